Background: an optimization exercise with open tools, aiming at small area, a short achievable clock period and few clock cycles per item. Do not read the settings as production practice. RTL that was checked went through simulation tests only; none was proved equivalent to the original. The runs stand in the order in which they began. Some may have run side by side, so a run need not build on the results above it, and the first need not be the original design. Some runs may be left out. An edit can pass the tests and still lose a function that they never use. No functional check of the RTL was part of runs 6 to 11. Power figures rest on the tool's default switching activity, not on a simulated workload.

### flow/run.sh
#!/bin/bash
# synth_recipe.tcl (not shown) runs the flow's synth.tcl, then flattens the netlist and writes it again
# the make line also repeats each setting of config.mk as NAME=value (left out here)
make -C /OpenROAD-flow-scripts/flow DESIGN_CONFIG=/design/flow/config.mk WORK_HOME=/design/flow/orfs CLKGATE_MAP_FILE= SYNTH_SCRIPT=/design/flow/synth_recipe.tcl finish
### flow/config.mk
export PLATFORM = sky130hd
export DESIGN_NAME = bounded_fifo_with_keyed_removal_core
export DESIGN_NICKNAME = bounded_fifo_with_keyed_removal_core
export VERILOG_FILES = /design/flow/design.v
export SDC_FILE = /design/flow/constraint.sdc
export NUM_CORES = 4
export LEC_CHECK = 0
export CAP_MARGIN = 20
export CORE_MARGIN = 2
export CORE_UTILIZATION = 40
export SLEW_MARGIN = 20
### flow/constraint.sdc
create_clock -name core_clock -period 5.5 [get_ports {clk}]
set_input_delay 1.1000 -clock core_clock [delete_from_list [all_inputs] [get_ports {clk}]]
set_output_delay 1.1000 -clock core_clock [all_outputs]
set_load 0.01 [all_outputs]
### flow/design.v
`timescale 1ns / 1ps
package bfkr_pkg;
    localparam int FIELD_W = 16;
    localparam int LIMIT_W = 5;
    localparam int COUNT_OUT_W = 5;
    localparam logic [LIMIT_W-1:0] LIMIT_RESET = 5'd16;
    typedef enum logic [1:0] {
        REQ_ENQ = 2'd0,
        REQ_DEQ = 2'd1,
        REQ_RET = 2'd2
    } req_t;
    typedef struct packed {
        logic [FIELD_W-1:0] proc_num;
        logic [FIELD_W-1:0] arrival_time;
        logic [FIELD_W-1:0] cpu_time;
    } rec_t;
    typedef enum logic [2:0] {
        ST_IDLE,
        ST_DECODE,
        ST_SCAN,
        ST_SHIFT,
        ST_DONE
    } ctrl_state_t;
    typedef enum logic [1:0] {
        PTR_HOLD,
        PTR_CLEAR,
        PTR_INC
    } ptr_op_t;
    typedef struct packed {
        logic    load_req;
        ptr_op_t ptr_op;
        logic    rd_plus1;
        logic    enq_write;
        logic    shift_write;
        logic    take;
        logic    cnt_dec;
        logic    res_load;
    } dp_cmd_t;
    typedef struct packed {
        req_t req;
        logic req_valid_code;
        logic can_enq;
        logic cnt_zero;
        logic key_match;
        logic ptr_last;
        logic slot_free;
    } dp_stat_t;
endpackage
`timescale 1ns / 1ps
module bfkr_ctrl (
    input  logic                clk,
    input  logic                rst_n,
    input  logic                in_valid,
    output logic                in_ready,
    input  bfkr_pkg::dp_stat_t  stat,
    output bfkr_pkg::dp_cmd_t   cmd
);
    bfkr_pkg::ctrl_state_t state_reg;
    bfkr_pkg::ctrl_state_t state_next;
    logic                  match_eff;
    assign match_eff = (stat.req == bfkr_pkg::REQ_DEQ) || stat.key_match;
    always_ff @(posedge clk or negedge rst_n)
    begin
        if (!rst_n)
        begin
            state_reg <= bfkr_pkg::ST_IDLE;
        end
        else
        begin
            state_reg <= state_next;
        end
    end
    always_comb
    begin
        state_next = state_reg;
        unique case (state_reg)
            bfkr_pkg::ST_IDLE:
            begin
                if (in_valid)
                begin
                    state_next = bfkr_pkg::ST_DECODE;
                end
            end
            bfkr_pkg::ST_DECODE:
            begin
                if (stat.req_valid_code && stat.req != bfkr_pkg::REQ_ENQ && !stat.cnt_zero)
                begin
                    state_next = bfkr_pkg::ST_SCAN;
                end
                else
                begin
                    state_next = bfkr_pkg::ST_DONE;
                end
            end
            bfkr_pkg::ST_SCAN:
            begin
                if (match_eff)
                begin
                    state_next = bfkr_pkg::ST_SHIFT;
                end
                else if (stat.ptr_last)
                begin
                    state_next = bfkr_pkg::ST_DONE;
                end
            end
            bfkr_pkg::ST_SHIFT:
            begin
                if (stat.ptr_last)
                begin
                    state_next = bfkr_pkg::ST_DONE;
                end
            end
            bfkr_pkg::ST_DONE:
            begin
                if (stat.slot_free)
                begin
                    state_next = bfkr_pkg::ST_IDLE;
                end
            end
            default:
            begin
                state_next = bfkr_pkg::ST_IDLE;
            end
        endcase
    end
    always_comb
    begin
        cmd          = '0;
        cmd.ptr_op   = bfkr_pkg::PTR_HOLD;
        in_ready     = 1'b0;
        unique case (state_reg)
            bfkr_pkg::ST_IDLE:
            begin
                in_ready     = 1'b1;
                cmd.load_req = in_valid;
            end
            bfkr_pkg::ST_DECODE:
            begin
                if (stat.req_valid_code && stat.req == bfkr_pkg::REQ_ENQ)
                begin
                    cmd.enq_write = stat.can_enq;
                end
                else if (stat.req_valid_code && !stat.cnt_zero)
                begin
                    cmd.ptr_op = bfkr_pkg::PTR_CLEAR;
                end
            end
            bfkr_pkg::ST_SCAN:
            begin
                if (match_eff)
                begin
                    cmd.take     = 1'b1;
                    cmd.rd_plus1 = 1'b1;
                end
                else if (!stat.ptr_last)
                begin
                    cmd.ptr_op = bfkr_pkg::PTR_INC;
                end
            end
            bfkr_pkg::ST_SHIFT:
            begin
                if (stat.ptr_last)
                begin
                    cmd.cnt_dec = 1'b1;
                end
                else
                begin
                    cmd.shift_write = 1'b1;
                    cmd.ptr_op      = bfkr_pkg::PTR_INC;
                    cmd.rd_plus1    = 1'b1;
                end
            end
            bfkr_pkg::ST_DONE:
            begin
                cmd.res_load = stat.slot_free;
            end
            default:
            begin
                in_ready = 1'b0;
            end
        endcase
    end
endmodule
`timescale 1ns / 1ps
module bfkr_datapath #(
    parameter int DEPTH = 16
) (
    input  logic                                  clk,
    input  logic                                  rst_n,
    input  bfkr_pkg::dp_cmd_t                     cmd,
    output bfkr_pkg::dp_stat_t                    stat,
    input  logic [1:0]                            req_type,
    input  logic [bfkr_pkg::FIELD_W-1:0]          proc_num,
    input  logic [bfkr_pkg::FIELD_W-1:0]          arrival_time,
    input  logic [bfkr_pkg::FIELD_W-1:0]          cpu_time,
    input  logic [bfkr_pkg::FIELD_W-1:0]          search_key,
    input  logic                                  cfg_valid,
    output logic                                  cfg_ready,
    input  logic [bfkr_pkg::LIMIT_W-1:0]          queue_limit,
    output logic                                  out_valid,
    input  logic                                  out_ready,
    output logic                                  status,
    output logic [bfkr_pkg::FIELD_W-1:0]          out_proc_num,
    output logic [bfkr_pkg::FIELD_W-1:0]          out_arrival_time,
    output logic [bfkr_pkg::FIELD_W-1:0]          out_cpu_time,
    output logic                                  queue_empty,
    output logic [bfkr_pkg::COUNT_OUT_W-1:0]      record_count
);
    localparam int CW   = $clog2(DEPTH + 1);
    localparam int IW   = $clog2(DEPTH);
    localparam int CMPW = (CW > bfkr_pkg::LIMIT_W) ? CW : bfkr_pkg::LIMIT_W;
    localparam logic [CW-1:0] DEPTH_C = CW'(DEPTH);
    logic [3*bfkr_pkg::FIELD_W-1:0] mem [DEPTH];
    logic [1:0]                   req_reg;
    bfkr_pkg::rec_t               rec_reg;
    logic [bfkr_pkg::FIELD_W-1:0] key_reg;
    logic [CW-1:0]                count_reg;
    logic [CW-1:0]                count_next;
    logic [CW-1:0]                ptr_reg;
    logic [CW-1:0]                ptr_next;
    logic [CW-1:0]                rd_addr;
    logic [CW-1:0]                ptr_plus1;
    bfkr_pkg::rec_t               rd_data_reg;
    bfkr_pkg::rec_t               taken_reg;
    logic                         fail_reg;
    logic [bfkr_pkg::LIMIT_W-1:0] limit_reg;
    logic                         out_valid_reg;
    logic [CMPW-1:0]              count_w;
    logic [CMPW-1:0]              limit_w;
    assign cfg_ready = 1'b1;
    assign ptr_plus1 = ptr_reg + CW'(1);
    assign count_w   = CMPW'(count_reg);
    assign limit_w   = CMPW'(limit_reg);
    always_comb
    begin
        case (cmd.ptr_op)
            bfkr_pkg::PTR_CLEAR: ptr_next = '0;
            bfkr_pkg::PTR_INC:   ptr_next = ptr_plus1;
            default:             ptr_next = ptr_reg;
        endcase
    end
    assign rd_addr = cmd.rd_plus1 ? (ptr_next + CW'(1)) : ptr_next;
    always_comb
    begin
        count_next = count_reg;
        if (cmd.enq_write)
        begin
            count_next = count_reg + CW'(1);
        end
        else if (cmd.cnt_dec)
        begin
            count_next = count_reg - CW'(1);
        end
    end
    assign stat.req            = bfkr_pkg::req_t'(req_reg);
    assign stat.req_valid_code = (req_reg == bfkr_pkg::REQ_ENQ) || (req_reg == bfkr_pkg::REQ_DEQ)
                                 || (req_reg == bfkr_pkg::REQ_RET);
    assign stat.can_enq        = (count_reg < DEPTH_C)
                                 && ((limit_reg == '0) || (count_w < limit_w));
    assign stat.cnt_zero       = (count_reg == '0);
    assign stat.key_match      = (rd_data_reg.arrival_time == key_reg);
    assign stat.ptr_last       = (ptr_plus1 >= count_reg);
    assign stat.slot_free      = !out_valid_reg || out_ready;
    always_ff @(posedge clk)
    begin
        if (cmd.enq_write)
        begin
            mem[count_reg[IW-1:0]] <= rec_reg;
        end
        else if (cmd.shift_write)
        begin
            mem[ptr_reg[IW-1:0]] <= rd_data_reg;
        end
        rd_data_reg <= mem[rd_addr[IW-1:0]];
    end
    always_ff @(posedge clk)
    begin
        if (cmd.load_req)
        begin
            req_reg               <= req_type;
            rec_reg.proc_num      <= proc_num;
            rec_reg.arrival_time  <= arrival_time;
            rec_reg.cpu_time      <= cpu_time;
            key_reg               <= search_key;
        end
        if (cmd.res_load)
        begin
            status           <= fail_reg;
            out_proc_num     <= taken_reg.proc_num;
            out_arrival_time <= taken_reg.arrival_time;
            out_cpu_time     <= taken_reg.cpu_time;
            queue_empty      <= (count_reg == '0);
            record_count     <= count_w[bfkr_pkg::COUNT_OUT_W-1:0];
        end
    end
    always_ff @(posedge clk or negedge rst_n)
    begin
        if (!rst_n)
        begin
            count_reg     <= '0;
            ptr_reg       <= '0;
            fail_reg      <= 1'b1;
            taken_reg     <= '0;
            limit_reg     <= bfkr_pkg::LIMIT_RESET;
            out_valid_reg <= 1'b0;
        end
        else
        begin
            count_reg <= count_next;
            ptr_reg   <= ptr_next;
            if (cmd.load_req)
            begin
                fail_reg  <= 1'b1;
                taken_reg <= '0;
            end
            else if (cmd.take)
            begin
                fail_reg  <= 1'b0;
                taken_reg <= rd_data_reg;
            end
            else if (cmd.enq_write)
            begin
                fail_reg <= 1'b0;
            end
            if (cfg_valid && cfg_ready)
            begin
                limit_reg <= queue_limit;
            end
            if (cmd.res_load)
            begin
                out_valid_reg <= 1'b1;
            end
            else if (out_ready)
            begin
                out_valid_reg <= 1'b0;
            end
        end
    end
    assign out_valid = out_valid_reg;
endmodule
`timescale 1ns / 1ps
module bounded_fifo_with_keyed_removal_core #(
    parameter int DEPTH = 16
) (
    input  logic                              clk,
    input  logic                              rst_n,
    input  logic                              in_valid,
    output logic                              in_ready,
    input  logic [1:0]                        req_type,
    input  logic [bfkr_pkg::FIELD_W-1:0]      proc_num,
    input  logic [bfkr_pkg::FIELD_W-1:0]      arrival_time,
    input  logic [bfkr_pkg::FIELD_W-1:0]      cpu_time,
    input  logic [bfkr_pkg::FIELD_W-1:0]      search_key,
    input  logic                              cfg_valid,
    output logic                              cfg_ready,
    input  logic [bfkr_pkg::LIMIT_W-1:0]      queue_limit,
    output logic                              out_valid,
    input  logic                              out_ready,
    output logic                              status,
    output logic [bfkr_pkg::FIELD_W-1:0]      out_proc_num,
    output logic [bfkr_pkg::FIELD_W-1:0]      out_arrival_time,
    output logic [bfkr_pkg::FIELD_W-1:0]      out_cpu_time,
    output logic                              queue_empty,
    output logic [bfkr_pkg::COUNT_OUT_W-1:0]  record_count
);
    bfkr_pkg::dp_cmd_t  cmd;
    bfkr_pkg::dp_stat_t stat;
    bfkr_ctrl u_ctrl (
        .clk      (clk),
        .rst_n    (rst_n),
        .in_valid (in_valid),
        .in_ready (in_ready),
        .stat     (stat),
        .cmd      (cmd)
    );
    bfkr_datapath #(
        .DEPTH (DEPTH)
    ) u_datapath (
        .clk              (clk),
        .rst_n            (rst_n),
        .cmd              (cmd),
        .stat             (stat),
        .req_type         (req_type),
        .proc_num         (proc_num),
        .arrival_time     (arrival_time),
        .cpu_time         (cpu_time),
        .search_key       (search_key),
        .cfg_valid        (cfg_valid),
        .cfg_ready        (cfg_ready),
        .queue_limit      (queue_limit),
        .out_valid        (out_valid),
        .out_ready        (out_ready),
        .status           (status),
        .out_proc_num     (out_proc_num),
        .out_arrival_time (out_arrival_time),
        .out_cpu_time     (out_cpu_time),
        .queue_empty      (queue_empty),
        .record_count     (record_count)
    );
endmodule
==> reports/summary.txt, run 1 <==
Worst hold slack: 0.223 ns
Share of layout cells above drive strength 1: 0.0981
Maximum capacitance violations: 0
Post-DP HPWL: 56500 um
Final nets: 2938
Max rail drop VDD: 0.380 mV
Synth area leaders: edfxtp_1, o22ai_1, dfrtp_1
Slew headroom: 0.299
Pwr Density: 525 mW/mm^2
Fin. Hold Viols: 0
Root Buffer: clkbuf_16
Mean Syn Cell Area: 14.2 um^2
Vias per cell: 5.84
Detailed Routing Iterations Pass 1: 6
Largest net degree at the start of global routing: 83
Most common cell after layout, fill and taps aside: edfxtp_1
Syn_nets: 2796
Vias: 24492
Net Sw Frac: 0.335
Max reg flops: 768
TritonCTS clock tree: done
Fin crit period: 5.26 ns
RSZ-0062 raised after global routing: false
Post-synth top flop: edfxtp_1
Diodes inserted: 0
Initial antenna violation count: 0
I/O Buffers: 132
Gpl congestion: 0.793
Clock Path Buffers: 3
YS warnings: 2
DRT iter0 DRCs: 2293
Die area: 0.0984 mm^2
Max Clk Rate: 190 MHz
Hold Crit Class: input pin to async pin
Startpoint Class: register
WL final: 105000 um
Avg WL per Cell: 25.0 um
Worst EP required: 6.05 ns
TritonCTS Buffers: 98
Static Leak: 0.0149 uW
Gate power share: 0.279
Clock transition at the registers of the reported paths: 0.06 ns
Critical Path AT: 5.82 ns
Status: no timing/DRC/antenna violations
Final number of setup-violating endpoints: 0
# clock sinks: 1005
Syn Std Cell Area: 0.0384 mm^2
Global Route Usage Sum: 0.210
Most frequent cells in the layout: edfxtp_1, nand2_1, o22ai_1
H-tree depth: 3
Share of power burned in registers: 0.437
Share of the synthesized area in the top cell type: 0.696
Net Switching: 7900 uW
DRC: 0
EDFF count, synth: 889
Top cell type by total area after synthesis: edfxtp_1
Worst-Skew Late Latency: 0.70 ns
Syn Inst Count: 2700
Overflow after GRT: 0
Int Pwr: 15700 uW
Asr flop ratio synth: 0.0677
First-pass GRT wire length: 156000 um
Die width: 314 um
Layout fillers: 8164
Clock skew: 0.0497 ns
Area growth syn-to-layout: 17.3%
Vias in the first global route: 24603
Final period util: 0.957
Seq/Total Area, Yosys: 0.765
Actual slew at the worst max-slew pin: 1.05 ns
Final slew viol count: 0
Kind of critical path: register to register
Clock group share of total power: 0.284
CP Capture Type: register
# IOs: 134
#FFs+latches synth: 1005
Synth unique cells: 66
FP Rows: 113
Initial Util: 0.404
CP Max Fanout: 26
Die H: 314 um
Setup TNS: 0 ns
Hold-fix buffers, CTS: 0
ANT nets after route: 0
Placeable Area: 0.0950 mm^2
==> through the flow <==
stage               setup slack [ns]  std cells   util  power [uW]  instance area (um^2)
finish                         0.236       4192  0.473       23600                 45000
CTS                            0.125       4188  0.473       23600                 44900
floorplan                     0.0511       2700      -       14400                 38400
detailed placement             0.165       4003  0.439       16900                 41700
global route                 0.00187       4192  0.473       24700                 45000
global placement               0.270       4003  0.439       16800                 41700
==> synth_stat cells, types with 9 or more instances <==
library cell	number
or3_1	34
o211ai_1	36
dfxtp_1	48
buf_4	9
a21oi_1	86
buf_1	9
edfxtp_1	889
o22ai_1	311
nand3_1	64
xor2_1	18
nor3_1	112
or4_1	13
dfrtp_1	66
o21ai_0	61
clkbuf_1	100
ha_1	19
inv_1	22
nand3b_1	13
nand2_1	424
buf_2	55
o221ai_1	37
a31oi_1	73
nor2_1	115
==> critical path, stage by stage (launching register included) <==
cell and delay [ns]:
dfrtp_2 0.43, ha_2 0.23, nand3_1 0.14, xnor2_2 0.22
ha_1 0.27, o21ai_0 0.10, o221ai_2 0.14, nand2b_1 0.16
or2_2 0.32, ha_4 0.28, or3b_1 0.37, and2_2 0.22
inv_2 0.06, ha_2 0.30, nor4b_4 0.24, nand2_1 0.08
o31ai_1 0.14, a21oi_4 0.08, buf_4 0.29, nand2b_1 0.24
o2111ai_1 0.32, o31ai_1 0.11, or3_1 0.37
==> worst paths after layout <==
path,startpoint,cells after the start,to,slack [ns]
worst max-delay path,u_datapath.ptr_reg[0],22,u_datapath.rd_data_reg[44],0.24
worst min-delay path,rst_n,1,u_datapath.limit_reg[1],0.22
worst max register to register,u_datapath.ptr_reg[0],22,u_datapath.rd_data_reg[44],0.24
worst min register to register,u_datapath.taken_reg[31],0,u_datapath.out_arrival_time[15],0.44
max in group asynchronous,rst_n,2,u_datapath.taken_reg[24],4.30
min in group core_clock,u_datapath.taken_reg[31],0,u_datapath.out_arrival_time[15],0.44
==> layout make-up <==
type | count | area [um^2] | area share
Timing Repair Buffer | 219 | 2320 | 0.0516
Multi-Input combinational cell | 1494 | 8410 | 0.187
Sequential cell | 1005 | 29400 | 0.653
Tap cell | 1265 | 1580 | 0.0352
Clock buffer | 134 | 2680 | 0.0596
Clock inverter | 51 | 538 | 0.0120
Inverter | 24 | 91.3 | 0.00203
==> power groups by stage <==
| stage | Clock [uW] | Sequential (uW) | Combinational, uW |
|---|---|---|---|
| after detailed placement | 0 | 10500 | 6470 |
| final | 6690 | 10300 | 6590 |
| after floorplan | 0 | 10300 | 4160 |
| after global routing | 7090 | 10400 | 7210 |
| after CTS | 6800 | 10300 | 6490 |
| after global placement | 0 | 10500 | 6300 |
==> routing by layer <==
layer,track usage,vias to the layer above,routed length (um)
met5,0,-,0
met4,0.0810,0,3590
met3,0.0318,221,7460
met2,0.350,1118,51400
met1,0.279,12416,42500
li1,-,10737,-
==> cells by family after synthesis <==
kind of cell,Yosys count,share of synthesized area
compound gates,635,0.105
xor+xnor,23,0.00525
fa+ha+maj,20,0.00672
buf+inv,201,0.0231
flops,1005,0.765
mux,6,0.00166
other cells,1,0.0000978
simple gates,809,0.0932
==> what timing repair did <==
action / CTS / global route
setup endpoints to repair: 0 / 23
setup buffers: 0 / 3
gates resized for setup: 0 / 8
Testbench counts, summed over its fixed seeds: cycles 33,701, items 4,000.
==> inputs of run 2 (changes only) <==
==> flow/design.v (replaced) <==
`timescale 1ns / 1ps
package bfkr_pkg;
    localparam int FIELD_W = 16;
    localparam int LIMIT_W = 5;
    localparam int COUNT_OUT_W = 5;
    localparam int REC_W = 3 * FIELD_W;
    localparam logic [1:0] REQ_ENQ = 2'd0;
    localparam logic [1:0] REQ_DEQ = 2'd1;
    localparam logic [1:0] REQ_RET = 2'd2;
endpackage
`timescale 1ns / 1ps
`timescale 1ns / 1ps
`timescale 1ns / 1ps
module bounded_fifo_with_keyed_removal_core #(
    parameter int DEPTH = 16
) (
    input  logic                              clk,
    input  logic                              rst_n,
    input  logic                              in_valid,
    output logic                              in_ready,
    input  logic [1:0]                        req_type,
    input  logic [bfkr_pkg::FIELD_W-1:0]      proc_num,
    input  logic [bfkr_pkg::FIELD_W-1:0]      arrival_time,
    input  logic [bfkr_pkg::FIELD_W-1:0]      cpu_time,
    input  logic [bfkr_pkg::FIELD_W-1:0]      search_key,
    input  logic                              cfg_valid,
    output logic                              cfg_ready,
    input  logic [bfkr_pkg::LIMIT_W-1:0]      queue_limit,
    output logic                              out_valid,
    input  logic                              out_ready,
    output logic                              status,
    output logic [bfkr_pkg::FIELD_W-1:0]      out_proc_num,
    output logic [bfkr_pkg::FIELD_W-1:0]      out_arrival_time,
    output logic [bfkr_pkg::FIELD_W-1:0]      out_cpu_time,
    output logic                              queue_empty,
    output logic [bfkr_pkg::COUNT_OUT_W-1:0]  record_count
);
    localparam int FW = bfkr_pkg::FIELD_W;
    localparam int RW = bfkr_pkg::REC_W;
    localparam int CW = $clog2(DEPTH + 1);
    logic          s1_v;
    logic [1:0]    s1_req;
    logic [RW-1:0] s1_rec;
    logic [FW-1:0] s1_key;
    logic [RW-1:0]    mem [DEPTH];
    logic [DEPTH-1:0] vld;
    logic [DEPTH-1:0] age [DEPTH];
    logic [CW-1:0]    cnt;
    logic [CW-1:0]    lim;
    logic          out_v;
    logic          slot_free;
    logic          exec;
    logic [DEPTH-1:0] ff;
    logic [DEPTH-1:0] m;
    logic [DEPTH-1:0] sel;
    logic [RW-1:0]    taken;
    logic             is_enq;
    logic             is_deq;
    logic             is_ret;
    logic             do_enq;
    logic             found;
    logic [CW-1:0]    cnt_next;
    assign cfg_ready = 1'b1;
    assign out_valid = out_v && rst_n;
    assign slot_free = !out_v || out_ready;
    assign exec      = s1_v && slot_free;
    assign in_ready  = !s1_v || slot_free;
    always_ff @(posedge clk)
    begin
        if (in_ready)
        begin
            s1_req <= req_type;
            s1_rec <= {proc_num, arrival_time, cpu_time};
            s1_key <= search_key;
        end
    end
    assign is_enq = (s1_req == bfkr_pkg::REQ_ENQ);
    assign is_deq = (s1_req == bfkr_pkg::REQ_DEQ);
    assign is_ret = (s1_req == bfkr_pkg::REQ_RET);
    always_comb
    begin
        for (int s = 0; s < DEPTH; s++)
        begin
            ff[s] = !vld[s];
            for (int j = 0; j < s; j++)
            begin
                ff[s] = ff[s] && vld[j];
            end
        end
    end
    always_comb
    begin
        for (int s = 0; s < DEPTH; s++)
        begin
            m[s] = vld[s] && (is_deq || (is_ret && (mem[s][2*FW-1:FW] == s1_key)));
        end
        for (int s = 0; s < DEPTH; s++)
        begin
            sel[s] = m[s];
            for (int j = 0; j < DEPTH; j++)
            begin
                if (j < s)
                begin
                    sel[s] = sel[s] && !(m[j] && age[j][s]);
                end
                else if (j > s)
                begin
                    sel[s] = sel[s] && !(m[j] && !age[s][j]);
                end
            end
        end
        found = |m;
        taken = '0;
        for (int s = 0; s < DEPTH; s++)
        begin
            taken = taken | ({RW{sel[s]}} & mem[s]);
        end
    end
    assign do_enq   = is_enq && (cnt < lim);
    assign cnt_next = cnt + CW'(do_enq) - CW'(found);
    always_ff @(posedge clk)
    begin
        for (int s = 0; s < DEPTH; s++)
        begin
            if (ff[s])
            begin
                mem[s] <= s1_rec;
            end
            for (int j = s + 1; j < DEPTH; j++)
            begin
                if (ff[s])
                begin
                    age[s][j] <= 1'b0;
                end
                else if (ff[j])
                begin
                    age[s][j] <= 1'b1;
                end
            end
        end
        if (slot_free)
        begin
            status           <= !(do_enq || found);
            out_proc_num     <= taken[3*FW-1:2*FW];
            out_arrival_time <= taken[2*FW-1:FW];
            out_cpu_time     <= taken[FW-1:0];
            queue_empty      <= (cnt_next == '0);
            record_count     <= cnt_next;
        end
    end
    always_ff @(posedge clk or negedge rst_n)
    begin
        if (!rst_n)
        begin
            s1_v  <= 1'b0;
            out_v <= 1'b0;
            vld   <= '0;
            cnt   <= '0;
            lim   <= CW'(DEPTH);
        end
        else
        begin
            if (in_ready)
            begin
                s1_v <= in_valid;
            end
            if (slot_free)
            begin
                out_v <= s1_v;
            end
            if (exec)
            begin
                vld <= (vld & ~sel) | (do_enq ? ff : '0);
                cnt <= cnt_next;
            end
            if (cfg_valid)
            begin
                lim <= (queue_limit == '0 || queue_limit > bfkr_pkg::LIMIT_W'(DEPTH))
                       ? CW'(DEPTH) : CW'(queue_limit);
            end
        end
    end
endmodule
==> run 2 against run 1 <==
Net effect:
- core utilization is 1.3 points higher
- register-to-register slack improved by 0.19 ns
- synthesized area is 15% higher
- die area grew 14%
- worst setup slack better by 0.19 ns
- sequential share of layout area down 9.1 points
- highest routed layer is now met5
- combinational power shrank about 50%
- critical endpoint is now out_cpu_time[5]
- global-route usage rose by 19 points
==> reports/summary.txt, run 2 <==
Status: no timing/DRC/antenna violations (unchanged)
Critical Path AT: 5.64 ns (was 5.82 ns)
TritonCTS clock tree: done (unchanged)
Die area: 0.113 mm^2 (was 0.0984 mm^2)
# clock sinks: 1037 (was 1005)
Overflow after GRT: 0 (unchanged)
Post-synth top flop: edfxtp_1 (unchanged)
Share of the synthesized area in the top cell type: 0.607 (was 0.696)
Most frequent cells in the layout: edfxtp_1, buf_4, nor2_1 (was edfxtp_1, nand2_1, o22ai_1)
Post-Place Cells: 4886 (was 4003)
CP Capture Type: register (unchanged)
Worst-Skew Late Latency: 0.72 ns (was 0.70 ns)
Clock group share of total power: 0.357 (was 0.284)
Area growth syn-to-layout: 20.7% (was 17.3%)
Post-synthesis mux area share: 0 (was 0.00166)
Synth area leaders: edfxtp_1, dfxtp_1, a22o_1 (was edfxtp_1, o22ai_1, dfrtp_1)
R2R Path End: out_cpu_time[5] (was u_datapath.rd_data_reg[44])
Cell Count, Final, Fillers Out: 5105 (was 4192)
EDFF count, synth: 889 (unchanged)
Int Pwr: 14800 uW (was 15700 uW)
Pwr Density: 392 mW/mm^2 (was 525 mW/mm^2)
R2r worst-path depth: 12 (was 22)
Xor/xnor share of the synthesized area: 0.0454 (was 0.00525)
Die width: 336 um (was 314 um)
Mean Syn Cell Area: 13.8 um^2 (was 14.2 um^2)
Overall power: 20800 uW (was 23600 uW)
Vias in the first global route: 32195 (was 24603)
CP endpoint: out_cpu_time[5] (was u_datapath.rd_data_reg[44])
Global Route Usage Sum: 0.399 (was 0.210)
Detailed Routing Iterations Pass 1: 12 (was 6)
Startpoint Class: register (unchanged)
Kind of critical path: register to register (unchanged)
Layout fillers: 9531 (was 8164)
ANT nets after route: 0 (unchanged)
Vias: 34265 (was 24492)
Share of power burned in registers: 0.486 (was 0.437)
Most common cell after layout, fill and taps aside: edfxtp_1 (unchanged)
Initial antenna violation count: 19 (was 0)
Net Sw Frac: 0.290 (was 0.335)
#FFs+latches synth: 1037 (was 1005)
Crit path launch: s1_key[4] (was u_datapath.ptr_reg[0])
Clock Path Buffers: 3 (unchanged)
Asr flop ratio synth: 0.0270 (was 0.0677)
Syn Inst Count: 3185 (was 2700)
Synth unique cells: 90 (was 66)
Static Leak: 0.0180 uW (was 0.0149 uW)
Post-CTS sizing: 0 (unchanged)
Die H: 336 um (was 314 um)
Placeable Area: 0.109 mm^2 (was 0.0950 mm^2)
RSZ-0062 raised after global routing: false (unchanged)
Fin crit period: 5.07 ns (was 5.26 ns)
Top cell type by total area after synthesis: edfxtp_1 (unchanged)
CP Max Fanout: 15 (was 26)
Reg2reg start: s1_key[4] (was u_datapath.ptr_reg[0])
Max reg flops: 768 (unchanged)
Gate power share: 0.157 (was 0.279)
Largest net degree at the start of global routing: 68 (was 83)
Final slew viol count: 0 (unchanged)
Most frequent cell after synthesis: edfxtp_1 (unchanged)
Max rail drop VDD: 0.299 mV (was 0.380 mV)
Clock skew: 0.0451 ns (was 0.0497 ns)
Simple-gate share of the synthesized area: 0.106 (was 0.0932)
WL final: 226000 um (was 105000 um)
Net Switching: 6020 uW (was 7900 uW)
Hold Crit Class: input pin to async pin (unchanged)
Fin. Hold Viols: 0 (unchanged)
Biggest regs: mem (768), age (120), s1_rec (48)
Post-DP HPWL: 160000 um (was 56500 um)
Compound-Gate Fraction of Synth Area: 0.136 (was 0.105)
Register-to-register setup slack: 0.43 ns (was 0.24 ns)
H-tree depth: 3 (unchanged)
Final period util: 0.923 (was 0.957)
DRT iter0 DRCs: 5457 (was 2293)
Share of layout cells above drive strength 1: 0.163 (was 0.0981)
Main combinational cell family by area after synthesis: compound AO/OA/AOI/OAI gates (unchanged)
Avg WL per Cell: 44.3 um (was 25.0 um)
YS warnings: 3 (was 2)
Gpl congestion: 1.12 (was 0.793)
Synth cell count leaders: edfxtp_1, nor2_1, a22o_1 (was edfxtp_1, nand2_1, o22ai_1)
# IOs: 134 (unchanged)
Area share of fa/ha/maj cells after synthesis: 0.00358 (was 0.00672)
Final number of setup-violating endpoints: 0 (unchanged)
First-pass GRT wire length: 299000 um (was 156000 um)
Syn_nets: 3273 (was 2796)
Final nets: 3670 (was 2938)
Worst EP required: 6.07 ns (was 6.05 ns)
Maximum capacitance violations: 0 (unchanged)
Setup TNS: 0 ns (unchanged)
Hold-fix buffers, CTS: 0 (unchanged)
TritonCTS Buffers: 108 (was 98)
I/O Buffers: 132 (unchanged)
Syn Std Cell Area: 0.0440 mm^2 (was 0.0384 mm^2)
Clock transition at the registers of the reported paths: 0.07 ns (was 0.06 ns)
Post-CTS setup buffer count: 0 (unchanged)
Slew headroom: 0.0884 (was 0.299)
Root Buffer: clkbuf_16 (unchanged)
DRC: 0 (unchanged)
Max Clk Rate: 197 MHz (was 190 MHz)
Initial Util: 0.403 (was 0.404)
Actual slew at the worst max-slew pin: 1.36 ns (was 1.05 ns)
FP Rows: 121 (was 113)
Seq/Total Area, Yosys: 0.678 (was 0.765)
Vias per cell: 6.71 (was 5.84)
-- run 2: cell types whose count changed in the layout (fill, tap and decap cells not counted), moves of 75 or more --
cell,previous run,this run
a22o_1,1,184
xnor2_1,4,135
nand4_1,3,112
a221oi_1,0,165
xor2_1,18,93
nor2_1,96,266
buf_4,59,296
nand2_1,423,121
o22ai_1,311,66
-- run 2: area by class of cell --
| class | instances | area, um^2 | share of cell area |
|---|---|---|---|
| repair buffers | 481 | 4600 | 0.0867 |
| multi-input cells | 1869 | 13000 | 0.244 |
| clock buffers | 133 | 2870 | 0.0540 |
| flip-flops and latches | 1037 | 29800 | 0.562 |
| clock inverters | 68 | 706 | 0.0133 |
| well taps | 1414 | 1770 | 0.0333 |
| diodes | 18 | 45.0 | 0.000849 |
| inverters | 85 | 329 | 0.00620 |
-- run 2: worst min-delay path by stage --
stage	startpoint	end	cells past startpoint	slack, ns
floorplan	age[5][9]	age[5][9]	2	0.47
global placement	lim[4]	lim[4]	2	0.49
detailed placement	lim[4]	lim[4]	2	0.50
CTS	rst_n	vld[0]	2	0.48
global route	rst_n	vld[10]	2	0.51
finish	rst_n	vld[11]	2	0.50
-- run 2: power by group through the flow --
stage / Combinational [uW] / Sequential, uW / Clock, uW
final: 3270 / 10100 / 7420
after global routing: 3370 / 10100 / 7780
after CTS: 3190 / 10100 / 7480
after detailed placement: 3180 / 10200 / 0
after global placement: 3210 / 10200 / 0
after floorplan: 1450 / 10000 / 0
-- run 2: per-stage QoR --
step | hold WS [ns] | util | setup WS, ns | instance area [um^2]
2_1_floorplan | 0.467 | - | 1.24 | 44000
3_3_place_gp | 0.494 | 0.454 | 0.510 | 49400
3_5_place_dp | 0.496 | 0.454 | 0.515 | 49400
4_1_cts | 0.483 | 0.486 | 0.481 | 53000
5_1_grt | 0.513 | 0.486 | 0.352 | 53000
6_report | 0.499 | 0.487 | 0.426 | 53100
-- run 2: worst max-delay path, stage by stage (launching register included) --
cell,delay [ns]
edfxtp_1,0.95
xor2_1,0.33
buf_4,0.17
nor3_1,0.05
and3_1,0.43
a32oi_1,0.29
o311ai_1,0.18
nor3_1,1.10
and4_4,0.75
buf_12,0.23
buf_4,0.18
a221oi_1,0.09
nand4_1,0.12
-- run 2: kinds of logic (layout without fill, tap and decap cells) --
family,after synthesis,count (layout)
other,1,19
adders and majority gates,12,12
buffers and inverters,279,767
xor gates and xnor gates,228,228
DFF,1037,1037
and+or+nand+nor,911,911
AOI/OAI and AO/OA,717,717
-- run 2: layer usage --
layer  up-vias  wire, um  GRT usage
li1      13487         -          -
met1     17408     85500      0.506
met2      2597     99200      0.598
met3       763     22700      0.108
met4        10     18600      0.269
met5         -        70          0
Testbench counts for the RTL of run 2, summed over its fixed seeds: cycles 4,016, items 4,000.
==> inputs of run 3 (changes only) <==
--- a/flow/design.v
+++ b/flow/design.v
@@ -38,62 +38,74 @@
     localparam int FW = bfkr_pkg::FIELD_W;
     localparam int RW = bfkr_pkg::REC_W;
     localparam int CW = $clog2(DEPTH + 1);
-    logic          s1_v;
-    logic [1:0]    s1_req;
-    logic [RW-1:0] s1_rec;
-    logic [FW-1:0] s1_key;
+    logic             s1_v;
+    logic             s1_enq;
+    logic [RW-1:0]    s1_rec;
+    logic [DEPTH-1:0] s1_hit;
     logic [RW-1:0]    mem [DEPTH];
     logic [DEPTH-1:0] vld;
     logic [DEPTH-1:0] age [DEPTH];
     logic [CW-1:0]    cnt;
     logic [CW-1:0]    lim;
-    logic          out_v;
-    logic          slot_free;
-    logic          exec;
-    logic [DEPTH-1:0] ff;
+    logic             out_v;
+    logic             out_st;
+    logic [DEPTH-1:0] out_sel;
+    logic             slot_free;
+    logic             exec;
+    logic [DEPTH-1:0] free_p;
+    logic [DEPTH-1:0] ffp;
+    logic             none_p;
+    logic [DEPTH-1:0] cand;
+    logic [DEPTH-1:0] wr;
+    logic [DEPTH-1:0] hit_in;
+    logic             key_new;
     logic [DEPTH-1:0] m;
     logic [DEPTH-1:0] sel;
     logic [RW-1:0]    taken;
-    logic             is_enq;
-    logic             is_deq;
-    logic             is_ret;
     logic             do_enq;
     logic             found;
-    logic [CW-1:0]    cnt_next;
     assign cfg_ready = 1'b1;
     assign out_valid = out_v && rst_n;
     assign slot_free = !out_v || out_ready;
     assign exec      = s1_v && slot_free;
     assign in_ready  = !s1_v || slot_free;
+    always_comb
+    begin
+        free_p = ~vld & ~out_sel;
+        for (int s = 0; s < DEPTH; s++)
+        begin
+            ffp[s] = free_p[s];
+            for (int j = 0; j < s; j++)
+            begin
+                ffp[s] = ffp[s] && !free_p[j];
+            end
+        end
+        none_p = !(|free_p);
+        cand   = ffp | ({DEPTH{none_p}} & out_sel);
+        wr     = ffp | ({DEPTH{none_p && slot_free}} & out_sel);
+    end
+    assign key_new = (s1_rec[2*FW-1:FW] == search_key);
+    always_comb
+    begin
+        for (int s = 0; s < DEPTH; s++)
+        begin
+            hit_in[s] = (req_type == bfkr_pkg::REQ_DEQ)
+                        || ((req_type == bfkr_pkg::REQ_RET)
+                            && (cand[s] ? key_new : (mem[s][2*FW-1:FW] == search_key)));
+        end
+    end
     always_ff @(posedge clk)
     begin
         if (in_ready)
         begin
-            s1_req <= req_type;
+            s1_enq <= (req_type == bfkr_pkg::REQ_ENQ);
             s1_rec <= {proc_num, arrival_time, cpu_time};
-            s1_key <= search_key;
-        end
-    end
-    assign is_enq = (s1_req == bfkr_pkg::REQ_ENQ);
-    assign is_deq = (s1_req == bfkr_pkg::REQ_DEQ);
-    assign is_ret = (s1_req == bfkr_pkg::REQ_RET);
-    always_comb
-    begin
-        for (int s = 0; s < DEPTH; s++)
-        begin
-            ff[s] = !vld[s];
-            for (int j = 0; j < s; j++)
-            begin
-                ff[s] = ff[s] && vld[j];
-            end
+            s1_hit <= hit_in;
         end
     end
     always_comb
     begin
-        for (int s = 0; s < DEPTH; s++)
-        begin
-            m[s] = vld[s] && (is_deq || (is_ret && (mem[s][2*FW-1:FW] == s1_key)));
-        end
+        m = vld & s1_hit;
         for (int s = 0; s < DEPTH; s++)
         begin
             sel[s] = m[s];
@@ -110,29 +122,23 @@
             end
         end
         found = |m;
-        taken = '0;
-        for (int s = 0; s < DEPTH; s++)
-        begin
-            taken = taken | ({RW{sel[s]}} & mem[s]);
-        end
     end
-    assign do_enq   = is_enq && (cnt < lim);
-    assign cnt_next = cnt + CW'(do_enq) - CW'(found);
+    assign do_enq = s1_enq && (cnt < lim);
     always_ff @(posedge clk)
     begin
         for (int s = 0; s < DEPTH; s++)
         begin
-            if (ff[s])
+            if (wr[s])
             begin
                 mem[s] <= s1_rec;
             end
             for (int j = s + 1; j < DEPTH; j++)
             begin
-                if (ff[s])
+                if (cand[s])
                 begin
                     age[s][j] <= 1'b0;
                 end
-                else if (ff[j])
+                else if (cand[j])
                 begin
                     age[s][j] <= 1'b1;
                 end
@@ -140,12 +146,8 @@
         end
         if (slot_free)
         begin
-            status           <= !(do_enq || found);
-            out_proc_num     <= taken[3*FW-1:2*FW];
-            out_arrival_time <= taken[2*FW-1:FW];
-            out_cpu_time     <= taken[FW-1:0];
-            queue_empty      <= (cnt_next == '0);
-            record_count     <= cnt_next;
+            out_st  <= !(do_enq || found);
+            out_sel <= {DEPTH{s1_v}} & sel;
         end
     end
     always_ff @(posedge clk or negedge rst_n)
@@ -170,8 +172,8 @@
             end
             if (exec)
             begin
-                vld <= (vld & ~sel) | (do_enq ? ff : '0);
-                cnt <= cnt_next;
+                vld <= (vld & ~sel) | ({DEPTH{do_enq}} & cand);
+                cnt <= cnt + CW'(do_enq) - CW'(found);
             end
             if (cfg_valid)
             begin
@@ -180,4 +182,18 @@
             end
         end
     end
+    always_comb
+    begin
+        taken = '0;
+        for (int s = 0; s < DEPTH; s++)
+        begin
+            taken = taken | ({RW{out_sel[s]}} & mem[s]);
+        end
+    end
+    assign status           = out_st;
+    assign out_proc_num     = taken[3*FW-1:2*FW];
+    assign out_arrival_time = taken[2*FW-1:FW];
+    assign out_cpu_time     = taken[FW-1:0];
+    assign record_count     = cnt;
+    assign queue_empty      = (cnt == '0);
 endmodule
==> run 3 against run 2 <==
Net effect:
- highest routed layer unchanged
- synthesized cell count decreased by 16%
- largest power group unchanged
- power decreased by 9.7%
- worst setup slack improved by 0.43 ns
- still clean
- critical path depth is 7 lower
- clock skew grew 0.0040 ns
- routed wire length down 39%
- global-route usage decreased by 14 points
==> reports/summary.txt, run 3 <==
#FFs+latches synth: 998 (was 1037)
Share of layout cells above drive strength 1: 0.0919 (was 0.163)
Initial antenna violation count: 5 (was 19)
# IOs: 134 (unchanged)
Setup TNS: 0 ns (unchanged)
Top cell type by total area after synthesis: edfxtp_1 (unchanged)
Main combinational cell family by area after synthesis: compound AO/OA/AOI/OAI gates (unchanged)
CP Max Fanout: 29 (was 15)
H-tree depth: 3 (unchanged)
Global Route Usage Sum: 0.264 (was 0.399)
Worst hold slack: 0.469 ns (was 0.499 ns)
Post-synthesis mux area share: 0.00175 (was 0)
FP Rows: 116 (was 121)
Share of the synthesized area in the top cell type: 0.638 (was 0.607)
Initial Util: 0.401 (was 0.403)
Simple-gate share of the synthesized area: 0.0693 (was 0.106)
Maximum capacitance violations: 0 (unchanged)
Worst EP required: 4.40 ns (was 6.07 ns)
Detailed Routing Iterations Pass 1: 6 (was 12)
TritonCTS clock tree: done (unchanged)
Post-DP HPWL: 81500 um (was 160000 um)
Avg WL per Cell: 32.7 um (was 44.3 um)
Synth cell count leaders: edfxtp_1, a22o_1, a221oi_1 (was edfxtp_1, nor2_1, a22o_1)
Seq/Total Area, Yosys: 0.715 (was 0.678)
Syn Inst Count: 2672 (was 3185)
Vias: 26436 (was 34265)
Die width: 320 um (was 336 um)
Post-synth top flop: edfxtp_1 (unchanged)
Area growth syn-to-layout: 15.9% (was 20.7%)
Pwr Density: 404 mW/mm^2 (was 392 mW/mm^2)
Final nets: 2900 (was 3670)
I/O Buffers: 132 (unchanged)
Syn Std Cell Area: 0.0400 mm^2 (was 0.0440 mm^2)
Synth unique cells: 72 (was 90)
Fin. Hold Viols: 0 (unchanged)
Overall power: 18800 uW (was 20800 uW)
Post-CTS sizing: 0 (unchanged)
Area share of fa/ha/maj cells after synthesis: 0.00425 (was 0.00358)
Largest net degree at the start of global routing: 52 (was 68)
DRT iter0 DRCs: 3427 (was 5457)
Mean Syn Cell Area: 15.0 um^2 (was 13.8 um^2)
Xor/xnor share of the synthesized area: 0.0604 (was 0.0454)
Final slew viol count: 0 (unchanged)
Syn_nets: 2761 (was 3273)
R2r worst-path depth: 6 (was 12)
Most frequent cells in the layout: edfxtp_1, a221oi_1, a22o_1 (was edfxtp_1, buf_4, nor2_1)
Pre-CTS setup slack: 1.24 ns (was 0.515 ns)
Actual slew at the worst max-slew pin: 1.19 ns (was 1.36 ns)
Hold-fix buffers, CTS: 0 (unchanged)
Critical Path AT: 3.54 ns (was 5.64 ns)
Overflow after GRT: 0 (unchanged)
Synth area leaders: edfxtp_1, dfxtp_1, a22o_1 (unchanged)
Most frequent cell after synthesis: edfxtp_1 (unchanged)
Clock transition at the registers of the reported paths: 0.06 ns (was 0.07 ns)
Clock Path Buffers: 3 (unchanged)
Post-CTS setup buffer count: 0 (unchanged)
Max rail drop VDD: 0.288 mV (was 0.299 mV)
Biggest regs: mem (768), age (120), s1_rec (48) (unchanged)
Kind of critical path: register to output pin (was register to register)
Asr flop ratio synth: 0.0281 (was 0.0270)
CP Capture Type: output pin (was register)
Max reg flops: 768 (unchanged)
ANT nets after route: 0 (unchanged)
YS warnings: 3 (unchanged)
Vias per cell: 6.31 (was 6.71)
First-pass GRT wire length: 194000 um (was 299000 um)
DRC: 0 (unchanged)
Max Clk Rate: 215 MHz (was 197 MHz)
Slew headroom: 0.207 (was 0.0884)
Root Buffer: clkbuf_16 (unchanged)
Hold depth: 2
Vias in the first global route: 25935 (was 32195)
Final period util: 0.844 (was 0.923)
WL final: 137000 um (was 226000 um)
Gpl congestion: 0.968 (was 1.12)
TritonCTS Buffers: 101 (was 108)
Compound-Gate Fraction of Synth Area: 0.129 (was 0.136)
Most common cell after layout, fill and taps aside: edfxtp_1 (unchanged)
Final WS setup: 0.856 ns (was 0.426 ns)
Worst-Skew Late Latency: 0.70 ns (was 0.72 ns)
Startpoint Class: register (unchanged)
Static Leak: 0.0153 uW (was 0.0180 uW)
RSZ-0062 raised after global routing: false (unchanged)
EDFF count, synth: 850 (was 889)
Layout fillers: 8610 (was 9531)
Final number of setup-violating endpoints: 0 (unchanged)
Placeable Area: 0.0997 mm^2 (was 0.109 mm^2)
Die area: 0.103 mm^2 (was 0.113 mm^2)
Hold Crit Class: register to register (was input pin to async pin)
Die H: 320 um (was 336 um)
Clock skew: 0.0491 ns (was 0.0451 ns)
Status: no timing/DRC/antenna violations (unchanged)
Fin crit period: 4.64 ns (was 5.07 ns)
# clock sinks: 998 (was 1037)
run 3: cell count changes in the layout (fill, tap and decap cells not counted), moves of 26 or more:
cell      change
nor3_1       -59
o22ai_1      -32
nand3_1      -52
nand2_1      -47
buf_12       -48
o21ai_0      -27
o21a_1       +39
a221oi_1     +34
a221oi_2     -29
buf_4       -221
a22oi_1      -26
inv_1        -59
nor2_1       -75
edfxtp_1     -39
run 3: metrics by stage:
step                std cells   util  cell area (um^2)
finish                   4192  0.465             46400
global route             4191  0.465             46400
CTS                      4191  0.465             46400
detailed placement       4006  0.432             43100
global placement         4006  0.432             43100
floorplan                2672      -             40000
run 3: power breakdown:
| part | switching (uW) | internal, uW | leakage [uW] | total (uW) |
|---|---|---|---|---|
| Sequential | 446 | 8900 | 0.00915 | 9350 |
| Combinational | 1690 | 848 | 0.00454 | 2530 |
| Clock | 2990 | 3880 | 0.00160 | 6880 |
| Total | 5130 | 13600 | 0.0153 | 18800 |
run 3: final cells by class:
class	count	area [um^2]	area share
multi-input combinational	1476	10800	0.232
tap	1298	1620	0.0350
antenna	1	2.50	0.0000540
clock inverter	62	674	0.0145
sequential	998	28600	0.617
inverter	22	82.6	0.00178
clock buffer	123	2620	0.0565
timing repair buffer	212	1980	0.0428
run 3: metal layers:
layer	global-route usage	wire length, um	vias to the layer above
met2	0.419	62900	1559
met3	0.0438	12200	313
met5	0	12	-
met1	0.364	56100	13698
li1	-	-	10864
met4	0.0994	5950	2
run 3: cells by family after synthesis:
family | after synthesis
DFF | 998
AOI/OAI and AO/OA | 632
and+or+nand+nor | 547
xor gates and xnor gates | 276
buffers and inverters | 198
adders and majority gates | 13
muxes | 7
other | 1
run 3: final timing paths:
| path | slack (ns) | start | to |
|---|---|---|---|
| worst min register to register | 0.47 | age[0][2] | age[0][2] |
| min in group asynchronous | 1.02 | rst_n | cnt[3] |
| worst min-delay path | 0.47 | age[0][2] | age[0][2] |
| max in group asynchronous | 4.16 | rst_n | vld[13] |
| worst max register to register | 1.31 | out_sel[12] | mem[6][29] |
| worst max-delay path | 0.86 | out_sel[7] | out_arrival_time[5] |
run 3: worst max-delay path: stages, from the launching register on:
cell and delay [ns]:
edfxtp_1 0.96, buf_4 0.62, a22o_1 0.23, a221oi_1 0.05
nand4_1 0.19, clkdlybuf4s50_1 0.76
Testbench counts for the RTL of run 3, summed over its fixed seeds: cycles 4,016, items 4,000.
==> inputs of run 4 (changes only) <==
--- a/flow/config.mk
+++ b/flow/config.mk
@@ -5,7 +5,9 @@
 export SDC_FILE = /design/flow/constraint.sdc
 export NUM_CORES = 4
 export LEC_CHECK = 0
+export ABC_CLOCK_PERIOD_IN_PS = 2500
 export CAP_MARGIN = 20
 export CORE_MARGIN = 2
 export CORE_UTILIZATION = 40
+export SETUP_SLACK_MARGIN = 2.8
 export SLEW_MARGIN = 20
==> run 4 against run 3 <==
Net effect:
- critical path depth up 1
- routed wire length up 55%
- sequential power up 0.6%
- via count up 27%
- power up 16%
- fmax up 22%
- global-route usage up 7.5 points
- count of clock-buffer cells in the layout up 2
- register-to-register slack better by 0.76 ns
- critical endpoint is now out_arrival_time[11]
- highest routed layer unchanged
- still clean
==> reports/summary.txt, run 4 <==
Die area: 0.103 mm^2 (unchanged)
Int Pwr: 15000 uW (was 13600 uW)
WL final: 212000 um (was 137000 um)
Detailed Routing Iterations Pass 1: 8 (was 6)
Gate power share: 0.239 (was 0.135)
Net Switching: 6670 uW (was 5130 uW)
Syn Inst Count: 2672 (unchanged)
Max reg flops: 768 (unchanged)
Worst-Skew Late Latency: 0.74 ns (was 0.70 ns)
Setup TNS: 0 ns (unchanged)
Critical Path AT: 2.70 ns (was 3.54 ns)
Asr flop ratio synth: 0.0281 (unchanged)
Pre-CTS setup slack: 1.13 ns (was 1.24 ns)
H-tree depth: 3 (unchanged)
Actual slew at the worst max-slew pin: 1.29 ns (was 1.19 ns)
Reg2reg start: out_sel[12] (unchanged)
Kind of critical path: register to output pin (unchanged)
Crit path launch: out_sel[11] (was out_sel[7])
Final period util: 0.691 (was 0.844)
# IOs: 134 (unchanged)
Slew headroom: 0.135 (was 0.207)
Avg WL per Cell: 44.9 um (was 32.7 um)
Net Sw Frac: 0.307 (was 0.273)
Fin. Hold Viols: 0 (unchanged)
ANT nets after route: 0 (unchanged)
Hold Crit Class: input pin to async pin (was register to register)
Pwr Density: 381 mW/mm^2 (was 404 mW/mm^2)
R2r worst-path depth: 13 (was 6)
Most frequent cell after synthesis: edfxtp_1 (unchanged)
RSZ-0062 raised after global routing: true (was false)
Clock group share of total power: 0.327 (was 0.367)
Seq/Total Area, Yosys: 0.715 (unchanged)
Synth unique cells: 72 (unchanged)
Initial antenna violation count: 22 (was 5)
Hold-fix buffers, CTS: 0 (unchanged)
Most common cell after layout, fill and taps aside: edfxtp_1 (unchanged)
Final core utilization: 0.572 (was 0.465)
Top cell type by total area after synthesis: edfxtp_1 (unchanged)
Max Clk Rate: 263 MHz (was 215 MHz)
Final number of setup-violating endpoints: 0 (unchanged)
Initial Util: 0.401 (unchanged)
Syn_nets: 2761 (unchanged)
Final slew viol count: 0 (unchanged)
Root Buffer: clkbuf_16 (unchanged)
First-pass GRT wire length: 239000 um (was 194000 um)
TritonCTS Buffers: 100 (was 101)
Clock transition at the registers of the reported paths: 0.07 ns (was 0.06 ns)
Synth area leaders: edfxtp_1, dfxtp_1, a22o_1 (unchanged)
#FFs+latches synth: 998 (unchanged)
CP Max Fanout: 10 (was 29)
Maximum capacitance violations: 0 (unchanged)
Post-synth top flop: edfxtp_1 (unchanged)
Share of power burned in registers: 0.434 (was 0.498)
Largest net degree at the start of global routing: 49 (was 52)
Global Route Usage Sum: 0.339 (was 0.264)
CP Capture Type: output pin (unchanged)
Clock skew: 0.0975 ns (was 0.0491 ns)
Max rail drop VDD: 0.311 mV (was 0.288 mV)
Worst EP required: 4.40 ns (about the same)
Synth cell count leaders: edfxtp_1, a22o_1, a221oi_1 (unchanged)
Overflow after GRT: 0 (unchanged)
Die H: 320 um (unchanged)
Share of the synthesized area in the top cell type: 0.638 (unchanged)
Status: no timing/DRC/antenna violations (unchanged)
Worst hold slack: 0.430 ns (was 0.469 ns)
Most frequent cells in the layout: edfxtp_1, buf_4, a22o_1 (was edfxtp_1, a221oi_1, a22o_1)
Mean Syn Cell Area: 15.0 um^2 (unchanged)
TritonCTS clock tree: done (unchanged)
Startpoint Class: register (unchanged)
Area growth syn-to-layout: 42.4% (was 15.9%)
Fin crit period: 3.80 ns (was 4.64 ns)
Placeable Area: 0.0997 mm^2 (unchanged)
Vias: 33612 (was 26436)
Die width: 320 um (unchanged)
Post-DP HPWL: 81400 um (was 81500 um)
I/O Buffers: 132 (unchanged)
FP Rows: 116 (unchanged)
Biggest regs: mem (768), age (120), s1_rec (48) (unchanged)
YS warnings: 3 (unchanged)
EDFF count, synth: 850 (unchanged)
# clock sinks: 998 (unchanged)
Final nets: 3410 (was 2900)
Vias in the first global route: 28364 (was 25935)
DRT iter0 DRCs: 6696 (was 3427)
Final WS setup: 1.70 ns (was 0.856 ns)
Gpl congestion: 1.00 (was 0.968)
DRC: 0 (unchanged)
Static Leak: 0.0200 uW (was 0.0153 uW)
Vias per cell: 7.13 (was 6.31)
Share of layout cells above drive strength 1: 0.327 (was 0.0919)
Syn Std Cell Area: 0.0400 mm^2 (unchanged)
Clock Path Buffers: 3 (unchanged)
==> run 4: cell types whose count changed in the layout (fill, tap and decap cells not counted), moves of 50 or more <==
cell / delta
a221oi_1: -153
a221oi_2: +138
buf_12: +140
buf_16: +76
buf_4: +118
buf_6: +87
clkbuf_16: +50
clkdlybuf4s50_1: -72
==> run 4: what timing repair did <==
item | CTS | global route
setup buffers | 143 | 214
gates resized for setup | 670 | 363
pin swaps | 89 | 111
setup endpoints to repair | 1016 | 881
cloned | 78 | 82
==> run 4: area by class of cell <==
| type | instances | area [um^2] |
|---|---|---|
| fillers | 7227 | 42700 |
| inverters | 22 | 83.8 |
| well taps | 1298 | 1620 |
| clock buffers | 125 | 2650 |
| repair buffers | 705 | 10200 |
| flip-flops and latches | 998 | 28600 |
| clock inverters | 61 | 661 |
| multi-input cells | 1494 | 13100 |
| diodes | 14 | 35.0 |
==> run 4: cells by family (layout without fill, tap and decap cells) <==
family,Yosys count,count (layout),share of synthesized area
compound gates,632,649,0.129
xor+xnor,276,276,0.0604
fa+ha+maj,13,13,0.00425
buf+inv,198,913,0.0203
flops,998,998,0.715
mux,7,7,0.00175
other cells,1,15,0.0000937
simple gates,547,548,0.0693
==> run 4: through the flow <==
step	area (um^2)	power, uW	std cells
final	57000	21700	4717
after global routing	57000	21900	4705
after CTS	51600	20200	4407
after detailed placement	43000	12000	4000
after global placement	43000	12000	4000
after floorplan	40100	10700	2672
==> run 4: worst paths after layout <==
kind / endpoint / slack (ns)
max reg2reg: mem[12][13] / 2.07
min in group core_clock: age[0][2] / 0.48
max in group asynchronous: lim[4] / 4.72
max: out_arrival_time[11] / 1.70
min: vld[11] / 0.43
min reg2reg: age[0][2] / 0.48
==> run 4: layer usage <==
metal / GRT usage / up-vias / wire length, um
li1: - / 12027 / -
met1: 0.425 / 16364 / 67300
met2: 0.488 / 3847 / 83300
met3: 0.131 / 1342 / 38300
met4: 0.219 / 32 / 22300
met5: 0.00378 / - / 877
==> run 4: power by group through the flow <==
stage,sequential [uW],clock [uW],combinational (uW)
6_report,9410,7100,5180
5_1_grt,9430,7330,5100
4_1_cts,9340,6970,3860
3_5_place_dp,9490,0,2510
3_3_place_gp,9460,0,2490
2_1_floorplan,9320,0,1390
==> run 4: critical path: stages, from the launching register on <==
cell	delay (ns)
edfxtp_1	0.44
buf_6	0.18
buf_6	0.17
a22o_1	0.24
a221oi_2	0.20
nand4_1	0.42
buf_2	0.30
==> inputs of run 5 (changes only) <==
--- a/flow/config.mk
+++ b/flow/config.mk
@@ -5,9 +5,9 @@
 export SDC_FILE = /design/flow/constraint.sdc
 export NUM_CORES = 4
 export LEC_CHECK = 0
-export ABC_CLOCK_PERIOD_IN_PS = 2500
+export ABC_CLOCK_PERIOD_IN_PS = 3200
 export CAP_MARGIN = 20
 export CORE_MARGIN = 2
 export CORE_UTILIZATION = 40
-export SETUP_SLACK_MARGIN = 2.8
+export SETUP_SLACK_MARGIN = 2.2
 export SLEW_MARGIN = 20
==> run 5 against run 4 <==
Net effect:
- critical path depth did not move
- worst setup slack improved by 0.048 ns
- first-iteration DRC count fell by 34%
- routed wire length fell by 23%
- core utilization fell by 6.8 points
- critical endpoint is now out_arrival_time[3]
==> reports/summary.txt, run 5 <==
Status: no timing/DRC/antenna violations (unchanged)
Fin crit period: 3.75 ns (was 3.80 ns)
Largest delay share family, worst path: buffers and inverters (unchanged)
Final slew viol count: 0 (unchanged)
Critical path buffers and inverters: 3 (unchanged)
Hold Crit Class: register to register (was input pin to async pin)
Root Buffer: clkbuf_16 (unchanged)
Global Route Usage Sum: 0.309 (was 0.339)
FP Rows: 116 (unchanged)
Die width: 320 um (unchanged)
Max reg flops: 768 (unchanged)
Post-Place Cells: 3994 (was 4000)
First-pass GRT wire length: 220000 um (was 239000 um)
Area growth syn-to-layout: 25.4% (was 42.4%)
Slew headroom: 0.118 (was 0.135)
Asr flop ratio synth: 0.0281 (unchanged)
Most common cell after layout, fill and taps aside: edfxtp_1 (unchanged)
Top cell type by total area after synthesis: edfxtp_1 (unchanged)
Most frequent cells in the layout: edfxtp_1, a22o_1, nor2_1 (was edfxtp_1, buf_4, a22o_1)
H-tree depth: 3 (unchanged)
CP Capture Type: output pin (unchanged)
Vias per cell: 6.53 (was 7.13)
Largest net degree at the start of global routing: 49 (unchanged)
Fin. Hold Viols: 0 (unchanged)
Maximum capacitance violations: 0 (unchanged)
TritonCTS clock tree: done (unchanged)
Initial Util: 0.401 (unchanged)
Syn Inst Count: 2672 (unchanged)
Synth cell count leaders: edfxtp_1, a22o_1, a221oi_1 (unchanged)
Synth area leaders: edfxtp_1, dfxtp_1, a22o_1 (unchanged)
Biggest regs: mem (768), age (120), s1_rec (48) (unchanged)
Startpoint Class: register (unchanged)
Vias in the first global route: 27326 (was 28364)
Share of the synthesized area in the top cell type: 0.638 (unchanged)
Setup TNS: 0 ns (unchanged)
Cell Count, Final, Fillers Out: 4351 (was 4717)
EDFF count, synth: 850 (unchanged)
Syn Std Cell Area: 0.0400 mm^2 (unchanged)
Placeable Area: 0.0997 mm^2 (unchanged)
Seq/Total Area, Yosys: 0.715 (unchanged)
Worst-Skew Late Latency: 0.71 ns (was 0.74 ns)
Max Clk Rate: 266 MHz (was 263 MHz)
TritonCTS Buffers: 103 (was 100)
WL final: 163000 um (was 212000 um)
Detailed Routing Iterations Pass 1: 6 (was 8)
Static Leak: 0.0170 uW (was 0.0200 uW)
#FFs+latches synth: 998 (unchanged)
Register-to-register setup slack: 2.16 ns (was 2.07 ns)
Worst stage delay on the critical path: 0.43 ns (was 0.44 ns)
Worst EP required: 4.40 ns (about the same)
Final nets: 3062 (was 3410)
# IOs: 134 (unchanged)
Die area: 0.103 mm^2 (unchanged)
Overflow after GRT: 0 (unchanged)
Final number of setup-violating endpoints: 0 (unchanged)
# clock sinks: 998 (unchanged)
Avg WL per Cell: 37.4 um (was 44.9 um)
Syn_nets: 2761 (unchanged)
Post-synth top flop: edfxtp_1 (unchanged)
Mean Syn Cell Area: 15.0 um^2 (unchanged)
YS warnings: 3 (unchanged)
Die H: 320 um (unchanged)
Final period util: 0.683 (was 0.691)
Clock Path Buffers: 3 (unchanged)
Critical Path AT: 2.65 ns (was 2.70 ns)
Pre-CTS setup slack: 1.32 ns (was 1.13 ns)
Final WS setup: 1.75 ns (was 1.70 ns)
Kind of critical path: register to output pin (unchanged)
Clock skew: 0.0625 ns (was 0.0975 ns)
ANT nets after route: 0 (unchanged)
Share of layout cells above drive strength 1: 0.209 (was 0.327)
Most frequent cell after synthesis: edfxtp_1 (unchanged)
Clock transition at the registers of the reported paths: 0.06 ns (was 0.07 ns)
Post-DP HPWL: 81400 um (about the same)
CP Max Fanout: 4 (was 10)
DRT iter0 DRCs: 4414 (was 6696)
DRC: 0 (unchanged)
Gpl congestion: 1.04 (was 1.00)
Pwr Density: 395 mW/mm^2 (was 381 mW/mm^2)
Actual slew at the worst max-slew pin: 1.32 ns (was 1.29 ns)
Critical Path Slowest Stage Cell: edfxtp_1 (unchanged)
Synth unique cells: 72 (unchanged)
Final core utilization: 0.503 (was 0.572)
Crit path cell chain: buf_6 > buf_16 > a22o_4 > a221oi_2 > nand4_1 > buf_2 (was buf_6 > buf_6 > a22o_1 > a221oi_2 > nand4_1 > buf_2)
Max rail drop VDD: 0.287 mV (was 0.311 mV)
I/O Buffers: 132 (unchanged)
RSZ-0062 raised after global routing: true (unchanged)
Vias: 28411 (was 33612)
Initial antenna violation count: 4 (was 22)
run 5: cell type report:
class | instances | area (um^2)
fillers | 8157 | 49500
inverters | 22 | 82.6
repair buffers | 360 | 4450
multi-input cells | 1488 | 12000
clock inverters | 58 | 649
clock buffers | 125 | 2720
flip-flops and latches | 998 | 28600
well taps | 1298 | 1620
diodes | 2 | 5.00
run 5: report_power, final:
group          switching, uW  internal [uW]  total, uW  leakage (uW)
clock                   3030           4010       7040       0.00165
combinational           2140           1280       3410       0.00622
sequential               464           8900       9360       0.00915
total                   5630          14200      19800        0.0170
run 5: final timing paths:
path	startpoint	depth (start not counted)	end
worst max register to register	out_sel[4]	8	mem[5][10]
worst max-delay path	out_sel[2]	6	out_arrival_time[3]
min in group asynchronous	rst_n	2	out_v
worst min-delay path	age[1][2]	2	age[1][2]
max in group asynchronous	rst_n	3	lim[4]
worst min register to register	age[1][2]	2	age[1][2]
run 5: logic make-up (layout without fill, tap and decap cells):
group	after synthesis	after routing	synth area share
AND/OR/NAND/NOR	547	548	0.0693
other	1	3	0.0000937
AO/OA/AOI/OAI	632	643	0.129
XOR/XNOR	276	276	0.0604
buffers and inverters	198	565	0.0203
adder cells (fa/ha/maj)	13	13	0.00425
multiplexers	7	7	0.00175
flip-flops	998	998	0.715
run 5: timing repair:
| action | 4_1_cts | 5_1_grt |
|---|---|---|
| hold buffers | 0 | 0 |
| endpoints found under the hold margin | 0 | 0 |
| setup buffers | 65 | 52 |
| gates resized for setup | 448 | 110 |
| pin swaps | 59 | 75 |
| gates cloned | 48 | 5 |
| setup endpoints to repair | 899 | 565 |
run 5: layer usage:
metal  track usage  vias to the layer above  share of wire
li1              -                    11280              -
met1         0.405                    14337           0.37
met2         0.467                     2256           0.44
met3        0.0820                      536           0.12
met4         0.177                        2          0.065
met5             0                        -       0.000080
run 5: worst register-to-register path, stage by stage (launching register included):
cell and delay (ns):
edfxtp_1 0.47, buf_6 0.19, buf_4 0.15, clkbuf_16 0.22, nor2_1 1.02, nor4b_1 0.20
a21oi_1 0.42, nor2_4 0.09, buf_12 0.24
run 5: through the flow:
step / cell area [um^2] / total power (uW) / hold WS [ns]
2_1_floorplan: 40100 / 10700 / 0.438
3_3_place_gp: 43000 / 12000 / 0.452
3_5_place_dp: 43000 / 12000 / 0.459
4_1_cts: 49100 / 19600 / 0.467
5_1_grt: 50200 / 20300 / 0.493
6_report: 50200 / 19800 / 0.466
==> inputs of run 6 (changes only) <==
--- a/flow/design.v
+++ b/flow/design.v
@@ -40,7 +40,7 @@
     localparam int CW = $clog2(DEPTH + 1);
     logic             s1_v;
     logic             s1_enq;
-    logic [RW-1:0]    s1_rec;
+    logic [DEPTH-1:0] s1_slot;
     logic [DEPTH-1:0] s1_hit;
     logic [RW-1:0]    mem [DEPTH];
     logic [DEPTH-1:0] vld;
@@ -49,16 +49,17 @@
     logic [CW-1:0]    lim;
     logic             out_v;
     logic             out_st;
-    logic [DEPTH-1:0] out_sel;
+    logic [RW-1:0]    out_rec;
+    logic             cnt_zero;
+    logic [CW-1:0]    cnt_next;
     logic             slot_free;
     logic             exec;
     logic [DEPTH-1:0] free_p;
     logic [DEPTH-1:0] ffp;
     logic             none_p;
-    logic [DEPTH-1:0] cand;
-    logic [DEPTH-1:0] wr;
     logic [DEPTH-1:0] hit_in;
-    logic             key_new;
+    logic             can_enq;
+    logic             enq_wait;
     logic [DEPTH-1:0] m;
     logic [DEPTH-1:0] sel;
     logic [RW-1:0]    taken;
@@ -68,10 +69,12 @@
     assign out_valid = out_v && rst_n;
     assign slot_free = !out_v || out_ready;
     assign exec      = s1_v && slot_free;
-    assign in_ready  = !s1_v || slot_free;
-    always_comb
-    begin
-        free_p = ~vld & ~out_sel;
+    assign can_enq   = (cnt < lim);
+    assign enq_wait  = (req_type == bfkr_pkg::REQ_ENQ) && none_p && (s1_v || can_enq);
+    assign in_ready  = (!s1_v || slot_free) && !enq_wait;
+    always_comb
+    begin
+        free_p = ~vld & ~({DEPTH{s1_v && s1_enq}} & s1_slot);
         for (int s = 0; s < DEPTH; s++)
         begin
             ffp[s] = free_p[s];
@@ -81,17 +84,14 @@
             end
         end
         none_p = !(|free_p);
-        cand   = ffp | ({DEPTH{none_p}} & out_sel);
-        wr     = ffp | ({DEPTH{none_p && slot_free}} & out_sel);
-    end
-    assign key_new = (s1_rec[2*FW-1:FW] == search_key);
+    end
     always_comb
     begin
         for (int s = 0; s < DEPTH; s++)
         begin
             hit_in[s] = (req_type == bfkr_pkg::REQ_DEQ)
                         || ((req_type == bfkr_pkg::REQ_RET)
-                            && (cand[s] ? key_new : (mem[s][2*FW-1:FW] == search_key)));
+                            && (mem[s][2*FW-1:FW] == search_key));
         end
     end
     always_ff @(posedge clk)
@@ -99,7 +99,7 @@
         if (in_ready)
         begin
             s1_enq <= (req_type == bfkr_pkg::REQ_ENQ);
-            s1_rec <= {proc_num, arrival_time, cpu_time};
+            s1_slot <= ffp;
             s1_hit <= hit_in;
         end
     end
@@ -123,22 +123,22 @@
         end
         found = |m;
     end
-    assign do_enq = s1_enq && (cnt < lim);
+    assign do_enq = s1_enq && can_enq;
     always_ff @(posedge clk)
     begin
         for (int s = 0; s < DEPTH; s++)
         begin
-            if (wr[s])
-            begin
-                mem[s] <= s1_rec;
+            if (ffp[s])
+            begin
+                mem[s] <= {proc_num, arrival_time, cpu_time};
             end
             for (int j = s + 1; j < DEPTH; j++)
             begin
-                if (cand[s])
+                if (ffp[s])
                 begin
                     age[s][j] <= 1'b0;
                 end
-                else if (cand[j])
+                else if (ffp[j])
                 begin
                     age[s][j] <= 1'b1;
                 end
@@ -147,7 +147,7 @@
         if (slot_free)
         begin
             out_st  <= !(do_enq || found);
-            out_sel <= {DEPTH{s1_v}} & sel;
+            out_rec <= taken;
         end
     end
     always_ff @(posedge clk or negedge rst_n)
@@ -158,6 +158,7 @@
             out_v <= 1'b0;
             vld   <= '0;
             cnt   <= '0;
+            cnt_zero <= 1'b1;
             lim   <= CW'(DEPTH);
         end
         else
@@ -166,14 +167,19 @@
             begin
                 s1_v <= in_valid;
             end
+            else if (exec)
+            begin
+                s1_v <= 1'b0;
+            end
             if (slot_free)
             begin
                 out_v <= s1_v;
             end
             if (exec)
             begin
-                vld <= (vld & ~sel) | ({DEPTH{do_enq}} & cand);
-                cnt <= cnt + CW'(do_enq) - CW'(found);
+                vld <= (vld & ~sel) | ({DEPTH{do_enq}} & s1_slot);
+                cnt      <= cnt_next;
+                cnt_zero <= (cnt_next == '0);
             end
             if (cfg_valid)
             begin
@@ -182,18 +188,19 @@
             end
         end
     end
+    assign cnt_next = cnt + CW'(do_enq) - CW'(found);
     always_comb
     begin
         taken = '0;
         for (int s = 0; s < DEPTH; s++)
         begin
-            taken = taken | ({RW{out_sel[s]}} & mem[s]);
+            taken = taken | ({RW{sel[s]}} & mem[s]);
         end
     end
     assign status           = out_st;
-    assign out_proc_num     = taken[3*FW-1:2*FW];
-    assign out_arrival_time = taken[2*FW-1:FW];
-    assign out_cpu_time     = taken[FW-1:0];
+    assign out_proc_num     = out_rec[3*FW-1:2*FW];
+    assign out_arrival_time = out_rec[2*FW-1:FW];
+    assign out_cpu_time     = out_rec[FW-1:0];
     assign record_count     = cnt;
-    assign queue_empty      = (cnt == '0);
+    assign queue_empty      = cnt_zero;
 endmodule
--- a/flow/config.mk
+++ b/flow/config.mk
@@ -5,9 +5,9 @@
 export SDC_FILE = /design/flow/constraint.sdc
 export NUM_CORES = 4
 export LEC_CHECK = 0
-export ABC_CLOCK_PERIOD_IN_PS = 3200
+export ABC_CLOCK_PERIOD_IN_PS = 3000
 export CAP_MARGIN = 20
 export CORE_MARGIN = 2
 export CORE_UTILIZATION = 40
-export SETUP_SLACK_MARGIN = 2.2
+export SETUP_SLACK_MARGIN = 2.7
 export SLEW_MARGIN = 20
==> run 6 against run 5 <==
Net effect:
- critical path type unchanged
- power is 18% higher
- critical endpoint is now in_ready
- hold slack improved by 0.012 ns
- clock skew fell by 0.041 ns
- die area shrank 0.27%
- synthesized cell count rose by 0.49%
- core utilization increased by 1.2 points
- non-clock buffer count rose by 58
- still clean
- count of clock-buffer cells in the layout grew 9
- global-route usage is 2.4 points lower
- register-to-register slack gained 0.03 ns
- clock power decreased by 2%
==> reports/summary.txt, run 6 <==
Status: no timing/DRC/antenna violations (unchanged)
Syn Inst Count: 2685 (was 2672)
Critical Path AT: 2.92 ns (was 2.65 ns)
Syn Std Cell Area: 0.0399 mm^2 (was 0.0400 mm^2)
CP Max Fanout: 4 (unchanged)
Share of layout cells above drive strength 1: 0.197 (was 0.209)
H-tree depth: 3 (unchanged)
Die H: 320 um (about the same)
Share of the synthesized area in the top cell type: 0.639 (was 0.638)
Worst EP required: 4.40 ns (about the same)
Die area: 0.102 mm^2 (was 0.103 mm^2)
Detailed Routing Iterations Pass 1: 7 (was 6)
TritonCTS clock tree: done (unchanged)
DRT iter0 DRCs: 4466 (was 4414)
Post-synth top flop: edfxtp_1 (unchanged)
Compound-Gate Fraction of Synth Area: 0.110 (was 0.129)
Post-DP HPWL: 80400 um (was 81400 um)
Net Switching: 7650 uW (was 5630 uW)
Synth area leaders: edfxtp_1, dfxtp_1, xor2_1 (was edfxtp_1, dfxtp_1, a22o_1)
Net Sw Frac: 0.328 (was 0.284)
WL final: 160000 um (was 163000 um)
RSZ-0062 raised after global routing: true (unchanged)
Area share of fa/ha/maj cells after synthesis: 0.00395 (was 0.00425)
Avg WL per Cell: 36.4 um (was 37.4 um)
Overflow after GRT: 0 (unchanged)
Seq/Total Area, Yosys: 0.718 (was 0.715)
Vias in the first global route: 26752 (was 27326)
Top cell type by total area after synthesis: edfxtp_1 (unchanged)
I/O Buffers: 132 (unchanged)
FP Rows: 115 (was 116)
Int Pwr: 15700 uW (was 14200 uW)
Post-Place Cells: 3993 (was 3994)
Cell Count, Final, Fillers Out: 4409 (was 4351)
# clock sinks: 999 (was 998)
Final core utilization: 0.516 (was 0.503)
Syn_nets: 2773 (was 2761)
DRC: 0 (unchanged)
First-pass GRT wire length: 206000 um (was 220000 um)
Asr flop ratio synth: 0.0290 (was 0.0281)
Max Clk Rate: 249 MHz (was 266 MHz)
CP Capture Type: output pin (unchanged)
Maximum capacitance violations: 0 (unchanged)
Clock Path Buffers: 3 (unchanged)
Area growth syn-to-layout: 27.6% (was 25.4%)
Die width: 320 um (about the same)
YS warnings: 3 (unchanged)
Gpl congestion: 0.958 (was 1.04)
Global Route Usage Sum: 0.285 (was 0.309)
Most frequent cells in the layout: edfxtp_1, xor2_1, a22o_1 (was edfxtp_1, a22o_1, nor2_1)
Clock transition at the registers of the reported paths: 0.06 ns (about the same)
Kind of critical path: register to output pin (unchanged)
Setup TNS: 0 ns (unchanged)
Placeable Area: 0.0987 mm^2 (was 0.0997 mm^2)
Clock group share of total power: 0.297 (was 0.355)
Actual slew at the worst max-slew pin: 1.01 ns (was 1.32 ns)
Synth unique cells: 55 (was 72)
Fin crit period: 4.02 ns (was 3.75 ns)
#FFs+latches synth: 999 (was 998)
Clock skew: 0.0219 ns (was 0.0625 ns)
Hold-fix buffers, CTS: 0 (unchanged)
Max reg flops: 768 (unchanged)
Pwr Density: 458 mW/mm^2 (was 395 mW/mm^2)
Simple-gate share of the synthesized area: 0.0907 (was 0.0693)
Gate power share: 0.269 (was 0.172)
Final period util: 0.730 (was 0.683)
Initial antenna violation count: 14 (was 4)
Most frequent cell after synthesis: edfxtp_1 (unchanged)
Most common cell after layout, fill and taps aside: edfxtp_1 (unchanged)
Hold Crit Class: register to register (unchanged)
TritonCTS Buffers: 105 (was 103)
Max rail drop VDD: 0.297 mV (was 0.287 mV)
Initial Util: 0.404 (was 0.401)
Final slew viol count: 0 (unchanged)
Vias per cell: 6.47 (was 6.53)
Post-synthesis mux area share: 0 (was 0.00175)
Root Buffer: clkbuf_16 (unchanged)
Fin. Hold Viols: 0 (unchanged)
Vias: 28533 (was 28411)
# IOs: 134 (unchanged)
Static Leak: 0.0174 uW (was 0.0170 uW)
Startpoint Class: register (unchanged)
Mean Syn Cell Area: 14.9 um^2 (was 15.0 um^2)
Synth cell count leaders: edfxtp_1, xor2_1, nor2_1 (was edfxtp_1, a22o_1, a221oi_1)
Biggest regs: mem (768), age (120), out_rec (48) (was mem (768), age (120), s1_rec (48))
Main combinational cell family by area after synthesis: compound AO/OA/AOI/OAI gates (unchanged)
Largest net degree at the start of global routing: 52 (was 49)
ANT nets after route: 0 (unchanged)
Slew headroom: 0.328 (was 0.118)
Final number of setup-violating endpoints: 0 (unchanged)
Xor/xnor share of the synthesized area: 0.0570 (was 0.0604)
Share of power burned in registers: 0.434 (was 0.472)
Final nets: 3122 (was 3062)
EDFF count, synth: 850 (unchanged)
Worst-Skew Late Latency: 0.70 ns (was 0.71 ns)
run 6: changes by cell type after synthesis, sizes merged, moves of 16 or more:
cell | previous run | this run
xnor2 | 159 | 19
xor2 | 117 | 241
nand3 | 32 | 121
nand3b | 3 | 79
o2111ai | 4 | 48
o22ai | 36 | 0
o21a | 42 | 10
clkbuf | 123 | 150
nor4 | 43 | 68
nand4 | 98 | 77
a22oi | 19 | 0
buf | 53 | 34
a21oi | 24 | 7
o2bb2ai | 16 | 0
run 6: worst paths after layout:
| path | endpoint | slack, ns | from | cells past startpoint |
|---|---|---|---|---|
| worst max-delay path | in_ready | 1.48 | s1_enq | 9 |
| worst min-delay path | age[0][2] | 0.48 | age[0][2] | 2 |
| worst max register to register | mem[15][8] | 2.19 | s1_enq | 15 |
| worst min register to register | age[0][2] | 0.48 | age[0][2] | 2 |
| max in group asynchronous | cnt_zero | 4.73 | rst_n | 3 |
| min in group asynchronous | vld[2] | 0.51 | rst_n | 3 |
run 6: critical path, stage by stage, from the launching register on:
cell and delay (ns):
edfxtp_1 0.45, and2_4 0.19, a21o_4 0.14, inv_4 0.03, or4_4 0.54, or2_4 0.27, nor4_4 0.15, o211ai_1 0.16
and2_4 0.18, buf_6 0.11
run 6: per-stage QoR:
step                      power (uW)  area [um^2]  setup WS (ns)  hold slack, ns
after global routing           23900        50900           1.44           0.502
after detailed placement       15300        43100           1.09           0.466
after CTS                      22600        48400           1.38           0.474
final                          23300        50900           1.48           0.478
after global placement         15300        43100           1.14           0.465
after floorplan                12700        40200           1.65           0.430
run 6: cell families (layout without fill, tap and decap cells):
| family | after synthesis | count (layout) |
|---|---|---|
| AO/OA/AOI/OAI | 518 | 518 |
| XOR/XNOR | 260 | 260 |
| adder cells (fa/ha/maj) | 12 | 12 |
| buffers and inverters | 207 | 633 |
| flip-flops | 999 | 999 |
| other | 1 | 8 |
| AND/OR/NAND/NOR | 688 | 692 |
run 6: repair_timing:
action	4_1_cts	5_1_grt
pin swaps	22	48
gates resized for setup	183	227
cloned	29	36
endpoints found under the setup margin	881	700
setup buffers	78	78
run 6: final cells by class:
class	instances	area [um^2]
clock buffers	134	2820
clock inverters	54	497
repair buffers	418	5610
inverters	23	174
multi-input cells	1483	11500
repair inverters	4	35.0
diodes	7	17.5
flip-flops and latches	999	28700
well taps	1287	1610
fillers	8079	47800
run 6: power groups by stage:
stage,Sequential [uW],Clock [uW],Combinational (uW)
after floorplan,10100,0,2590
after global placement,10300,0,4980
final,10100,6930,6260
after global routing,10200,7260,6410
after detailed placement,10300,0,5010
after CTS,10100,6980,5480
run 6: layer usage:
| metal | track usage | vias to the layer above | part of all wire |
|---|---|---|---|
| met5 | 0 | - | 0.00050 |
| met4 | 0.119 | 14 | 0.050 |
| met3 | 0.0705 | 439 | 0.13 |
| met2 | 0.438 | 2173 | 0.44 |
| met1 | 0.386 | 14543 | 0.38 |
| li1 | - | 11364 | - |
==> inputs of run 7 (changes only) <==
--- a/flow/config.mk
+++ b/flow/config.mk
@@ -5,9 +5,9 @@
 export SDC_FILE = /design/flow/constraint.sdc
 export NUM_CORES = 4
 export LEC_CHECK = 0
-export ABC_CLOCK_PERIOD_IN_PS = 3000
+export ABC_CLOCK_PERIOD_IN_PS = 3500
 export CAP_MARGIN = 20
 export CORE_MARGIN = 2
 export CORE_UTILIZATION = 40
-export SETUP_SLACK_MARGIN = 2.7
+export SETUP_SLACK_MARGIN = 2.3
 export SLEW_MARGIN = 20
==> run 7 against run 6 <==
Net effect:
- global-route usage down 0.86 points
- sequential power is essentially flat
- via count is 5.4% lower
- clock power is 1% higher
- worst setup slack worse by 0.039 ns
- final cell count shrank 3.4%
- cell area shrank 6.8%
- core utilization is 3.5 points lower
- sequential share of layout area is 4.1 points higher
==> reports/summary.txt, run 7 <==
First-pass GRT wire length: 201000 um (was 206000 um)
Asr flop ratio synth: 0.0290 (unchanged)
Biggest regs: mem (768), age (120), out_rec (48) (unchanged)
WL final: 145000 um (was 160000 um)
Die area: 0.102 mm^2 (unchanged)
Vias: 26997 (was 28533)
Gpl congestion: 0.960 (was 0.958)
Largest delay share family, worst path: simple AND/OR/NAND/NOR gates (unchanged)
Syn_nets: 2773 (unchanged)
Actual slew at the worst max-slew pin: 1.08 ns (was 1.01 ns)
Post-synth top flop: edfxtp_1 (unchanged)
Kind of critical path: register to output pin (unchanged)
Worst EP required: 4.40 ns (about the same)
Most frequent cells in the layout: edfxtp_1, xor2_1, nor2_1 (was edfxtp_1, xor2_1, a22o_1)
Synth area leaders: edfxtp_1, dfxtp_1, xor2_1 (unchanged)
Synth cell count leaders: edfxtp_1, xor2_1, nor2_1 (unchanged)
Max reg flops: 768 (unchanged)
Share of power burned in registers: 0.442 (was 0.434)
Initial Util: 0.404 (unchanged)
Hold Crit Class: register to register (unchanged)
Xor/xnor share of the synthesized area: 0.0570 (unchanged)
Overflow after GRT: 0 (unchanged)
Largest net degree at the start of global routing: 65 (was 52)
Avg WL per Cell: 34.0 um (was 36.4 um)
Fin. Hold Viols: 0 (unchanged)
Final core utilization: 0.481 (was 0.516)
Top cell type by total area after synthesis: edfxtp_1 (unchanged)
Worst-Skew Late Latency: 0.72 ns (was 0.70 ns)
Register-to-register setup slack: 2.10 ns (was 2.19 ns)
CP Max Fanout: 3 (was 4)
Share of layout cells above drive strength 1: 0.128 (was 0.197)
YS warnings: 3 (unchanged)
Net Switching: 7420 uW (was 7650 uW)
Worst Hold Launch: age[4][12] (was age[0][2])
# IOs: 134 (unchanged)
Max Clk Rate: 247 MHz (was 249 MHz)
Detailed Routing Iterations Pass 1: 7 (unchanged)
FP Rows: 115 (unchanged)
Syn Std Cell Area: 0.0399 mm^2 (unchanged)
I/O Buffers: 132 (unchanged)
CP most frequent cell: buf_4 (was and2_4)
Final slew viol count: 0 (unchanged)
Reg2reg start: s1_enq (unchanged)
R2R Path End: mem[13][7] (was mem[15][8])
Clock group share of total power: 0.306 (was 0.297)
TritonCTS clock tree: done (unchanged)
Vias per cell: 6.34 (was 6.47)
Most frequent cell after synthesis: edfxtp_1 (unchanged)
Placeable Area: 0.0987 mm^2 (unchanged)
Share of the synthesized area in the top cell type: 0.639 (unchanged)
Startpoint Class: register (unchanged)
Setup TNS: 0 ns (unchanged)
Post-synthesis mux area share: 0 (unchanged)
Global Route Usage Sum: 0.276 (was 0.285)
Hold depth: 2 (unchanged)
Critical Path AT: 2.96 ns (was 2.92 ns)
Max rail drop VDD: 0.388 mV (was 0.297 mV)
Main combinational cell family by area after synthesis: compound AO/OA/AOI/OAI gates (unchanged)
Critical path buffers and inverters: 3 (was 2)
Syn Inst Count: 2685 (unchanged)
Root Buffer: clkbuf_16 (unchanged)
Net Sw Frac: 0.325 (was 0.328)
Status: no timing/DRC/antenna violations (unchanged)
Synth unique cells: 55 (unchanged)
Simple-gate share of the synthesized area: 0.0907 (unchanged)
Seq/Total Area, Yosys: 0.718 (unchanged)
# clock sinks: 999 (unchanged)
ANT nets after route: 0 (unchanged)
Vias in the first global route: 26057 (was 26752)
Final period util: 0.737 (was 0.730)
Static Leak: 0.0159 uW (was 0.0174 uW)
TritonCTS Buffers: 101 (was 105)
DRC: 0 (unchanged)
Worst stage delay on the critical path: 0.50 ns (was 0.54 ns)
Compound-Gate Fraction of Synth Area: 0.110 (unchanged)
Area growth syn-to-layout: 18.9% (was 27.6%)
CP Capture Type: output pin (unchanged)
Pwr Density: 482 mW/mm^2 (was 458 mW/mm^2)
Slew headroom: 0.277 (was 0.328)
Post-DP HPWL: 81200 um (was 80400 um)
#FFs+latches synth: 999 (unchanged)
Initial antenna violation count: 15 (was 14)
RSZ-0062 raised after global routing: true (unchanged)
R2r worst-path depth: 8 (was 15)
Final nets: 2975 (was 3122)
Clock Path Buffers: 3 (unchanged)
EDFF count, synth: 850 (unchanged)
Most common cell after layout, fill and taps aside: edfxtp_1 (unchanged)
Clock skew: 0.0407 ns (was 0.0219 ns)
Clock transition at the registers of the reported paths: 0.07 ns (was 0.06 ns)
Crit path cell chain: buf_4 > buf_4 > a31oi_2 > or4_4 > or2_4 > nor4_4 > o211ai_1 > and2_4 > buf_6 (was and2_4 > a21o_4 > inv_4 > or4_4 > or2_4 > nor4_4 > o211ai_1 > and2_4 > buf_6)
Critical Path Slowest Stage Cell: or4_4 (unchanged)
Fin crit period: 4.06 ns (was 4.02 ns)
Area share of fa/ha/maj cells after synthesis: 0.00395 (unchanged)
Mean Syn Cell Area: 14.9 um^2 (unchanged)
Final number of setup-violating endpoints: 0 (unchanged)
Die H: 320 um (unchanged)
Die width: 320 um (unchanged)
H-tree depth: 3 (unchanged)
Int Pwr: 15400 uW (was 15700 uW)
Gate power share: 0.252 (was 0.269)
Maximum capacitance violations: 0 (unchanged)
WHS Endpoint: age[4][12] (was age[0][2])
DRT iter0 DRCs: 3430 (was 4466)
[run 7: cell counts after synthesis]
Identical to the previous run, type by type.
[run 7: worst max-delay path by stage]
stage                   to  cells after the start  slack, ns   start
2_1_floorplan  s1_slot[15]                      9       1.65    s1_v
3_3_place_gp      in_ready                      9       1.19    s1_v
3_5_place_dp      in_ready                      9       1.14    s1_v
4_1_cts           in_ready                      9       1.37    s1_v
5_1_grt           in_ready                      9       1.37  s1_enq
6_report          in_ready                      9       1.44  s1_enq
[run 7: what timing repair did]
| item | 4_1_cts | 5_1_grt |
|---|---|---|
| hold buffers | 0 | 0 |
| pin swaps | 21 | 17 |
| setup buffers | 43 | 17 |
| cloned | 4 | 1 |
| resized for setup | 75 | 39 |
| endpoints found under the setup margin | 523 | 269 |
[run 7: layout make-up]
cell class                      instances  area, um^2
Inverter                               23         120
Timing Repair Buffer                  279        2810
Antenna cell                            3        7.51
Fill cell                            8397       51300
Clock inverter                         61         689
Multi-Input combinational cell       1483       10900
Sequential cell                       999       28700
Clock buffer                          125        2670
Tap cell                             1287        1610
[run 7: cells by family (layout without fill, tap and decap cells)]
| family | Yosys count | in the layout |
|---|---|---|
| adders and majority gates | 12 | 12 |
| buffers and inverters | 207 | 488 |
| DFF | 999 | 999 |
| and+or+nand+nor | 688 | 692 |
| AOI/OAI and AO/OA | 518 | 518 |
| xor gates and xnor gates | 260 | 260 |
| other | 1 | 4 |
[run 7: worst register-to-register path: cells and delay by family (launching register included)]
family / cells / cell delay, ns
and+or+nand+nor: 3 / 1.63
DFF: 1 / 0.44
buffers and inverters: 4 / 0.86
AOI/OAI and AO/OA: 1 / 0.11
[run 7: layer usage]
layer	global-route usage	part of all wire	up-vias
li1	-	-	11047
met1	0.390	0.41	13928
met2	0.425	0.45	1654
met3	0.0517	0.098	348
met4	0.105	0.039	20
met5	0	0.00096	-
[run 7: power by group through the flow]
stage	clock (uW)	combinational (uW)	sequential, uW
finish	7000	5760	10100
floorplan	0	2530	10100
global route	7380	5950	10200
CTS	7090	5470	10100
detailed placement	0	5120	10300
global placement	0	5110	10200
[run 7: through the flow]
| stage | instances | setup WS, ns | hold WS, ns | total power (uW) | instance area, um^2 |
|---|---|---|---|---|---|
| after floorplan | 2685 | 1.65 | 0.430 | 12700 | 40000 |
| after global placement | 4006 | 1.19 | 0.461 | 15300 | 43100 |
| final | 4260 | 1.44 | 0.496 | 22900 | 47500 |
| after CTS | 4239 | 1.37 | 0.493 | 22700 | 47100 |
| after detailed placement | 4006 | 1.14 | 0.479 | 15400 | 43100 |
| after global routing | 4258 | 1.37 | 0.514 | 23500 | 47500 |
==> inputs of run 8 (changes only) <==
--- a/flow/design.v
+++ b/flow/design.v
@@ -56,7 +56,6 @@
     logic             exec;
     logic [DEPTH-1:0] free_p;
     logic [DEPTH-1:0] ffp;
-    logic             none_p;
     logic [DEPTH-1:0] hit_in;
     logic             can_enq;
     logic             enq_wait;
@@ -70,7 +69,8 @@
     assign slot_free = !out_v || out_ready;
     assign exec      = s1_v && slot_free;
     assign can_enq   = (cnt < lim);
-    assign enq_wait  = (req_type == bfkr_pkg::REQ_ENQ) && none_p && (s1_v || can_enq);
+    assign enq_wait  = (req_type == bfkr_pkg::REQ_ENQ) && (s1_v || can_enq)
+                       && ((cnt == CW'(DEPTH)) || ((cnt == CW'(DEPTH - 1)) && s1_v && s1_enq));
     assign in_ready  = (!s1_v || slot_free) && !enq_wait;
     always_comb
     begin
@@ -83,7 +83,6 @@
                 ffp[s] = ffp[s] && !free_p[j];
             end
         end
-        none_p = !(|free_p);
     end
     always_comb
     begin
--- a/flow/config.mk
+++ b/flow/config.mk
@@ -5,9 +5,9 @@
 export SDC_FILE = /design/flow/constraint.sdc
 export NUM_CORES = 4
 export LEC_CHECK = 0
-export ABC_CLOCK_PERIOD_IN_PS = 3500
+export ABC_CLOCK_PERIOD_IN_PS = 3200
 export CAP_MARGIN = 20
 export CORE_MARGIN = 2
 export CORE_UTILIZATION = 40
-export SETUP_SLACK_MARGIN = 2.3
+export SETUP_SLACK_MARGIN = 2.7
 export SLEW_MARGIN = 20
==> run 8 against run 7 <==
Net effect:
- still clean
- register-to-register slack improved by 0.13 ns
- synthesized cell count fell by 1.0%
- die area barely moved
- first-iteration DRC count rose by 53%
- combinational power rose by 22%
- synthesized area barely moved
- largest cell class unchanged
- highest routed layer unchanged
==> reports/summary.txt, run 8 <==
Layout fillers: 7695 (was 8397)
Clock group share of total power: 0.287 (was 0.306)
Kind of critical path: register to output pin (unchanged)
Clock transition at the registers of the reported paths: 0.06 ns (was 0.07 ns)
I/O Buffers: 132 (unchanged)
Final period util: 0.605 (was 0.737)
Mean Syn Cell Area: 15.0 um^2 (was 14.9 um^2)
Post-Place Cells: 3969 (was 4006)
Gpl congestion: 0.969 (was 0.960)
Critical Path Slowest Stage Cell: dfrtp_1 (was or4_4)
WHS Endpoint: age[2][14] (was age[4][12])
Clock skew: 0.0383 ns (was 0.0407 ns)
Most frequent cell after synthesis: edfxtp_1 (unchanged)
Vias per cell: 6.59 (was 6.34)
Hold Crit Class: register to register (unchanged)
Die width: 320 um (about the same)
Seq/Total Area, Yosys: 0.717 (was 0.718)
Syn Std Cell Area: 0.0399 mm^2 (about the same)
Static Leak: 0.0187 uW (was 0.0159 uW)
Die H: 320 um (about the same)
# IOs: 134 (unchanged)
Top cell type by total area after synthesis: edfxtp_1 (unchanged)
Initial antenna violation count: 10 (was 15)
R2r worst-path depth: 13 (was 8)
R2R Path End: mem[13][35] (was mem[13][7])
Max rail drop VDD: 0.286 mV (was 0.388 mV)
H-tree depth: 3 (unchanged)
Share of layout cells above drive strength 1: 0.260 (was 0.128)
CP Max Fanout: 2 (was 3)
Max Clk Rate: 301 MHz (was 247 MHz)
EDFF count, synth: 850 (unchanged)
DRC: 0 (unchanged)
Final number of setup-violating endpoints: 0 (unchanged)
Overflow after GRT: 0 (unchanged)
Biggest regs: mem (768), age (120), out_rec (48) (unchanged)
Status: no timing/DRC/antenna violations (unchanged)
Reg2reg start: s1_enq (unchanged)
Setup TNS: 0 ns (unchanged)
Gate power share: 0.292 (was 0.252)
#FFs+latches synth: 999 (unchanged)
DRT iter0 DRCs: 5258 (was 3430)
Cell Count, Final, Fillers Out: 4541 (was 4260)
Global Route Usage Sum: 0.293 (was 0.276)
Initial Util: 0.405 (was 0.404)
Avg WL per Cell: 37.5 um (was 34.0 um)
Int Pwr: 16000 uW (was 15400 uW)
Clock Path Buffers: 3 (unchanged)
Maximum capacitance violations: 0 (unchanged)
Vias in the first global route: 27149 (was 26057)
Overall power: 24100 uW (was 22900 uW)
Root Buffer: clkbuf_16 (unchanged)
Post-DP HPWL: 81200 um (about the same)
Share of the synthesized area in the top cell type: 0.639 (about the same)
FP Rows: 115 (unchanged)
FF/Latch Area: 0.0287 mm^2 (about the same)
YS warnings: 3 (unchanged)
Synth area leaders: edfxtp_1, dfxtp_1, xor2_1 (unchanged)
Multi-input logic area: 0.0118 mm^2 (was 0.0109 mm^2)
Worst-Skew Late Latency: 0.72 ns (about the same)
Critical Path AT: 2.23 ns (was 2.96 ns)
Crit path cell chain: inv_2 > ha_4 > a21o_1 > a21oi_2 > o21ai_2 > o21ai_4 > nand2_8 > buf_6 (was buf_4 > buf_4 > a31oi_2 > or4_4 > or2_4 > nor4_4 > o211ai_1 > and2_4 > buf_6)
WL final: 170000 um (was 145000 um)
Syn Inst Count: 2657 (was 2685)
RSZ-0062 raised after global routing: true (unchanged)
Synth cell count leaders: edfxtp_1, xor2_1, a22o_1 (was edfxtp_1, xor2_1, nor2_1)
Worst EP required: 4.40 ns (about the same)
Worst Hold Launch: age[2][14] (was age[4][12])
Detailed Routing Iterations Pass 1: 7 (unchanged)
Startpoint Class: register (unchanged)
Largest net degree at the start of global routing: 54 (was 65)
Post-synth top flop: edfxtp_1 (unchanged)
Die area: 0.102 mm^2 (about the same)
Net Switching: 8130 uW (was 7420 uW)
Pwr Density: 447 mW/mm^2 (was 482 mW/mm^2)
Vias: 29919 (was 26997)
Asr flop ratio synth: 0.0290 (unchanged)
Final slew viol count: 0 (unchanged)
Actual slew at the worst max-slew pin: 1.13 ns (was 1.08 ns)
Max reg flops: 768 (unchanged)
Syn_nets: 2747 (was 2773)
TritonCTS Buffers: 99 (was 101)
First-pass GRT wire length: 212000 um (was 201000 um)
# clock sinks: 999 (unchanged)
Final nets: 3262 (was 2975)
Fin. Hold Viols: 0 (unchanged)
Most common cell after layout, fill and taps aside: edfxtp_1 (unchanged)
Share of power burned in registers: 0.421 (was 0.442)
TritonCTS clock tree: done (unchanged)
Synth unique cells: 52 (was 55)
CP Capture Type: output pin (unchanged)
Net Sw Frac: 0.337 (was 0.325)
Worst stage delay on the critical path: 0.38 ns (was 0.50 ns)
Slew headroom: 0.245 (was 0.277)
Hold depth: 1 (was 2)
Area growth syn-to-layout: 35.0% (was 18.9%)
Most frequent cells in the layout: edfxtp_1, xor2_1, a22o_1 (was edfxtp_1, xor2_1, nor2_1)
Register-to-register setup slack: 2.23 ns (was 2.10 ns)
Placeable Area: 0.0987 mm^2 (unchanged)
Fin crit period: 3.33 ns (was 4.06 ns)
ANT nets after route: 0 (unchanged)
==> run 8: changes by cell type in the layout (fill, tap and decap cells not counted), moves of 16 or more <==
cell,delta
a221oi_1,-53
buf_16,+54
buf_6,+59
o21a_1,+28
buf_8,+25
nor4_2,-16
buf_4,+65
buf_12,+54
clkbuf_16,+43
a221oi_2,+53
nor2_1,-94
nor2_4,+17
clkdlybuf4s50_1,-17
==> run 8: layout make-up <==
class / count / area share
Sequential cell: 999 / 0.532
Multi-Input combinational cell: 1451 / 0.219
Clock buffer: 118 / 0.0484
Antenna cell: 3 / 0.000139
Tap cell: 1287 / 0.0299
Clock inverter: 62 / 0.0128
Timing Repair inverter: 10 / 0.00295
Inverter: 27 / 0.00408
Timing Repair Buffer: 584 / 0.150
==> run 8: per-stage QoR <==
stage,hold WS (ns),instance area (um^2),util,setup slack [ns]
after floorplan,0.430,40200,-,1.73
after global placement,0.465,43000,0.436,1.28
after detailed placement,0.473,43000,0.436,1.35
after CTS,0.474,50200,0.508,2.19
after global routing,0.508,53900,0.546,2.10
final,0.491,53900,0.546,2.17
==> run 8: worst max-delay path by stage <==
stage | start | endpoint | slack [ns] | cells after the start
2_1_floorplan | s1_enq | s1_slot[15] | 1.73 | 7
3_3_place_gp | req_type[0] | in_ready | 1.28 | 6
3_5_place_dp | req_type[0] | in_ready | 1.35 | 6
4_1_cts | lim[1] | in_ready | 2.19 | 8
5_1_grt | cnt[2] | in_ready | 2.10 | 8
6_report | lim[1] | in_ready | 2.17 | 8
==> run 8: power groups by stage <==
stage	Combinational, uW	Clock [uW]	Sequential, uW
2_1_floorplan	2580	0	10000
3_3_place_gp	4750	0	10400
3_5_place_dp	4780	0	10400
4_1_cts	5830	6940	10100
5_1_grt	7150	7250	10200
6_report	7040	6920	10200
==> run 8: routing by layer <==
layer	GRT usage	share of wire	vias to the layer above	wire (um)
met5	0	0.0011	-	193
met2	0.443	0.43	2569	73500
met1	0.397	0.36	15080	62000
met3	0.0753	0.14	601	23700
met4	0.132	0.064	12	10900
li1	-	-	11657	-
==> run 8: cell families (layout without fill, tap and decap cells) <==
family / Yosys count / in the layout / share of synthesized area
DFF: 999 / 999 / 0.717
and+or+nand+nor: 622 / 624 / 0.0843
AOI/OAI and AO/OA: 551 / 551 / 0.116
xor gates and xnor gates: 260 / 260 / 0.0570
buffers and inverters: 209 / 801 / 0.0206
adders and majority gates: 14 / 14 / 0.00457
other: 1 / 4 / 0.0000939
muxes: 1 / 1 / 0.000282
==> run 8: timing repair <==
item | CTS | global route
hold endpoints to repair | 0 | 0
gates cloned | 46 | 64
resized for setup | 331 | 317
endpoints found under the setup margin | 862 | 826
setup buffers | 174 | 105
pin swaps | 39 | 70
hold buffers | 0 | 0
==> run 8: worst max-delay path, delay by kind of cell (launching register included) <==
kind	cells	cell delay (ns)
compound gates	4	0.69
fa+ha+maj	1	0.20
buf+inv	2	0.20
flops	1	0.38
simple gates	1	0.07
==> inputs of run 9 (changes only) <==
--- a/flow/config.mk
+++ b/flow/config.mk
@@ -5,9 +5,9 @@
 export SDC_FILE = /design/flow/constraint.sdc
 export NUM_CORES = 4
 export LEC_CHECK = 0
-export ABC_CLOCK_PERIOD_IN_PS = 3200
+export ABC_CLOCK_PERIOD_IN_PS = 3500
 export CAP_MARGIN = 20
 export CORE_MARGIN = 2
-export CORE_UTILIZATION = 40
-export SETUP_SLACK_MARGIN = 2.7
+export CORE_UTILIZATION = 55
+export SETUP_SLACK_MARGIN = 2.5
 export SLEW_MARGIN = 20
==> run 9 against run 8 <==
Net effect:
- routed wire length down 13%
- critical path type is now register to register
- register-to-register slack worse by 0.23 ns
- synthesized area unchanged
- die area down 27%
- worst setup slack worse by 0.18 ns
- non-clock buffer count down 184
- largest cell class unchanged
- count of clock-buffer cells in the layout down 6
==> reports/summary.txt, run 9 <==
Status: no timing/DRC/antenna violations (unchanged)
Largest net degree at the start of global routing: 56 (was 54)
Avg WL per Cell: 37.0 um (was 37.5 um)
Final period util: 0.637 (was 0.605)
Setup TNS: 0 ns (unchanged)
FP Rows: 98 (was 115)
Clock group share of total power: 0.310 (was 0.287)
Share of layout cells above drive strength 1: 0.186 (was 0.260)
Max rail drop VDD: 0.421 mV (was 0.286 mV)
DRC: 0 (unchanged)
Asr flop ratio synth: 0.0290 (unchanged)
Crit path cell chain: and2_4 > buf_6 > buf_6 > buf_6 > buf_6 > a21o_4 > inv_8 > or4_4 > or3_4 > buf_6 > nor4_4 > buf_4 > buf_8 > buf_12 > buf_16 (was inv_2 > ha_4 > a21o_1 > a21oi_2 > o21ai_2 > o21ai_4 > nand2_8 > buf_6)
Detailed Routing Iterations Pass 1: 8 (was 7)
Worst EP required: 5.88 ns (was 4.40 ns)
Max reg flops: 768 (unchanged)
DRT iter0 DRCs: 4370 (was 5258)
Final nets: 3073 (was 3262)
Startpoint Class: register (unchanged)
Synth unique cells: 52 (unchanged)
Syn Std Cell Area: 0.0399 mm^2 (unchanged)
Syn Inst Count: 2657 (unchanged)
# clock sinks: 999 (unchanged)
Int Pwr: 15600 uW (was 16000 uW)
Post-Layout Inst Area: 0.0498 mm^2 (was 0.0539 mm^2)
Vias per cell: 7.03 (was 6.59)
CP Capture Type: register (was output pin)
Seq/Total Area, Yosys: 0.717 (unchanged)
Clock transition at the registers of the reported paths: 0.06 ns (about the same)
Most frequent cells in the layout: edfxtp_1, xor2_1, a22o_1 (unchanged)
Critical Path Slowest Stage Cell: or4_4 (was dfrtp_1)
First-pass GRT wire length: 196000 um (was 212000 um)
Final slew viol count: 0 (unchanged)
Vias in the first global route: 26543 (was 27149)
Clock Path Buffers: 3 (unchanged)
Post-synth top flop: edfxtp_1 (unchanged)
Fin. Hold Viols: 0 (unchanged)
Max Clk Rate: 285 MHz (was 301 MHz)
Initial Util: 0.557 (was 0.405)
Mean Syn Cell Area: 15.0 um^2 (unchanged)
Die width: 273 um (was 320 um)
Most frequent cell after synthesis: edfxtp_1 (unchanged)
Final number of setup-violating endpoints: 0 (unchanged)
TritonCTS Buffers: 100 (was 99)
Syn_nets: 2747 (unchanged)
I/O Buffers: 132 (unchanged)
H-tree depth: 3 (unchanged)
Overflow after GRT: 0 (unchanged)
Dpl cell area: 0.0426 mm^2 (was 0.0430 mm^2)
Clock skew: 0.0457 ns (was 0.0383 ns)
Placeable Area: 0.0717 mm^2 (was 0.0987 mm^2)
Worst hold slack: 0.488 ns (was 0.491 ns)
Maximum capacitance violations: 0 (unchanged)
Die H: 273 um (was 320 um)
Global Route Usage Sum: 0.372 (was 0.293)
CP most frequent cell: buf_6
Share of power burned in registers: 0.443 (was 0.421)
Slew headroom: 0.273 (was 0.245)
Root Buffer: clkbuf_16 (unchanged)
Fin crit period: 3.50 ns (was 3.33 ns)
Net Switching: 7360 uW (was 8130 uW)
Critical Path AT: 3.88 ns (was 2.23 ns)
Synth area leaders: edfxtp_1, dfxtp_1, xor2_1 (unchanged)
CP Max Fanout: 6 (was 2)
Hold-fix buffers, CTS: 0 (unchanged)
Static Leak: 0.0171 uW (was 0.0187 uW)
Share of the synthesized area in the top cell type: 0.639 (unchanged)
Synth cell count leaders: edfxtp_1, xor2_1, a22o_1 (unchanged)
EDFF count, synth: 850 (unchanged)
Post-DP HPWL: 76100 um (was 81200 um)
Area growth syn-to-layout: 24.6% (was 35.0%)
RSZ-0062 raised after global routing: true (unchanged)
#FFs+latches synth: 999 (unchanged)
TritonCTS clock tree: done (unchanged)
Worst stage delay on the critical path: 0.52 ns (was 0.38 ns)
Initial antenna violation count: 7 (was 10)
ANT nets after route: 0 (unchanged)
Worst-Skew Late Latency: 0.68 ns (was 0.72 ns)
Die area: 0.0748 mm^2 (was 0.102 mm^2)
Top cell type by total area after synthesis: edfxtp_1 (unchanged)
WL final: 149000 um (was 170000 um)
Biggest regs: mem (768), age (120), out_rec (48) (unchanged)
Hold Crit Class: register to register (unchanged)
Gpl congestion: 0.981 (was 0.969)
Vias: 28254 (was 29919)
Kind of critical path: register to register (was register to output pin)
Actual slew at the worst max-slew pin: 1.09 ns (was 1.13 ns)
YS warnings: 3 (unchanged)
Most common cell after layout, fill and taps aside: edfxtp_1 (unchanged)
Pwr Density: 461 mW/mm^2 (was 447 mW/mm^2)
Gate power share: 0.247 (was 0.292)
# IOs: 134 (unchanged)
Net Sw Frac: 0.321 (was 0.337)
-- run 9: cell counts after synthesis --
No cell type changed its count.
-- run 9: kinds of logic after synthesis --
group	Yosys count	synth area share
AOI/OAI and AO/OA	551	0.116
xor gates and xnor gates	260	0.0570
adders and majority gates	14	0.00457
buffers and inverters	209	0.0206
DFF	999	0.717
muxes	1	0.000282
other	1	0.0000939
and+or+nand+nor	622	0.0843
-- run 9: timing repair --
item	4_1_cts	5_1_grt
setup buffers	85	67
gates resized for setup	130	156
endpoints found under the setup margin	837	812
pin swaps	25	29
hold endpoints to repair	0	0
cloned	18	42
-- run 9: metrics by stage --
step / instances / setup WS, ns / total power (uW) / utilization
2_1_floorplan: 2657 / 1.73 / 12600 / -
3_3_place_gp: 3619 / 1.32 / 15000 / 0.594
3_5_place_dp: 3619 / 1.36 / 15100 / 0.594
4_1_cts: 3909 / 1.99 / 22400 / 0.665
5_1_grt: 4018 / 1.99 / 23500 / 0.694
6_report: 4019 / 2.00 / 22900 / 0.694
-- run 9: worst max-delay path, delay by kind of cell (launching register included) --
family                 cells  cell delay, ns
AO/OA/AOI/OAI              1            0.16
buffers and inverters     10            1.14
flip-flops                 1            0.45
AND/OR/NAND/NOR            4            1.45
-- run 9: routing by layer --
layer  GRT usage  routed length, um
met4       0.159               8320
met2       0.569              65100
met1       0.519              56900
met5           0                 77
met3      0.0805              18300
-- run 9: area by class of cell --
class	instances	area, um^2
flip-flops and latches	999	28700
inverters	27	200
fillers	4827	21900
well taps	950	1190
repair inverters	4	37.5
diodes	1	2.50
clock buffers	112	2610
clock inverters	75	833
multi-input cells	1451	11100
repair buffers	400	5120
-- run 9: final timing paths --
| path | start | to | slack [ns] | cells past startpoint |
|---|---|---|---|---|
| hold / removal | age[4][5] | age[4][5] | 0.49 | 2 |
| max in group asynchronous | rst_n | lim[4] | 4.57 | 3 |
| setup reg to reg | s1_enq | mem[15][20] | 2.00 | 15 |
| hold reg to reg | age[4][5] | age[4][5] | 0.49 | 2 |
| min in group asynchronous | rst_n | cnt[0] | 0.64 | 2 |
| setup / recovery | s1_enq | mem[15][20] | 2.00 | 15 |
-- run 9: power groups by stage --
stage / Combinational, uW / Clock, uW / Sequential (uW)
finish: 5670 / 7100 / 10200
global route: 5840 / 7430 / 10200
CTS: 5160 / 7130 / 10100
detailed placement: 4660 / 0 / 10400
global placement: 4630 / 0 / 10400
floorplan: 2570 / 0 / 10000
==> inputs of run 10 (changes only) <==
--- a/flow/design.v
+++ b/flow/design.v
@@ -54,11 +54,18 @@
     logic [CW-1:0]    cnt_next;
     logic             slot_free;
     logic             exec;
-    logic [DEPTH-1:0] free_p;
+    logic [DEPTH-1:0] used_n;
+    logic [DEPTH-1:0] ffp_n;
     logic [DEPTH-1:0] ffp;
     logic [DEPTH-1:0] hit_in;
     logic             can_enq;
     logic             enq_wait;
+    logic             go_r;
+    logic             wait_r;
+    logic             s1_v_n;
+    logic             out_v_n;
+    logic [CW-1:0]    cnt_n;
+    logic [CW-1:0]    lim_n;
     logic [DEPTH-1:0] m;
     logic [DEPTH-1:0] sel;
     logic [RW-1:0]    taken;
@@ -69,18 +76,24 @@
     assign slot_free = !out_v || out_ready;
     assign exec      = s1_v && slot_free;
     assign can_enq   = (cnt < lim);
-    assign enq_wait  = (req_type == bfkr_pkg::REQ_ENQ) && (s1_v || can_enq)
-                       && ((cnt == CW'(DEPTH)) || ((cnt == CW'(DEPTH - 1)) && s1_v && s1_enq));
-    assign in_ready  = (!s1_v || slot_free) && !enq_wait;
-    always_comb
-    begin
-        free_p = ~vld & ~({DEPTH{s1_v && s1_enq}} & s1_slot);
-        for (int s = 0; s < DEPTH; s++)
-        begin
-            ffp[s] = free_p[s];
+    assign enq_wait  = (req_type == bfkr_pkg::REQ_ENQ) && wait_r;
+    assign in_ready  = (go_r || out_ready) && !enq_wait;
+    assign s1_v_n   = in_ready ? in_valid : (s1_v && !exec);
+    assign out_v_n  = slot_free ? s1_v : out_v;
+    assign cnt_n    = exec ? cnt_next : cnt;
+    assign lim_n    = cfg_valid ? ((queue_limit == '0 || queue_limit > bfkr_pkg::LIMIT_W'(DEPTH))
+                                   ? CW'(DEPTH) : CW'(queue_limit))
+                                : lim;
+    always_comb
+    begin
+        used_n = vld | ({DEPTH{s1_v && s1_enq}} & s1_slot)
+                 | ({DEPTH{in_ready && in_valid && (req_type == bfkr_pkg::REQ_ENQ)}} & ffp);
+        for (int s = 0; s < DEPTH; s++)
+        begin
+            ffp_n[s] = !used_n[s];
             for (int j = 0; j < s; j++)
             begin
-                ffp[s] = ffp[s] && !free_p[j];
+                ffp_n[s] = ffp_n[s] && used_n[j];
             end
         end
     end
@@ -159,9 +172,15 @@
             cnt   <= '0;
             cnt_zero <= 1'b1;
             lim   <= CW'(DEPTH);
+            go_r   <= 1'b1;
+            wait_r <= 1'b0;
+            ffp    <= DEPTH'(1);
         end
         else
         begin
+            go_r   <= !s1_v_n || !out_v_n;
+            ffp    <= ffp_n;
+            wait_r <= (s1_v_n || (cnt_n < lim_n)) && !(|ffp_n);
             if (in_ready)
             begin
                 s1_v <= in_valid;
@@ -180,11 +199,7 @@
                 cnt      <= cnt_next;
                 cnt_zero <= (cnt_next == '0);
             end
-            if (cfg_valid)
-            begin
-                lim <= (queue_limit == '0 || queue_limit > bfkr_pkg::LIMIT_W'(DEPTH))
-                       ? CW'(DEPTH) : CW'(queue_limit);
-            end
+            lim <= lim_n;
         end
     end
     assign cnt_next = cnt + CW'(do_enq) - CW'(found);
--- a/flow/config.mk
+++ b/flow/config.mk
@@ -5,9 +5,9 @@
 export SDC_FILE = /design/flow/constraint.sdc
 export NUM_CORES = 4
 export LEC_CHECK = 0
-export ABC_CLOCK_PERIOD_IN_PS = 3500
+export ABC_CLOCK_PERIOD_IN_PS = 3000
 export CAP_MARGIN = 20
 export CORE_MARGIN = 2
 export CORE_UTILIZATION = 55
-export SETUP_SLACK_MARGIN = 2.5
+export SETUP_SLACK_MARGIN = 2.8
 export SLEW_MARGIN = 20
==> run 10 against run 9 <==
Net effect:
- count of clock-buffer cells in the layout increased by 21
- sequential share of layout area increased by 3.6 points
- core utilization decreased by 4.0 points
- critical path depth increased by 2
- register-to-register slack got worse by 0.47 ns
- critical endpoint is now wait_r
- worst setup slack got worse by 0.47 ns
- clock power about the same
- combinational power decreased by 18%
- critical path type unchanged
- first-iteration DRC count increased by 0.27%
- hold slack got worse by 0.013 ns
- still clean on timing, DRC and antenna
==> reports/summary.txt, run 10 <==
Most frequent cell after synthesis: edfxtp_1 (unchanged)
Avg WL per Cell: 36.3 um (was 37.0 um)
Final number of setup-violating endpoints: 0 (unchanged)
Root Buffer: clkbuf_16 (unchanged)
Clock transition at the registers of the reported paths: 0.06 ns (about the same)
Final slew viol count: 0 (unchanged)
Final period util: 0.723 (was 0.637)
Static Leak: 0.0163 uW (was 0.0171 uW)
#FFs+latches synth: 1017 (was 999)
TritonCTS clock tree: done (unchanged)
DRC: 0 (unchanged)
Share of the synthesized area in the top cell type: 0.629 (was 0.639)
Most frequent cells in the layout: edfxtp_1, nor2_1, xor2_1 (was edfxtp_1, xor2_1, a22o_1)
Max reg flops: 768 (unchanged)
Clock Path Buffers: 3 (unchanged)
Most common cell after layout, fill and taps aside: edfxtp_1 (unchanged)
Maximum capacitance violations: 0 (unchanged)
EDFF count, synth: 850 (unchanged)
Detailed Routing Iterations Pass 1: 6 (was 8)
Largest net degree at the start of global routing: 51 (was 56)
Post-DP HPWL: 81300 um (was 76100 um)
Top cell type by total area after synthesis: edfxtp_1 (unchanged)
Syn Inst Count: 2745 (was 2657)
Overflow after GRT: 0 (unchanged)
Synth unique cells: 61 (was 52)
Kind of critical path: register to register (unchanged)
Area growth syn-to-layout: 17.5% (was 24.6%)
Post-synth top flop: edfxtp_1 (unchanged)
Worst EP required: 6.07 ns (was 5.88 ns)
Setup TNS: 0 ns (unchanged)
Placeable Area: 0.0730 mm^2 (was 0.0717 mm^2)
First-pass GRT wire length: 200000 um (was 196000 um)
Share of layout cells above drive strength 1: 0.140 (was 0.186)
# clock sinks: 1017 (was 999)
WL final: 144000 um (was 149000 um)
Post-Place Cells: 3718 (was 3619)
Hold Crit Class: register to register (unchanged)
Biggest regs: mem (768), age (120), out_rec (48) (unchanged)
Initial antenna violation count: 7 (unchanged)
Met2 usage: 0.563 (was 0.569)
FP Rows: 99 (was 98)
RSZ-0062 raised after global routing: true (unchanged)
CP Capture Type: register (unchanged)
Synth cell count leaders: edfxtp_1, nor2_1, xor2_1 (was edfxtp_1, xor2_1, a22o_1)
Vias: 27564 (was 28254)
Clock skew: 0.0428 ns (was 0.0457 ns)
Mean Syn Cell Area: 14.8 um^2 (was 15.0 um^2)
CP Max Fanout: 2 (was 6)
Final nets: 3003 (was 3073)
I/O Buffers: 132 (unchanged)
GRT met3 Usage: 0.0833 (was 0.0805)
Fin. Hold Viols: 0 (unchanged)
Syn_nets: 2837 (was 2747)
Final core utilization: 0.654 (was 0.694)
Die H: 276 um (was 273 um)
Syn Std Cell Area: 0.0406 mm^2 (was 0.0399 mm^2)
Slew headroom: 0.287 (was 0.273)
Initial Util: 0.556 (was 0.557)
Worst-Skew Late Latency: 0.69 ns (was 0.68 ns)
DRT iter0 DRCs: 4382 (was 4370)
Vias in the first global route: 26441 (was 26543)
YS warnings: 3 (unchanged)
Die area: 0.0760 mm^2 (was 0.0748 mm^2)
H-tree depth: 3 (unchanged)
Global Route Usage Sum: 0.378 (was 0.372)
# IOs: 134 (unchanged)
TritonCTS Buffers: 102 (was 100)
Max rail drop VDD: 0.532 mV (was 0.421 mV)
Synth area leaders: edfxtp_1, dfxtp_1, xor2_1 (unchanged)
Seq/Total Area, Yosys: 0.717 (about the same)
Actual slew at the worst max-slew pin: 1.07 ns (was 1.09 ns)
Gr busiest metal: met2 (unchanged)
Pwr Density: 452 mW/mm^2 (was 461 mW/mm^2)
Status: no timing/DRC/antenna violations (unchanged)
Asr flop ratio synth: 0.0462 (was 0.0290)
Die width: 276 um (was 273 um)
Cell Count, Final, Fillers Out: 3959 (was 4019)
Hold-fix buffers, CTS: 0 (unchanged)
Critical Path AT: 4.54 ns (was 3.88 ns)
Max Clk Rate: 251 MHz (was 285 MHz)
Gpl congestion: 1.02 (was 0.981)
Fin crit period: 3.98 ns (was 3.50 ns)
Vias per cell: 6.96 (was 7.03)
ANT nets after route: 0 (unchanged)
Startpoint Class: register (unchanged)
Met1 Usage GRT: 0.537 (was 0.519)
## run 10: cell count changes in the layout (fill, tap and decap cells not counted), moves of 12 or more
cell	previous run	this run
buf_6	40	20
clkinv_1	23	11
buf_4	119	90
clkdlybuf4s50_1	121	86
buf_12	43	14
o21a_1	38	1
nor2_1	127	253
dfrtp_4	4	16
buf_16	26	0
nor2_2	16	0
clkbuf_16	131	106
dlygate4sd2_1	5	24
## run 10: final cells by class
type	count	area (um^2)
Multi-Input combinational cell	1514	11200
Inverter	19	71.3
Sequential cell	1017	29200
Clock buffer	133	2820
Antenna cell	3	7.51
Clock inverter	57	642
Timing Repair Buffer	257	2520
Fill cell	5249	25300
Tap cell	959	1200
## run 10: logic make-up (layout without fill, tap and decap cells)
logic type	after synthesis	in the layout	share of synthesized area
flops	1017	1017	0.717
fa+ha+maj	16	16	0.00512
buf+inv	214	466	0.0214
xor+xnor	260	260	0.0561
compound gates	526	526	0.111
mux	2	2	0.000524
simple gates	709	709	0.0888
other cells	1	4	0.0000924
## run 10: report_power, final
part	internal [uW]	total [uW]	switching, uW	leakage [uW]
Sequential	9240	9860	620	0.00938
Clock	4070	7090	3020	0.00169
Combinational	1770	4630	2850	0.00526
## run 10: worst paths after layout
path | startpoint | end | slack [ns] | cells after the start
worst max-delay path | s1_hit[1] | wait_r | 1.52 | 17
worst min-delay path | cnt_zero | cnt_zero | 0.47 | 2
worst max register to register | s1_hit[1] | wait_r | 1.52 | 17
worst min register to register | cnt_zero | cnt_zero | 0.47 | 2
max in group asynchronous | rst_n | ffp[13] | 4.33 | 2
min in group asynchronous | rst_n | lim[0] | 0.57 | 2
## run 10: repair_timing
| action | in CTS | in global routing |
|---|---|---|
| pin swaps | 11 | 14 |
| setup endpoints to repair | 116 | 72 |
| resized for setup | 146 | 64 |
| setup buffers | 25 | 22 |
| cloned | 0 | 1 |
## run 10: worst max-delay path, stage by stage (launching register included)
cell,delay [ns]
edfxtp_1,0.42
buf_12,0.16
and2_4,0.14
or4_1,0.40
or4_4,0.54
ha_4,0.29
inv_2,0.03
ha_4,0.15
fa_2,0.36
a21o_1,0.20
a21oi_2,0.17
xnor2_2,0.09
nand2_1,0.10
nand2_2,0.08
ha_4,0.26
nor2_1,0.03
a211o_1,0.27
and4b_1,0.18
## run 10: routing by layer
metal	vias up	wire (um)
li1	11155	-
met1	13980	56400
met2	2024	63800
met3	395	17100
met4	10	6490
met5	-	57
## run 10: stage by stage
step	area [um^2]	power (uW)	setup slack, ns	hold WS [ns]
after floorplan	40700	11900	1.75	0.447
after global placement	43200	14000	1.33	0.468
after detailed placement	43200	14000	1.28	0.473
after CTS	47200	21300	1.57	0.480
after global routing	47700	22100	1.42	0.503
final	47700	21600	1.52	0.475
==> inputs of run 11 (changes only) <==
--- a/flow/config.mk
+++ b/flow/config.mk
@@ -5,9 +5,9 @@
 export SDC_FILE = /design/flow/constraint.sdc
 export NUM_CORES = 4
 export LEC_CHECK = 0
-export ABC_CLOCK_PERIOD_IN_PS = 3000
+export ABC_CLOCK_PERIOD_IN_PS = 2600
 export CAP_MARGIN = 20
 export CORE_MARGIN = 2
 export CORE_UTILIZATION = 55
-export SETUP_SLACK_MARGIN = 2.8
+export SETUP_SLACK_MARGIN = 3.1
 export SLEW_MARGIN = 20
==> run 11 against run 10 <==
Net effect:
- via count up 7.7%
- synthesized cell count unchanged
- combinational power is 34% higher
- global-route usage rose by 4.3 points
- synthesized area unchanged
- hold slack gained 0.016 ns
- flip-flop and latch count is the same
- non-clock buffer count grew 150
- power rose by 5.9%
- critical path type unchanged
- critical endpoint unchanged
==> reports/summary.txt, run 11 <==
Status: no timing/DRC/antenna violations (unchanged)
Detailed Routing Iterations Pass 1: 8 (was 6)
Most frequent cells in the layout: edfxtp_1, nor2_1, xor2_1 (unchanged)
Avg WL per Cell: 40.4 um (was 36.3 um)
Pwr Density: 441 mW/mm^2 (was 452 mW/mm^2)
Actual slew at the worst max-slew pin: 1.20 ns (was 1.07 ns)
# IOs: 134 (unchanged)
Largest net degree at the start of global routing: 59 (was 51)
Final nets: 3153 (was 3003)
#FFs+latches synth: 1017 (unchanged)
YS warnings: 3 (unchanged)
Net Sw Frac: 0.318 (was 0.301)
WHS Endpoint: age[2][4] (was cnt_zero)
H-tree depth: 3 (unchanged)
Synth unique cells: 61 (unchanged)
Area growth syn-to-layout: 27.6% (was 17.5%)
Clock skew: 0.0557 ns (was 0.0428 ns)
DRT iter0 DRCs: 4934 (was 4382)
GRT met3 Usage: 0.112 (was 0.0833)
Placeable Area: 0.0730 mm^2 (unchanged)
Seq/Total Area, Yosys: 0.717 (unchanged)
R2R Path End: wait_r (unchanged)
Reg2reg start: s1_hit[12] (was s1_hit[1])
Fin crit period: 3.99 ns (was 3.98 ns)
Clock group share of total power: 0.297 (was 0.329)
Setup TNS: 0 ns (unchanged)
Initial antenna violation count: 11 (was 7)
Int Pwr: 15600 uW (was 15100 uW)
Initial Util: 0.556 (unchanged)
Die width: 276 um (unchanged)
Gpl congestion: 0.991 (was 1.02)
Asr flop ratio synth: 0.0462 (unchanged)
Die area: 0.0760 mm^2 (unchanged)
DRC: 0 (unchanged)
Top cell type by total area after synthesis: edfxtp_1 (unchanged)
Pre-CTS setup slack: 1.28 ns (about the same)
Kind of critical path: register to register (unchanged)
Synth area leaders: edfxtp_1, dfxtp_1, xor2_1 (unchanged)
Max Clk Rate: 251 MHz (about the same)
Static Leak: 0.0179 uW (was 0.0163 uW)
Startpoint Class: register (unchanged)
RSZ-0062 raised after global routing: true (unchanged)
ANT nets after route: 0 (unchanged)
Vias per cell: 7.22 (was 6.96)
Final period util: 0.726 (was 0.723)
Syn Std Cell Area: 0.0406 mm^2 (unchanged)
Final WS setup: 1.51 ns (was 1.52 ns)
Net Switching: 7280 uW (was 6490 uW)
EDFF count, synth: 850 (unchanged)
# clock sinks: 1017 (unchanged)
Worst hold slack: 0.491 ns (was 0.475 ns)
CP Max Fanout: 2 (unchanged)
I/O Buffers: 132 (unchanged)
Gr busiest metal: met2 (unchanged)
Crit path launch: s1_hit[12] (was s1_hit[1])
Gate power share: 0.272 (was 0.214)
Final slew viol count: 0 (unchanged)
Overflow after GRT: 0 (unchanged)
Fin. Hold Viols: 0 (unchanged)
Vias: 29683 (was 27564)
Maximum capacitance violations: 0 (unchanged)
TritonCTS Buffers: 101 (was 102)
Final core utilization: 0.710 (was 0.654)
Worst EP required: 6.09 ns (was 6.07 ns)
First-pass GRT wire length: 219000 um (was 200000 um)
Max rail drop VDD: 0.603 mV (was 0.532 mV)
Die H: 276 um (unchanged)
Worst Hold Launch: age[2][4] (was cnt_zero)
Most common cell after layout, fill and taps aside: edfxtp_1 (unchanged)
Clock transition at the registers of the reported paths: 0.06 ns (about the same)
Hold Crit Class: register to register (unchanged)
Met1 Usage GRT: 0.591 (was 0.537)
Share of the synthesized area in the top cell type: 0.629 (unchanged)
Syn Inst Count: 2745 (unchanged)
FP Rows: 99 (unchanged)
Register-to-register setup slack: 1.51 ns (was 1.52 ns)
Layout fillers: 4725 (was 5249)
Synth cell count leaders: edfxtp_1, nor2_1, xor2_1 (unchanged)
Met2 usage: 0.611 (was 0.563)
Critical Path AT: 4.58 ns (was 4.54 ns)
Hold depth: 2 (unchanged)
TritonCTS clock tree: done (unchanged)
Global Route Usage Sum: 0.421 (was 0.378)
Vias in the first global route: 27679 (was 26441)
Post-DP HPWL: 80300 um (was 81300 um)
Max reg flops: 768 (unchanged)
Syn_nets: 2837 (unchanged)
Clock Path Buffers: 3 (unchanged)
Share of power burned in registers: 0.431 (was 0.457)
Slew headroom: 0.203 (was 0.287)
Share of layout cells above drive strength 1: 0.260 (was 0.140)
WL final: 166000 um (was 144000 um)
Worst-Skew Late Latency: 0.71 ns (was 0.69 ns)
Most frequent cell after synthesis: edfxtp_1 (unchanged)
Biggest regs: mem (768), age (120), out_rec (48) (unchanged)
CP Capture Type: register (unchanged)
Post-synth top flop: edfxtp_1 (unchanged)
Root Buffer: clkbuf_16 (unchanged)
R2r worst-path depth: 16 (was 17)
Final number of setup-violating endpoints: 0 (unchanged)
Mean Syn Cell Area: 14.8 um^2 (unchanged)
==> run 11: cell counts after synthesis <==
Identical to the previous run, type by type.
==> run 11: cells by family after synthesis <==
logic type / count (synthesis) / share of synthesized area
flip-flops: 1017 / 0.717
AND/OR/NAND/NOR: 709 / 0.0888
AO/OA/AOI/OAI: 526 / 0.111
XOR/XNOR: 260 / 0.0561
buffers and inverters: 214 / 0.0214
adder cells (fa/ha/maj): 16 / 0.00512
multiplexers: 2 / 0.000524
other: 1 / 0.0000924
==> run 11: cell type report <==
type / count / area (um^2) / area share
Tap cell: 959 / 1200 / 0.0232
Multi-Input combinational cell: 1515 / 12900 / 0.249
Antenna cell: 3 / 7.51 / 0.000145
Clock buffer: 129 / 2710 / 0.0523
Sequential cell: 1017 / 29200 / 0.564
Clock inverter: 60 / 551 / 0.0106
Timing Repair Buffer: 407 / 5150 / 0.0995
Inverter: 19 / 71.3 / 0.00138
==> run 11: worst max-delay path: stages, from the launching register on <==
cell	delay [ns]
edfxtp_1	0.43
and2_1	0.24
or4_4	0.56
or4_4	0.47
ha_4	0.29
inv_2	0.04
ha_4	0.16
fa_2	0.38
a21o_1	0.18
a21oi_2	0.19
xnor2_2	0.15
nand2_1	0.08
nand2_2	0.09
ha_4	0.13
nor2_1	0.04
a211o_1	0.30
and4b_1	0.18
==> run 11: how the worst max path moves through the flow <==
| stage | endpoint | slack (ns) | depth (start not counted) |
|---|---|---|---|
| after floorplan | wait_r | 1.76 | 17 |
| after global placement | wait_r | 1.33 | 14 |
| after detailed placement | wait_r | 1.28 | 14 |
| after CTS | wait_r | 1.60 | 17 |
| after global routing | wait_r | 1.43 | 16 |
| final | wait_r | 1.51 | 16 |
==> run 11: per-layer routing <==
layer / share of wire / vias to the layer above / wire length (um)
li1: - / 11505 / -
met2: 0.43 / 2603 / 70600
met4: 0.067 / 14 / 11200
met3: 0.14 / 606 / 23700
met1: 0.36 / 14955 / 60300
met5: 0.00045 / - / 75
==> run 11: metrics by stage <==
stage / cells / instance area, um^2 / total power [uW]
after detailed placement: 3716 / 43300 / 14000
after floorplan: 2745 / 40800 / 11900
after global routing: 4106 / 51800 / 23300
after CTS: 4050 / 50200 / 22000
after global placement: 3716 / 43300 / 14000
final: 4109 / 51800 / 22900
==> run 11: timing repair <==
| action | CTS | global route |
|---|---|---|
| setup buffers | 104 | 42 |
| pin swaps | 93 | 66 |
| gates cloned | 41 | 14 |
| endpoints found under the setup margin | 184 | 105 |
| hold buffers | 0 | 0 |
| gates resized for setup | 623 | 193 |
==> run 11: power groups by stage <==
stage | sequential, uW | clock, uW | combinational, uW
3_3_place_gp | 9990 | 0 | 4000
5_1_grt | 9870 | 7090 | 6320
6_report | 9840 | 6800 | 6220
3_5_place_dp | 10000 | 0 | 3980
4_1_cts | 9820 | 6790 | 5390
2_1_floorplan | 9860 | 0 | 2060
==> inputs of run 12 (changes only) <==
--- a/flow/design.v
+++ b/flow/design.v
@@ -64,7 +64,7 @@
     logic             wait_r;
     logic             s1_v_n;
     logic             out_v_n;
-    logic [CW-1:0]    cnt_n;
+    logic             full_n;
     logic [CW-1:0]    lim_n;
     logic [DEPTH-1:0] m;
     logic [DEPTH-1:0] sel;
@@ -80,7 +80,8 @@
     assign in_ready  = (go_r || out_ready) && !enq_wait;
     assign s1_v_n   = in_ready ? in_valid : (s1_v && !exec);
     assign out_v_n  = slot_free ? s1_v : out_v;
-    assign cnt_n    = exec ? cnt_next : cnt;
+    assign full_n   = exec ? (((cnt == CW'(DEPTH - 1)) && do_enq) || ((cnt == CW'(DEPTH)) && !found))
+                           : (cnt == CW'(DEPTH));
     assign lim_n    = cfg_valid ? ((queue_limit == '0 || queue_limit > bfkr_pkg::LIMIT_W'(DEPTH))
                                    ? CW'(DEPTH) : CW'(queue_limit))
                                 : lim;
@@ -180,7 +181,7 @@
         begin
             go_r   <= !s1_v_n || !out_v_n;
             ffp    <= ffp_n;
-            wait_r <= (s1_v_n || (cnt_n < lim_n)) && !(|ffp_n);
+            wait_r <= !(|ffp_n) && (s1_v_n || !full_n);
             if (in_ready)
             begin
                 s1_v <= in_valid;
--- a/flow/config.mk
+++ b/flow/config.mk
@@ -5,9 +5,11 @@
 export SDC_FILE = /design/flow/constraint.sdc
 export NUM_CORES = 4
 export LEC_CHECK = 0
-export ABC_CLOCK_PERIOD_IN_PS = 2600
+export ABC_CLOCK_PERIOD_IN_PS = 3000
 export CAP_MARGIN = 20
 export CORE_MARGIN = 2
 export CORE_UTILIZATION = 55
-export SETUP_SLACK_MARGIN = 3.1
+export CTS_BUF_LIST = sky130_fd_sc_hd__clkbuf_4 sky130_fd_sc_hd__clkbuf_8
+export CTS_CLUSTER_SIZE = 30
+export SETUP_SLACK_MARGIN = 2.9
 export SLEW_MARGIN = 20
==> run 12 against run 11 <==
Net effect:
- still clean on timing, DRC and antenna
- routed wire length fell by 7.4%
- via count shrank 2.1%
- die area barely moved
- global-route usage is 4.1 points lower
- combinational power fell by 16%
- critical path depth down 1
- synthesized area about the same
- sequential share of layout area grew 2.0 points
- final cell count grew 1.8%
- clock skew decreased by 0.025 ns
==> reports/summary.txt, run 12 <==
Status: no timing/DRC/antenna violations (unchanged)
Fin crit period: 3.16 ns (was 3.99 ns)
Gpl congestion: 1.01 (was 0.991)
Setup TNS: 0 ns (unchanged)
H-tree depth: 4 (was 3)
Die H: 276 um (about the same)
Share of layout cells above drive strength 1: 0.233 (was 0.260)
CP Capture Type: register (unchanged)
Maximum capacitance violations: 0 (unchanged)
#FFs+latches synth: 1017 (unchanged)
Die area: 0.0760 mm^2 (about the same)
Clock transition at the registers of the reported paths: 0.06 ns (about the same)
Largest delay share family, worst path: simple AND/OR/NAND/NOR gates (unchanged)
Slew headroom: 0.233 (was 0.203)
Clock skew: 0.0309 ns (was 0.0557 ns)
YS warnings: 3 (unchanged)
Vias per cell: 6.95 (was 7.22)
# clock sinks: 1017 (unchanged)
Seq/Total Area, Yosys: 0.717 (about the same)
Most frequent cells in the layout: edfxtp_1, nor2_1, xor2_1 (unchanged)
FP Rows: 99 (unchanged)
Most frequent cell after synthesis: edfxtp_1 (unchanged)
Mean Syn Cell Area: 14.7 um^2 (was 14.8 um^2)
TritonCTS clock tree: done (unchanged)
WL final: 154000 um (was 166000 um)
Kind of critical path: register to register (unchanged)
Crit path cell chain: nand2_4 > nand4_1 > nor3_4 > inv_2 > ha_4 > inv_4 > ha_4 > inv_2 > fa_2 > inv_2 > a21oi_2 > o21bai_1 > xnor2_1 > xnor2_1 > o31ai_1 (was and2_1 > or4_4 > or4_4 > ha_4 > inv_2 > ha_4 > fa_2 > a21o_1 > a21oi_2 > xnor2_2 > nand2_1 > nand2_2 > ha_4 > nor2_1 > a211o_1 > and4b_1)
First-pass GRT wire length: 201000 um (was 219000 um)
EDFF count, synth: 850 (unchanged)
I/O Buffers: 132 (unchanged)
Max rail drop VDD: 0.346 mV (was 0.603 mV)
Initial Util: 0.556 (about the same)
Critical Path Slowest Stage Cell: edfxtp_1 (was or4_4)
Clock Path Buffers: 3 (unchanged)
Die width: 276 um (about the same)
Highest routed layer: met5 (unchanged)
Avg WL per Cell: 36.7 um (was 40.4 um)
Root Buffer: clkbuf_8 (was clkbuf_16)
Largest net degree at the start of global routing: 52 (was 59)
Synth area leaders: edfxtp_1, dfxtp_1, xor2_1 (unchanged)
DRC: 0 (unchanged)
Area growth syn-to-layout: 23.1% (was 27.6%)
Worst stage delay on the critical path: 0.53 ns (was 0.56 ns)
Final slew viol count: 0 (unchanged)
Synth cell count leaders: edfxtp_1, nor2_1, xor2_1 (unchanged)
DRT iter0 DRCs: 4891 (was 4934)
CP Max Fanout: 12 (was 2)
CP most frequent cell: inv_2 (was ha_4)
Detailed Routing Iterations Pass 1: 6 (was 8)
Register-to-register setup slack: 2.34 ns (was 1.51 ns)
Hold Crit Class: input pin to async pin (was register to register)
Critical path buffers and inverters: 4 (was 1)
Share of the synthesized area in the top cell type: 0.629 (about the same)
Top cell type by total area after synthesis: edfxtp_1 (unchanged)
Synth unique cells: 60 (was 61)
R2r worst-path depth: 15 (was 16)
Actual slew at the worst max-slew pin: 1.15 ns (was 1.20 ns)
Critical Path AT: 3.89 ns (was 4.58 ns)
Static Leak: 0.0174 uW (was 0.0179 uW)
Met3 WL: 20500 um (was 23700 um)
Startpoint Class: register (unchanged)
Pwr Density: 439 mW/mm^2 (was 441 mW/mm^2)
Worst EP required: 6.23 ns (was 6.09 ns)
Initial antenna violation count: 12 (was 11)
Fin. Hold Viols: 0 (unchanged)
Syn Std Cell Area: 0.0406 mm^2 (about the same)
R2R Path End: cnt_zero (was wait_r)
WL met1: 57000 um (was 60300 um)
Reg2reg start: s1_hit[15] (was s1_hit[12])
# IOs: 134 (unchanged)
TritonCTS Buffers: 163 (was 101)
Max Clk Rate: 317 MHz (was 251 MHz)
Biggest regs: mem (768), age (120), out_rec (48) (unchanged)
Global Route Usage Sum: 0.380 (was 0.421)
Worst-Skew Late Latency: 0.85 ns (was 0.71 ns)
Post-DP HPWL: 76600 um (was 80300 um)
Final number of setup-violating endpoints: 0 (unchanged)
Syn Inst Count: 2759 (was 2745)
Vias: 29063 (was 29683)
Asr flop ratio synth: 0.0462 (unchanged)
Final period util: 0.574 (was 0.726)
Vias in the first global route: 26992 (was 27679)
ANT nets after route: 0 (unchanged)
Overall power: 22000 uW (was 22900 uW)
Overflow after GRT: 0 (unchanged)
Final nets: 3174 (was 3153)
Post-synth top flop: edfxtp_1 (unchanged)
Placeable Area: 0.0730 mm^2 (unchanged)
Max reg flops: 768 (unchanged)
Most common cell after layout, fill and taps aside: edfxtp_1 (unchanged)
Syn_nets: 2849 (was 2837)
Layout fillers: 5087 (was 4725)
Wire length on met2: 67600 um (was 70600 um)
RSZ-0062 raised after global routing: true (unchanged)
run 12: changes by cell type in the layout (fill, tap and decap cells not counted), moves of 17 or more:
cell / change
clkbuf_8: +172
clkbuf_16: -95
a221oi_1: +70
a221oi_2: -66
clkbuf_4: +59
buf_16: -27
clkbuf_1: -24
buf_2: -19
o2111ai_1: +17
run 12: stage by stage:
step / util / hold WS [ns] / setup slack [ns] / instances / cell area, um^2
after global placement: 0.590 / 0.463 / 1.60 / 3707 / 43000
after CTS: 0.656 / 0.368 / 2.39 / 4088 / 47900
final: 0.685 / 0.387 / 2.34 / 4182 / 50000
after detailed placement: 0.590 / 0.472 / 1.62 / 3707 / 43000
after floorplan: - / 0.447 / 2.49 / 2759 / 40700
after global routing: 0.685 / 0.400 / 2.21 / 4180 / 50000
run 12: kinds of logic after synthesis:
family,synth area share
other,0.0000924
adders and majority gates,0.00450
AOI/OAI and AO/OA,0.110
DFF,0.717
and+or+nand+nor,0.0906
buffers and inverters,0.0210
xor gates and xnor gates,0.0563
run 12: where the power goes:
part / switching, uW / internal (uW)
registers: 701 / 9340
logic: 3170 / 2030
clock network: 3120 / 3590
total: 7000 / 15000
run 12: timing repair:
action                                  CTS  global route
hold buffers                              0             0
setup buffers                            68            61
resized for setup                       352           228
endpoints found under the setup margin  131            80
pin swaps                                17            66
gates cloned                             14            28
run 12: worst max path at each step:
stage / start / endpoint / slack [ns] / cells past startpoint
2_1_floorplan: req_type[1] / ffp[9] / 2.49 / 6
3_3_place_gp: search_key[1] / s1_hit[14] / 1.60 / 5
3_5_place_dp: search_key[1] / s1_hit[14] / 1.62 / 5
4_1_cts: s1_hit[7] / cnt_zero / 2.39 / 16
5_1_grt: cnt[1] / cnt_zero / 2.21 / 17
6_report: s1_hit[15] / cnt_zero / 2.34 / 15
run 12: area by class of cell:
cell class	instances	area, um^2	area share
diodes	5	12.5	0.000250
multi-input cells	1518	11800	0.236
clock inverters	67	539	0.0108
clock buffers	232	2820	0.0565
inverters	19	73.8	0.00148
repair buffers	365	4310	0.0862
flip-flops and latches	1017	29200	0.584
well taps	959	1200	0.0240
run 12: routing by layer:
layer  up-vias  global-route usage
met5         -                   0
met1     14543               0.527
met2      2391               0.573
met4        12               0.171
met3       522              0.0925
li1      11595                   -
Testbench counts for the RTL of run 12, summed over its fixed seeds: cycles 4,044, items 4,000.
==> inputs of run 13 (changes only) <==
--- a/flow/config.mk
+++ b/flow/config.mk
@@ -9,7 +9,5 @@
 export CAP_MARGIN = 20
 export CORE_MARGIN = 2
 export CORE_UTILIZATION = 55
-export CTS_BUF_LIST = sky130_fd_sc_hd__clkbuf_4 sky130_fd_sc_hd__clkbuf_8
-export CTS_CLUSTER_SIZE = 30
 export SETUP_SLACK_MARGIN = 2.9
 export SLEW_MARGIN = 20
==> run 13 against run 12 <==
Net effect:
- die area did not move
- sequential share of layout area rose by 0.17 points
- synthesized cell count did not move
- global-route usage fell by 1.0 points
- combinational power fell by 0.8%
- sequential power barely moved
- clock power fell by 2%
- power fell by 0.90%
- critical path type unchanged
- critical endpoint unchanged
==> reports/summary.txt, run 13 <==
Status: no timing/DRC/antenna violations (unchanged)
Largest net degree at the start of global routing: 52 (unchanged)
Crit path cell chain: a22oi_1 > nand4_1 > nor3_4 > inv_2 > ha_4 > inv_4 > ha_4 > inv_2 > fa_2 > inv_2 > a21oi_2 > o21bai_1 > xnor2_1 > xnor2_1 > o31ai_1 (was nand2_4 > nand4_1 > nor3_4 > inv_2 > ha_4 > inv_4 > ha_4 > inv_2 > fa_2 > inv_2 > a21oi_2 > o21bai_1 > xnor2_1 > xnor2_1 > o31ai_1)
Clock skew: 0.0561 ns (was 0.0309 ns)
Final nets: 3100 (was 3174)
First-pass GRT wire length: 197000 um (was 201000 um)
Most frequent cell after synthesis: edfxtp_1 (unchanged)
Most frequent cells in the layout: edfxtp_1, nor2_1, xor2_1 (unchanged)
Fin. Hold Viols: 0 (unchanged)
Pre-CTS setup slack: 1.62 ns (unchanged)
#FFs+latches synth: 1017 (unchanged)
Hold depth: 2
Post-DP HPWL: 76600 um (unchanged)
Mean Syn Cell Area: 14.7 um^2 (unchanged)
Synth area leaders: edfxtp_1, dfxtp_1, xor2_1 (unchanged)
Placeable Area: 0.0730 mm^2 (unchanged)
CP most frequent cell: inv_2 (unchanged)
Critical Path Slowest Stage Cell: dfrtp_2 (was edfxtp_1)
Detailed Routing Iterations Pass 1: 6 (unchanged)
Setup TNS: 0 ns (unchanged)
Asr flop ratio synth: 0.0462 (unchanged)
Overflow after GRT: 0 (unchanged)
Hold Crit Class: register to register (was input pin to async pin)
Final WS setup: 2.38 ns (was 2.34 ns)
Share of layout cells above drive strength 1: 0.199 (was 0.233)
Root Buffer: clkbuf_16 (was clkbuf_8)
R2r worst-path depth: 15 (unchanged)
Worst Hold Launch: cnt_zero
Final number of setup-violating endpoints: 0 (unchanged)
Die area: 0.0760 mm^2 (unchanged)
Static Leak: 0.0172 uW (was 0.0174 uW)
Largest delay share family, worst path: adder cells (was simple AND/OR/NAND/NOR gates)
Biggest regs: mem (768), age (120), out_rec (48) (unchanged)
CP Capture Type: register (unchanged)
Avg WL per Cell: 37.5 um (was 36.7 um)
DRT iter0 DRCs: 4466 (was 4891)
Top cell type by total area after synthesis: edfxtp_1 (unchanged)
Crit path launch: vld[9] (was s1_hit[15])
TritonCTS clock tree: done (unchanged)
Syn Std Cell Area: 0.0406 mm^2 (unchanged)
Synth unique cells: 60 (unchanged)
Gpl congestion: 1.01 (unchanged)
H-tree depth: 3 (was 4)
Vias per cell: 7.05 (was 6.95)
Worst hold slack: 0.480 ns (was 0.387 ns)
Clock Path Buffers: 3 (unchanged)
FP Rows: 99 (unchanged)
Area growth syn-to-layout: 22.7% (was 23.1%)
RSZ-0062 raised after global routing: true (unchanged)
Max rail drop VDD: 0.401 mV (was 0.346 mV)
Syn Inst Count: 2759 (unchanged)
ANT nets after route: 0 (unchanged)
Worst path depth: 15 (unchanged)
Vias in the first global route: 26465 (was 26992)
Worst-Skew Late Latency: 0.68 ns (was 0.85 ns)
Seq/Total Area, Yosys: 0.717 (unchanged)
Kind of critical path: register to register (unchanged)
Synth cell count leaders: edfxtp_1, nor2_1, xor2_1 (unchanged)
Pwr Density: 437 mW/mm^2 (was 439 mW/mm^2)
Initial Util: 0.556 (unchanged)
# IOs: 134 (unchanged)
Final period util: 0.568 (was 0.574)
Syn_nets: 2849 (unchanged)
Slew headroom: 0.231 (was 0.233)
Critical Path AT: 3.70 ns (was 3.89 ns)
Share of the synthesized area in the top cell type: 0.629 (unchanged)
Fin crit period: 3.12 ns (was 3.16 ns)
EDFF count, synth: 850 (unchanged)
Startpoint Class: register (unchanged)
Critical path buffers and inverters: 4 (unchanged)
WL final: 152000 um (was 154000 um)
Post-synth top flop: edfxtp_1 (unchanged)
Clock transition at the registers of the reported paths: 0.06 ns (about the same)
Reg2reg start: vld[9] (was s1_hit[15])
Initial antenna violation count: 7 (was 12)
YS warnings: 3 (unchanged)
I/O Buffers: 132 (unchanged)
Max reg flops: 768 (unchanged)
Global Route Usage Sum: 0.370 (was 0.380)
Actual slew at the worst max-slew pin: 1.15 ns (about the same)
# clock sinks: 1017 (unchanged)
Die width: 276 um (unchanged)
Maximum capacitance violations: 0 (unchanged)
Vias: 28535 (was 29063)
Overall power: 21800 uW (was 22000 uW)
Max Clk Rate: 320 MHz (was 317 MHz)
TritonCTS Buffers: 100 (was 163)
Final slew viol count: 0 (unchanged)
Worst stage delay on the critical path: 0.59 ns (was 0.53 ns)
Worst EP required: 6.08 ns (was 6.23 ns)
DRC: 0 (unchanged)
Most common cell after layout, fill and taps aside: edfxtp_1 (unchanged)
Die H: 276 um (unchanged)
CP Max Fanout: 19 (was 12)
==> run 13: path summary, 6_finish.rpt <==
path | slack, ns | to
setup / recovery | 2.38 | cnt_zero
hold / removal | 0.48 | cnt_zero
setup reg to reg | 2.38 | cnt_zero
hold reg to reg | 0.48 | cnt_zero
max in group asynchronous | 4.42 | vld[7]
min in group asynchronous | 0.55 | lim[2]
==> run 13: worst min-delay path, cell delays in order, from the launching register on <==
cell,delay (ns)
dfstp_2,0.38
nand2_1,0.05
o31ai_1,0.05
==> run 13: repair_timing <==
item                                    4_1_cts  5_1_grt
resized for setup                           263      244
endpoints found under the setup margin      137       67
hold buffers                                  0        0
cloned                                        8       33
pin swaps                                    23       63
setup buffers                                69       50
==> run 13: through the flow <==
step	cell area (um^2)	util	std cells
CTS	47500	0.652	3964
floorplan	40700	-	2759
detailed placement	43000	0.590	3707
finish	49800	0.683	4049
global placement	43000	0.590	3707
global route	49800	0.683	4048
==> run 13: report_power, final <==
part / switching (uW) / internal, uW
sequential: 687 / 9340
clock: 2970 / 3600
combinational: 3170 / 2000
total: 6830 / 14900
==> run 13: logic make-up (layout without fill, tap and decap cells) <==
family | after synthesis | after routing | share of synthesized area
other | 1 | 3 | 0.0000924
adders and majority gates | 14 | 14 | 0.00450
DFF | 1017 | 1017 | 0.717
and+or+nand+nor | 716 | 716 | 0.0906
xor gates and xnor gates | 261 | 261 | 0.0563
buffers and inverters | 224 | 553 | 0.0210
AOI/OAI and AO/OA | 526 | 526 | 0.110
==> run 13: per-layer routing <==
layer,up-vias,GRT usage,routed length (um)
met3,463,0.0790,20000
met4,8,0.151,7990
li1,11385,-,-
met2,2301,0.573,67600
met5,-,0,53
met1,14378,0.513,56200
==> run 13: layout make-up <==
type | count | area, um^2
Fill cell | 5056 | 23100
Multi-Input combinational cell | 1518 | 12000
Timing Repair Buffer | 354 | 4270
Clock buffer | 125 | 2670
Antenna cell | 2 | 5.00
Inverter | 19 | 73.8
Sequential cell | 1017 | 29200
Tap cell | 959 | 1200
Clock inverter | 55 | 444
==> inputs of run 14 (changes only) <==
--- a/flow/design.v
+++ b/flow/design.v
@@ -198,12 +198,12 @@
             begin
                 vld <= (vld & ~sel) | ({DEPTH{do_enq}} & s1_slot);
                 cnt      <= cnt_next;
-                cnt_zero <= (cnt_next == '0);
+                cnt_zero <= !do_enq && (found ? (cnt == CW'(1)) : cnt_zero);
             end
             lim <= lim_n;
         end
     end
-    assign cnt_next = cnt + CW'(do_enq) - CW'(found);
+    assign cnt_next = do_enq ? (cnt + CW'(1)) : (found ? (cnt - CW'(1)) : cnt);
     always_comb
     begin
         taken = '0;
==> run 14 against run 13 <==
Net effect:
- fmax grew 12%
- synthesized cell count decreased by 1.0%
- register-to-register slack gained 0.33 ns
- worst setup slack improved by 0.33 ns
- largest cell class unchanged
- highest routed layer unchanged
==> reports/summary.txt, run 14 <==
Status: no timing/DRC/antenna violations (unchanged)
Critical Path AT: 3.16 ns (was 3.70 ns)
Worst stage delay on the critical path: 0.44 ns (was 0.59 ns)
Root Buffer: clkbuf_16 (unchanged)
Worst-Skew Late Latency: 0.70 ns (was 0.68 ns)
Overflow after GRT: 0 (unchanged)
Post-synth top flop: edfxtp_1 (unchanged)
Initial Util: 0.555 (was 0.556)
CP endpoint: out_rec[26] (was cnt_zero)
WL final: 145000 um (was 152000 um)
Avg WL per Cell: 36.5 um (was 37.5 um)
Layout fillers: 5228 (was 5056)
Syn Inst Count: 2731 (was 2759)
Clock transition at the registers of the reported paths: 0.06 ns (about the same)
Mean Syn Cell Area: 14.8 um^2 (was 14.7 um^2)
Most frequent cells in the layout: edfxtp_1, nor2_1, xor2_1 (unchanged)
Worst path depth: 11 (was 15)
Die area: 0.0758 mm^2 (was 0.0760 mm^2)
#FFs+latches synth: 1017 (unchanged)
Clock skew: 0.0427 ns (was 0.0561 ns)
Post-DP HPWL: 77900 um (was 76600 um)
Crit path cell chain: buf_4 > buf_6 > buf_4 > nand3b_1 > o2111ai_2 > nor4_4 > buf_4 > clkbuf_16 > a22o_4 > a221oi_2 > nand4_1 (was a22oi_1 > nand4_1 > nor3_4 > inv_2 > ha_4 > inv_4 > ha_4 > inv_2 > fa_2 > inv_2 > a21oi_2 > o21bai_1 > xnor2_1 > xnor2_1 > o31ai_1)
TritonCTS clock tree: done (unchanged)
Worst EP required: 5.87 ns (was 6.08 ns)
TritonCTS Buffers: 103 (was 100)
Most frequent cell after synthesis: edfxtp_1 (unchanged)
Syn Std Cell Area: 0.0405 mm^2 (was 0.0406 mm^2)
Actual slew at the worst max-slew pin: 1.14 ns (was 1.15 ns)
Max rail drop VDD: 0.365 mV (was 0.401 mV)
Largest delay share family, worst path: buffers and inverters (was adder cells)
Synth cell count leaders: edfxtp_1, nor2_1, xor2_1 (unchanged)
Synth area leaders: edfxtp_1, dfxtp_1, xor2_1 (unchanged)
Final period util: 0.507 (was 0.568)
I/O Buffers: 132 (unchanged)
Setup TNS: 0 ns (unchanged)
CP Capture Type: register (unchanged)
Die width: 275 um (was 276 um)
Biggest regs: mem (768), age (120), out_rec (48) (unchanged)
Final nets: 3027 (was 3100)
Most common cell after layout, fill and taps aside: edfxtp_1 (unchanged)
Global Route Usage Sum: 0.372 (was 0.370)
Max Clk Rate: 358 MHz (was 320 MHz)
Int Pwr: 14800 uW (was 14900 uW)
Final number of setup-violating endpoints: 0 (unchanged)
Detailed Routing Iterations Pass 1: 8 (was 6)
Hold-fix buffers, CTS: 0 (unchanged)
R2r worst-path depth: 11 (was 15)
Hold Crit Class: register to register (unchanged)
CP most frequent cell: buf_4 (was inv_2)
# clock sinks: 1017 (unchanged)
Register-to-register setup slack: 2.71 ns (was 2.38 ns)
CP Max Fanout: 8 (was 19)
ANT nets after route: 0 (unchanged)
Critical Path Slowest Stage Cell: edfxtp_1 (was dfrtp_2)
Initial antenna violation count: 6 (was 7)
Kind of critical path: register to register (unchanged)
Vias: 28004 (was 28535)
Max reg flops: 768 (unchanged)
Fin crit period: 2.79 ns (was 3.12 ns)
Pwr Density: 438 mW/mm^2 (was 437 mW/mm^2)
Clock Path Buffers: 3 (unchanged)
Critical path buffers and inverters: 5 (was 4)
DRC: 0 (unchanged)
Reg2reg start: s1_hit[13] (was vld[9])
Die H: 275 um (was 276 um)
Startpoint Class: register (unchanged)
First-pass GRT wire length: 198000 um (was 197000 um)
Vias in the first global route: 26545 (was 26465)
# IOs: 134 (unchanged)
EDFF count, synth: 850 (unchanged)
Hold depth: 2 (unchanged)
Gate power share: 0.208 (was 0.237)
Final slew viol count: 0 (unchanged)
Top cell type by total area after synthesis: edfxtp_1 (unchanged)
Static Leak: 0.0166 uW (was 0.0172 uW)
Placeable Area: 0.0730 mm^2 (unchanged)
YS warnings: 3 (unchanged)
DRT iter0 DRCs: 4530 (was 4466)
Largest net degree at the start of global routing: 52 (unchanged)
Overall power: 21200 uW (was 21800 uW)
Fin. Hold Viols: 0 (unchanged)
H-tree depth: 3 (unchanged)
Maximum capacitance violations: 0 (unchanged)
Net Sw Frac: 0.303 (was 0.314)
Vias per cell: 7.03 (was 7.05)
Synth unique cells: 63 (was 60)
Share of power burned in registers: 0.466 (was 0.461)
Net Switching: 6420 uW (was 6830 uW)
R2R Path End: out_rec[26] (was cnt_zero)
FP Rows: 99 (unchanged)
Crit path launch: s1_hit[13] (was vld[9])
Seq/Total Area, Yosys: 0.719 (was 0.717)
Gpl congestion: 1.04 (was 1.01)
Share of layout cells above drive strength 1: 0.158 (was 0.199)
Slew headroom: 0.243 (was 0.231)
Asr flop ratio synth: 0.0462 (unchanged)
Share of the synthesized area in the top cell type: 0.631 (was 0.629)
Clock group share of total power: 0.325 (was 0.302)
RSZ-0062 raised after global routing: true (unchanged)
Area growth syn-to-layout: 19.4% (was 22.7%)
Syn_nets: 2817 (was 2849)
## run 14: cell types whose count changed in the layout (fill, tap and decap cells not counted), sizes merged, moves of 5 or more
cell	delta
buf	-36
clkbuf	-16
inv	-8
nand2	-7
clkdlybuf4s15	-6
dlygate4sd2	+6
a22oi	-5
a31oi	+5
bufinv	+5
clkinv	+5
## run 14: final cells by class
class	count	area (um^2)	share of cell area
flip-flops and latches	1017	29200	0.604
clock inverters	61	611	0.0126
well taps	959	1200	0.0248
multi-input cells	1502	11400	0.237
inverters	16	60.1	0.00124
repair buffers	301	3110	0.0643
clock buffers	127	2710	0.0560
diodes	2	5.00	0.000104
## run 14: worst min path at each step
stage / start / endpoint / slack [ns]
final: age[8][13] / age[8][13] / 0.49
after global routing: age[0][10] / age[0][10] / 0.50
after CTS: age[4][5] / age[4][5] / 0.48
after detailed placement: age[2][12] / age[2][12] / 0.47
after global placement: age[5][14] / age[5][14] / 0.46
after floorplan: age[0][10] / age[0][10] / 0.45
## run 14: stage by stage
step           utilization  hold WS (ns)  setup slack, ns  cells  area, um^2
2_1_floorplan            -         0.447             2.50   2731       40500
3_3_place_gp         0.589         0.462             1.56   3692       43000
3_5_place_dp         0.589         0.471             1.63   3692       43000
4_1_cts              0.650         0.483             2.67   3950       47500
5_1_grt              0.662         0.497             2.78   3983       48300
6_report             0.662         0.488             2.71   3985       48300
## run 14: timing repair
item                       CTS  global route
setup endpoints to repair  143            60
pin swaps                   15            29
setup buffers               66            24
gates resized for setup    213           122
cloned                       4             9
## run 14: cell families (layout without fill, tap and decap cells)
kind of cell | count (synthesis) | count (layout) | synth area share
xor gates and xnor gates | 260 | 260 | 0.0563
AOI/OAI and AO/OA | 522 | 522 | 0.110
DFF | 1017 | 1017 | 0.719
buffers and inverters | 212 | 505 | 0.0205
other | 1 | 3 | 0.0000927
muxes | 5 | 5 | 0.00130
adders and majority gates | 10 | 10 | 0.00309
and+or+nand+nor | 704 | 704 | 0.0895
## run 14: routing by layer
metal | track usage | up-vias | wire length [um]
met1 | 0.541 | 14254 | 57300
met4 | 0.155 | 8 | 6940
met3 | 0.0742 | 411 | 17500
met5 | 0 | - | 119
met2 | 0.552 | 2113 | 63700
li1 | - | 11218 | -
## run 14: tightest hold or removal path, delay by kind of cell (launching register included)
kind          cells  cell delay [ns]
flops             1             0.32
simple gates      2             0.12
## run 14: power by group through the flow
stage / clock (uW) / combinational (uW) / sequential (uW)
2_1_floorplan: 0 / 1810 / 9910
3_3_place_gp: 0 / 3600 / 10100
3_5_place_dp: 0 / 3620 / 10100
4_1_cts: 6930 / 3980 / 9850
5_1_grt: 7250 / 4540 / 9920
6_report: 6890 / 4410 / 9880
Testbench counts for the RTL of run 14, summed over its fixed seeds: cycles 4,044, items 4,000.
==> inputs of run 15 (changes only) <==
--- a/flow/config.mk
+++ b/flow/config.mk
@@ -5,9 +5,11 @@
 export SDC_FILE = /design/flow/constraint.sdc
 export NUM_CORES = 4
 export LEC_CHECK = 0
-export ABC_CLOCK_PERIOD_IN_PS = 3000
+export ABC_CLOCK_PERIOD_IN_PS = 4500
 export CAP_MARGIN = 20
 export CORE_MARGIN = 2
 export CORE_UTILIZATION = 55
+export CTS_CLUSTER_DIAMETER = 100
+export CTS_CLUSTER_SIZE = 30
 export SETUP_SLACK_MARGIN = 2.9
 export SLEW_MARGIN = 20
==> run 15 against run 14 <==
Net effect:
- first-iteration DRC count is 4.6% higher
- non-clock buffer count is 30 higher
- synthesized area stayed put
- critical endpoint is now in_ready
- combinational power is 5.0% higher
- synthesized cell count stayed put
- worst setup slack better by 0.094 ns
- core utilization is 2.1 points lower
- sequential share of layout area is 2.0 points higher
- register-to-register slack better by 0.13 ns
- clock power is 44% lower
- critical path depth is 7 lower
- die area stayed put
- highest routed layer unchanged
==> reports/summary.txt, run 15 <==
Status: no timing/DRC/antenna violations (unchanged)
Hold-fix buffers, CTS: 0 (unchanged)
Area growth syn-to-layout: 15.7% (was 19.4%)
Final core utilization: 0.642 (was 0.662)
Die H: 275 um (unchanged)
Share of power burned in registers: 0.536 (was 0.466)
Most frequent cell after synthesis: edfxtp_1 (unchanged)
Startpoint Class: input pin (was register)
Gpl congestion: 1.04 (unchanged)
Clock group share of total power: 0.212 (was 0.325)
Crit path cell chain: clkbuf_2 > nor2_4 > a21oi_4 > buf_6 (was buf_4 > buf_6 > buf_4 > nand3b_1 > o2111ai_2 > nor4_4 > buf_4 > clkbuf_16 > a22o_4 > a221oi_2 > nand4_1)
Clock transition at the registers of the reported paths: 0.11 ns (was 0.06 ns)
EDFF count, synth: 850 (unchanged)
Worst-Skew Late Latency: 0.66 ns (was 0.70 ns)
Hold Crit Class: register to register (unchanged)
Synth unique cells: 63 (unchanged)
CP Max Fanout: 2 (was 8)
I/O Buffers: 132 (unchanged)
Post-synth top flop: edfxtp_1 (unchanged)
Final nets: 2995 (was 3027)
# IOs: 134 (unchanged)
Final number of setup-violating endpoints: 0 (unchanged)
Cell Count, Final, Fillers Out: 3893 (was 3985)
Maximum capacitance violations: 0 (unchanged)
Crit path launch: out_ready (was s1_hit[13])
Worst EP required: 4.40 ns (was 5.87 ns)
Kind of critical path: input pin to output pin (was register to register)
CP Capture Type: output pin (was register)
Vias: 27848 (was 28004)
Biggest regs: mem (768), age (120), out_rec (48) (unchanged)
Overflow after GRT: 0 (unchanged)
Critical Path AT: 1.60 ns (was 3.16 ns)
Worst Hold Launch: age[2][12] (was age[8][13])
ANT nets after route: 0 (unchanged)
Die area: 0.0758 mm^2 (unchanged)
Net Sw Frac: 0.319 (was 0.303)
Post-DP HPWL: 77900 um (unchanged)
WHS Endpoint: age[2][12] (was age[8][13])
Clock skew: 0.0392 ns (was 0.0427 ns)
Setup TNS: 0 ns (unchanged)
Int Pwr: 12500 uW (was 14800 uW)
Worst stage delay on the critical path: 0.17 ns (was 0.44 ns)
Reg2reg start: s1_hit[13] (unchanged)
Hold depth: 2 (unchanged)
Synth area leaders: edfxtp_1, dfxtp_1, xor2_1 (unchanged)
Critical Path Slowest Stage Cell: a21oi_4 (was edfxtp_1)
Post-Place Cells: 3692 (unchanged)
R2r worst-path depth: 12 (was 11)
Share of layout cells above drive strength 1: 0.148 (was 0.158)
Fin crit period: 2.70 ns (was 2.79 ns)
Detailed Routing Iterations Pass 1: 5 (was 8)
Die width: 275 um (unchanged)
# clock sinks: 1017 (unchanged)
Gate power share: 0.252 (was 0.208)
Layout fillers: 5381 (was 5228)
RSZ-0062 raised after global routing: true (unchanged)
Syn Std Cell Area: 0.0405 mm^2 (unchanged)
Vias per cell: 7.15 (was 7.03)
#FFs+latches synth: 1017 (unchanged)
Mean Syn Cell Area: 14.8 um^2 (unchanged)
Final slew viol count: 0 (unchanged)
Final period util: 0.490 (was 0.507)
Actual slew at the worst max-slew pin: 1.15 ns (was 1.14 ns)
FP Rows: 99 (unchanged)
Asr flop ratio synth: 0.0462 (unchanged)
TritonCTS clock tree: done (unchanged)
Global Route Usage Sum: 0.374 (was 0.372)
Initial Util: 0.555 (unchanged)
Syn_nets: 2817 (unchanged)
Syn Inst Count: 2731 (unchanged)
Clock Path Buffers: 3 (unchanged)
YS warnings: 3 (unchanged)
Initial antenna violation count: 2 (was 6)
Max Clk Rate: 371 MHz (was 358 MHz)
Pwr Density: 392 mW/mm^2 (was 438 mW/mm^2)
Max reg flops: 768 (unchanged)
Vias in the first global route: 26018 (was 26545)
Fin. Hold Viols: 0 (unchanged)
Net Switching: 5860 uW (was 6420 uW)
Worst hold slack: 0.488 ns (about the same)
DRC: 0 (unchanged)
Slew headroom: 0.233 (was 0.243)
TritonCTS Buffers: 41 (was 103)
Top cell type by total area after synthesis: edfxtp_1 (unchanged)
Placeable Area: 0.0730 mm^2 (unchanged)
Most common cell after layout, fill and taps aside: edfxtp_1 (unchanged)
Static Leak: 0.0159 uW (was 0.0166 uW)
Register-to-register setup slack: 2.84 ns (was 2.71 ns)
DRT iter0 DRCs: 4740 (was 4530)
Most frequent cells in the layout: edfxtp_1, nor2_1, xor2_1 (unchanged)
Root Buffer: clkbuf_16 (unchanged)
Avg WL per Cell: 37.5 um (was 36.5 um)
Max rail drop VDD: 0.374 mV (was 0.365 mV)
Largest net degree at the start of global routing: 52 (unchanged)
Seq/Total Area, Yosys: 0.719 (unchanged)
WL final: 146000 um (was 145000 um)
H-tree depth: 2 (was 3)
Synth cell count leaders: edfxtp_1, nor2_1, xor2_1 (unchanged)
First-pass GRT wire length: 198000 um (about the same)
Share of the synthesized area in the top cell type: 0.631 (unchanged)
R2R Path End: out_rec[1] (was out_rec[26])
[run 15: per-layer routing]
metal,up-vias,track usage,share of wire
met2,2122,0.564,0.44
met1,14287,0.545,0.40
met5,-,0,0.00024
met3,340,0.0726,0.12
li1,11095,-,-
met4,4,0.138,0.046
[run 15: worst max-delay path, delay by kind of cell]
| kind | cells | cell delay [ns] |
|---|---|---|
| buf+inv | 2 | 0.27 |
| compound gates | 1 | 0.17 |
| simple gates | 1 | 0.06 |
[run 15: cells by family (layout without fill, tap and decap cells)]
group	Yosys count	after routing	share of synthesized area
AO/OA/AOI/OAI	522	522	0.110
XOR/XNOR	260	260	0.0563
adder cells (fa/ha/maj)	10	10	0.00309
buffers and inverters	212	413	0.0205
flip-flops	1017	1017	0.719
multiplexers	5	5	0.00130
other	1	3	0.0000927
AND/OR/NAND/NOR	704	704	0.0895
[run 15: metrics by stage]
step | cell area [um^2] | worst slack [ns] | total power, uW
after detailed placement | 43000 | 1.63 | 13700
after floorplan | 40500 | 2.50 | 11700
final | 46800 | 2.80 | 18400
after global routing | 46800 | 2.79 | 18800
after CTS | 45800 | 2.67 | 17900
after global placement | 43000 | 1.56 | 13700
[run 15: layout make-up]
| type | count | area (um^2) | area share |
|---|---|---|---|
| clock buffers | 53 | 1090 | 0.0233 |
| well taps | 959 | 1200 | 0.0256 |
| repair buffers | 331 | 3610 | 0.0771 |
| multi-input cells | 1502 | 11500 | 0.246 |
| diodes | 2 | 5.00 | 0.000107 |
| clock inverters | 13 | 146 | 0.00313 |
| flip-flops and latches | 1017 | 29200 | 0.624 |
| inverters | 16 | 60.1 | 0.00128 |
[run 15: worst max path at each step]
stage | end | slack [ns] | depth (start not counted)
6_report | in_ready | 2.80 | 4
5_1_grt | in_ready | 2.79 | 3
4_1_cts | in_ready | 2.67 | 4
3_5_place_dp | s1_hit[7] | 1.63 | 5
3_3_place_gp | s1_hit[7] | 1.56 | 5
2_1_floorplan | wait_r | 2.50 | 7
[run 15: power by group through the flow]
stage                     registers, uW  clock network [uW]  logic (uW)
final                              9840                3890        4630
after global routing               9890                4150        4750
after CTS                          9830                3890        4150
after detailed placement          10100                   0        3620
after global placement            10100                   0        3600
after floorplan                    9910                   0        1810
[run 15: timing repair]
action,4_1_cts,5_1_grt
setup endpoints to repair,144,67
setup buffers,81,31
pin swaps,28,31
gates cloned,10,11
resized for setup,258,111
==> inputs of run 16 (changes only) <==
==> flow/config.mk (replaced) <==
export PLATFORM = sky130hd
export DESIGN_NAME = bounded_fifo_with_keyed_removal_core
export DESIGN_NICKNAME = bounded_fifo_with_keyed_removal_core
export VERILOG_FILES = /design/flow/design.v
export SDC_FILE = /design/flow/constraint.sdc
export NUM_CORES = 4
export LEC_CHECK = 0
export ABC_CLOCK_PERIOD_IN_PS = 3000
export CAP_MARGIN = 20
export CORE_MARGIN = 2
export CORE_UTILIZATION = 65
export CTS_CLUSTER_DIAMETER = 80
export CTS_CLUSTER_SIZE = 24
export SETUP_SLACK_MARGIN = 2.9
export SLEW_MARGIN = 20
==> run 16 against run 15 <==
Net effect:
- largest power group unchanged
- global-route usage up 3.8 points
- routed wire length down 8.0%
- largest cell class unchanged
- synthesized cell count unchanged
- core utilization up 11 points
- critical path depth up 5
- non-clock buffer count down 27
==> reports/summary.txt, run 16 <==
Final nets: 2977 (was 2995)
Post-synth top flop: edfxtp_1 (unchanged)
Crit path launch: s1_hit[12] (was out_ready)
DRC: 0 (unchanged)
Die H: 254 um (was 275 um)
Overflow after GRT: 0 (unchanged)
WHS Endpoint: age[0][6] (was age[2][12])
Initial antenna violation count: 9 (was 2)
Setup TNS: 0 ns (unchanged)
Initial Util: 0.657 (was 0.555)
Layout fillers: 3785 (was 5381)
Synth cell count leaders: edfxtp_1, nor2_1, xor2_1 (unchanged)
Fin. Hold Viols: 0 (unchanged)
Syn Std Cell Area: 0.0405 mm^2 (unchanged)
Final slew viol count: 0 (unchanged)
Startpoint Class: register (was input pin)
Detailed Routing Iterations Pass 1: 8 (was 5)
Top cell type by total area after synthesis: edfxtp_1 (unchanged)
YS warnings: 3 (unchanged)
#FFs+latches synth: 1017 (unchanged)
I/O Buffers: 132 (unchanged)
WL final: 134000 um (was 146000 um)
Clock skew: 0.0361 ns (was 0.0392 ns)
Die area: 0.0643 mm^2 (was 0.0758 mm^2)
Fin crit period: 2.78 ns (was 2.70 ns)
# clock sinks: 1017 (unchanged)
TritonCTS clock tree: done (unchanged)
Static Leak: 0.0157 uW (was 0.0159 uW)
Worst Hold Launch: age[0][6] (was age[2][12])
Die width: 254 um (was 275 um)
Max reg flops: 768 (unchanged)
Post-DP HPWL: 73200 um (was 77900 um)
Syn_nets: 2817 (unchanged)
Syn Inst Count: 2731 (unchanged)
CP Capture Type: register (was output pin)
Pwr Density: 398 mW/mm^2 (was 392 mW/mm^2)
Clock transition at the registers of the reported paths: 0.10 ns (was 0.11 ns)
DRT iter0 DRCs: 5056 (was 4740)
ANT nets after route: 0 (unchanged)
TritonCTS Buffers: 50 (was 41)
Synth unique cells: 63 (unchanged)
Area growth syn-to-layout: 14.4% (was 15.7%)
Status: no timing/DRC/antenna violations (unchanged)
CP Max Fanout: 10 (was 2)
Max rail drop VDD: 0.286 mV (was 0.374 mV)
Asr flop ratio synth: 0.0462 (unchanged)
Worst-Skew Late Latency: 0.67 ns (was 0.66 ns)
Maximum capacitance violations: 0 (unchanged)
Hold Crit Class: register to register (unchanged)
Vias per cell: 7.43 (was 7.15)
Synth area leaders: edfxtp_1, dfxtp_1, xor2_1 (unchanged)
R2r worst-path depth: 9 (was 12)
FP Rows: 91 (was 99)
Most frequent cells in the layout: edfxtp_1, nor2_1, xor2_1 (unchanged)
Slew headroom: 0.268 (was 0.233)
Gpl congestion: 1.00 (was 1.04)
R2R Path End: out_rec[26] (was out_rec[1])
Share of layout cells above drive strength 1: 0.140 (was 0.148)
Actual slew at the worst max-slew pin: 1.10 ns (was 1.15 ns)
Seq/Total Area, Yosys: 0.719 (unchanged)
Final period util: 0.505 (was 0.490)
Post-Place Cells: 3555 (was 3692)
Register-to-register setup slack: 2.72 ns (was 2.84 ns)
Global Route Usage Sum: 0.412 (was 0.374)
Share of the synthesized area in the top cell type: 0.631 (unchanged)
Worst EP required: 5.78 ns (was 4.40 ns)
H-tree depth: 2 (unchanged)
# IOs: 134 (unchanged)
Avg WL per Cell: 35.7 um (was 37.5 um)
Root Buffer: clkbuf_16 (unchanged)
Most frequent cell after synthesis: edfxtp_1 (unchanged)
Placeable Area: 0.0616 mm^2 (was 0.0730 mm^2)
Cell Count, Final, Fillers Out: 3763 (was 3893)
RSZ-0062 raised after global routing: true (unchanged)
First-pass GRT wire length: 187000 um (was 198000 um)
Reg2reg start: s1_hit[12] (was s1_hit[13])
Vias in the first global route: 26247 (was 26018)
Biggest regs: mem (768), age (120), out_rec (48) (unchanged)
Hold depth: 2 (unchanged)
Largest net degree at the start of global routing: 53 (was 52)
Kind of critical path: register to register (was input pin to output pin)
Final number of setup-violating endpoints: 0 (unchanged)
Critical Path AT: 3.06 ns (was 1.60 ns)
Most common cell after layout, fill and taps aside: edfxtp_1 (unchanged)
Max Clk Rate: 360 MHz (was 371 MHz)
Clock Path Buffers: 3 (unchanged)
Mean Syn Cell Area: 14.8 um^2 (unchanged)
Vias: 27941 (was 27848)
EDFF count, synth: 850 (unchanged)
[run 16: kinds of logic (layout without fill, tap and decap cells)]
group / after synthesis / count (layout) / synth area share
AO/OA/AOI/OAI: 522 / 522 / 0.110
XOR/XNOR: 260 / 260 / 0.0563
adder cells (fa/ha/maj): 10 / 10 / 0.00309
buffers and inverters: 212 / 402 / 0.0205
flip-flops: 1017 / 1017 / 0.719
multiplexers: 5 / 5 / 0.00130
other: 1 / 6 / 0.0000927
AND/OR/NAND/NOR: 704 / 704 / 0.0895
[run 16: cell type report]
cell class	instances	area (um^2)	share of cell area
antenna	5	12.5	0.000270
sequential	1017	29200	0.631
timing repair buffer	304	3090	0.0667
inverter	16	60.1	0.00130
clock inverter	12	148	0.00319
clock buffer	70	1330	0.0287
tap	837	1050	0.0226
multi-input combinational	1502	11400	0.246
[run 16: what timing repair did]
| item | in CTS | in global routing |
|---|---|---|
| setup buffers | 76 | 37 |
| setup endpoints to repair | 149 | 66 |
| hold buffers | 0 | 0 |
| resized for setup | 250 | 95 |
| hold endpoints to repair | 0 | 0 |
| pin swaps | 22 | 29 |
| gates cloned | 4 | 4 |
[run 16: worst max-delay path, cell delays in order, from the launching register on]
cell and delay (ns):
edfxtp_1 0.55, buf_6 0.19, nand3b_1 0.24, o2111ai_4 0.23, nor4_4 0.06, buf_6 0.16, buf_16 0.16, a22o_1 0.21
a221oi_2 0.20, nand4_1 0.38
[run 16: worst max-delay path by stage]
stage             endpoint  slack [ns]  cells past startpoint
2_1_floorplan       wait_r        2.50                      7
3_3_place_gp     s1_hit[5]        1.70                      5
3_5_place_dp      in_ready        1.71                      4
6_report       out_rec[26]        2.72                      9
4_1_cts           in_ready        2.70                      4
5_1_grt        out_rec[26]        2.80                      9
[run 16: where the power goes]
part / total [uW] / leakage [uW] / internal (uW) / switching (uW)
logic: 4230 / 0.00562 / 1600 / 2630
clock network: 4190 / 0.000707 / 1770 / 2420
registers: 9990 / 0.00937 / 9280 / 708
[run 16: per-stage QoR]
step / utilization / hold slack, ns / setup slack (ns) / total power, uW / instance area, um^2
3_5_place_dp: 0.693 / 0.468 / 1.71 / 13600 / 42700
5_1_grt: 0.751 / 0.512 / 2.80 / 18800 / 46300
6_report: 0.751 / 0.489 / 2.72 / 18400 / 46300
3_3_place_gp: 0.693 / 0.464 / 1.70 / 13500 / 42700
2_1_floorplan: - / 0.447 / 2.50 / 11700 / 40500
4_1_cts: 0.741 / 0.488 / 2.70 / 18000 / 45600
[run 16: routing by layer]
layer	vias to the layer above	global-route usage	share of wire
met5	-	0	0.00025
met3	500	0.0959	0.15
li1	11072	-	-
met2	2566	0.604	0.44
met1	13799	0.588	0.36
met4	4	0.199	0.056
==> inputs of run 17 (changes only) <==
--- a/flow/config.mk
+++ b/flow/config.mk
@@ -8,8 +8,8 @@
 export ABC_CLOCK_PERIOD_IN_PS = 3000
 export CAP_MARGIN = 20
 export CORE_MARGIN = 2
-export CORE_UTILIZATION = 65
-export CTS_CLUSTER_DIAMETER = 80
-export CTS_CLUSTER_SIZE = 24
+export CORE_UTILIZATION = 55
+export CTS_CLUSTER_DIAMETER = 100
+export CTS_CLUSTER_SIZE = 30
 export SETUP_SLACK_MARGIN = 2.9
 export SLEW_MARGIN = 20
==> run 17 against run 16 <==
Net effect:
- flip-flop and latch count unchanged
- synthesized area unchanged
- sequential share of layout area decreased by 0.76 points
- non-clock buffer count increased by 27
- critical path depth decreased by 5
- via count decreased by 0.33%
- fmax increased by 3.0%
- first-iteration DRC count decreased by 6.3%
- highest routed layer unchanged
- worst setup slack improved by 0.082 ns
- still clean on timing, DRC and antenna
- critical path type is now input pin to output pin
==> reports/summary.txt, run 17 <==
Hold Crit Class: register to register (unchanged)
TritonCTS Buffers: 41 (was 50)
First-pass GRT wire length: 198000 um (was 187000 um)
WHS Endpoint: age[2][12] (was age[0][6])
Overflow after GRT: 0 (unchanged)
Syn Std Cell Area: 0.0405 mm^2 (unchanged)
Synth unique cells: 63 (unchanged)
YS warnings: 3 (unchanged)
Register-to-register setup slack: 2.84 ns (was 2.72 ns)
Pwr Density: 392 mW/mm^2 (was 398 mW/mm^2)
DRT iter0 DRCs: 4740 (was 5056)
Post-Layout Inst Area: 0.0468 mm^2 (was 0.0463 mm^2)
Global Route Usage Sum: 0.374 (was 0.412)
Clock skew: 0.0392 ns (was 0.0361 ns)
R2r worst-path depth: 12 (was 9)
R2R Path End: out_rec[1] (was out_rec[26])
H-tree depth: 2 (unchanged)
Clock transition at the registers of the reported paths: 0.11 ns (was 0.10 ns)
Reg2reg start: s1_hit[13] (was s1_hit[12])
Synth area leaders: edfxtp_1, dfxtp_1, xor2_1 (unchanged)
Status: no timing/DRC/antenna violations (unchanged)
DRC: 0 (unchanged)
Biggest regs: mem (768), age (120), out_rec (48) (unchanged)
Critical Path Slowest Stage Cell: a21oi_4 (was edfxtp_1)
Die area: 0.0758 mm^2 (was 0.0643 mm^2)
Most frequent cell after synthesis: edfxtp_1 (unchanged)
Static Leak: 0.0159 uW (was 0.0157 uW)
Max reg flops: 768 (unchanged)
EDFF count, synth: 850 (unchanged)
FP Rows: 99 (was 91)
Post-DP HPWL: 77900 um (was 73200 um)
Worst stage delay on the critical path: 0.17 ns (was 0.55 ns)
Kind of critical path: input pin to output pin (was register to register)
TritonCTS clock tree: done (unchanged)
Worst hold slack: 0.488 ns (was 0.489 ns)
CP Max Fanout: 2 (was 10)
Critical Path AT: 1.60 ns (was 3.06 ns)
Final slew viol count: 0 (unchanged)
Share of layout cells above drive strength 1: 0.148 (was 0.140)
Hold-fix buffers, CTS: 0 (unchanged)
Multi-input logic area: 0.0115 mm^2 (was 0.0114 mm^2)
Syn_nets: 2817 (unchanged)
# clock sinks: 1017 (unchanged)
RSZ-0062 raised after global routing: true (unchanged)
#FFs+latches synth: 1017 (unchanged)
Actual slew at the worst max-slew pin: 1.15 ns (was 1.10 ns)
I/O Buffers: 132 (unchanged)
Final nets: 2995 (was 2977)
Layout fillers: 5381 (was 3785)
Avg WL per Cell: 37.5 um (was 35.7 um)
Detailed Routing Iterations Pass 1: 5 (was 8)
Most common cell after layout, fill and taps aside: edfxtp_1 (unchanged)
Initial antenna violation count: 2 (was 9)
Post-synth top flop: edfxtp_1 (unchanged)
Worst Hold Launch: age[2][12] (was age[0][6])
Root Buffer: clkbuf_16 (unchanged)
FF/Latch Area: 0.0292 mm^2 (about the same)
Synth cell count leaders: edfxtp_1, nor2_1, xor2_1 (unchanged)
Final core utilization: 0.642 (was 0.751)
Area growth syn-to-layout: 15.7% (was 14.4%)
Seq/Total Area, Yosys: 0.719 (unchanged)
Crit path cell chain: clkbuf_2 > nor2_4 > a21oi_4 > buf_6 (was buf_6 > nand3b_1 > o2111ai_4 > nor4_4 > buf_6 > buf_16 > a22o_1 > a221oi_2 > nand4_1)
Worst-Skew Late Latency: 0.66 ns (was 0.67 ns)
Gpl congestion: 1.04 (was 1.00)
Fin. Hold Viols: 0 (unchanged)
Worst EP required: 4.40 ns (was 5.78 ns)
Startpoint Class: input pin (was register)
Top cell type by total area after synthesis: edfxtp_1 (unchanged)
CP Capture Type: output pin (was register)
Clock Path Buffers: 3 (unchanged)
Vias in the first global route: 26018 (was 26247)
Max rail drop VDD: 0.374 mV (was 0.286 mV)
Syn Inst Count: 2731 (unchanged)
Mean Syn Cell Area: 14.8 um^2 (unchanged)
Die width: 275 um (was 254 um)
WL final: 146000 um (was 134000 um)
Maximum capacitance violations: 0 (unchanged)
Largest net degree at the start of global routing: 52 (was 53)
Setup TNS: 0 ns (unchanged)
Dpl cell area: 0.0430 mm^2 (was 0.0427 mm^2)
Fin crit period: 2.70 ns (was 2.78 ns)
Initial Util: 0.555 (was 0.657)
Placeable Area: 0.0730 mm^2 (was 0.0616 mm^2)
Most frequent cells in the layout: edfxtp_1, nor2_1, xor2_1 (unchanged)
Vias per cell: 7.15 (was 7.43)
Max Clk Rate: 371 MHz (was 360 MHz)
Hold depth: 2 (unchanged)
# IOs: 134 (unchanged)
Asr flop ratio synth: 0.0462 (unchanged)
Final period util: 0.490 (was 0.505)
Slew headroom: 0.233 (was 0.268)
Share of the synthesized area in the top cell type: 0.631 (unchanged)
ANT nets after route: 0 (unchanged)
Vias: 27848 (was 27941)
Final number of setup-violating endpoints: 0 (unchanged)
Die H: 275 um (was 254 um)
[run 17: cell types whose count changed in the layout (fill, tap and decap cells not counted), sizes merged, moves of 2 or more]
cell,delta
buf,+18
bufbuf,+6
clkbuf,-20
clkdlybuf4s15,+5
clkdlybuf4s50,+2
diode,-3
[run 17: logic make-up (layout without fill, tap and decap cells)]
group,after synthesis,after routing,share of synthesized area
fa+ha+maj,10,10,0.00309
xor+xnor,260,260,0.0563
mux,5,5,0.00130
other cells,1,3,0.0000927
simple gates,704,704,0.0895
buf+inv,212,413,0.0205
compound gates,522,522,0.110
flops,1017,1017,0.719
[run 17: worst max path at each step]
stage	from	end
2_1_floorplan	req_type[1]	wait_r
3_3_place_gp	search_key[7]	s1_hit[7]
3_5_place_dp	search_key[7]	s1_hit[7]
4_1_cts	out_ready	in_ready
5_1_grt	go_r	in_ready
6_report	out_ready	in_ready
[run 17: area by class of cell]
type | count | area share
inverter | 16 | 0.00128
tap | 959 | 0.0256
clock inverter | 13 | 0.00313
multi-input combinational | 1502 | 0.246
clock buffer | 53 | 0.0233
sequential | 1017 | 0.624
timing repair buffer | 331 | 0.0771
antenna | 2 | 0.000107
[run 17: layer usage]
| layer | global-route usage | share of wire | vias up | wire length (um) |
|---|---|---|---|---|
| met4 | 0.138 | 0.046 | 4 | 6670 |
| li1 | - | - | 11095 | - |
| met1 | 0.545 | 0.40 | 14287 | 57800 |
| met3 | 0.0726 | 0.12 | 340 | 17500 |
| met5 | 0 | 0.00024 | - | 35 |
| met2 | 0.564 | 0.44 | 2122 | 64100 |
[run 17: per-stage QoR]
stage / setup slack, ns / std cells / total power [uW]
finish: 2.80 / 3893 / 18400
global route: 2.79 / 3891 / 18800
CTS: 2.67 / 3849 / 17900
detailed placement: 1.63 / 3692 / 13700
global placement: 1.56 / 3692 / 13700
floorplan: 2.50 / 2731 / 11700
[run 17: critical path, delay by kind of cell]
kind	cells	cell delay, ns
buffers and inverters	2	0.27
AND/OR/NAND/NOR	1	0.06
AO/OA/AOI/OAI	1	0.17
[run 17: power breakdown]
part / internal [uW] / switching (uW)
Sequential: 9270 / 578
Clock: 1510 / 2390
Combinational: 1730 / 2900
Total: 12500 / 5860
[run 17: what timing repair did]
action | CTS | global route
cloned | 10 | 11
setup buffers | 81 | 31
gates resized for setup | 258 | 111
pin swaps | 28 | 31
endpoints found under the setup margin | 144 | 67
hold endpoints to repair | 0 | 0
==> inputs of run 18 (changes only) <==
--- a/flow/config.mk
+++ b/flow/config.mk
@@ -5,11 +5,10 @@
 export SDC_FILE = /design/flow/constraint.sdc
 export NUM_CORES = 4
 export LEC_CHECK = 0
-export ABC_CLOCK_PERIOD_IN_PS = 3000
 export CAP_MARGIN = 20
 export CORE_MARGIN = 2
 export CORE_UTILIZATION = 55
 export CTS_CLUSTER_DIAMETER = 100
 export CTS_CLUSTER_SIZE = 30
-export SETUP_SLACK_MARGIN = 2.9
+export SETUP_SLACK_MARGIN = 2.7
 export SLEW_MARGIN = 20
==> run 18 against run 17 <==
Net effect:
- still clean on timing, DRC and antenna
- worst setup slack worse by 0.15 ns
- synthesized cell count unchanged
- flip-flop and latch count stayed put
- sequential share of layout area grew 2.4 points
- critical path depth unchanged
- count of clock-buffer cells in the layout increased by 2
- register-to-register slack lost 0.17 ns
- largest cell class unchanged
- largest power group unchanged
==> reports/summary.txt, run 18 <==
Status: no timing/DRC/antenna violations (unchanged)
Worst stage delay on the critical path: 0.25 ns (was 0.17 ns)
CP Capture Type: output pin (unchanged)
Setup TNS: 0 ns (unchanged)
Area growth syn-to-layout: 11.3% (was 15.7%)
Root Buffer: clkbuf_16 (unchanged)
Kind of critical path: input pin to output pin (unchanged)
Worst EP required: 4.40 ns (about the same)
#FFs+latches synth: 1017 (unchanged)
Gpl congestion: 1.02 (was 1.04)
Share of layout cells above drive strength 1: 0.0971 (was 0.148)
I/O Buffers: 132 (unchanged)
Critical path buffers and inverters: 2 (unchanged)
Placeable Area: 0.0730 mm^2 (unchanged)
Clock skew: 0.0228 ns (was 0.0392 ns)
H-tree depth: 2 (unchanged)
Worst hold slack: 0.490 ns (was 0.488 ns)
CP Max Fanout: 4 (was 2)
Max rail drop VDD: 0.390 mV (was 0.374 mV)
RSZ-0062 raised after global routing: true (unchanged)
Largest net degree at the start of global routing: 54 (was 52)
Asr flop ratio synth: 0.0462 (unchanged)
Synth cell count leaders: edfxtp_1, nor2_1, xor2_1 (unchanged)
# IOs: 134 (unchanged)
Critical Path AT: 1.75 ns (was 1.60 ns)
First-pass GRT wire length: 188000 um (was 198000 um)
Initial Util: 0.555 (unchanged)
Crit path cell chain: clkdlybuf4s15_1 > nor2_4 > a21oi_4 > buf_6 (was clkbuf_2 > nor2_4 > a21oi_4 > buf_6)
DRT iter0 DRCs: 3999 (was 4740)
Share of the synthesized area in the top cell type: 0.631 (unchanged)
Max reg flops: 768 (unchanged)
Clock transition at the registers of the reported paths: 0.11 ns (about the same)
Most frequent cell after synthesis: edfxtp_1 (unchanged)
Most frequent cells in the layout: edfxtp_1, nor2_1, xor2_1 (unchanged)
Synth unique cells: 63 (unchanged)
Pwr Density: 397 mW/mm^2 (was 392 mW/mm^2)
Critical Path Slowest Stage Cell: clkdlybuf4s15_1 (was a21oi_4)
Seq/Total Area, Yosys: 0.719 (unchanged)
Die H: 275 um (unchanged)
Final nets: 2904 (was 2995)
Largest delay share family, worst path: buffers and inverters (unchanged)
Static Leak: 0.0149 uW (was 0.0159 uW)
Actual slew at the worst max-slew pin: 1.13 ns (was 1.15 ns)
Fin crit period: 2.85 ns (was 2.70 ns)
TritonCTS Buffers: 42 (was 41)
TritonCTS clock tree: done (unchanged)
Overflow after GRT: 0 (unchanged)
Initial antenna violation count: 4 (was 2)
Post-synth top flop: edfxtp_1 (unchanged)
Post-Layout Inst Area: 0.0451 mm^2 (was 0.0468 mm^2)
Detailed Routing Iterations Pass 1: 8 (was 5)
WL final: 135000 um (was 146000 um)
Avg WL per Cell: 35.5 um (was 37.5 um)
Top cell type by total area after synthesis: edfxtp_1 (unchanged)
DRC: 0 (unchanged)
Diodes inserted: 0 (was 2)
Slew headroom: 0.249 (was 0.233)
Global Route Usage Sum: 0.352 (was 0.374)
# clock sinks: 1017 (unchanged)
Post-DP HPWL: 74600 um (was 77900 um)
Fin. Hold Viols: 0 (unchanged)
Hold Crit Class: register to register (unchanged)
YS warnings: 3 (unchanged)
Startpoint Class: input pin (unchanged)
Die width: 275 um (unchanged)
Vias: 26613 (was 27848)
Final number of setup-violating endpoints: 0 (unchanged)
Most common cell after layout, fill and taps aside: edfxtp_1 (unchanged)
Vias in the first global route: 25190 (was 26018)
Syn Inst Count: 2731 (unchanged)
Synth area leaders: edfxtp_1, dfxtp_1, xor2_1 (unchanged)
Worst-Skew Late Latency: 0.64 ns (was 0.66 ns)
Max Clk Rate: 351 MHz (was 371 MHz)
Syn Std Cell Area: 0.0405 mm^2 (unchanged)
Final slew viol count: 0 (unchanged)
Maximum capacitance violations: 0 (unchanged)
Mean Syn Cell Area: 14.8 um^2 (unchanged)
Clock Path Buffers: 3 (unchanged)
Vias per cell: 7.00 (was 7.15)
Biggest regs: mem (768), age (120), out_rec (48) (unchanged)
FP Rows: 99 (unchanged)
Final period util: 0.517 (was 0.490)
Die area: 0.0758 mm^2 (unchanged)
Dpl cell area: 0.0429 mm^2 (was 0.0430 mm^2)
ANT nets after route: 0 (unchanged)
EDFF count, synth: 850 (unchanged)
Syn_nets: 2817 (unchanged)
[run 18: where the power goes]
| group | leakage, uW | total [uW] | switching, uW | internal (uW) |
|---|---|---|---|---|
| Combinational | 0.00490 | 3830 | 2370 | 1460 |
| Clock | 0.000636 | 4010 | 2380 | 1630 |
| Sequential | 0.00937 | 10100 | 793 | 9270 |
| Total | 0.0149 | 17900 | 5550 | 12400 |
[run 18: per-layer routing]
layer  routed length, um  GRT usage  vias to the layer above
met1               54100      0.517                    13560
met4                5270      0.117                        6
met3               14500     0.0530                      297
li1                    -          -                    10897
met2               61000      0.544                     1853
met5                  38          0                        -
[run 18: kinds of logic after synthesis]
kind of cell / after synthesis / share of synthesized area
compound gates: 522 / 0.110
other cells: 1 / 0.0000927
xor+xnor: 260 / 0.0563
buf+inv: 212 / 0.0205
fa+ha+maj: 10 / 0.00309
flops: 1017 / 0.719
simple gates: 704 / 0.0895
mux: 5 / 0.00130
[run 18: path summary, 6_finish.rpt]
| kind | cells after the start | slack [ns] | start | to |
|---|---|---|---|---|
| worst max-delay path | 4 | 2.65 | req_type[1] | in_ready |
| worst min register to register | 2 | 0.49 | age[3][6] | age[3][6] |
| min in group asynchronous | 2 | 0.65 | rst_n | vld[14] |
| worst max register to register | 7 | 2.67 | vld[10] | out_rec[19] |
| max in group asynchronous | 2 | 4.37 | rst_n | vld[10] |
| worst min-delay path | 2 | 0.49 | age[3][6] | age[3][6] |
[run 18: layout make-up]
class                   count  area [um^2]
flip-flops and latches   1017        29200
fillers                  5492        27900
repair buffers            239         2360
clock buffers              55         1110
clock inverters            14          229
well taps                 959         1200
inverters                  16         60.1
multi-input cells        1502        10900
[run 18: tightest hold or removal path: stages (launching register included)]
cell	delay, ns
dfxtp_1	0.34
nor2_1	0.08
nor2_1	0.04
[run 18: per-stage QoR]
stage	total power (uW)	utilization	worst slack [ns]	instances
floorplan	11700	-	2.50	2731
global placement	13700	0.588	1.57	3679
detailed placement	13700	0.588	1.65	3680
CTS	17700	0.615	2.64	3793
global route	18400	0.618	2.64	3802
finish	17900	0.618	2.65	3802
[run 18: repair_timing]
action	CTS	global route
gates cloned	0	1
hold buffers	0	0
setup buffers	44	8
setup endpoints to repair	90	28
resized for setup	80	42
pin swaps	4	4
==> inputs of run 19 (changes only) <==
--- a/flow/config.mk
+++ b/flow/config.mk
@@ -10,5 +10,6 @@
 export CORE_UTILIZATION = 55
 export CTS_CLUSTER_DIAMETER = 100
 export CTS_CLUSTER_SIZE = 30
-export SETUP_SLACK_MARGIN = 2.7
+export SETUP_SLACK_MARGIN = 2.9
 export SLEW_MARGIN = 20
+export TNS_END_PERCENT = 30
==> run 19 against run 18 <==
Net effect:
- sequential share of layout area is 2.5 points lower
- clock skew is 0.0032 ns higher
- first-iteration DRC count is 9.6% higher
- critical endpoint is now out_rec[16]
- synthesized area stayed put
- largest power group unchanged
- combinational power is about 20% higher
==> reports/summary.txt, run 19 <==
Crit path cell chain: buf_6 > buf_12 > nand2_4 > o2111ai_2 > nor4_4 > bufbuf_16 > a22o_1 > a221oi_1 > nand4_1 (was clkdlybuf4s15_1 > nor2_4 > a21oi_4 > buf_6)
Root Buffer: clkbuf_16 (unchanged)
Hold Crit Class: register to register (unchanged)
Max rail drop VDD: 0.374 mV (was 0.390 mV)
Critical Path Slowest Stage Cell: edfxtp_1 (was clkdlybuf4s15_1)
Die area: 0.0758 mm^2 (unchanged)
Pwr Density: 396 mW/mm^2 (was 397 mW/mm^2)
Avg WL per Cell: 36.5 um (was 35.5 um)
H-tree depth: 2 (unchanged)
Hold depth: 2 (unchanged)
Slew headroom: 0.255 (was 0.249)
Clock transition at the registers of the reported paths: 0.12 ns (was 0.11 ns)
Net Switching: 5880 uW (was 5550 uW)
Final number of setup-violating endpoints: 0 (unchanged)
Layout fillers: 5315 (was 5492)
Register-to-register setup slack: 2.72 ns (was 2.67 ns)
Startpoint Class: register (was input pin)
Critical path buffers and inverters: 3 (was 2)
EDFF count, synth: 850 (unchanged)
ANT nets after route: 0 (unchanged)
Fin crit period: 2.78 ns (was 2.85 ns)
Share of power burned in registers: 0.538 (was 0.562)
Clock skew: 0.0260 ns (was 0.0228 ns)
Vias in the first global route: 25517 (was 25190)
RSZ-0062 raised after global routing: true (unchanged)
Share of layout cells above drive strength 1: 0.154 (was 0.0971)
YS warnings: 3 (unchanged)
Top cell type by total area after synthesis: edfxtp_1 (unchanged)
DRC: 0 (unchanged)
R2r worst-path depth: 9 (was 7)
CP Max Fanout: 25 (was 4)
Worst path depth: 9 (was 4)
Biggest regs: mem (768), age (120), out_rec (48) (unchanged)
Die H: 275 um (unchanged)
Kind of critical path: register to register (was input pin to output pin)
Int Pwr: 12700 uW (was 12400 uW)
Vias: 27767 (was 26613)
Synth cell count leaders: edfxtp_1, nor2_1, xor2_1 (unchanged)
Post-synth top flop: edfxtp_1 (unchanged)
Syn_nets: 2817 (unchanged)
Detailed Routing Iterations Pass 1: 6 (was 8)
Final WS setup: 2.72 ns (was 2.65 ns)
Gpl congestion: 0.985 (was 1.02)
Clock Path Buffers: 3 (unchanged)
Post-DP HPWL: 76100 um (was 74600 um)
Final nets: 3020 (was 2904)
Initial antenna violation count: 7 (was 4)
Setup TNS: 0 ns (unchanged)
Max Clk Rate: 360 MHz (was 351 MHz)
Initial Util: 0.555 (unchanged)
Largest delay share family, worst path: compound AO/OA/AOI/OAI gates (was buffers and inverters)
WL final: 143000 um (was 135000 um)
Die width: 275 um (unchanged)
Placeable Area: 0.0730 mm^2 (unchanged)
Critical Path AT: 3.11 ns (was 1.75 ns)
Overflow after GRT: 0 (unchanged)
TritonCTS clock tree: done (unchanged)
Final period util: 0.505 (was 0.517)
Static Leak: 0.0159 uW (was 0.0149 uW)
TritonCTS Buffers: 42 (unchanged)
Largest net degree at the start of global routing: 55 (was 54)
Status: no timing/DRC/antenna violations (unchanged)
Synth unique cells: 63 (unchanged)
Asr flop ratio synth: 0.0462 (unchanged)
Area growth syn-to-layout: 15.8% (was 11.3%)
Net Sw Frac: 0.317 (was 0.310)
FP Rows: 99 (unchanged)
Fin. Hold Viols: 0 (unchanged)
Syn Inst Count: 2731 (unchanged)
First-pass GRT wire length: 193000 um (was 188000 um)
I/O Buffers: 132 (unchanged)
Most frequent cell after synthesis: edfxtp_1 (unchanged)
Worst stage delay on the critical path: 0.50 ns (was 0.25 ns)
Final slew viol count: 0 (unchanged)
Hold-fix buffers, CTS: 0 (unchanged)
Global Route Usage Sum: 0.362 (was 0.352)
#FFs+latches synth: 1017 (unchanged)
Most frequent cells in the layout: edfxtp_1, nor2_1, xor2_1 (unchanged)
# clock sinks: 1017 (unchanged)
Maximum capacitance violations: 0 (unchanged)
CP Capture Type: register (was output pin)
Pre-CTS setup slack: 1.56 ns (was 1.65 ns)
Most common cell after layout, fill and taps aside: edfxtp_1 (unchanged)
Worst-Skew Late Latency: 0.65 ns (was 0.64 ns)
# IOs: 134 (unchanged)
Share of the synthesized area in the top cell type: 0.631 (unchanged)
Multi-input logic area: 0.0114 mm^2 (was 0.0109 mm^2)
Gate power share: 0.247 (was 0.214)
Worst EP required: 5.83 ns (was 4.40 ns)
Vias per cell: 7.08 (was 7.00)
FF/Latch Area: 0.0292 mm^2 (about the same)
Final core utilization: 0.642 (was 0.618)
DRT iter0 DRCs: 4381 (was 3999)
Mean Syn Cell Area: 14.8 um^2 (unchanged)
Actual slew at the worst max-slew pin: 1.12 ns (was 1.13 ns)
Synth area leaders: edfxtp_1, dfxtp_1, xor2_1 (unchanged)
Seq/Total Area, Yosys: 0.719 (unchanged)
Clock group share of total power: 0.215 (was 0.224)
Max reg flops: 768 (unchanged)
Syn Std Cell Area: 0.0405 mm^2 (unchanged)
[run 19: power by group through the flow]
| stage | clock, uW | combinational (uW) | sequential (uW) |
|---|---|---|---|
| finish | 3980 | 4580 | 9980 |
| global route | 4240 | 4720 | 10000 |
| CTS | 4000 | 4130 | 9960 |
| detailed placement | 0 | 3460 | 10200 |
| global placement | 0 | 3440 | 10200 |
| floorplan | 0 | 1810 | 9910 |
[run 19: per-stage QoR]
step,instances,hold slack [ns],cell area [um^2],total power (uW)
2_1_floorplan,2731,0.447,40500,11700
3_5_place_dp,3690,0.470,43000,13700
3_3_place_gp,3690,0.463,43000,13700
4_1_cts,3857,0.490,45900,18100
6_report,3920,0.492,46900,18500
5_1_grt,3919,0.510,46900,19000
[run 19: final timing paths]
kind	from	endpoint
min in group asynchronous	rst_n	cnt[4]
hold / removal	age[2][8]	age[2][8]
setup reg to reg	s1_hit[15]	out_rec[16]
setup / recovery	s1_hit[15]	out_rec[16]
hold reg to reg	age[2][8]	age[2][8]
max in group asynchronous	rst_n	ffp[2]
[run 19: timing repair]
action / in CTS / in global routing
cloned: 7 / 10
pin swaps: 21 / 25
setup buffers: 91 / 51
resized for setup: 174 / 125
endpoints found under the setup margin: 151 / 143
[run 19: area by class of cell]
| cell class | instances | area share |
|---|---|---|
| Sequential cell | 1017 | 0.623 |
| Multi-Input combinational cell | 1503 | 0.244 |
| Timing Repair Buffer | 354 | 0.0777 |
| Tap cell | 959 | 0.0256 |
| Clock buffer | 53 | 0.0233 |
| Clock inverter | 16 | 0.00441 |
| Inverter | 16 | 0.00128 |
| Antenna cell | 2 | 0.000107 |
[run 19: logic make-up after synthesis]
| kind of cell | count (synthesis) | share of synthesized area |
|---|---|---|
| AOI/OAI and AO/OA | 522 | 0.110 |
| DFF | 1017 | 0.719 |
| xor gates and xnor gates | 260 | 0.0563 |
| adders and majority gates | 10 | 0.00309 |
| muxes | 5 | 0.00130 |
| buffers and inverters | 212 | 0.0205 |
| and+or+nand+nor | 704 | 0.0895 |
| other | 1 | 0.0000927 |
[run 19: worst min-delay path, delay by kind of cell, from the launching register on]
family	cells	cell delay, ns
flip-flops	1	0.34
AND/OR/NAND/NOR	2	0.12
[run 19: routing by layer]
layer  GRT usage  vias to the layer above  share of wire
li1            -                    11148              -
met1       0.526                    14141           0.38
met2       0.554                     2093           0.45
met3      0.0657                      381           0.13
met4       0.126                        4          0.044
met5           0                        -        0.00018
==> inputs of run 20 (changes only) <==
--- a/flow/config.mk
+++ b/flow/config.mk
@@ -10,6 +10,5 @@
 export CORE_UTILIZATION = 55
 export CTS_CLUSTER_DIAMETER = 100
 export CTS_CLUSTER_SIZE = 30
-export SETUP_SLACK_MARGIN = 2.9
+export SETUP_SLACK_MARGIN = 3.0
 export SLEW_MARGIN = 20
-export TNS_END_PERCENT = 30
==> run 20 against run 19 <==
Net effect:
- still clean
- hold slack got worse by 0.15 ns
- synthesized area did not move
- sequential share of layout area fell by 1.8 points
- fmax rose by 4.5%
- count of clock-buffer cells in the layout rose by 2
- non-clock buffer count rose by 18
- flip-flop and latch count did not move
==> reports/summary.txt, run 20 <==
Pre-CTS setup slack: 1.67 ns (was 1.56 ns)
Syn Std Cell Area: 0.0405 mm^2 (unchanged)
Final core utilization: 0.662 (was 0.642)
Crit path cell chain: buf_4 > nor2_4 > a21oi_4 > buf_6 (was buf_6 > buf_12 > nand2_4 > o2111ai_2 > nor4_4 > bufbuf_16 > a22o_1 > a221oi_1 > nand4_1)
Die H: 275 um (unchanged)
Max Clk Rate: 376 MHz (was 360 MHz)
Final period util: 0.484 (was 0.505)
Worst EP required: 4.40 ns (was 5.83 ns)
Most frequent cells in the layout: edfxtp_1, nor2_1, xor2_1 (unchanged)
Fin. Hold Viols: 0 (unchanged)
Top cell type by total area after synthesis: edfxtp_1 (unchanged)
Worst stage delay on the critical path: 0.18 ns (was 0.50 ns)
Synth cell count leaders: edfxtp_1, nor2_1, xor2_1 (unchanged)
Kind of critical path: input pin to output pin (was register to register)
Status: no timing/DRC/antenna violations (unchanged)
Final slew viol count: 0 (unchanged)
Critical Path AT: 1.56 ns (was 3.11 ns)
Final WS setup: 2.84 ns (was 2.72 ns)
First-pass GRT wire length: 203000 um (was 193000 um)
Vias: 28122 (was 27767)
Share of the synthesized area in the top cell type: 0.631 (unchanged)
Final number of setup-violating endpoints: 0 (unchanged)
I/O Buffers: 132 (unchanged)
Seq/Total Area, Yosys: 0.719 (unchanged)
Hold Crit Class: input pin to async pin (was register to register)
ANT nets after route: 0 (unchanged)
Avg WL per Cell: 37.7 um (was 36.5 um)
Worst-Skew Late Latency: 0.66 ns (was 0.65 ns)
#FFs+latches synth: 1017 (unchanged)
Area growth syn-to-layout: 19.3% (was 15.8%)
DRC: 0 (unchanged)
CP Max Fanout: 2 (was 25)
Root Buffer: clkbuf_16 (unchanged)
Pwr Density: 391 mW/mm^2 (was 396 mW/mm^2)
Maximum capacitance violations: 0 (unchanged)
Synth unique cells: 63 (unchanged)
Slew headroom: 0.214 (was 0.255)
TritonCTS Buffers: 41 (was 42)
Most common cell after layout, fill and taps aside: edfxtp_1 (unchanged)
Initial antenna violation count: 3 (was 7)
Overflow after GRT: 0 (unchanged)
Actual slew at the worst max-slew pin: 1.18 ns (was 1.12 ns)
Post-synth top flop: edfxtp_1 (unchanged)
Die width: 275 um (unchanged)
Fin crit period: 2.66 ns (was 2.78 ns)
# clock sinks: 1017 (unchanged)
Biggest regs: mem (768), age (120), out_rec (48) (unchanged)
Gpl congestion: 1.03 (was 0.985)
Max rail drop VDD: 0.388 mV (was 0.374 mV)
Vias per cell: 7.15 (was 7.08)
FP Rows: 99 (unchanged)
Setup TNS: 0 ns (unchanged)
Largest net degree at the start of global routing: 57 (was 55)
R2R Path End: out_rec[19] (was out_rec[16])
H-tree depth: 2 (unchanged)
Reg2reg start: s1_hit[12] (was s1_hit[15])
Layout fillers: 5159 (was 5315)
Max reg flops: 768 (unchanged)
Synth area leaders: edfxtp_1, dfxtp_1, xor2_1 (unchanged)
Initial Util: 0.555 (unchanged)
Final nets: 3036 (was 3020)
Syn Inst Count: 2731 (unchanged)
Mean Syn Cell Area: 14.8 um^2 (unchanged)
Most frequent cell after synthesis: edfxtp_1 (unchanged)
Startpoint Class: input pin (was register)
Register-to-register setup slack: 2.87 ns (was 2.72 ns)
RSZ-0062 raised after global routing: true (unchanged)
Critical Path Slowest Stage Cell: a21oi_4 (was edfxtp_1)
Detailed Routing Iterations Pass 1: 8 (was 6)
Clock transition at the registers of the reported paths: 0.12 ns (about the same)
Hold-fix buffers, CTS: 0 (unchanged)
Syn_nets: 2817 (unchanged)
TritonCTS clock tree: done (unchanged)
Post-DP HPWL: 76900 um (was 76100 um)
WL final: 149000 um (was 143000 um)
Largest delay share family, worst path: buffers and inverters (was compound AO/OA/AOI/OAI gates)
CP Capture Type: output pin (was register)
Static Leak: 0.0164 uW (was 0.0159 uW)
EDFF count, synth: 850 (unchanged)
R2r worst-path depth: 8 (was 9)
Die area: 0.0758 mm^2 (unchanged)
Share of layout cells above drive strength 1: 0.190 (was 0.154)
Vias in the first global route: 26191 (was 25517)
Placeable Area: 0.0730 mm^2 (unchanged)
# IOs: 134 (unchanged)
Global Route Usage Sum: 0.385 (was 0.362)
YS warnings: 3 (unchanged)
Clock Path Buffers: 3 (unchanged)
Asr flop ratio synth: 0.0462 (unchanged)
Critical path buffers and inverters: 2 (was 3)
Clock skew: 0.0370 ns (was 0.0260 ns)
DRT iter0 DRCs: 4744 (was 4381)
run 20: stage by stage:
stage | std cells | power [uW] | hold WS [ns] | area (um^2)
after floorplan | 2731 | 11700 | 0.447 | 40600
after global placement | 3687 | 13600 | 0.460 | 42900
after detailed placement | 3687 | 13700 | 0.474 | 42900
after CTS | 3882 | 18300 | 0.320 | 47000
after global routing | 3933 | 19300 | 0.327 | 48300
final | 3935 | 18900 | 0.343 | 48300
run 20: worst max path at each step:
stage,start,to,cells after the start
after floorplan,req_type[1],wait_r,7
after global placement,search_key[6],s1_hit[14],5
after detailed placement,search_key[6],s1_hit[15],5
after CTS,go_r,in_ready,3
after global routing,go_r,in_ready,3
final,out_ready,in_ready,4
run 20: logic make-up after synthesis:
group,after synthesis,synth area share
AO/OA/AOI/OAI,522,0.110
other,1,0.0000927
flip-flops,1017,0.719
buffers and inverters,212,0.0205
XOR/XNOR,260,0.0563
adder cells (fa/ha/maj),10,0.00309
multiplexers,5,0.00130
AND/OR/NAND/NOR,704,0.0895
run 20: layout make-up:
| cell class | instances | area [um^2] | share of cell area |
|---|---|---|---|
| Antenna cell | 2 | 5.00 | 0.000104 |
| Clock buffer | 55 | 1100 | 0.0228 |
| Clock inverter | 12 | 169 | 0.00350 |
| Inverter | 16 | 60.1 | 0.00124 |
| Multi-Input combinational cell | 1502 | 12200 | 0.252 |
| Sequential cell | 1017 | 29200 | 0.605 |
| Tap cell | 959 | 1200 | 0.0248 |
| Timing Repair Buffer | 372 | 4380 | 0.0907 |
run 20: per-layer routing:
metal	vias up	wire length (um)	track usage
li1	11187	-	-
met1	14396	57900	0.556
met2	2145	66100	0.582
met3	390	17800	0.0798
met4	4	6700	0.144
met5	-	30	0
run 20: timing repair:
item | in CTS | in global routing
resized for setup | 398 | 146
setup endpoints to repair | 151 | 64
cloned | 22 | 7
setup buffers | 106 | 44
pin swaps | 36 | 50
run 20: report_power, final:
group	internal [uW]	switching (uW)
Clock	1560	2380
Combinational	1990	3060
Sequential	9280	622
==> inputs of run 21 (changes only) <==
--- a/flow/config.mk
+++ b/flow/config.mk
@@ -7,8 +7,8 @@
 export LEC_CHECK = 0
 export CAP_MARGIN = 20
 export CORE_MARGIN = 2
-export CORE_UTILIZATION = 55
+export CORE_UTILIZATION = 60
 export CTS_CLUSTER_DIAMETER = 100
 export CTS_CLUSTER_SIZE = 30
-export SETUP_SLACK_MARGIN = 3.0
+export SETUP_SLACK_MARGIN = 2.9
 export SLEW_MARGIN = 20
==> run 21 against run 20 <==
Net effect:
- still clean on timing, DRC and antenna
- count of clock-buffer cells in the layout is 2 higher
- worst setup slack lost 0.14 ns
- non-clock buffer count shrank 97
- die area is 8.2% lower
==> reports/summary.txt, run 21 <==
Die width: 264 um (was 275 um)
Dpl cell area: 0.0428 mm^2 (was 0.0429 mm^2)
Slew headroom: 0.280 (was 0.214)
FP Rows: 95 (was 99)
Overflow after GRT: 0 (unchanged)
Mean Syn Cell Area: 14.8 um^2 (unchanged)
Critical Path AT: 3.14 ns (was 1.56 ns)
Fin. Hold Viols: 0 (unchanged)
Initial Util: 0.605 (was 0.555)
First-pass GRT wire length: 187000 um (was 203000 um)
Most frequent cell after synthesis: edfxtp_1 (unchanged)
Share of layout cells above drive strength 1: 0.115 (was 0.190)
Main combinational cell family by area after synthesis: compound AO/OA/AOI/OAI gates (unchanged)
Max rail drop VDD: 0.303 mV (was 0.388 mV)
Syn_nets: 2817 (unchanged)
Int Pwr: 12200 uW (was 12800 uW)
Vias per cell: 7.26 (was 7.15)
Gpl congestion: 1.02 (was 1.03)
Biggest regs: mem (768), age (120), out_rec (48) (unchanged)
I/O Buffers: 132 (unchanged)
Most common cell after layout, fill and taps aside: edfxtp_1 (unchanged)
# IOs: 134 (unchanged)
Post-synth top flop: edfxtp_1 (unchanged)
Clock transition at the registers of the reported paths: 0.12 ns (about the same)
R2r worst-path depth: 8 (unchanged)
ANT nets after route: 0 (unchanged)
Critical Path Slowest Stage Cell: edfxtp_1 (was a21oi_4)
Crit path cell chain: buf_4 > nand2_2 > o2111ai_4 > nor4_2 > bufbuf_16 > a22o_1 > a221oi_1 > nand4_1 (was buf_4 > nor2_4 > a21oi_4 > buf_6)
Final period util: 0.510 (was 0.484)
Worst EP required: 5.84 ns (was 4.40 ns)
CP Capture Type: register (was output pin)
Synth area leaders: edfxtp_1, dfxtp_1, xor2_1 (unchanged)
Hold Crit Class: register to register (was input pin to async pin)
Syn Std Cell Area: 0.0405 mm^2 (unchanged)
# clock sinks: 1017 (unchanged)
TritonCTS Buffers: 40 (was 41)
Top cell type by total area after synthesis: edfxtp_1 (unchanged)
Status: no timing/DRC/antenna violations (unchanged)
Simple-gate share of the synthesized area: 0.0895 (unchanged)
Root Buffer: clkbuf_16 (unchanged)
Hold depth: 2
Maximum capacitance violations: 0 (unchanged)
Synth unique cells: 63 (unchanged)
Vias: 27219 (was 28122)
Max reg flops: 768 (unchanged)
Area share of fa/ha/maj cells after synthesis: 0.00309 (unchanged)
H-tree depth: 2 (unchanged)
Clock Path Buffers: 3 (unchanged)
Placeable Area: 0.0669 mm^2 (was 0.0730 mm^2)
Final slew viol count: 0 (unchanged)
Global Route Usage Sum: 0.377 (was 0.385)
DRT iter0 DRCs: 4296 (was 4744)
Final number of setup-violating endpoints: 0 (unchanged)
Fin crit period: 2.80 ns (was 2.66 ns)
Share of power burned in registers: 0.554 (was 0.524)
Detailed Routing Iterations Pass 1: 6 (was 8)
Post-synthesis mux area share: 0.00130 (unchanged)
Most frequent cells in the layout: edfxtp_1, nor2_1, xor2_1 (unchanged)
Clock skew: 0.0285 ns (was 0.0370 ns)
WL final: 134000 um (was 149000 um)
Clock group share of total power: 0.208 (about the same)
Largest net degree at the start of global routing: 53 (was 57)
Net Switching: 5540 uW (was 6060 uW)
#FFs+latches synth: 1017 (unchanged)
Worst stage delay on the critical path: 0.48 ns (was 0.18 ns)
Synth cell count leaders: edfxtp_1, nor2_1, xor2_1 (unchanged)
Vias in the first global route: 25834 (was 26191)
Startpoint Class: register (was input pin)
RSZ-0062 raised after global routing: true (unchanged)
Share of the synthesized area in the top cell type: 0.631 (unchanged)
Area growth syn-to-layout: 12.4% (was 19.3%)
Pwr Density: 390 mW/mm^2 (was 391 mW/mm^2)
Seq/Total Area, Yosys: 0.719 (unchanged)
Gate power share: 0.238 (was 0.267)
Worst-Skew Late Latency: 0.63 ns (was 0.66 ns)
Static Leak: 0.0153 uW (was 0.0164 uW)
DRC: 0 (unchanged)
Initial antenna violation count: 4 (was 3)
Post-DP HPWL: 73900 um (was 76900 um)
EDFF count, synth: 850 (unchanged)
YS warnings: 3 (unchanged)
Max Clk Rate: 357 MHz (was 376 MHz)
Die H: 264 um (was 275 um)
Syn Inst Count: 2731 (unchanged)
Layout fillers: 4667 (was 5159)
Final nets: 2938 (was 3036)
Net Sw Frac: 0.312 (was 0.321)
Die area: 0.0696 mm^2 (was 0.0758 mm^2)
Asr flop ratio synth: 0.0462 (unchanged)
Actual slew at the worst max-slew pin: 1.08 ns (was 1.18 ns)
TritonCTS clock tree: done (unchanged)
Kind of critical path: register to register (was input pin to output pin)
Compound-Gate Fraction of Synth Area: 0.110 (unchanged)
Post-Layout Inst Area: 0.0455 mm^2 (was 0.0483 mm^2)
Avg WL per Cell: 35.8 um (was 37.7 um)
Xor/xnor share of the synthesized area: 0.0563 (unchanged)
CP Max Fanout: 49 (was 2)
Setup TNS: 0 ns (unchanged)
-- run 21: critical path: cells and delay by family, from the launching register on --
family	cells	cell delay, ns
buffers and inverters	2	0.48
and+or+nand+nor	3	0.47
AOI/OAI and AO/OA	3	0.89
DFF	1	0.48
-- run 21: repair_timing --
| item | CTS | global route |
|---|---|---|
| endpoints found under the setup margin | 142 | 69 |
| pin swaps | 8 | 23 |
| setup buffers | 46 | 27 |
| gates cloned | 1 | 5 |
| hold buffers | 0 | 0 |
| gates resized for setup | 205 | 87 |
-- run 21: power by group through the flow --
stage | logic (uW) | clock network, uW | registers [uW]
2_1_floorplan | 1810 | 0 | 9910
6_report | 4220 | 3690 | 9830
3_3_place_gp | 3520 | 0 | 10100
3_5_place_dp | 3540 | 0 | 10100
5_1_grt | 4360 | 3930 | 9870
4_1_cts | 3820 | 3700 | 9820
-- run 21: worst paths after layout --
check | endpoint | slack [ns] | from
worst max register to register | out_rec[28] | 2.70 | s1_hit[9]
worst min-delay path | age[6][12] | 0.49 | age[6][12]
worst max-delay path | out_rec[28] | 2.70 | s1_hit[9]
min in group asynchronous | cnt[4] | 0.60 | rst_n
max in group asynchronous | ffp[8] | 4.39 | rst_n
worst min register to register | age[6][12] | 0.49 | age[6][12]
-- run 21: area by class of cell --
cell class,count,area (um^2),area share
Antenna cell,3,7.51,0.000165
Clock buffer,57,1060,0.0234
Clock inverter,6,87.6,0.00193
Inverter,16,60.1,0.00132
Multi-Input combinational cell,1502,11200,0.245
Sequential cell,1017,29200,0.642
Tap cell,873,1090,0.0240
Timing Repair Buffer,275,2820,0.0620
-- run 21: cell families (layout without fill, tap and decap cells) --
family          after synthesis  count (layout)
flops                      1017            1017
other cells                   1               4
xor+xnor                    260             260
buf+inv                     212             354
compound gates              522             522
mux                           5               5
simple gates                704             704
fa+ha+maj                    10              10
-- run 21: routing by layer --
layer,wire length [um],GRT usage,vias up
met1,50100,0.542,13623
met3,18100,0.0747,424
met5,27,0,-
met2,59500,0.574,2202
li1,-,-,10966
met4,6550,0.144,4
-- run 21: through the flow --
step / utilization / worst slack (ns) / hold slack [ns] / std cells / power, uW
floorplan: - / 2.50 / 0.447 / 2731 / 11700
global placement: 0.640 / 1.46 / 0.465 / 3604 / 13600
detailed placement: 0.640 / 1.46 / 0.473 / 3604 / 13600
CTS: 0.669 / 2.69 / 0.491 / 3714 / 17300
global route: 0.679 / 2.79 / 0.513 / 3747 / 18200
finish: 0.680 / 2.70 / 0.494 / 3749 / 17700

[re-timing with driven ports]
In the flow no input, the clock included, has a driving cell. The finished layouts below were timed again as built, in two steps.
Step 1: set_driving_cell puts a clkbuf_16 on clk and a buf_2 on each other input, an assumption about the parent block.
Step 2, shift: input delay + t, output delay - t, t = (earliest + latest rising clock arrival at the registers) / 2. This alone moves slack from input paths to output paths.
Slacks: ideal ports / drivers / drivers and shift; pairs: ideal ports / drivers.
| run | t, ns | setup WS [ns] | worst setup path at the end | worst slew at a driven data input, ns |
|---|---|---|---|---|
| run 1 | 0.739 | 0.236 / 0.236 / 0.236 | register to register | 0.05 |
| run 2 | 0.774 | 0.426 / 0.426 / 0.426 | register to register | 0.10 |
| run 3 | 0.755 | 0.856 / 0.782 / 1.093 | input to register | 0.05 |
| run 4 | 0.768 | 1.698 / 1.621 / 1.506 | input to register | 0.06 |
| run 5 | 0.756 | 1.745 / 1.673 / 1.627 | input to register | 0.11 |
| run 6 | 0.755 | 1.484 / 1.413 / 1.868 | input to register | 0.15 |
| run 7 | 0.770 | 1.445 / 1.369 / 1.572 | input to register | 0.15 |
| run 8 | 0.772 | 2.175 / 2.102 / 1.846 | input to register | 0.16 |
| run 9 | 0.730 | 1.997 / 1.997 / 1.717 | input to register | 0.12 |
| run 10 | 0.742 | 1.524 / 1.524 / 1.524 | register to register | 0.12 |
| run 11 | 0.749 | 1.509 / 1.509 / 1.509 | register to register | 0.12 |
| run 12 | 0.893 | 2.345 / 2.345 / 2.024 | input to register | 0.12 |
| run 13 | 0.720 | 2.377 / 2.377 / 2.175 | input to register | 0.13 |
| run 14 | 0.748 | 2.710 / 2.710 / 2.120 | input to register | 0.13 |
| run 15 | 0.702 | 2.804 / 2.750 / 2.249 | input to register | 0.13 |
| run 16 | 0.718 | 2.722 / 2.722 / 2.150 | input to register | 0.11 |
| run 17 | 0.702 | 2.804 / 2.750 / 2.249 | input to register | 0.13 |
| run 18 | 0.696 | 2.655 / 2.631 / 2.051 | input to register | 0.11 |
| run 19 | 0.708 | 2.720 / 2.720 / 2.108 | input to register | 0.10 |
| run 20 | 0.708 | 2.839 / 2.772 / 2.209 | input to register | 0.10 |
| run 21 | 0.686 | 2.695 / 2.695 / 2.177 | input to register | 0.14 |
After both steps every run listed still meets setup and hold. The setup slack of run 20, which loses most, moves by -0.067 ns with the drivers and by -0.630 ns with both steps.
